From an optimization exercise on the open Yosys and OpenROAD flow, aimed at small area; shortcuts taken in it are not production practice.
RTL that was checked went through simulation tests only; none was proved equivalent to the original.
Runs are listed by start time; runs that overlapped did not see each other's results, and the first one shown may already differ from the original design.
Some runs may be left out. An edit can pass the tests and still lose a function that they never use.
Function not checked in run 13: the RTL went through the layout flow alone.

==> design/flow/design.v <==
package parking_pkg;
	typedef logic [15:0] plate_t;
	typedef logic [2:0] floor_t;  
	typedef logic [7:0] fee_t;
	typedef enum logic {
		order_park,
		order_retrieve
	} order_kind_t;
	typedef enum logic [2:0] {
		st_idle,         
		st_plate_swap,   
		st_load,         
		st_travel_out,
		st_store,        
		st_pickup,       
		st_travel_home
	} elevator_state_t;
	localparam int NUM_FLOORS = 7;
	localparam int QUEUE_DEPTH = 8;
	localparam logic [3:0] CLASS_HANDICAPPED = 4'b1001;
	localparam logic [3:0] CLASS_HYBRID = 4'b1000;
	localparam fee_t FEE_MAX = 8'd255;
endpackage
`timescale 1ns/100ps
module order_queue (
	input logic clock,
	input logic reset,
	input logic park_req,
	input logic retrieve_req,
	input parking_pkg::plate_t order_plate,
	input logic order_take,
	output logic order_valid,
	output parking_pkg::order_kind_t order_kind,
	output parking_pkg::plate_t order_plate_q,
	output logic order_dropped
);
	parking_pkg::plate_t plate_mem [0:parking_pkg::QUEUE_DEPTH-1];
	logic kind_mem [0:parking_pkg::QUEUE_DEPTH-1];
	logic [$clog2(parking_pkg::QUEUE_DEPTH)-1:0] rd_ptr;
	logic [$clog2(parking_pkg::QUEUE_DEPTH)-1:0] wr_ptr;
	logic [$clog2(parking_pkg::QUEUE_DEPTH):0] count;
	logic strobe;
	logic full;
	logic push;
	logic pop;
	assign strobe = park_req || retrieve_req;
	assign full = (count == parking_pkg::QUEUE_DEPTH);
	assign push = strobe && !full;
	assign pop = order_take && order_valid;
	assign order_valid = (count != '0);
	assign order_kind = parking_pkg::order_kind_t'(kind_mem[rd_ptr]);
	assign order_plate_q = plate_mem[rd_ptr];
	always_ff @(posedge clock) begin
		if (push) begin
			plate_mem[wr_ptr] <= order_plate;
			kind_mem[wr_ptr] <= retrieve_req ? parking_pkg::order_retrieve
				: parking_pkg::order_park;
		end
	end
	always_ff @(posedge clock or posedge reset) begin
		if (reset) begin
			rd_ptr <= '0;
			wr_ptr <= '0;
			count <= '0;
			order_dropped <= 1'b0;
		end else begin
			order_dropped <= strobe && full;  
			if (push)
				wr_ptr <= wr_ptr + 1'b1;  
			if (pop)
				rd_ptr <= rd_ptr + 1'b1;
			if (push && !pop)
				count <= count + 1'b1;
			else if (pop && !push)
				count <= count - 1'b1;
		end
	end
endmodule
`timescale 1ns/100ps
module fee_meter (
	input logic clock,
	input logic reset,
	input logic occupied,
	input logic start,
	input logic [3:0] car_class,
	output parking_pkg::fee_t fee
);
	logic [1:0] rate;
	logic [8:0] sum;
	always_comb begin
		if (car_class == parking_pkg::CLASS_HANDICAPPED)
			rate = 2'd0;
		else if (car_class == parking_pkg::CLASS_HYBRID)
			rate = 2'd1;
		else
			rate = 2'd2;
	end
	assign sum = {1'b0, fee} + {7'b0, rate};  
	always_ff @(posedge clock or posedge reset) begin
		if (reset) begin
			fee <= '0;
		end else if (start) begin
			fee <= {6'b0, rate};  
		end else if (occupied) begin
			if (sum > {1'b0, parking_pkg::FEE_MAX})
				fee <= parking_pkg::FEE_MAX;
			else
				fee <= sum[7:0];
		end
	end
endmodule
`timescale 1ns/100ps
module slot_table (
	input logic clock,
	input logic reset,
	input logic store_strobe,
	input parking_pkg::plate_t store_plate,
	input logic clear_strobe,
	input parking_pkg::floor_t spot_floor,
	input logic spot_place,
	input parking_pkg::plate_t query_plate,
	output parking_pkg::floor_t free_floor,
	output logic free_place,
	output logic free_found,
	output parking_pkg::floor_t hit_floor,
	output logic hit_place,
	output logic hit_found,
	output parking_pkg::fee_t spot_fee,
	output logic full_sedan,
	output logic full_suv
);
	parking_pkg::plate_t spots [1:parking_pkg::NUM_FLOORS][2];
	parking_pkg::fee_t fees [1:parking_pkg::NUM_FLOORS][2];
	logic suv_query;
	assign suv_query = query_plate[0];
	always_ff @(posedge clock or posedge reset) begin
		if (reset) begin
			for (int f = 1; f <= parking_pkg::NUM_FLOORS; f++) begin
				spots[f][0] <= '0;
				spots[f][1] <= '0;
			end
		end else if (store_strobe || clear_strobe) begin
			for (int f = 1; f <= parking_pkg::NUM_FLOORS; f++) begin
				if (spot_floor == parking_pkg::floor_t'(f))
					spots[f][spot_place] <= store_strobe ? store_plate : '0;
			end
		end
	end
	always_comb begin
		full_sedan = 1'b1;
		full_suv = 1'b1;
		for (int f = 1; f <= parking_pkg::NUM_FLOORS; f++) begin
			if (f % 2 == 0)
				full_sedan = full_sedan && (spots[f][0] != '0) && (spots[f][1] != '0);
			else
				full_suv = full_suv && (spots[f][0] != '0) && (spots[f][1] != '0);
		end
	end
	always_comb begin
		logic allowed;
		free_found = 1'b0;
		free_floor = '0;
		free_place = 1'b0;
		for (int f = 1; f <= parking_pkg::NUM_FLOORS; f++) begin
			allowed = (f % 2 == 1) ? (suv_query || full_sedan) : !suv_query;
			if (allowed && !free_found && (spots[f][0] == '0 || spots[f][1] == '0)) begin
				free_found = 1'b1;
				free_floor = parking_pkg::floor_t'(f);
				free_place = (spots[f][0] != '0);  
			end
		end
	end
	always_comb begin
		hit_found = 1'b0;
		hit_floor = '0;
		hit_place = 1'b0;
		spot_fee = '0;
		for (int f = 1; f <= parking_pkg::NUM_FLOORS; f++) begin
			for (int p = 0; p < 2; p++) begin
				if (!hit_found && spots[f][p] != '0 && spots[f][p] == query_plate) begin
					hit_found = 1'b1;
					hit_floor = parking_pkg::floor_t'(f);
					hit_place = (p == 1);
				end
				if (spot_floor == parking_pkg::floor_t'(f) && spot_place == (p == 1))
					spot_fee = fees[f][p];
			end
		end
	end
	for (genvar f = 1; f <= parking_pkg::NUM_FLOORS; f++) begin : g_floor
		for (genvar p = 0; p < 2; p++) begin : g_place
			logic meter_start;
			assign meter_start = store_strobe && spot_floor == parking_pkg::floor_t'(f)
				&& spot_place == (p == 1);
			fee_meter meter_i (
				.clock(clock),
				.reset(reset),
				.occupied(spots[f][p] != '0),
				.start(meter_start),
				.car_class(meter_start ? store_plate[15:12] : spots[f][p][15:12]),  
				.fee(fees[f][p])
			);
		end
	end
endmodule
`timescale 1ns/100ps
module elevator_controller (
	input logic clock,
	input logic reset,
	input logic order_valid,
	input parking_pkg::order_kind_t order_kind,
	input parking_pkg::plate_t order_plate_q,
	input parking_pkg::floor_t free_floor,
	input logic free_place,
	input logic free_found,
	input parking_pkg::floor_t hit_floor,
	input logic hit_place,
	input logic hit_found,
	input parking_pkg::fee_t spot_fee,
	output logic order_take,
	output parking_pkg::plate_t query_plate,
	output logic store_strobe,
	output parking_pkg::plate_t store_plate,
	output logic clear_strobe,
	output parking_pkg::floor_t spot_floor,
	output logic spot_place,
	output parking_pkg::floor_t current_floor,
	output logic plate_type,
	output logic park_done,
	output logic car_out,
	output parking_pkg::plate_t car_out_plate,
	output parking_pkg::fee_t fee,
	output logic order_rejected
);
	parking_pkg::elevator_state_t state;
	parking_pkg::elevator_state_t state_next;
	parking_pkg::order_kind_t kind_r;  
	parking_pkg::plate_t plate_r;
	logic swap_needed;
	logic load_reject;
	logic arriving_home;
	assign swap_needed = (order_plate_q[0] != plate_type);
	assign load_reject = (plate_r == '0) || !free_found;
	assign query_plate = (state == parking_pkg::st_idle) ? order_plate_q : plate_r;
	assign order_take = (state == parking_pkg::st_idle) && order_valid;
	assign store_strobe = (state == parking_pkg::st_store);
	assign clear_strobe = (state == parking_pkg::st_pickup);
	assign store_plate = plate_r;
	assign park_done = (state == parking_pkg::st_store);
	assign car_out_plate = plate_r;
	assign order_rejected = (order_take && order_kind == parking_pkg::order_retrieve && !hit_found)
		|| (state == parking_pkg::st_load && load_reject);
	assign arriving_home = (current_floor == 3'd1)
		&& (state == parking_pkg::st_pickup
		|| (state == parking_pkg::st_travel_home && kind_r == parking_pkg::order_retrieve));
	always_comb begin
		state_next = state;
		case (state)
			parking_pkg::st_idle: begin
				if (order_valid) begin
					if (order_kind == parking_pkg::order_park)
						state_next = swap_needed ? parking_pkg::st_plate_swap : parking_pkg::st_load;
					else if (hit_found)
						state_next = swap_needed ? parking_pkg::st_plate_swap
							: parking_pkg::st_travel_out;
				end
			end
			parking_pkg::st_plate_swap: begin
				state_next = (kind_r == parking_pkg::order_park) ? parking_pkg::st_load
					: parking_pkg::st_travel_out;
			end
			parking_pkg::st_load:
				state_next = load_reject ? parking_pkg::st_idle : parking_pkg::st_travel_out;
			parking_pkg::st_travel_out: begin
				if (parking_pkg::floor_t'(current_floor + 3'd1) == spot_floor)
					state_next = (kind_r == parking_pkg::order_park) ? parking_pkg::st_store
						: parking_pkg::st_pickup;
			end
			parking_pkg::st_store, parking_pkg::st_pickup:
				state_next = (current_floor == 3'd1) ? parking_pkg::st_idle
					: parking_pkg::st_travel_home;
			parking_pkg::st_travel_home: begin
				if (current_floor == 3'd1)
					state_next = parking_pkg::st_idle;
			end
			default: state_next = parking_pkg::st_idle;
		endcase
	end
	always_ff @(posedge clock or posedge reset) begin
		if (reset) begin
			state <= parking_pkg::st_idle;
			current_floor <= '0;
			plate_type <= 1'b0;  
			car_out <= 1'b0;
			fee <= '0;
		end else begin
			state <= state_next;
			car_out <= arriving_home;
			case (state)
				parking_pkg::st_plate_swap: plate_type <= !plate_type;
				parking_pkg::st_travel_out: current_floor <= current_floor + 3'd1;
				parking_pkg::st_store, parking_pkg::st_travel_home:
					current_floor <= current_floor - 3'd1;  
				parking_pkg::st_pickup: begin
					current_floor <= current_floor - 3'd1;
					fee <= spot_fee;  
				end
				default: ;
			endcase
		end
	end
	always_ff @(posedge clock) begin
		if (order_take) begin
			plate_r <= order_plate_q;
			kind_r <= order_kind;
			spot_floor <= hit_floor;  
			spot_place <= hit_place;
		end else if (state == parking_pkg::st_load) begin
			spot_floor <= free_floor;
			spot_place <= free_place;
		end
	end
endmodule
`timescale 1ns/100ps
module parking_lot_top (
	input logic clock,
	input logic reset,
	input logic park_req,
	input logic retrieve_req,
	input parking_pkg::plate_t order_plate,
	output parking_pkg::floor_t current_floor,
	output logic plate_type,
	output logic park_done,
	output parking_pkg::floor_t park_floor,
	output logic park_place,
	output logic car_out,
	output parking_pkg::plate_t car_out_plate,
	output parking_pkg::fee_t fee,
	output logic order_rejected,
	output logic order_dropped,
	output logic full_sedan,
	output logic full_suv
);
	logic order_valid;
	logic order_take;
	parking_pkg::order_kind_t order_kind;
	parking_pkg::plate_t order_plate_q;
	parking_pkg::plate_t query_plate;
	parking_pkg::plate_t store_plate;
	logic store_strobe;
	logic clear_strobe;
	parking_pkg::floor_t free_floor;
	logic free_place;
	logic free_found;
	parking_pkg::floor_t hit_floor;
	logic hit_place;
	logic hit_found;
	parking_pkg::fee_t spot_fee;
	order_queue queue_i (
		.clock(clock),
		.reset(reset),
		.park_req(park_req),
		.retrieve_req(retrieve_req),
		.order_plate(order_plate),
		.order_take(order_take),
		.order_valid(order_valid),
		.order_kind(order_kind),
		.order_plate_q(order_plate_q),
		.order_dropped(order_dropped)
	);
	elevator_controller controller_i (
		.clock(clock),
		.reset(reset),
		.order_valid(order_valid),
		.order_kind(order_kind),
		.order_plate_q(order_plate_q),
		.free_floor(free_floor),
		.free_place(free_place),
		.free_found(free_found),
		.hit_floor(hit_floor),
		.hit_place(hit_place),
		.hit_found(hit_found),
		.spot_fee(spot_fee),
		.order_take(order_take),
		.query_plate(query_plate),
		.store_strobe(store_strobe),
		.store_plate(store_plate),
		.clear_strobe(clear_strobe),
		.spot_floor(park_floor),
		.spot_place(park_place),
		.current_floor(current_floor),
		.plate_type(plate_type),
		.park_done(park_done),
		.car_out(car_out),
		.car_out_plate(car_out_plate),
		.fee(fee),
		.order_rejected(order_rejected)
	);
	slot_table slots_i (
		.clock(clock),
		.reset(reset),
		.store_strobe(store_strobe),
		.store_plate(store_plate),
		.clear_strobe(clear_strobe),
		.spot_floor(park_floor),
		.spot_place(park_place),
		.query_plate(query_plate),
		.free_floor(free_floor),
		.free_place(free_place),
		.free_found(free_found),
		.hit_floor(hit_floor),
		.hit_place(hit_place),
		.hit_found(hit_found),
		.spot_fee(spot_fee),
		.full_sedan(full_sedan),
		.full_suv(full_suv)
	);
endmodule
==> design/flow/run.sh <==
#!/bin/bash
# synth_recipe.tcl (not shown) runs the flow's synth.tcl, then flattens the netlist and writes it again
# the make line also repeats each setting of config.mk as NAME=value (left out here)
make -C /OpenROAD-flow-scripts/flow DESIGN_CONFIG=/design/flow/config.mk WORK_HOME=/design/flow/orfs CLKGATE_MAP_FILE= SYNTH_SCRIPT=/design/flow/synth_recipe.tcl finish
==> design/flow/config.mk <==
export PLATFORM = sky130hd
export DESIGN_NAME = parking_lot_top
export DESIGN_NICKNAME = parking_lot_top
export VERILOG_FILES = /design/flow/design.v
export SDC_FILE = /design/flow/constraint.sdc
export NUM_CORES = 4
export LEC_CHECK = 0
export CAP_MARGIN = 20
export CORE_MARGIN = 2
export CORE_UTILIZATION = 40
export SLEW_MARGIN = 20
==> design/flow/constraint.sdc <==
create_clock -name core_clock -period 10.0 [get_ports {clock}]
set_input_delay 2.0000 -clock core_clock [delete_from_list [all_inputs] [get_ports {clock}]]
set_output_delay 2.0000 -clock core_clock [all_outputs]
set_load 0.01 [all_outputs]
==> results of run 1 <==
[final cells by class]
cell class                 instances  area [µm²]
clock buffer                      81        1697
clock inverter                    24       347.8
fill                            6508       38120
inverter                          48       183.9
multi-input combinational       2052       13650
sequential                       520       13800
tap                              940        1176
timing repair buffer             117        1054
[metal layers]
metal,track usage,wire (µm),vias to the layer above
li1,-,-,10390
met1,0.3768,43480,11790
met2,0.4365,46660,1311
met3,0.04756,8272,318
met4,0.1351,5494,0
met5,0,0,-
[worst reg2reg max path, cell delays in order, from the launching register on]
cell                       delay, ps
sky130_fd_sc_hd__dfrtp_4         880
sky130_fd_sc_hd__buf_4           550
sky130_fd_sc_hd__mux2_2          390
sky130_fd_sc_hd__o22ai_1         320
sky130_fd_sc_hd__o31a_1          790
sky130_fd_sc_hd__xor2_1          210
sky130_fd_sc_hd__o211ai_1        120
sky130_fd_sc_hd__nor4_1          620
sky130_fd_sc_hd__nor2_1          240
sky130_fd_sc_hd__nand3b_1        190
sky130_fd_sc_hd__nor3_1          100
sky130_fd_sc_hd__a31o_2          270
sky130_fd_sc_hd__o31a_1          270
[how the worst max path moves through the flow]
stage | start | endpoint | slack (ps) | cells past startpoint
2_1_floorplan | reset | controller_i.car_out | 3130 | 1
3_3_place_gp | queue_i.rd_ptr[0] | order_rejected | 3030 | 11
3_5_place_dp | queue_i.rd_ptr[0] | order_rejected | 2970 | 12
4_1_cts | queue_i.rd_ptr[0] | order_rejected | 2270 | 12
5_1_grt | queue_i.rd_ptr[0] | order_rejected | 1960 | 11
6_report | queue_i.rd_ptr[0] | order_rejected | 2150 | 11
[sequential cells by signal, indices dropped and copies added (netlist names), 4 cells and up]
signal / count
slots_i.spots: 224
slots_i.g_floor.g_place.meter_i.fee: 112
queue_i.plate_mem: 128
queue_i.kind_mem: 8
controller_i.fee: 8
controller_i.plate_r: 16
queue_i.count: 4
[Yosys cell counts (30+ instances only)]
master / count
sky130_fd_sc_hd__dfrtp_1: 363
sky130_fd_sc_hd__a22o_1: 117
sky130_fd_sc_hd__xnor2_1: 136
sky130_fd_sc_hd__clkbuf_1: 128
sky130_fd_sc_hd__o22ai_1: 30
sky130_fd_sc_hd__nor3_1: 77
sky130_fd_sc_hd__and3_1: 32
sky130_fd_sc_hd__ha_1: 36
sky130_fd_sc_hd__nor2_1: 148
sky130_fd_sc_hd__nand2_1: 310
sky130_fd_sc_hd__o21ai_0: 204
sky130_fd_sc_hd__xor2_1: 110
sky130_fd_sc_hd__a21oi_1: 90
sky130_fd_sc_hd__mux2i_1: 75
sky130_fd_sc_hd__inv_1: 47
sky130_fd_sc_hd__nand3_1: 61
sky130_fd_sc_hd__nand2b_1: 33
sky130_fd_sc_hd__nand4_1: 63
sky130_fd_sc_hd__edfxtp_1: 157
sky130_fd_sc_hd__a22oi_1: 83
sky130_fd_sc_hd__nor4_1: 95
[metrics by stage]
stage	hold slack [ps]	instances	utilization	setup slack (ps)
after floorplan	468.5	2788	-	3132
after global placement	464.1	3676	0.4262	3035
after detailed placement	469.8	3676	0.4262	2966
after CTS	482.4	3781	0.4554	2270
after global routing	505.8	3782	0.4557	1960
final	473.6	3782	0.4557	2151
[logic make-up after synthesis]
group / share of synthesized area
compound gates: 0.1761
xor+xnor: 0.07610
fa+ha+maj: 0.02651
buf+inv: 0.03248
flops: 0.4873
mux: 0.03341
simple gates: 0.1680
[layout by cell type (no fill, tap or decap), types with 33 or more instances in the layout]
master and n:
sky130_fd_sc_hd__a21oi_1 90, sky130_fd_sc_hd__a22o_1 117, sky130_fd_sc_hd__a22oi_1 83, sky130_fd_sc_hd__buf_4 57, sky130_fd_sc_hd__clkbuf_16 59, sky130_fd_sc_hd__clkdlybuf4s50_1 57
sky130_fd_sc_hd__dfrtp_1 362, sky130_fd_sc_hd__edfxtp_1 157, sky130_fd_sc_hd__ha_1 36, sky130_fd_sc_hd__inv_1 46, sky130_fd_sc_hd__mux2i_1 75, sky130_fd_sc_hd__nand2_1 310
sky130_fd_sc_hd__nand2b_1 33, sky130_fd_sc_hd__nand3_1 61, sky130_fd_sc_hd__nand4_1 63, sky130_fd_sc_hd__nor2_1 147, sky130_fd_sc_hd__nor3_1 73, sky130_fd_sc_hd__nor4_1 95
sky130_fd_sc_hd__o21ai_0 204, sky130_fd_sc_hd__xnor2_1 136, sky130_fd_sc_hd__xor2_1 110
==> impl_summary.txt, run 1 <==
----------------------------------------------------
[Run status]
  Result of the run ... no timing/DRC/antenna violations

[Timing]
  TNS Setup ... 0 ps
  Total count of max-transition violations in the final report ... 0
  Final worst clock skew ... about 23 ps
  Final setup fails ... 0
  Setup repair after global routing missed its margin ... no
  Max_slew headroom ... 0.2574
  Post-layout min period ... roughly 7800 ps
  Fmax achieved ... 127.4 MHz
  Slew at the pin with the worst max-slew slack ... 1114 ps
  Final clock period utilization by the worst path ... 0.7849
  Total count of hold-check failures in the final report ... 0

[Place]
  Placed instance area ... 29850 µm²
  Number of buffer cells added on primary ports ... 57
  Half-perimeter wire length of the detailed placement result ... about 73000 µm
  Final estimated routing congestion in global placement ... between 0.9 and 1

[Synth]
  Area share of the leading cell type in the synthesized netlist ... 0.3208
  FF+latch count, synth ... 520
  Primary FF master, synth ... sky130_fd_sc_hd__dfrtp_1
  Top post-synthesis cells by area ... sky130_fd_sc_hd__dfrtp_1 32%, sky130_fd_sc_hd__edfxtp_1 17%, sky130_fd_sc_hd__xnor2_1 4.2%
  Synthesized cell area ... 28310 µm²
  Post-synth cell types ... 85
  Async set-or-reset flop fraction in the synthesized netlist ... 0.6981
  Synth Area per Inst ... ~10 µm²
  Post-Synthesis Net Count ... 2859
  Post-Syn Instances ... roughly 2.8k
  Total of warnings raised by yosys ... 7
  Number of enable-type register cells in the synthesized netlist ... between 150 and 200
  Share of the yosys chip area belonging to registers ... 0.4873
  Largest area contributor in the netlist ... sky130_fd_sc_hd__dfrtp_1

[Drt]
  Detailed-route vias per instance ... approximately 6.3
  Routed length per instance ... 27.48 µm
  DR vias ... 23.80k
  DR pass1 iterations ... 6
  Remaining DRCs ... 0
  Final wirelength ... 103900 µm
  Number of nets still failing antenna checks after routing ... 0
  Count of routing violations after the opening detailed-route iteration ... about 2.9k

[Worst setup path]
  Critical path buffers and inverters ... 2
  Capture point of the worst reg-to-reg path ... controller_i.spot_place
  Setup slack on the worst flop-to-flop path ... 4800 ps
  Critical path, cell by cell ... buf_4 > mux2_2 > o22ai_1 > o31a_1 > a2111oi_0 > and4_1 > a22oi_1 > nand3b_1 > nand4b_1 > o22ai_1 > clkdlybuf4s50_1
  Master of the slowest instance on the critical path ... sky130_fd_sc_hd__dfrtp_4
  Category of the critical setup timing path ... register to output pin
  Kind of cell adding the most delay to the critical path ... compound AO/OA/AOI/OAI gates
  Startpoint Class ... register
  Arr. time, crit path ... 5850 ps
  Highest fanout seen on the critical path ... 41
  Worst path required time ... 8000 ps
  Setup crit end kind ... output pin
  Depth of the worst register-to-register path ... 12
  CP max stage delay ... 880 ps
  Reg2Reg Launch Point ... queue_i.rd_ptr[0]
  Most used cell, CP ... sky130_fd_sc_hd__o22ai_1

[Finish]
  Cell area after layout ... 31910 µm²
  Synth-to-layout area growth ... 12.70%
  Number of diodes ... 0
  Share of layout cells above drive strength 1 ... 0.07530
  Final-stage net count ... approximately 2.9k

[Hold path]
  Endpoint with the worst hold slack ... controller_i.fee[6]
  Worst hold path type ... register to register
  Hold Path Origin ... controller_i.fee[6]
  Number of cells on the worst hold path ... 2

[Clocking]
  Longest Clk Path Bufs ... 3
  TritonCTS Buffers ... 57
  Clock network latency to the later pin of the worst-skew pair ... 630 ps
  Total of hold buffers inserted after clock tree synthesis ... 0
  Clock tree from TritonCTS ... done
  Number of gates given a new drive strength after cts ... 0
  Post-CTS clock slew at the launch and capture registers of the worst setup and hold paths ... 60 ps
  CTS HTree Levels ... 2
  Root buffer cell ... sky130_fd_sc_hd__clkbuf_16
  Number of buffers inserted by post-CTS setup repair ... 0
  Clock net sink count ... 520

[GRT]
  Overall fraction of global-route tracks in use ... 0.2793
  Grt ovf ... 0
  Antenna violations before repair ... 3
  Largest net degree at the start of global routing ... 170
  Global-route wire length before repair ... ~150000 µm
  Vias in the first global route ... 22.94k

[Floorplanning]
  Full die area ... 72930 µm²
  Initial Util ... 0.4043
  Horizontal extent of the die ... around 270 µm
  Floorplan die height ... 270.1 µm
  Core outline area ... 70030 µm²
  IO Count ... 58
  Row count ... 97

[Flow run]
  Max-Cap Viols ... 0

----------------------------------------------------
Power of run 1 is not shown: the default activity estimate is doubtful for this run.
==> run 2: changes to the inputs <==
--- a/design/flow/design.v
+++ b/design/flow/design.v
@@ -38,5 +38,4 @@
 	logic kind_mem [0:parking_pkg::QUEUE_DEPTH-1];
-	logic [$clog2(parking_pkg::QUEUE_DEPTH)-1:0] rd_ptr;
-	logic [$clog2(parking_pkg::QUEUE_DEPTH)-1:0] wr_ptr;
-	logic [$clog2(parking_pkg::QUEUE_DEPTH):0] count;
+	logic [3:0] rd_ptr;
+	logic [3:0] wr_ptr;
 	logic strobe;
@@ -44,15 +43,12 @@
 	logic push;
-	logic pop;
 	assign strobe = park_req || retrieve_req;
-	assign full = (count == parking_pkg::QUEUE_DEPTH);
+	assign full = (wr_ptr ^ rd_ptr) == 4'b1000;
 	assign push = strobe && !full;
-	assign pop = order_take && order_valid;
-	assign order_valid = (count != '0);
-	assign order_kind = parking_pkg::order_kind_t'(kind_mem[rd_ptr]);
-	assign order_plate_q = plate_mem[rd_ptr];
+	assign order_valid = (wr_ptr != rd_ptr);
+	assign order_kind = parking_pkg::order_kind_t'(kind_mem[rd_ptr[2:0]]);
+	assign order_plate_q = plate_mem[rd_ptr[2:0]];
 	always_ff @(posedge clock) begin
 		if (push) begin
-			plate_mem[wr_ptr] <= order_plate;
-			kind_mem[wr_ptr] <= retrieve_req ? parking_pkg::order_retrieve
-				: parking_pkg::order_park;
+			plate_mem[wr_ptr[2:0]] <= order_plate;
+			kind_mem[wr_ptr[2:0]] <= retrieve_req;
 		end
@@ -63,14 +59,9 @@
 			wr_ptr <= '0;
-			count <= '0;
 			order_dropped <= 1'b0;
 		end else begin
-			order_dropped <= strobe && full;  
+			order_dropped <= strobe && full;
 			if (push)
-				wr_ptr <= wr_ptr + 1'b1;  
-			if (pop)
+				wr_ptr <= wr_ptr + 1'b1;
+			if (order_take)  
 				rd_ptr <= rd_ptr + 1'b1;
-			if (push && !pop)
-				count <= count + 1'b1;
-			else if (pop && !push)
-				count <= count - 1'b1;
 		end
@@ -81,30 +72,10 @@
 	input logic clock,
-	input logic reset,
-	input logic occupied,
-	input logic start,
-	input logic [3:0] car_class,
-	output parking_pkg::fee_t fee
+	input logic start,    
+	input logic run,      
+	output logic [7:0] count
 );
-	logic [1:0] rate;
-	logic [8:0] sum;
-	always_comb begin
-		if (car_class == parking_pkg::CLASS_HANDICAPPED)
-			rate = 2'd0;
-		else if (car_class == parking_pkg::CLASS_HYBRID)
-			rate = 2'd1;
-		else
-			rate = 2'd2;
-	end
-	assign sum = {1'b0, fee} + {7'b0, rate};  
-	always_ff @(posedge clock or posedge reset) begin
-		if (reset) begin
-			fee <= '0;
-		end else if (start) begin
-			fee <= {6'b0, rate};  
-		end else if (occupied) begin
-			if (sum > {1'b0, parking_pkg::FEE_MAX})
-				fee <= parking_pkg::FEE_MAX;
-			else
-				fee <= sum[7:0];
-		end
+	logic step;
+	assign step = run && !(&count);
+	always_ff @(posedge clock) begin
+		count <= start ? 8'd1 : count + {7'b0, step};
 	end
@@ -120,3 +91,4 @@
 	input logic spot_place,
-	input parking_pkg::plate_t query_plate,
+	input logic suv_query,
+	input parking_pkg::plate_t hit_plate,
 	output parking_pkg::floor_t free_floor,
@@ -127,3 +99,3 @@
 	output logic hit_found,
-	output parking_pkg::fee_t spot_fee,
+	output logic [7:0] spot_count,
 	output logic full_sedan,
@@ -132,5 +104,10 @@
 	parking_pkg::plate_t spots [1:parking_pkg::NUM_FLOORS][2];
-	parking_pkg::fee_t fees [1:parking_pkg::NUM_FLOORS][2];
-	logic suv_query;
-	assign suv_query = query_plate[0];
+	logic [7:0] counts [1:parking_pkg::NUM_FLOORS][2];
+	logic valid [1:parking_pkg::NUM_FLOORS][2];
+	logic sel [1:parking_pkg::NUM_FLOORS][2];
+	always_comb begin
+		for (int f = 1; f <= parking_pkg::NUM_FLOORS; f++)
+			for (int p = 0; p < 2; p++)
+				sel[f][p] = (spot_floor == parking_pkg::floor_t'(f)) && (spot_place == (p == 1));
+	end
 	always_ff @(posedge clock or posedge reset) begin
@@ -138,12 +115,18 @@
 			for (int f = 1; f <= parking_pkg::NUM_FLOORS; f++) begin
-				spots[f][0] <= '0;
-				spots[f][1] <= '0;
-			end
-		end else if (store_strobe || clear_strobe) begin
-			for (int f = 1; f <= parking_pkg::NUM_FLOORS; f++) begin
-				if (spot_floor == parking_pkg::floor_t'(f))
-					spots[f][spot_place] <= store_strobe ? store_plate : '0;
+				valid[f][0] <= 1'b0;
+				valid[f][1] <= 1'b0;
 			end
+		end else begin
+			for (int f = 1; f <= parking_pkg::NUM_FLOORS; f++)
+				for (int p = 0; p < 2; p++)
+					if (sel[f][p] && (store_strobe || clear_strobe))
+						valid[f][p] <= store_strobe;
 		end
 	end
+	always_ff @(posedge clock) begin
+		for (int f = 1; f <= parking_pkg::NUM_FLOORS; f++)
+			for (int p = 0; p < 2; p++)
+				if (sel[f][p] && store_strobe)
+					spots[f][p] <= store_plate;
+	end
 	always_comb begin
@@ -153,5 +136,5 @@
 			if (f % 2 == 0)
-				full_sedan = full_sedan && (spots[f][0] != '0) && (spots[f][1] != '0);
+				full_sedan = full_sedan && valid[f][0] && valid[f][1];
 			else
-				full_suv = full_suv && (spots[f][0] != '0) && (spots[f][1] != '0);
+				full_suv = full_suv && valid[f][0] && valid[f][1];
 		end
@@ -165,6 +148,6 @@
 			allowed = (f % 2 == 1) ? (suv_query || full_sedan) : !suv_query;
-			if (allowed && !free_found && (spots[f][0] == '0 || spots[f][1] == '0)) begin
+			if (allowed && !free_found && !(valid[f][0] && valid[f][1])) begin
 				free_found = 1'b1;
 				free_floor = parking_pkg::floor_t'(f);
-				free_place = (spots[f][0] != '0);  
+				free_place = valid[f][0];  
 			end
@@ -176,6 +159,6 @@
 		hit_place = 1'b0;
-		spot_fee = '0;
+		spot_count = '0;
 		for (int f = 1; f <= parking_pkg::NUM_FLOORS; f++) begin
 			for (int p = 0; p < 2; p++) begin
-				if (!hit_found && spots[f][p] != '0 && spots[f][p] == query_plate) begin
+				if (!hit_found && valid[f][p] && spots[f][p] == hit_plate) begin
 					hit_found = 1'b1;
@@ -184,4 +167,4 @@
 				end
-				if (spot_floor == parking_pkg::floor_t'(f) && spot_place == (p == 1))
-					spot_fee = fees[f][p];
+				if (sel[f][p])
+					spot_count = counts[f][p];
 			end
@@ -191,12 +174,7 @@
 		for (genvar p = 0; p < 2; p++) begin : g_place
-			logic meter_start;
-			assign meter_start = store_strobe && spot_floor == parking_pkg::floor_t'(f)
-				&& spot_place == (p == 1);
 			fee_meter meter_i (
 				.clock(clock),
-				.reset(reset),
-				.occupied(spots[f][p] != '0),
-				.start(meter_start),
-				.car_class(meter_start ? store_plate[15:12] : spots[f][p][15:12]),  
-				.fee(fees[f][p])
+				.start(store_strobe && sel[f][p]),
+				.run(valid[f][p] && !(clear_strobe && sel[f][p])),
+				.count(counts[f][p])
 			);
@@ -218,5 +196,5 @@
 	input logic hit_found,
-	input parking_pkg::fee_t spot_fee,
+	input logic [7:0] spot_count,
 	output logic order_take,
-	output parking_pkg::plate_t query_plate,
+	output logic suv_query,
 	output logic store_strobe,
@@ -241,5 +219,6 @@
 	logic arriving_home;
+	logic [3:0] car_class;
 	assign swap_needed = (order_plate_q[0] != plate_type);
 	assign load_reject = (plate_r == '0) || !free_found;
-	assign query_plate = (state == parking_pkg::st_idle) ? order_plate_q : plate_r;
+	assign suv_query = plate_r[0];
 	assign order_take = (state == parking_pkg::st_idle) && order_valid;
@@ -250,2 +229,11 @@
 	assign car_out_plate = plate_r;
+	assign car_class = plate_r[15:12];
+	always_comb begin
+		if (car_class == parking_pkg::CLASS_HANDICAPPED)
+			fee = '0;
+		else if (car_class == parking_pkg::CLASS_HYBRID)
+			fee = spot_count;
+		else
+			fee = spot_count[7] ? parking_pkg::FEE_MAX : {spot_count[6:0], 1'b0};
+	end
 	assign order_rejected = (order_take && order_kind == parking_pkg::order_retrieve && !hit_found)
@@ -294,3 +282,2 @@
 			car_out <= 1'b0;
-			fee <= '0;
 		end else begin
@@ -301,8 +288,4 @@
 				parking_pkg::st_travel_out: current_floor <= current_floor + 3'd1;
-				parking_pkg::st_store, parking_pkg::st_travel_home:
+				parking_pkg::st_store, parking_pkg::st_travel_home, parking_pkg::st_pickup:
 					current_floor <= current_floor - 3'd1;  
-				parking_pkg::st_pickup: begin
-					current_floor <= current_floor - 3'd1;
-					fee <= spot_fee;  
-				end
 				default: ;
@@ -347,3 +330,3 @@
 	parking_pkg::plate_t order_plate_q;
-	parking_pkg::plate_t query_plate;
+	logic suv_query;
 	parking_pkg::plate_t store_plate;
@@ -357,3 +340,3 @@
 	logic hit_found;
-	parking_pkg::fee_t spot_fee;
+	logic [7:0] spot_count;
 	order_queue queue_i (
@@ -382,5 +365,5 @@
 		.hit_found(hit_found),
-		.spot_fee(spot_fee),
+		.spot_count(spot_count),
 		.order_take(order_take),
-		.query_plate(query_plate),
+		.suv_query(suv_query),
 		.store_strobe(store_strobe),
@@ -406,3 +389,4 @@
 		.spot_place(park_place),
-		.query_plate(query_plate),
+		.suv_query(suv_query),
+		.hit_plate(order_plate_q),
 		.free_floor(free_floor),
@@ -413,3 +397,3 @@
 		.hit_found(hit_found),
-		.spot_fee(spot_fee),
+		.spot_count(spot_count),
 		.full_sedan(full_sedan),
==> run 2 against run 1 <==
Against the previous run:
- still clean on timing, DRC and antenna
- setup slack better by 82 ps
- non-clock buffer count is 4 lower
- sequential share of layout area is 11 points higher
- area after synthesis is 18% lower
- critical endpoint unchanged
- largest cell class unchanged
==> impl_summary.txt, run 2 <==
----------------------------------------------------
[Run status]
  Result of the run ... no timing/DRC/antenna violations (unchanged)

[Finish]
  Synth-to-layout area growth ... 14.55% (was 12.70%)
  Register bank with the most flops ... slots_i.spots (unchanged)
  Commonest non-fill, non-tap cell in the layout ... sky130_fd_sc_hd__edfxtp_1 (was sky130_fd_sc_hd__dfrtp_1)
  Number of diodes ... 0 (unchanged)
  Largest register FFs ... 224 (unchanged)
  Share of layout cells above drive strength 1 ... 0.1082 (was 0.07530)
  Final-stage net count ... 1940 (was 2867)
  Commonest cells after routing, fill and taps aside ... 381 x sky130_fd_sc_hd__edfxtp_1, 242 x sky130_fd_sc_hd__xor2_1, 175 x sky130_fd_sc_hd__nor2_1 (was 362 x sky130_fd_sc_hd__dfrtp_1, 310 x sky130_fd_sc_hd__nand2_1, 204 x sky130_fd_sc_hd__o21ai_0)

[Timing]
  Fmax achieved ... 128.8 MHz (was 127.4 MHz)
  Total count of max-transition violations in the final report ... 0 (unchanged)
  TNS Setup ... 0 ps (unchanged)
  Max_slew headroom ... 0.2120 (was 0.2574)
  Setup repair after global routing missed its margin ... no (unchanged)
  Post-layout min period ... 7767 ps (was 7849 ps)
  Total count of hold-check failures in the final report ... 0 (unchanged)
  Final worst clock skew ... 26.35 ps (was 22.72 ps)
  Final setup fails ... 0 (unchanged)
  Slew at the pin with the worst max-slew slack ... 1181 ps (was 1114 ps)
  Final clock period utilization by the worst path ... 0.7767 (was 0.7849)

[Drt]
  DR top layer ... met4 (unchanged)
  Remaining DRCs ... 0 (unchanged)
  DR vias ... 14.45k (was 23.80k)
  Met2 wire length ... 28310 µm (was 46660 µm)
  Detailed-route vias per instance ... 5.360 (was 6.294)
  Final wirelength ... 59590 µm (was 103900 µm)
  Number of nets still failing antenna checks after routing ... 0 (unchanged)
  DR pass1 iterations ... 5 (was 6)
  Met1 Wirelength ... 26240 µm (was 43480 µm)
  Count of routing violations after the opening detailed-route iteration ... 1150 (was 2885)
  Routed length per instance ... 22.10 µm (was 27.48 µm)
  Sum of met3 wire segment lengths after detailed routing ... 3423 µm (was 8272 µm)

[GRT]
  Largest net degree at the start of global routing ... 54 (was 170)
  Global-route wire length before repair ... 89440 µm (was 153200 µm)
  Vias in the first global route ... 14.28k (was 22.94k)
  Grt ovf ... 0 (unchanged)
  Overall fraction of global-route tracks in use ... 0.1990 (was 0.2793)
  Antenna violations before repair ... 1 (was 3)

[Place]
  Number of buffer cells added on primary ports ... 57 (unchanged)
  Half-perimeter wire length of the detailed placement result ... 38630 µm (was 73370 µm)
  Final estimated routing congestion in global placement ... 0.8593 (was 0.9748)

[Synth]
  Number of enable-type register cells in the synthesized netlist ... 381 (was 157)
  FF+latch count, synth ... 524 (was 520)
  Post-Synthesis Net Count ... 1832 (was 2859)
  Area share of the leading cell type in the synthesized netlist ... 0.4930 (was 0.3208)
  Primary FF master, synth ... sky130_fd_sc_hd__edfxtp_1 (was sky130_fd_sc_hd__dfrtp_1)
  Largest area contributor in the netlist ... sky130_fd_sc_hd__edfxtp_1 (was sky130_fd_sc_hd__dfrtp_1)
  Total of warnings raised by yosys ... 11 (was 7)
  Leading cell types by count after synthesis ... 381 x sky130_fd_sc_hd__edfxtp_1, 242 x sky130_fd_sc_hd__xor2_1, 191 x sky130_fd_sc_hd__nor2_1 (was 363 x sky130_fd_sc_hd__dfrtp_1, 310 x sky130_fd_sc_hd__nand2_1, 204 x sky130_fd_sc_hd__o21ai_0)
  Library cell with the highest instance count after synthesis ... sky130_fd_sc_hd__edfxtp_1 (was sky130_fd_sc_hd__dfrtp_1)
  Synth Area per Inst ... 13.04 µm² (was 10.16 µm²)
  Async set-or-reset flop fraction in the synthesized netlist ... 0.05916 (was 0.6981)
  Post-synth cell types ... 77 (was 85)
  Synthesized cell area ... 23200 µm² (was 28310 µm²)
  Top post-synthesis cells by area ... sky130_fd_sc_hd__edfxtp_1 49%, sky130_fd_sc_hd__dfxtp_1 9.7%, sky130_fd_sc_hd__xor2_1 9.1% (was sky130_fd_sc_hd__dfrtp_1 32%, sky130_fd_sc_hd__edfxtp_1 17%, sky130_fd_sc_hd__xnor2_1 4.2%)
  Share of the yosys chip area belonging to registers ... 0.6231 (was 0.4873)
  Post-Syn Instances ... 1779 (was 2788)

[Clocking]
  Clock tree from TritonCTS ... done (unchanged)
  Total of hold buffers inserted after clock tree synthesis ... 0 (unchanged)
  Number of gates given a new drive strength after cts ... 0 (unchanged)
  Clock net sink count ... 524 (was 520)
  Clock network latency to the later pin of the worst-skew pair ... 620 ps (was 630 ps)
  Post-CTS clock slew at the launch and capture registers of the worst setup and hold paths ... 60 ps (about the same)
  Number of buffers inserted by post-CTS setup repair ... 0 (unchanged)
  Root buffer cell ... sky130_fd_sc_hd__clkbuf_16 (unchanged)
  TritonCTS Buffers ... 54 (was 57)
  CTS HTree Levels ... 2 (unchanged)
  Longest Clk Path Bufs ... 3 (unchanged)

[Worst setup path]
  Critical path, cell by cell ... nor2b_2 > a22oi_1 > nand2_1 > nor2_1 > o2111ai_1 > nor4_1 > nor4_1 > nand4_1 > o32ai_1 > clkdlybuf4s50_1 (was buf_4 > mux2_2 > o22ai_1 > o31a_1 > a2111oi_0 > and4_1 > a22oi_1 > nand3b_1 > nand4b_1 > o22ai_1 > clkdlybuf4s50_1)
  Category of the critical setup timing path ... register to output pin (unchanged)
  Depth of the worst register-to-register path ... 10 (was 12)
  Master of the slowest instance on the critical path ... sky130_fd_sc_hd__dfrtp_1 (was sky130_fd_sc_hd__dfrtp_4)
  Highest fanout seen on the critical path ... 20 (was 41)
  Worst path required time ... 8000 ps (about the same)
  Setup slack on the worst flop-to-flop path ... 5300 ps (was 4800 ps)
  Most used cell, CP ... sky130_fd_sc_hd__nor4_1 (was sky130_fd_sc_hd__o22ai_1)
  Arr. time, crit path ... 5770 ps (was 5850 ps)
  Capture point of the worst reg-to-reg path ... controller_i.spot_floor[0] (was controller_i.spot_place)
  Startpoint Class ... register (unchanged)
  Reg2Reg Launch Point ... queue_i.rd_ptr[1] (was queue_i.rd_ptr[0])
  Setup crit end kind ... output pin (unchanged)
  CP max stage delay ... 900 ps (was 880 ps)
  Worst setup path startpoint ... queue_i.rd_ptr[1] (was queue_i.rd_ptr[0])

[Hold path]
  Worst hold path type ... register to register (unchanged)
  Hold Path Origin ... queue_i.wr_ptr[3] (was controller_i.fee[6])
  Number of cells on the worst hold path ... 1 (was 2)
  Endpoint with the worst hold slack ... queue_i.wr_ptr[3] (was controller_i.fee[6])

[Floorplanning]
  Row count ... 88 (was 97)
  Core outline area ... 57480 µm² (was 70030 µm²)
  Initial Util ... 0.4037 (was 0.4043)
  Full die area ... 59950 µm² (was 72930 µm²)
  Floorplan die height ... 244.9 µm (was 270.1 µm)
  IO Count ... 58 (unchanged)
  Horizontal extent of the die ... 244.9 µm (was 270.1 µm)

[Flow run]
  Max-Cap Viols ... 0 (unchanged)

----------------------------------------------------
[run 2: cell count changes after synthesis, moves of 84 or more]
cell | before | now
sky130_fd_sc_hd__nand2_1 | 310 | 72
sky130_fd_sc_hd__dfxtp_1 | 0 | 112
sky130_fd_sc_hd__dfrtp_1 | 363 | 31
sky130_fd_sc_hd__nor4_1 | 95 | 11
sky130_fd_sc_hd__xor2_1 | 110 | 242
sky130_fd_sc_hd__clkbuf_1 | 128 | 21
sky130_fd_sc_hd__edfxtp_1 | 157 | 381
sky130_fd_sc_hd__o21ai_0 | 204 | 49
sky130_fd_sc_hd__a22o_1 | 117 | 10
[run 2: through the flow]
stage | utilization | instance area, µm² | worst slack [ps] | hold slack, ps | instances
final | 0.4625 | 26580 | 2233 | 485.7 | 2696
after global routing | 0.4625 | 26580 | 1946 | 507.1 | 2696
after CTS | 0.4624 | 26580 | 1868 | 488.1 | 2696
after detailed placement | 0.4326 | 24860 | 2542 | 476.2 | 2596
after global placement | 0.4324 | 24850 | 2605 | 474.7 | 2595
after floorplan | - | 23200 | 5188 | 460.4 | 1779
[run 2: layout make-up]
type,instances,area (µm²)
clock buffer,71,1456
clock inverter,29,259.0
fill,5173,30890
inverter,32,120.1
multi-input combinational,1162,8332
sequential,524,14460
tap,765,957.2
timing repair buffer,113,994.7
[run 2: metal layers]
layer,global-route usage,up-vias
li1,-,6715
met1,0.2738,7216
met2,0.3245,427
met3,0.03182,93
met4,0.05972,0
met5,0,-
[run 2: worst max path at each step]
stage                endpoint  slack, ps
2_1_floorplan  order_rejected       5190
3_3_place_gp   order_rejected       2600
3_5_place_dp   order_rejected       2540
4_1_cts        order_rejected       1870
5_1_grt        order_rejected       1950
6_report       order_rejected       2230
[run 2: logic make-up after synthesis]
logic type / share of synthesized area
AO/OA/AOI/OAI: 0.05629
XOR/XNOR: 0.1185
adder cells (fa/ha/maj): 0.01779
buffers and inverters: 0.02033
flip-flops: 0.6231
multiplexers: 0.04659
AND/OR/NAND/NOR: 0.1174
[run 2: worst max-delay path, delay by kind of cell (launching register included)]
kind,cells,cell delay (ps)
and+or+nand+nor,6,2720
DFF,1,900
AOI/OAI and AO/OA,3,870
buffers and inverters,1,660
Power of run 2 is not shown: the default activity estimate is doubtful for this run.
==> run 3: changes to the inputs <==
--- a/design/flow/design.v
+++ b/design/flow/design.v
@@ -167,4 +167,3 @@
 				end
-				if (sel[f][p])
-					spot_count = counts[f][p];
+				spot_count = spot_count | (counts[f][p] & {8{sel[f][p]}});
 			end
--- a/design/flow/config.mk
+++ b/design/flow/config.mk
@@ -10,2 +10,5 @@
 export CORE_UTILIZATION = 40
+export CTS_BUF_LIST = sky130_fd_sc_hd__clkbuf_8
+export CTS_CLUSTER_DIAMETER = 60
+export CTS_CLUSTER_SIZE = 16
 export SLEW_MARGIN = 20
==> run 3 against run 2 <==
Against the previous run:
- via count shrank 0.73%
- critical path type unchanged
- utilization down 1.4 points
- register-to-register slack gained 90 ps
- sequential share of layout area is 2.6 points higher
==> impl_summary.txt, run 3 <==
----------------------------------------------------
[Clocking]
  Clock tree from TritonCTS ... done (unchanged)
  Clock net sink count ... 524 (unchanged)
  CTS HTree Levels ... 2 (unchanged)
  Clock network latency to the later pin of the worst-skew pair ... 660 ps (was 620 ps)
  Post-CTS clock slew at the launch and capture registers of the worst setup and hold paths ... 90 ps (was 60 ps)
  Longest Clk Path Bufs ... 3 (unchanged)
  Number of gates given a new drive strength after cts ... 0 (unchanged)
  Number of buffers inserted by post-CTS setup repair ... 0 (unchanged)
  Total of hold buffers inserted after clock tree synthesis ... 0 (unchanged)
  TritonCTS Buffers ... 45 (was 54)
  Root buffer cell ... sky130_fd_sc_hd__clkbuf_8 (was sky130_fd_sc_hd__clkbuf_16)

[Worst setup path]
  Highest fanout seen on the critical path ... 17 (was 20)
  Critical path, cell by cell ... nor2b_1 > a22oi_1 > nand2_2 > xor2_1 > nand4_1 > or4_1 > and4bb_2 > nand2_1 > or3_1 > o22ai_1 > clkdlybuf4s50_1 (was nor2b_2 > a22oi_1 > nand2_1 > nor2_1 > o2111ai_1 > nor4_1 > nor4_1 > nand4_1 > o32ai_1 > clkdlybuf4s50_1)
  CP max stage delay ... 1030 ps (was 900 ps)
  Capture point of the worst reg-to-reg path ... controller_i.spot_place (was controller_i.spot_floor[0])
  Startpoint Class ... register (unchanged)
  Depth of the worst register-to-register path ... 10 (unchanged)
  Worst setup path startpoint ... queue_i.rd_ptr[2] (was queue_i.rd_ptr[1])
  Setup slack on the worst flop-to-flop path ... 5390 ps (was 5300 ps)
  Arr. time, crit path ... 5610 ps (was 5770 ps)
  Worst path required time ... 8000 ps (about the same)
  Category of the critical setup timing path ... register to output pin (unchanged)
  Worst setup path endpoint ... order_rejected (unchanged)
  Kind of cell adding the most delay to the critical path ... simple AND/OR/NAND/NOR gates (unchanged)
  Reg2Reg Launch Point ... queue_i.rd_ptr[2] (was queue_i.rd_ptr[1])
  Number of cells on the critical path ... 11 (was 10)
  Critical path buffers and inverters ... 1 (unchanged)
  Setup crit end kind ... output pin (unchanged)
  Master of the slowest instance on the critical path ... sky130_fd_sc_hd__nor2b_1 (was sky130_fd_sc_hd__dfrtp_1)

[Synth]
  Total of warnings raised by yosys ... 11 (unchanged)
  FF+latch count, synth ... 524 (unchanged)
  Top post-synthesis cells by area ... sky130_fd_sc_hd__edfxtp_1 50%, sky130_fd_sc_hd__xor2_1 9.9%, sky130_fd_sc_hd__dfxtp_1 9.8% (was sky130_fd_sc_hd__edfxtp_1 49%, sky130_fd_sc_hd__dfxtp_1 9.7%, sky130_fd_sc_hd__xor2_1 9.1%)
  Primary FF master, synth ... sky130_fd_sc_hd__edfxtp_1 (unchanged)
  Largest area contributor in the netlist ... sky130_fd_sc_hd__edfxtp_1 (unchanged)
  Number of enable-type register cells in the synthesized netlist ... 381 (unchanged)
  Area share of the leading cell type in the synthesized netlist ... 0.4995 (was 0.4930)
  Synth Area per Inst ... 13.18 µm² (was 13.04 µm²)
  Mux contribution to synthesized area ... 0.03430 (was 0.04659)
  Leading cell types by count after synthesis ... 381 x sky130_fd_sc_hd__edfxtp_1, 259 x sky130_fd_sc_hd__xor2_1, 180 x sky130_fd_sc_hd__nor2_1 (was 381 x sky130_fd_sc_hd__edfxtp_1, 242 x sky130_fd_sc_hd__xor2_1, 191 x sky130_fd_sc_hd__nor2_1)
  Xor and xnor fraction of the mapped netlist area ... 0.1162 (was 0.1185)
  Share of synthesized cell area in and, or, nand and nor gates ... 0.1173 (was 0.1174)
  Async set-or-reset flop fraction in the synthesized netlist ... 0.05916 (unchanged)
  Largest family of logic cells by synthesized area ... simple AND/OR/NAND/NOR gates (was XOR/XNOR gates)
  Post-Synthesis Net Count ... 1791 (was 1832)
  Adder-cell area share of the yosys netlist ... 0.01802 (was 0.01779)
  Share of the yosys chip area belonging to registers ... 0.6312 (was 0.6231)
  Post-synth cell types ... 67 (was 77)
  Post-Syn Instances ... 1738 (was 1779)
  Library cell with the highest instance count after synthesis ... sky130_fd_sc_hd__edfxtp_1 (unchanged)
  Fraction of the mapped netlist area in compound gates ... 0.06107 (was 0.05629)
  Synthesized cell area ... 22910 µm² (was 23200 µm²)

[Place]
  Number of buffer cells added on primary ports ... 57 (unchanged)
  Final estimated routing congestion in global placement ... 0.8922 (was 0.8593)
  Half-perimeter wire length of the detailed placement result ... 39030 µm (was 38630 µm)

[Timing]
  Max_slew headroom ... 0.2112 (was 0.2120)
  Final worst clock skew ... 45.73 ps (was 26.35 ps)
  Fmax achieved ... 131.5 MHz (was 128.8 MHz)
  Setup repair after global routing missed its margin ... no (unchanged)
  Post-layout min period ... 7607 ps (was 7767 ps)
  Final setup fails ... 0 (unchanged)
  Final clock period utilization by the worst path ... 0.7607 (was 0.7767)
  Total count of max-transition violations in the final report ... 0 (unchanged)
  Slew at the pin with the worst max-slew slack ... 1181 ps (about the same)
  TNS Setup ... 0 ps (unchanged)
  Total count of hold-check failures in the final report ... 0 (unchanged)

[Drt]
  Met1 Wirelength ... 25340 µm (was 26240 µm)
  DR pass1 iterations ... 6 (was 5)
  Routed length per instance ... 22.32 µm (was 22.10 µm)
  DR vias ... 14.35k (was 14.45k)
  Detailed-route vias per instance ... 5.471 (was 5.360)
  Number of nets still failing antenna checks after routing ... 0 (unchanged)
  DR top layer ... met4 (unchanged)
  Met2 wire length ... 27830 µm (was 28310 µm)
  Remaining DRCs ... 0 (unchanged)
  Final wirelength ... 58530 µm (was 59590 µm)
  Count of routing violations after the opening detailed-route iteration ... 1438 (was 1150)
  Sum of met3 wire segment lengths after detailed routing ... 3638 µm (was 3423 µm)

[Flow run]
  Max-Cap Viols ... 0 (unchanged)

[Finish]
  Commonest cells after routing, fill and taps aside ... 381 x sky130_fd_sc_hd__edfxtp_1, 259 x sky130_fd_sc_hd__xor2_1, 163 x sky130_fd_sc_hd__nor2_1 (was 381 x sky130_fd_sc_hd__edfxtp_1, 242 x sky130_fd_sc_hd__xor2_1, 175 x sky130_fd_sc_hd__nor2_1)
  Fill cells ... 5051 (was 5173)
  Total area of multi-input combinational cells ... 8023 µm² (was 8332 µm²)
  Final-stage net count ... 1888 (was 1940)
  Register bank with the most flops ... slots_i.spots (unchanged)
  Largest register FFs ... 224 (unchanged)
  Share of layout cells above drive strength 1 ... 0.09276 (was 0.1082)
  Synth-to-layout area growth ... 10.63% (was 14.55%)
  Sequential cell area in the final layout ... 14460 µm² (about the same)
  Commonest non-fill, non-tap cell in the layout ... sky130_fd_sc_hd__edfxtp_1 (unchanged)

[GRT]
  Vias in the first global route ... 13.89k (was 14.28k)
  Overall fraction of global-route tracks in use ... 0.1945 (was 0.1990)
  Global-route wire length before repair ... 87000 µm (was 89440 µm)
  Largest net degree at the start of global routing ... 46 (was 54)
  Antenna violations before repair ... 1 (unchanged)
  Grt ovf ... 0 (unchanged)

[Floorplanning]
  Full die area ... 59200 µm² (was 59950 µm²)
  Initial Util ... 0.4055 (was 0.4037)
  IO Count ... 58 (unchanged)
  Horizontal extent of the die ... 243.3 µm (was 244.9 µm)
  Floorplan die height ... 243.3 µm (was 244.9 µm)
  Core outline area ... 56500 µm² (was 57480 µm²)
  Row count ... 87 (was 88)

[Hold path]
  Worst hold path type ... register to register (unchanged)

[Run status]
  Result of the run ... no timing/DRC/antenna violations (unchanged)

----------------------------------------------------
==> run 3: changes by cell type after synthesis, sizes merged, moves of 8 or more <==
cell / change
a21oi: -11
a22oi: +36
and3b: +8
clkbuf: -11
mux2i: -9
nand3: +16
nor2: -11
xnor2: -27
xor2: +17
==> run 3: per-layer routing <==
| metal | GRT usage | vias to the layer above |
|---|---|---|
| met2 | 0.3214 | 477 |
| met3 | 0.02941 | 102 |
| met5 | 0 | - |
| met4 | 0.06370 | 0 |
| met1 | 0.2630 | 7186 |
| li1 | - | 6580 |
==> run 3: metrics by stage <==
stage               hold WS [ps]    util  area [µm²]  setup WS, ps  instances
floorplan                  460.4       -       22910          5160       1738
finish                     490.0  0.4486       25340          2393       2622
global route               505.8  0.4486       25340          2215       2622
global placement           475.7  0.4317       24390          3166       2544
detailed placement         484.4  0.4319       24400          3139       2544
CTS                        497.4  0.4483       25330          2405       2621
==> run 3: how the worst min path moves through the flow <==
stage	startpoint	to	depth (start not counted)
global route	queue_i.rd_ptr[3]	queue_i.rd_ptr[3]	1
global placement	queue_i.wr_ptr[3]	queue_i.wr_ptr[3]	1
detailed placement	queue_i.wr_ptr[3]	queue_i.wr_ptr[3]	1
CTS	queue_i.wr_ptr[3]	queue_i.wr_ptr[3]	1
floorplan	queue_i.wr_ptr[3]	queue_i.wr_ptr[3]	1
finish	queue_i.wr_ptr[3]	queue_i.wr_ptr[3]	1
==> run 3: final cells by class <==
| cell class | count | share of cell area |
|---|---|---|
| Multi-Input combinational cell | 1136 | 0.3166 |
| Clock inverter | 27 | 0.009479 |
| Clock buffer | 50 | 0.02715 |
| Sequential cell | 524 | 0.5706 |
| Antenna cell | 1 | 0.00009874 |
| Inverter | 32 | 0.004740 |
| Tap cell | 756 | 0.03732 |
| Timing Repair Buffer | 96 | 0.03407 |
==> run 3: logic make-up (layout without fill, tap and decap cells) <==
kind of cell,count (synthesis),after routing
buf+inv,78,205
other cells,0,1
simple gates,533,533
xor+xnor,304,304
flops,524,524
compound gates,199,199
mux,67,67
fa+ha+maj,33,33
Power of run 3 is not shown: the default activity estimate is doubtful for this run.
==> run 4: changes to the inputs <==
--- a/design/flow/config.mk
+++ b/design/flow/config.mk
@@ -10,5 +10,6 @@
 export CORE_UTILIZATION = 40
-export CTS_BUF_LIST = sky130_fd_sc_hd__clkbuf_8
-export CTS_CLUSTER_DIAMETER = 60
-export CTS_CLUSTER_SIZE = 16
+export CTS_BUF_LIST = sky130_fd_sc_hd__clkbuf_16
+export CTS_CLUSTER_DIAMETER = 100
+export CTS_CLUSTER_SIZE = 26
+export GPL_TIMING_DRIVEN = 0
 export SLEW_MARGIN = 20
==> run 4 against run 3 <==
Against the previous run:
- critical path type unchanged
- count of clock-buffer cells in the layout down 25
- area after synthesis unchanged
- wire length down 1.3%
- flip-flop and latch count unchanged
- cell area up 0.36%
- highest routed layer unchanged
- global-route usage about the same
- via count down 0.67%
- sequential share of layout area down 0.21 points
- die area unchanged
- first-iteration DRC count down 26%
- fmax up 7.5%
==> impl_summary.txt, run 4 <==
----------------------------------------------------
[Run status]
  Result of the run ... no timing/DRC/antenna violations (unchanged)

[Timing]
  Final setup fails ... 0 (unchanged)
  Slew at the pin with the worst max-slew slack ... 1035 ps (was 1181 ps)
  TNS Setup ... 0 ps (unchanged)
  Total count of max-transition violations in the final report ... 0 (unchanged)
  Final worst clock skew ... 35.63 ps (was 45.73 ps)
  Post-layout min period ... 7074 ps (was 7607 ps)
  Fmax achieved ... 141.4 MHz (was 131.5 MHz)
  Final clock period utilization by the worst path ... 0.7074 (was 0.7607)
  Max_slew headroom ... 0.3049 (was 0.2112)
  Total count of hold-check failures in the final report ... 0 (unchanged)
  Setup repair after global routing missed its margin ... no (unchanged)

[Worst setup path]
  Worst path required time ... 8000 ps (about the same)
  Critical path buffers and inverters ... 5 (was 1)
  Setup crit end kind ... output pin (unchanged)
  Depth of the worst register-to-register path ... 14 (was 10)
  Highest fanout seen on the critical path ... 10 (was 17)
  Kind of cell adding the most delay to the critical path ... simple AND/OR/NAND/NOR gates (unchanged)
  Master of the slowest instance on the critical path ... sky130_fd_sc_hd__clkdlybuf4s50_1 (was sky130_fd_sc_hd__nor2b_1)
  Setup slack on the worst flop-to-flop path ... 5820 ps (was 5390 ps)
  Arr. time, crit path ... 5070 ps (was 5610 ps)
  Category of the critical setup timing path ... register to output pin (unchanged)
  Critical path, cell by cell ... buf_6 > buf_12 > nor2b_2 > buf_2 > a32oi_1 > nand2_1 > buf_6 > xor2_1 > nand4_1 > nor4_1 > nor4_1 > nand3_1 > or3_1 > o22ai_1 > clkdlybuf4s50_1 (was nor2b_1 > a22oi_1 > nand2_2 > xor2_1 > nand4_1 > or4_1 > and4bb_2 > nand2_1 > or3_1 > o22ai_1 > clkdlybuf4s50_1)
  CP max stage delay ... 610 ps (was 1030 ps)
  Capture point of the worst reg-to-reg path ... controller_i.spot_floor[0] (was controller_i.spot_place)
  Reg2Reg Launch Point ... queue_i.rd_ptr[1] (was queue_i.rd_ptr[2])
  Startpoint Class ... register (unchanged)

[Drt]
  Count of routing violations after the opening detailed-route iteration ... 1061 (was 1438)
  Final wirelength ... 57770 µm (was 58530 µm)
  Routed length per instance ... 22.16 µm (was 22.32 µm)
  DR pass1 iterations ... 5 (was 6)
  Sum of met3 wire segment lengths after detailed routing ... 2876 µm (was 3638 µm)
  DR top layer ... met4 (unchanged)
  Met1 Wirelength ... 25410 µm (was 25340 µm)
  DR vias ... 14.25k (was 14.35k)
  Number of nets still failing antenna checks after routing ... 0 (unchanged)
  Remaining DRCs ... 0 (unchanged)
  Detailed-route vias per instance ... 5.466 (was 5.471)
  Met2 wire length ... 27840 µm (was 27830 µm)

[Synth]
  Top post-synthesis cells by area ... sky130_fd_sc_hd__edfxtp_1 50%, sky130_fd_sc_hd__xor2_1 9.9%, sky130_fd_sc_hd__dfxtp_1 9.8% (unchanged)
  Post-synth cell types ... 67 (unchanged)
  Number of enable-type register cells in the synthesized netlist ... 381 (unchanged)
  FF+latch count, synth ... 524 (unchanged)
  Async set-or-reset flop fraction in the synthesized netlist ... 0.05916 (unchanged)
  Library cell with the highest instance count after synthesis ... sky130_fd_sc_hd__edfxtp_1 (unchanged)
  Post-Synthesis Net Count ... 1791 (unchanged)
  Largest area contributor in the netlist ... sky130_fd_sc_hd__edfxtp_1 (unchanged)
  Area share of the leading cell type in the synthesized netlist ... 0.4995 (unchanged)
  Synthesized cell area ... 22910 µm² (unchanged)
  Post-Syn Instances ... 1738 (unchanged)
  Total of warnings raised by yosys ... 11 (unchanged)
  Leading cell types by count after synthesis ... 381 x sky130_fd_sc_hd__edfxtp_1, 259 x sky130_fd_sc_hd__xor2_1, 180 x sky130_fd_sc_hd__nor2_1 (unchanged)
  Share of the yosys chip area belonging to registers ... 0.6312 (unchanged)
  Synth Area per Inst ... 13.18 µm² (unchanged)
  Primary FF master, synth ... sky130_fd_sc_hd__edfxtp_1 (unchanged)

[Clocking]
  CTS HTree Levels ... 1 (was 2)
  Post-CTS clock slew at the launch and capture registers of the worst setup and hold paths ... 100 ps (was 90 ps)
  Total of hold buffers inserted after clock tree synthesis ... 0 (unchanged)
  Number of buffers inserted by post-CTS setup repair ... 0 (unchanged)
  Number of gates given a new drive strength after cts ... 0 (unchanged)
  Clock tree from TritonCTS ... done (unchanged)
  Clock net sink count ... 524 (unchanged)
  Root buffer cell ... sky130_fd_sc_hd__clkbuf_16 (was sky130_fd_sc_hd__clkbuf_8)
  Clock network latency to the later pin of the worst-skew pair ... 580 ps (was 660 ps)
  Longest Clk Path Bufs ... 3 (unchanged)
  TritonCTS Buffers ... 24 (was 45)

[Finish]
  Final-stage net count ... 1887 (was 1888)
  Commonest non-fill, non-tap cell in the layout ... sky130_fd_sc_hd__edfxtp_1 (unchanged)
  Commonest cells after routing, fill and taps aside ... 381 x sky130_fd_sc_hd__edfxtp_1, 259 x sky130_fd_sc_hd__xor2_1, 160 x sky130_fd_sc_hd__nor2_1 (was 381 x sky130_fd_sc_hd__edfxtp_1, 259 x sky130_fd_sc_hd__xor2_1, 163 x sky130_fd_sc_hd__nor2_1)
  Register bank with the most flops ... slots_i.spots (unchanged)
  Synth-to-layout area growth ... 11.03% (was 10.63%)
  Number of diodes ... 0 (was 1)
  Share of layout cells above drive strength 1 ... 0.07834 (was 0.09276)
  Largest register FFs ... 224 (unchanged)

[GRT]
  Overall fraction of global-route tracks in use ... 0.1945 (about the same)
  Vias in the first global route ... 13.96k (was 13.89k)
  Grt ovf ... 0 (unchanged)
  Global-route wire length before repair ... 87880 µm (was 87000 µm)
  Antenna violations before repair ... 1 (unchanged)
  Largest net degree at the start of global routing ... 32 (was 46)

[Floorplanning]
  Horizontal extent of the die ... 243.3 µm (unchanged)
  IO Count ... 58 (unchanged)
  Full die area ... 59200 µm² (unchanged)
  Row count ... 87 (unchanged)
  Core outline area ... 56500 µm² (unchanged)
  Floorplan die height ... 243.3 µm (unchanged)
  Initial Util ... 0.4055 (unchanged)

[Flow run]
  Max-Cap Viols ... 0 (unchanged)

[Hold path]
  Worst hold path type ... register to register (unchanged)
  Hold Path Origin ... queue_i.wr_ptr[3] (unchanged)
  Number of cells on the worst hold path ... 1 (unchanged)
  Endpoint with the worst hold slack ... queue_i.wr_ptr[3] (unchanged)

[Place]
  Final estimated routing congestion in global placement ... 0.9121 (was 0.8922)
  Number of buffer cells added on primary ports ... 57 (unchanged)
  Half-perimeter wire length of the detailed placement result ... 39950 µm (was 39030 µm)

----------------------------------------------------
==> run 4: cell count changes in the layout (fill, tap and decap cells not counted), sizes merged <==
cell	before	now
diode	1	0
inv	46	49
buf	39	49
clkbuf	50	35
clkinvlp	3	0
bufinv	2	0
clkinv	8	1
==> run 4: logic make-up after synthesis <==
kind of cell               Yosys count  synth area share
DFF                                524            0.6312
buffers and inverters               78           0.02185
AOI/OAI and AO/OA                  199           0.06107
muxes                               67           0.03430
and+or+nand+nor                    533            0.1173
adders and majority gates           33           0.01803
xor gates and xnor gates           304            0.1162
==> run 4: how the worst max path moves through the flow <==
stage	start	end	slack, ps	cells after the start
after floorplan	queue_i.rd_ptr[1]	order_rejected	5160	14
after global placement	queue_i.rd_ptr[1]	order_rejected	3600	15
after detailed placement	queue_i.rd_ptr[1]	order_rejected	3550	15
after CTS	queue_i.rd_ptr[1]	order_rejected	2900	15
after global routing	queue_i.rd_ptr[1]	order_rejected	2780	15
final	queue_i.rd_ptr[1]	order_rejected	2930	15
==> run 4: final cells by class <==
class                           count  area (µm²)
Sequential cell                   524       14460
Inverter                           32       120.1
Timing Repair Buffer               70       729.5
Fill cell                        5084       31060
Clock buffer                       25       625.6
Clock inverter                     18       93.84
Tap cell                          756       945.9
Multi-Input combinational cell   1136        8078
Buffer                             46       381.6
==> run 4: per-stage QoR <==
step | hold WS, ps | cell area [µm²] | utilization | setup WS, ps | cells
floorplan | 460.4 | 22910 | - | 5160 | 1738
global placement | 472.6 | 24420 | 0.4323 | 3595 | 2551
detailed placement | 485.5 | 24710 | 0.4374 | 3548 | 2564
CTS | 502.6 | 25430 | 0.4501 | 2898 | 2607
global route | 535.5 | 25430 | 0.4502 | 2782 | 2607
finish | 497.7 | 25430 | 0.4502 | 2926 | 2607
==> run 4: routing by layer <==
metal  global-route usage  up-vias
met5                    0        -
met4              0.06153        0
met3              0.02049       83
met2               0.3254      402
met1               0.2662     7186
li1                     -     6578
Power of run 4 is not shown: the default activity estimate is doubtful for this run.
==> run 5: changes to the inputs <==
==> design/flow/flow/run.sh (new file) <==
#!/bin/bash
# Own layout flow: the standard ORFS flow (standard.sh) with three changes:
#  - ABC maps the logic with an area-oriented script (flow/abc_area.script) in
#    place of ORFS's speed script; every other synthesis step is unchanged, so
#    the registers, their names and cell types are the standard synthesis's;
#  - the port buffers are buf_1 cells;
#  - CTS clusters up to 26 sinks per clkbuf_16 and inserts no dummy loads.
# Each make run's full output goes to a log file of its own in this folder.
set -euo pipefail
W=$(pwd)
rm -rf "$W/scripts"
cp -r "$FLOW_HOME/scripts" "$W/scripts"
cp "$W/flow/abc_area.script" "$W/scripts/abc_speed.script"
ARGS=("SCRIPTS_DIR=$W/scripts"
	"BUFFER_PORTS_ARGS=-buffer_cell sky130_fd_sc_hd__buf_1"
	"CTS_ARGS=-sink_clustering_enable -repair_clock_nets -dont_use_dummy_load -buf_list sky130_fd_sc_hd__clkbuf_16 -sink_clustering_size 26 -sink_clustering_max_diameter 100")
bash standard.sh "${ARGS[@]}" synth > "$W/synth.log" 2>&1
bash standard.sh "${ARGS[@]}" finish > "$W/layout.log" 2>&1
==> design/flow/flow/abc_area.script (new file) <==
&get -n
&st
&dch
&nf -a
&put
topo
stime -c
==> design/flow/standard.sh (new file) <==
#!/bin/bash
# synth_recipe.tcl (not shown) runs the flow's synth.tcl, then flattens the netlist and writes it again
# the make line also repeats each setting of config.mk as NAME=value (left out here)
make -C /OpenROAD-flow-scripts/flow DESIGN_CONFIG=/design/flow/config.mk WORK_HOME=/design/flow/orfs CLKGATE_MAP_FILE= SYNTH_SCRIPT=/design/flow/synth_recipe.tcl "${@:-finish}"
==> design/flow/config.mk (replaced) <==
export PLATFORM = sky130hd
export DESIGN_NAME = parking_lot_top
export DESIGN_NICKNAME = parking_lot_top
export VERILOG_FILES = /design/flow/design.v
export SDC_FILE = /design/flow/constraint.sdc
export NUM_CORES = 4
export LEC_CHECK = 0
export CAP_MARGIN = 0
export CORE_MARGIN = 2
export CORE_UTILIZATION = 60
export GPL_TIMING_DRIVEN = 0
export PLACE_DENSITY = 0.75
export SLEW_MARGIN = 0
removed: design/flow/run.sh
==> run 5 against run 4 <==
Against the previous run:
- cell count decreased by 14%
- setup slack got worse by 200 ps
- first-iteration DRC count increased by 74%
- clock skew increased by 26 ps
- count of clock-buffer cells in the layout decreased by 1
- cell area decreased by 3.4%
- critical endpoint unchanged
==> impl_summary.txt, run 5 <==
----------------------------------------------------
[Hold path]
  Hold Path Origin ... queue_i.wr_ptr[3] (unchanged)
  Worst hold path type ... register to register (unchanged)

[Clocking]
  Clock network latency to the later pin of the worst-skew pair ... 590 ps (was 580 ps)
  Number of buffers inserted by post-CTS setup repair ... 0 (unchanged)
  Total of hold buffers inserted after clock tree synthesis ... 0 (unchanged)
  Longest Clk Path Bufs ... 3 (unchanged)
  Number of gates given a new drive strength after cts ... 0 (unchanged)
  Clock tree from TritonCTS ... done (unchanged)
  CTS HTree Levels ... 1 (unchanged)
  Root buffer cell ... sky130_fd_sc_hd__clkbuf_16 (unchanged)
  TritonCTS Buffers ... 24 (unchanged)
  Post-CTS clock slew at the launch and capture registers of the worst setup and hold paths ... 100 ps (about the same)
  Clock net sink count ... 524 (unchanged)

[Synth]
  Post-Synthesis Net Count ... 1692 (was 1791)
  Post-synth cell types ... 59 (was 67)
  Top post-synthesis cells by area ... sky130_fd_sc_hd__edfxtp_1 52%, sky130_fd_sc_hd__dfxtp_1 10%, sky130_fd_sc_hd__xor2_1 3.9% (was sky130_fd_sc_hd__edfxtp_1 50%, sky130_fd_sc_hd__xor2_1 9.9%, sky130_fd_sc_hd__dfxtp_1 9.8%)
  Library cell with the highest instance count after synthesis ... sky130_fd_sc_hd__edfxtp_1 (unchanged)
  Synthesized cell area ... 22050 µm² (was 22910 µm²)
  Share of the yosys chip area belonging to registers ... 0.6556 (was 0.6312)
  FF+latch count, synth ... 524 (unchanged)
  Area share of the leading cell type in the synthesized netlist ... 0.5187 (was 0.4995)
  Number of enable-type register cells in the synthesized netlist ... 381 (unchanged)
  Synth Area per Inst ... 13.46 µm² (was 13.18 µm²)
  Largest area contributor in the netlist ... sky130_fd_sc_hd__edfxtp_1 (unchanged)
  Leading cell types by count after synthesis ... 381 x sky130_fd_sc_hd__edfxtp_1, 176 x sky130_fd_sc_hd__nor2_1, 121 x sky130_fd_sc_hd__nand2_1 (was 381 x sky130_fd_sc_hd__edfxtp_1, 259 x sky130_fd_sc_hd__xor2_1, 180 x sky130_fd_sc_hd__nor2_1)
  Post-Syn Instances ... 1639 (was 1738)
  Async set-or-reset flop fraction in the synthesized netlist ... 0.05916 (unchanged)
  Primary FF master, synth ... sky130_fd_sc_hd__edfxtp_1 (unchanged)
  Total of warnings raised by yosys ... 11 (unchanged)

[Finish]
  Final-stage net count ... 1816 (was 1887)
  Register bank with the most flops ... slots_i.spots (unchanged)
  Fill cells ... 2527 (was 5084)
  Largest register FFs ... 224 (unchanged)
  Number of diodes ... 0 (unchanged)
  Synth-to-layout area growth ... 11.42% (was 11.03%)
  Commonest cells after routing, fill and taps aside ... 381 x sky130_fd_sc_hd__edfxtp_1, 156 x sky130_fd_sc_hd__nor2_1, 120 x sky130_fd_sc_hd__nand2_1 (was 381 x sky130_fd_sc_hd__edfxtp_1, 259 x sky130_fd_sc_hd__xor2_1, 160 x sky130_fd_sc_hd__nor2_1)
  Commonest non-fill, non-tap cell in the layout ... sky130_fd_sc_hd__edfxtp_1 (unchanged)
  Final core utilization ... 0.6745 (was 0.4502)
  Share of layout cells above drive strength 1 ... 0.08177 (was 0.07834)

[Floorplanning]
  Horizontal extent of the die ... 195.7 µm (was 243.3 µm)
  Full die area ... 38310 µm² (was 59200 µm²)
  IO Count ... 58 (unchanged)
  Floorplan die height ... 195.7 µm (was 243.3 µm)
  Row count ... 70 (was 87)
  Initial Util ... 0.6053 (was 0.4055)
  Core outline area ... 36430 µm² (was 56500 µm²)

[Run status]
  Result of the run ... no timing/DRC/antenna violations (unchanged)

[Worst setup path]
  Worst path required time ... 8000 ps (about the same)
  Critical path, cell by cell ... buf_12 > mux4_2 > mux2i_4 > buf_16 > o21ai_0 > nor4_1 > nand4_1 > or4_1 > and4_1 > nand4b_1 > and4b_1 > nand4_1 > o21ai_0 > buf_1 (was buf_6 > buf_12 > nor2b_2 > buf_2 > a32oi_1 > nand2_1 > buf_6 > xor2_1 > nand4_1 > nor4_1 > nor4_1 > nand3_1 > or3_1 > o22ai_1 > clkdlybuf4s50_1)
  CP max stage delay ... 870 ps (was 610 ps)
  Master of the slowest instance on the critical path ... sky130_fd_sc_hd__dfrtp_2 (was sky130_fd_sc_hd__clkdlybuf4s50_1)
  Kind of cell adding the most delay to the critical path ... simple AND/OR/NAND/NOR gates (unchanged)
  Setup crit end kind ... output pin (unchanged)
  Worst setup path startpoint ... queue_i.rd_ptr[0] (was queue_i.rd_ptr[1])
  Startpoint Class ... register (unchanged)
  Critical path buffers and inverters ... 3 (was 5)
  Reg2Reg Launch Point ... queue_i.rd_ptr[0] (was queue_i.rd_ptr[1])
  Category of the critical setup timing path ... register to output pin (unchanged)
  Highest fanout seen on the critical path ... 22 (was 10)
  Arr. time, crit path ... 5270 ps (was 5070 ps)

[Timing]
  Final clock period utilization by the worst path ... 0.7274 (was 0.7074)
  Total count of max-transition violations in the final report ... 0 (unchanged)
  Post-route worst setup slack ... 2726 ps (was 2926 ps)
  Final worst clock skew ... 62.02 ps (was 35.63 ps)
  TNS Setup ... 0 ps (unchanged)
  Post-layout min period ... 7274 ps (was 7074 ps)
  Fmax achieved ... 137.5 MHz (was 141.4 MHz)
  Max_slew headroom ... 0.2250 (was 0.3049)
  Setup repair after global routing missed its margin ... no (unchanged)
  Slew at the pin with the worst max-slew slack ... 1163 ps (was 1035 ps)
  Total count of hold-check failures in the final report ... 0 (unchanged)
  Final setup fails ... 0 (unchanged)

[Drt]
  Remaining DRCs ... 0 (unchanged)
  Final wirelength ... 56010 µm (was 57770 µm)
  DR pass1 iterations ... 10 (was 5)
  Detailed-route vias per instance ... 6.695 (was 5.466)
  DR vias ... 14.92k (was 14.25k)
  Count of routing violations after the opening detailed-route iteration ... 1846 (was 1061)
  Routed length per instance ... 25.13 µm (was 22.16 µm)
  Number of nets still failing antenna checks after routing ... 0 (unchanged)

[GRT]
  Global-route wire length before repair ... 85260 µm (was 87880 µm)
  Antenna violations before repair ... 0 (was 1)
  Vias in the first global route ... 14.53k (was 13.96k)
  Grt ovf ... 0 (unchanged)
  Largest net degree at the start of global routing ... 39 (was 32)
  Overall fraction of global-route tracks in use ... 0.2955 (was 0.1945)

[Flow run]
  Max-Cap Viols ... 0 (unchanged)

[Place]
  Final estimated routing congestion in global placement ... 0.9009 (was 0.9121)
  Half-perimeter wire length of the detailed placement result ... 36270 µm (was 39950 µm)
  Number of buffer cells added on primary ports ... 57 (unchanged)
  Worst slack at placement ... 3339 ps (was 3548 ps)

----------------------------------------------------
## run 5: cell types whose count changed after synthesis, sizes merged, moves of 35 or more
| cell | previous run | this run |
|---|---|---|
| a21oi | 19 | 56 |
| a22oi | 65 | 11 |
| buf | 36 | 1 |
| mux2i | 58 | 16 |
| nand2 | 73 | 121 |
| xor2 | 259 | 99 |
## run 5: path summary, 6_finish.rpt
path,cells past startpoint,to,slack [ps]
setup / recovery,14,order_rejected,2730
min in group asynchronous,2,queue_i.wr_ptr[0],1510
setup reg to reg,15,controller_i.state[0],4890
hold reg to reg,1,queue_i.wr_ptr[3],490
max in group asynchronous,2,slots_i.valid[10],7950
hold / removal,1,queue_i.wr_ptr[3],490
## run 5: final cells by class
cell class                      count  area (µm²)  area share
Sequential cell                   524       14460      0.5885
Tap cell                          468       585.6     0.02383
Inverter                           26       97.59    0.003971
Timing Repair Buffer               98        1060     0.04313
Buffer                              1       7.507   0.0003055
Multi-Input combinational cell   1088        7760      0.3158
Clock buffer                       24       600.6     0.02444
## run 5: worst reg2reg max path: cells and delay by family (launching register included)
family,cells,cell delay (ps)
AND/OR/NAND/NOR,8,1900
multiplexers,3,1440
flip-flops,1,870
buffers and inverters,2,510
AO/OA/AOI/OAI,2,280
## run 5: routing by layer
metal | global-route usage | wire [µm]
met5 | 0 | 0
met4 | 0.08530 | 1430
met3 | 0.04590 | 5466
met2 | 0.4940 | 27150
met1 | 0.4074 | 21970
## run 5: stage by stage
| step | area [µm²] | hold slack, ps | cells |
|---|---|---|---|
| after global placement | 22850 | 474.1 | 2164 |
| after floorplan | 22050 | 458.2 | 1639 |
| after detailed placement | 23960 | 487.7 | 2205 |
| after global routing | 24570 | 516.8 | 2229 |
| after CTS | 24560 | 501.5 | 2229 |
| final | 24570 | 493.7 | 2229 |
## run 5: logic make-up (layout without fill, tap and decap cells)
group                    Yosys count  in the layout  share of synthesized area
flip-flops                       524            524                     0.6556
adder cells (fa/ha/maj)           33             33                    0.01872
AO/OA/AOI/OAI                    303            303                    0.09599
multiplexers                      53             53                    0.04351
XOR/XNOR                         167            167                    0.06632
buffers and inverters             27            149                   0.004765
AND/OR/NAND/NOR                  532            532                     0.1151
Power of run 5 is not shown: the default activity estimate is doubtful for this run.
==> run 6: changes to the inputs <==
--- a/design/flow/config.mk
+++ b/design/flow/config.mk
@@ -9,5 +9,4 @@
 export CORE_MARGIN = 2
-export CORE_UTILIZATION = 60
+export CORE_UTILIZATION = 40
 export GPL_TIMING_DRIVEN = 0
-export PLACE_DENSITY = 0.75
 export SLEW_MARGIN = 0
==> run 6 against run 5 <==
Against the previous run:
- global-route usage fell by 9.3 points
- cell count increased by 11%
- sequential share of layout area is 0.70 points lower
- via count down 1.6%
- largest cell class unchanged
- wire length rose by 3.8%
- utilization shrank 22 points
- highest routed layer unchanged
==> impl_summary.txt, run 6 <==
----------------------------------------------------
[Synth]
  Total of warnings raised by yosys ... 11 (unchanged)
  FF+latch count, synth ... 524 (unchanged)
  Primary FF master, synth ... sky130_fd_sc_hd__edfxtp_1 (unchanged)
  Number of enable-type register cells in the synthesized netlist ... 381 (unchanged)
  Post-Synthesis Net Count ... 1692 (unchanged)
  Largest area contributor in the netlist ... sky130_fd_sc_hd__edfxtp_1 (unchanged)
  Post-synth cell types ... 59 (unchanged)
  Share of the yosys chip area belonging to registers ... 0.6556 (unchanged)
  Synthesized cell area ... 22050 µm² (unchanged)
  Async set-or-reset flop fraction in the synthesized netlist ... 0.05916 (unchanged)
  Top post-synthesis cells by area ... sky130_fd_sc_hd__edfxtp_1 52%, sky130_fd_sc_hd__dfxtp_1 10%, sky130_fd_sc_hd__xor2_1 3.9% (unchanged)
  Library cell with the highest instance count after synthesis ... sky130_fd_sc_hd__edfxtp_1 (unchanged)
  Area share of the leading cell type in the synthesized netlist ... 0.5187 (unchanged)
  Post-Syn Instances ... 1639 (unchanged)
  Synth Area per Inst ... 13.46 µm² (unchanged)
  Leading cell types by count after synthesis ... 381 x sky130_fd_sc_hd__edfxtp_1, 176 x sky130_fd_sc_hd__nor2_1, 121 x sky130_fd_sc_hd__nand2_1 (unchanged)

[GRT]
  Vias in the first global route ... 14.08k (was 14.53k)
  Overall fraction of global-route tracks in use ... 0.2024 (was 0.2955)
  Global-route wire length before repair ... 87030 µm (was 85260 µm)
  Largest net degree at the start of global routing ... 38 (was 39)
  Grt ovf ... 0 (unchanged)
  Antenna violations before repair ... 1 (was 0)

[Clocking]
  Root buffer cell ... sky130_fd_sc_hd__clkbuf_16 (unchanged)
  CTS HTree Levels ... 1 (unchanged)
  TritonCTS Buffers ... 24 (unchanged)
  Clock net sink count ... 524 (unchanged)
  Number of buffers inserted by post-CTS setup repair ... 0 (unchanged)
  Post-CTS clock slew at the launch and capture registers of the worst setup and hold paths ... 100 ps (about the same)
  Clock network latency to the later pin of the worst-skew pair ... 590 ps (about the same)
  Longest Clk Path Bufs ... 3 (unchanged)
  Clock tree from TritonCTS ... done (unchanged)
  Total of hold buffers inserted after clock tree synthesis ... 0 (unchanged)
  Number of gates given a new drive strength after cts ... 0 (unchanged)

[Worst setup path]
  Setup slack on the worst flop-to-flop path ... 4960 ps (was 4890 ps)
  Reg2Reg Launch Point ... queue_i.rd_ptr[0] (unchanged)
  Startpoint Class ... register (unchanged)
  Capture point of the worst reg-to-reg path ... controller_i.state[0] (unchanged)
  Highest fanout seen on the critical path ... 25 (was 22)
  Depth of the worst register-to-register path ... 15 (unchanged)
  Worst path required time ... 8000 ps (about the same)
  Category of the critical setup timing path ... register to output pin (unchanged)
  Setup crit end kind ... output pin (unchanged)
  Arr. time, crit path ... 5150 ps (was 5270 ps)

[Floorplanning]
  Core outline area ... 54770 µm² (was 36430 µm²)
  Row count ... 86 (was 70)
  Initial Util ... 0.4027 (was 0.6053)
  Horizontal extent of the die ... 238.8 µm (was 195.7 µm)
  Full die area ... 57030 µm² (was 38310 µm²)
  IO Count ... 58 (unchanged)
  Floorplan die height ... 238.8 µm (was 195.7 µm)

[Finish]
  Non-filler instance count after layout ... 2467 (was 2229)
  Final core utilization ... 0.4540 (was 0.6745)
  Commonest non-fill, non-tap cell in the layout ... sky130_fd_sc_hd__edfxtp_1 (unchanged)
  Final-stage net count ... 1818 (was 1816)
  Commonest cells after routing, fill and taps aside ... 381 x sky130_fd_sc_hd__edfxtp_1, 156 x sky130_fd_sc_hd__nor2_1, 121 x sky130_fd_sc_hd__nand2_1 (was 381 x sky130_fd_sc_hd__edfxtp_1, 156 x sky130_fd_sc_hd__nor2_1, 120 x sky130_fd_sc_hd__nand2_1)
  Largest register FFs ... 224 (unchanged)
  Cell area after layout ... 24870 µm² (was 24570 µm²)
  Synth-to-layout area growth ... 12.75% (was 11.42%)
  Number of diodes ... 0 (unchanged)
  Share of layout cells above drive strength 1 ... 0.08168 (was 0.08177)
  Register bank with the most flops ... slots_i.spots (unchanged)

[Timing]
  Fmax achieved ... 139.9 MHz (was 137.5 MHz)
  Max_slew headroom ... 0.1153 (was 0.2250)
  Total count of hold-check failures in the final report ... 0 (unchanged)
  Setup repair after global routing missed its margin ... no (unchanged)
  Final clock period utilization by the worst path ... 0.7146 (was 0.7274)
  TNS Setup ... 0 ps (unchanged)
  Slew at the pin with the worst max-slew slack ... 1327 ps (was 1163 ps)
  Total count of max-transition violations in the final report ... 0 (unchanged)
  Final worst clock skew ... 65.91 ps (was 62.02 ps)
  Final setup fails ... 0 (unchanged)
  Post-layout min period ... 7146 ps (was 7274 ps)

[Drt]
  Number of nets still failing antenna checks after routing ... 0 (unchanged)
  Count of routing violations after the opening detailed-route iteration ... 1524 (was 1846)
  Routed length per instance ... 23.57 µm (was 25.13 µm)
  DR vias ... 14.69k (was 14.92k)
  Remaining DRCs ... 0 (unchanged)
  DR pass1 iterations ... 7 (was 10)
  Detailed-route vias per instance ... 5.953 (was 6.695)
  Final wirelength ... 58150 µm (was 56010 µm)

[Place]
  Number of instances in the placed design ... 2442 (was 2205)
  Number of buffer cells added on primary ports ... 57 (unchanged)
  Placed instance area ... 24250 µm² (was 23960 µm²)
  Half-perimeter wire length of the detailed placement result ... 38600 µm (was 36270 µm)
  Final estimated routing congestion in global placement ... 0.8576 (was 0.9009)

[Run status]
  Result of the run ... no timing/DRC/antenna violations (unchanged)

[Hold path]
  Worst hold path type ... register to register (unchanged)
  Endpoint with the worst hold slack ... queue_i.wr_ptr[3] (unchanged)
  Number of cells on the worst hold path ... 1 (unchanged)
  Hold Path Origin ... queue_i.wr_ptr[3] (unchanged)

[Flow run]
  Max-Cap Viols ... 0 (unchanged)

----------------------------------------------------
run 6: cell counts after synthesis:
Identical to the previous run, type by type.
run 6: logic make-up (layout without fill, tap and decap cells):
group,Yosys count,in the layout,share of synthesized area
AOI/OAI and AO/OA,303,303,0.09599
buffers and inverters,27,151,0.004765
adders and majority gates,33,33,0.01872
xor gates and xnor gates,167,167,0.06632
and+or+nand+nor,532,532,0.1151
muxes,53,53,0.04351
DFF,524,524,0.6556
run 6: critical path, stage by stage, from the launching register on:
cell and delay, ps:
sky130_fd_sc_hd__dfrtp_2 690, sky130_fd_sc_hd__buf_12 290, sky130_fd_sc_hd__mux4_2 560, sky130_fd_sc_hd__mux2i_4 620
sky130_fd_sc_hd__buf_8 250, sky130_fd_sc_hd__xor2_1 160, sky130_fd_sc_hd__nand3_1 100, sky130_fd_sc_hd__nor4_1 290
sky130_fd_sc_hd__o2111ai_1 320, sky130_fd_sc_hd__and4_1 350, sky130_fd_sc_hd__nand4b_1 130, sky130_fd_sc_hd__and4b_1 230
sky130_fd_sc_hd__nand4_1 220, sky130_fd_sc_hd__o21ai_0 190, sky130_fd_sc_hd__buf_1 160
run 6: per-layer routing:
layer / global-route usage / vias up / wire (µm)
met5: 0 / - / 0
met3: 0.02425 / 83 / 3753
met1: 0.2885 / 7465 / 25850
li1: - / 6599 / -
met4: 0.04413 / 0 / 1109
met2: 0.3333 / 538 / 27430
run 6: how the worst max path moves through the flow:
stage                     endpoint              start  slack (ps)
global placement    order_rejected  queue_i.rd_ptr[0]         150
global route        order_rejected  queue_i.rd_ptr[0]        2560
detailed placement  order_rejected  queue_i.rd_ptr[0]        3450
CTS                 order_rejected  queue_i.rd_ptr[0]        2840
floorplan           order_rejected  queue_i.rd_ptr[0]        2790
finish              order_rejected  queue_i.rd_ptr[0]        2850
run 6: area by class of cell:
class,count,area [µm²]
timing repair buffer,100,1067
buffer,1,7.507
clock buffer,24,600.6
inverter,26,97.59
multi-input combinational,1088,7751
sequential,524,14460
tap,704,880.8
fill,4822,29900
run 6: metrics by stage:
step,setup WS [ps],hold slack (ps)
2_1_floorplan,2789,458.2
6_report,2854,502.8
3_3_place_gp,145.1,480.1
3_5_place_dp,3454,486.7
5_1_grt,2561,522.6
4_1_cts,2836,508.5
Power of run 6 is not shown: the default activity estimate is doubtful for this run.
==> run 7: changes to the inputs <==
==> design/flow/run.sh (new file) <==
#!/bin/bash
# synth_recipe.tcl (not shown) runs the flow's synth.tcl, then flattens the netlist and writes it again
# the make line also repeats each setting of config.mk as NAME=value (left out here)
make -C /OpenROAD-flow-scripts/flow DESIGN_CONFIG=/design/flow/config.mk WORK_HOME=/design/flow/orfs CLKGATE_MAP_FILE= SYNTH_SCRIPT=/design/flow/synth_recipe.tcl finish
--- a/design/flow/config.mk
+++ b/design/flow/config.mk
@@ -7,6 +7,8 @@
 export LEC_CHECK = 0
-export CAP_MARGIN = 0
+export CAP_MARGIN = 20
 export CORE_MARGIN = 2
 export CORE_UTILIZATION = 40
-export GPL_TIMING_DRIVEN = 0
-export SLEW_MARGIN = 0
+export CTS_BUF_LIST = sky130_fd_sc_hd__clkbuf_16
+export CTS_CLUSTER_DIAMETER = 100
+export CTS_CLUSTER_SIZE = 30
+export SLEW_MARGIN = 20
removed: design/flow/flow/run.sh
removed: design/flow/flow/abc_area.script
removed: design/flow/standard.sh
==> run 7 against run 6 <==
Against the previous run:
- area after synthesis up 3.9%
- global-route usage shrank 1.1 points
- flip-flop and latch count is the same
- non-clock buffer count fell by 5
- critical path type unchanged
- utilization decreased by 1.1 points
- fmax down 4.2%
- still clean
- critical endpoint unchanged
- first-iteration DRC count is 10% lower
==> impl_summary.txt, run 7 <==
----------------------------------------------------
[Worst setup path]
  Critical path, cell by cell ... nor2b_1 > a22oi_1 > nand2_2 > xor2_1 > nand4_1 > or4_1 > and4bb_2 > nand2_1 > or3_1 > o22ai_1 > clkdlybuf4s50_1 (was buf_12 > mux4_2 > mux2i_4 > buf_8 > xor2_1 > nand3_1 > nor4_1 > o2111ai_1 > and4_1 > nand4b_1 > and4b_1 > nand4_1 > o21ai_0 > buf_1)
  Master of the slowest instance on the critical path ... sky130_fd_sc_hd__nor2b_1 (was sky130_fd_sc_hd__dfrtp_2)
  Depth of the worst register-to-register path ... 10 (was 15)
  Kind of cell adding the most delay to the critical path ... simple AND/OR/NAND/NOR gates (unchanged)
  Capture point of the worst reg-to-reg path ... controller_i.spot_place (was controller_i.state[0])
  Setup slack on the worst flop-to-flop path ... 5490 ps (was 4960 ps)
  Category of the critical setup timing path ... register to output pin (unchanged)
  Highest fanout seen on the critical path ... 17 (was 25)
  Worst path required time ... 8000 ps (about the same)
  Arr. time, crit path ... 5460 ps (was 5150 ps)
  Critical path buffers and inverters ... 1 (was 3)
  Startpoint Class ... register (unchanged)
  Reg2Reg Launch Point ... queue_i.rd_ptr[2] (was queue_i.rd_ptr[0])
  CP max stage delay ... 970 ps (was 690 ps)
  Setup crit end kind ... output pin (unchanged)

[Drt]
  Final wirelength ... 58230 µm (was 58150 µm)
  Count of routing violations after the opening detailed-route iteration ... 1369 (was 1524)
  Detailed-route vias per instance ... 5.482 (was 5.953)
  Number of nets still failing antenna checks after routing ... 0 (unchanged)
  DR pass1 iterations ... 7 (unchanged)
  DR vias ... 14.14k (was 14.69k)
  Routed length per instance ... 22.57 µm (was 23.57 µm)
  Remaining DRCs ... 0 (unchanged)

[Clocking]
  Number of buffers inserted by post-CTS setup repair ... 0 (unchanged)
  Number of gates given a new drive strength after cts ... 0 (unchanged)
  Clock tree from TritonCTS ... done (unchanged)
  TritonCTS Buffers ... 21 (was 24)
  Post-CTS clock slew at the launch and capture registers of the worst setup and hold paths ... 110 ps (was 100 ps)
  CTS HTree Levels ... 1 (unchanged)
  Root buffer cell ... sky130_fd_sc_hd__clkbuf_16 (unchanged)
  Total of hold buffers inserted after clock tree synthesis ... 0 (unchanged)
  Clock network latency to the later pin of the worst-skew pair ... 590 ps (about the same)
  Clock net sink count ... 524 (unchanged)
  Longest Clk Path Bufs ... 3 (unchanged)

[GRT]
  Grt ovf ... 0 (unchanged)
  Antenna violations before repair ... 0 (was 1)
  Fraction of met3 tracks used by global routing ... 0.02060 (was 0.02425)
  Met1 Use GR ... 0.2652 (was 0.2885)
  Overall fraction of global-route tracks in use ... 0.1913 (was 0.2024)
  Met2 usage ... 0.3187 (was 0.3333)
  Global-route wire length before repair ... 86020 µm (was 87030 µm)
  Largest net degree at the start of global routing ... 46 (was 38)
  Vias in the first global route ... 13.64k (was 14.08k)
  Busiest metal layer after global routing ... met2 (unchanged)

[Synth]
  Post-synth cell types ... 67 (was 59)
  Synth Area per Inst ... 13.18 µm² (was 13.46 µm²)
  Largest area contributor in the netlist ... sky130_fd_sc_hd__edfxtp_1 (unchanged)
  Primary FF master, synth ... sky130_fd_sc_hd__edfxtp_1 (unchanged)
  Top post-synthesis cells by area ... sky130_fd_sc_hd__edfxtp_1 50%, sky130_fd_sc_hd__xor2_1 9.9%, sky130_fd_sc_hd__dfxtp_1 9.8% (was sky130_fd_sc_hd__edfxtp_1 52%, sky130_fd_sc_hd__dfxtp_1 10%, sky130_fd_sc_hd__xor2_1 3.9%)
  Share of the yosys chip area belonging to registers ... 0.6312 (was 0.6556)
  Synthesized cell area ... 22910 µm² (was 22050 µm²)
  Library cell with the highest instance count after synthesis ... sky130_fd_sc_hd__edfxtp_1 (unchanged)
  Leading cell types by count after synthesis ... 381 x sky130_fd_sc_hd__edfxtp_1, 259 x sky130_fd_sc_hd__xor2_1, 180 x sky130_fd_sc_hd__nor2_1 (was 381 x sky130_fd_sc_hd__edfxtp_1, 176 x sky130_fd_sc_hd__nor2_1, 121 x sky130_fd_sc_hd__nand2_1)
  Number of enable-type register cells in the synthesized netlist ... 381 (unchanged)
  Total of warnings raised by yosys ... 11 (unchanged)
  Async set-or-reset flop fraction in the synthesized netlist ... 0.05916 (unchanged)
  Post-Synthesis Net Count ... 1791 (was 1692)
  Area share of the leading cell type in the synthesized netlist ... 0.4995 (was 0.5187)
  FF+latch count, synth ... 524 (unchanged)
  Post-Syn Instances ... 1738 (was 1639)

[Finish]
  Share of layout cells above drive strength 1 ... 0.07182 (was 0.08168)
  Commonest non-fill, non-tap cell in the layout ... sky130_fd_sc_hd__edfxtp_1 (unchanged)
  Final-stage net count ... 1864 (was 1818)
  Largest register FFs ... 224 (unchanged)
  Commonest cells after routing, fill and taps aside ... 381 x sky130_fd_sc_hd__edfxtp_1, 259 x sky130_fd_sc_hd__xor2_1, 163 x sky130_fd_sc_hd__nor2_1 (was 381 x sky130_fd_sc_hd__edfxtp_1, 156 x sky130_fd_sc_hd__nor2_1, 121 x sky130_fd_sc_hd__nand2_1)
  Register bank with the most flops ... slots_i.spots (unchanged)
  Number of diodes ... 0 (unchanged)
  Synth-to-layout area growth ... 9.160% (was 12.75%)

[Timing]
  Post-layout min period ... 7463 ps (was 7146 ps)
  TNS Setup ... 0 ps (unchanged)
  Setup repair after global routing missed its margin ... no (unchanged)
  Fmax achieved ... 134.0 MHz (was 139.9 MHz)
  Slew at the pin with the worst max-slew slack ... 1104 ps (was 1327 ps)
  Final worst clock skew ... 32.88 ps (was 65.91 ps)
  Total count of max-transition violations in the final report ... 0 (unchanged)
  Final clock period utilization by the worst path ... 0.7463 (was 0.7146)
  Max_slew headroom ... 0.2584 (was 0.1153)
  Final setup fails ... 0 (unchanged)
  Total count of hold-check failures in the final report ... 0 (unchanged)

[Floorplanning]
  Full die area ... 59200 µm² (was 57030 µm²)
  Horizontal extent of the die ... 243.3 µm (was 238.8 µm)
  Core outline area ... 56500 µm² (was 54770 µm²)
  Initial Util ... 0.4055 (was 0.4027)
  IO Count ... 58 (unchanged)
  Row count ... 87 (was 86)
  Floorplan die height ... 243.3 µm (was 238.8 µm)

[Hold path]
  Number of cells on the worst hold path ... 1 (unchanged)
  Hold Path Origin ... queue_i.wr_ptr[3] (unchanged)
  Worst hold path type ... register to register (unchanged)
  Endpoint with the worst hold slack ... queue_i.wr_ptr[3] (unchanged)

[Flow run]
  Max-Cap Viols ... 0 (unchanged)

[Place]
  Number of buffer cells added on primary ports ... 57 (unchanged)
  Final estimated routing congestion in global placement ... 0.8922 (was 0.8576)
  Half-perimeter wire length of the detailed placement result ... 39030 µm (was 38600 µm)

[Run status]
  Result of the run ... no timing/DRC/antenna violations (unchanged)

----------------------------------------------------
[run 7: cell types whose count changed in the layout (fill, tap and decap cells not counted), moves of 52 or more]
| cell | delta |
|---|---|
| sky130_fd_sc_hd__mux2i_1 | +56 |
| sky130_fd_sc_hd__xor2_1 | +160 |
| sky130_fd_sc_hd__nand2_1 | -59 |
| sky130_fd_sc_hd__clkdlybuf4s50_1 | +57 |
| sky130_fd_sc_hd__buf_1 | -57 |
| sky130_fd_sc_hd__a22oi_1 | +52 |
[run 7: worst max path at each step]
stage / start / to / slack [ps] / depth (start not counted)
finish: queue_i.rd_ptr[2] / order_rejected / 2540 / 11
global route: queue_i.rd_ptr[0] / order_rejected / 2300 / 12
CTS: queue_i.rd_ptr[0] / order_rejected / 2510 / 12
detailed placement: queue_i.rd_ptr[0] / order_rejected / 3140 / 12
global placement: queue_i.rd_ptr[2] / order_rejected / 3170 / 11
floorplan: queue_i.rd_ptr[1] / order_rejected / 5160 / 14
[run 7: cell type report]
cell class	count	area [µm²]
clock buffer	21	525.5
clock inverter	15	67.56
fill	5054	31490
inverter	32	120.1
multi-input combinational	1136	8023
sequential	524	14460
tap	756	945.9
timing repair buffer	96	863.3
[run 7: layer usage]
| metal | share of wire | routed length, µm |
|---|---|---|
| met1 | 0.44 | 25750 |
| met2 | 0.47 | 27630 |
| met3 | 0.056 | 3259 |
| met4 | 0.027 | 1589 |
| met5 | 0 | 0 |
[run 7: through the flow]
stage            util  instance area, µm²  instances  worst slack, ps  hold slack (ps)
2_1_floorplan       -               22910       1738             5160            460.4
3_3_place_gp   0.4317               24390       2544             3166            475.7
3_5_place_dp   0.4319               24400       2544             3139            484.4
4_1_cts        0.4424               24990       2580             2509            500.0
5_1_grt        0.4426               25010       2580             2295            509.3
6_report       0.4426               25010       2580             2537            495.5
[run 7: logic make-up (layout without fill, tap and decap cells)]
logic type | count (synthesis) | count (layout) | share of synthesized area
AO/OA/AOI/OAI | 199 | 199 | 0.06107
XOR/XNOR | 304 | 304 | 0.1162
buffers and inverters | 78 | 164 | 0.02185
flip-flops | 524 | 524 | 0.6312
AND/OR/NAND/NOR | 533 | 533 | 0.1173
multiplexers | 67 | 67 | 0.03430
adder cells (fa/ha/maj) | 33 | 33 | 0.01803
Power of run 7 is not shown: the default activity estimate is doubtful for this run.
==> run 8: changes to the inputs <==
==> design/flow/flow/run.sh (new file) <==
#!/bin/bash
# Own layout flow: the standard ORFS flow (standard.sh) with three changes:
#  - ABC maps the logic with an area-oriented script (flow/abc_area.script) in
#    place of ORFS's speed script; every other synthesis step is unchanged, so
#    the registers, their names and cell types are the standard synthesis's;
#  - the port buffers are buf_1 cells;
#  - CTS clusters up to 26 sinks per clkbuf_16 and inserts no dummy loads.
# Each make run's full output goes to a log file of its own in this folder.
set -euo pipefail
W=$(pwd)
rm -rf "$W/scripts"
cp -r "$FLOW_HOME/scripts" "$W/scripts"
cp "$W/flow/abc_area.script" "$W/scripts/abc_speed.script"
ARGS=("SCRIPTS_DIR=$W/scripts"
	"BUFFER_PORTS_ARGS=-buffer_cell sky130_fd_sc_hd__buf_1"
	"CTS_ARGS=-sink_clustering_enable -repair_clock_nets -dont_use_dummy_load -buf_list sky130_fd_sc_hd__clkbuf_16 -sink_clustering_size 26 -sink_clustering_max_diameter 100")
bash standard.sh "${ARGS[@]}" synth > "$W/synth.log" 2>&1
bash standard.sh "${ARGS[@]}" finish > "$W/layout.log" 2>&1
==> design/flow/flow/abc_area.script (new file) <==
&get -n
&st
&dch
&nf -a
&put
topo
stime -c
==> design/flow/standard.sh (new file) <==
#!/bin/bash
# synth_recipe.tcl (not shown) runs the flow's synth.tcl, then flattens the netlist and writes it again
# the make line also repeats each setting of config.mk as NAME=value (left out here)
make -C /OpenROAD-flow-scripts/flow DESIGN_CONFIG=/design/flow/config.mk WORK_HOME=/design/flow/orfs CLKGATE_MAP_FILE= SYNTH_SCRIPT=/design/flow/synth_recipe.tcl "${@:-finish}"
--- a/design/flow/config.mk
+++ b/design/flow/config.mk
@@ -10,5 +10,3 @@
 export CORE_UTILIZATION = 40
-export CTS_BUF_LIST = sky130_fd_sc_hd__clkbuf_16
-export CTS_CLUSTER_DIAMETER = 100
-export CTS_CLUSTER_SIZE = 30
+export GPL_TIMING_DRIVEN = 0
 export SLEW_MARGIN = 20
removed: design/flow/run.sh
==> run 8 against run 7 <==
Against the previous run:
- still clean on timing, DRC and antenna
- first-iteration DRC count grew 10%
- synthesized cell count is 5.7% lower
- fmax increased by 6.0%
- count of clock-buffer cells in the layout grew 3
- cell area shrank 0.92%
- setup slack better by 430 ps
- wire length shrank 0.31%
- flip-flop and latch count unchanged
- register-to-register slack worse by 420 ps
- area after synthesis fell by 3.7%
==> impl_summary.txt, run 8 <==
----------------------------------------------------
[Timing]
  Fmax achieved ... 142.1 MHz (was 134.0 MHz)
  Total count of hold-check failures in the final report ... 0 (unchanged)
  Final worst clock skew ... 69.96 ps (was 32.88 ps)
  Setup repair after global routing missed its margin ... no (unchanged)
  TNS Setup ... 0 ps (unchanged)
  Total count of max-transition violations in the final report ... 0 (unchanged)
  Slew at the pin with the worst max-slew slack ... 1102 ps (was 1104 ps)
  Final setup fails ... 0 (unchanged)
  Post-layout min period ... 7037 ps (was 7463 ps)
  Final clock period utilization by the worst path ... 0.7037 (was 0.7463)
  Max_slew headroom ... 0.2650 (was 0.2584)

[GRT]
  Largest net degree at the start of global routing ... 34 (was 46)
  Global-route wire length before repair ... 88040 µm (was 86020 µm)
  Grt ovf ... 0 (unchanged)
  Antenna violations before repair ... 2 (was 0)
  Vias in the first global route ... 14.11k (was 13.64k)
  Overall fraction of global-route tracks in use ... 0.2041 (was 0.1913)

[Drt]
  Detailed-route vias per instance ... 5.923 (was 5.482)
  Number of nets still failing antenna checks after routing ... 0 (unchanged)
  Final wirelength ... 58050 µm (was 58230 µm)
  Remaining DRCs ... 0 (unchanged)
  Routed length per instance ... 23.60 µm (was 22.57 µm)
  DR pass1 iterations ... 6 (was 7)
  DR vias ... 14.57k (was 14.14k)
  Count of routing violations after the opening detailed-route iteration ... 1507 (was 1369)

[Synth]
  Primary FF master, synth ... sky130_fd_sc_hd__edfxtp_1 (unchanged)
  Post-synth cell types ... 59 (was 67)
  Number of enable-type register cells in the synthesized netlist ... 381 (unchanged)
  Synthesized cell area ... 22050 µm² (was 22910 µm²)
  Share of the yosys chip area belonging to registers ... 0.6556 (was 0.6312)
  Async set-or-reset flop fraction in the synthesized netlist ... 0.05916 (unchanged)
  Total of warnings raised by yosys ... 11 (unchanged)
  Post-Synthesis Net Count ... 1692 (was 1791)
  Leading cell types by count after synthesis ... 381 x sky130_fd_sc_hd__edfxtp_1, 176 x sky130_fd_sc_hd__nor2_1, 121 x sky130_fd_sc_hd__nand2_1 (was 381 x sky130_fd_sc_hd__edfxtp_1, 259 x sky130_fd_sc_hd__xor2_1, 180 x sky130_fd_sc_hd__nor2_1)
  Library cell with the highest instance count after synthesis ... sky130_fd_sc_hd__edfxtp_1 (unchanged)
  Top post-synthesis cells by area ... sky130_fd_sc_hd__edfxtp_1 52%, sky130_fd_sc_hd__dfxtp_1 10%, sky130_fd_sc_hd__xor2_1 3.9% (was sky130_fd_sc_hd__edfxtp_1 50%, sky130_fd_sc_hd__xor2_1 9.9%, sky130_fd_sc_hd__dfxtp_1 9.8%)
  Largest area contributor in the netlist ... sky130_fd_sc_hd__edfxtp_1 (unchanged)
  FF+latch count, synth ... 524 (unchanged)
  Post-Syn Instances ... 1639 (was 1738)
  Synth Area per Inst ... 13.46 µm² (was 13.18 µm²)
  Area share of the leading cell type in the synthesized netlist ... 0.5187 (was 0.4995)

[Place]
  Placed instance area ... 24170 µm² (was 24400 µm²)
  Final estimated routing congestion in global placement ... 0.8576 (was 0.8922)
  Half-perimeter wire length of the detailed placement result ... 39150 µm (was 39030 µm)
  Number of buffer cells added on primary ports ... 57 (unchanged)

[Finish]
  Final-stage net count ... 1811 (was 1864)
  Register bank with the most flops ... slots_i.spots (unchanged)
  Cell area after layout ... 24780 µm² (was 25010 µm²)
  Synth-to-layout area growth ... 12.33% (was 9.160%)
  Commonest cells after routing, fill and taps aside ... 381 x sky130_fd_sc_hd__edfxtp_1, 156 x sky130_fd_sc_hd__nor2_1, 120 x sky130_fd_sc_hd__nand2_1 (was 381 x sky130_fd_sc_hd__edfxtp_1, 259 x sky130_fd_sc_hd__xor2_1, 163 x sky130_fd_sc_hd__nor2_1)
  Commonest non-fill, non-tap cell in the layout ... sky130_fd_sc_hd__edfxtp_1 (unchanged)
  Share of layout cells above drive strength 1 ... 0.07916 (was 0.07182)
  Largest register FFs ... 224 (unchanged)
  Number of diodes ... 0 (unchanged)

[Worst setup path]
  Worst path required time ... 8000 ps (about the same)
  Startpoint Class ... register (unchanged)
  Category of the critical setup timing path ... register to output pin (unchanged)
  Highest fanout seen on the critical path ... 25 (was 17)
  Setup slack on the worst flop-to-flop path ... 5070 ps (was 5490 ps)
  Arr. time, crit path ... 5040 ps (was 5460 ps)
  Setup crit end kind ... output pin (unchanged)

[Hold path]
  Worst hold path type ... register to register (unchanged)

[Clocking]
  TritonCTS Buffers ... 24 (was 21)
  Clock tree from TritonCTS ... done (unchanged)
  Number of gates given a new drive strength after cts ... 0 (unchanged)
  Clock net sink count ... 524 (unchanged)
  Total of hold buffers inserted after clock tree synthesis ... 0 (unchanged)
  Post-CTS clock slew at the launch and capture registers of the worst setup and hold paths ... 100 ps (was 110 ps)
  Number of buffers inserted by post-CTS setup repair ... 0 (unchanged)
  Longest Clk Path Bufs ... 3 (unchanged)
  CTS HTree Levels ... 1 (unchanged)
  Clock network latency to the later pin of the worst-skew pair ... 590 ps (about the same)
  Root buffer cell ... sky130_fd_sc_hd__clkbuf_16 (unchanged)

[Floorplanning]
  Full die area ... 57030 µm² (was 59200 µm²)
  Floorplan die height ... 238.8 µm (was 243.3 µm)
  IO Count ... 58 (unchanged)
  Row count ... 86 (was 87)
  Horizontal extent of the die ... 238.8 µm (was 243.3 µm)
  Initial Util ... 0.4027 (was 0.4055)
  Core outline area ... 54770 µm² (was 56500 µm²)

[Flow run]
  Max-Cap Viols ... 0 (unchanged)

[Run status]
  Result of the run ... no timing/DRC/antenna violations (unchanged)

----------------------------------------------------
run 8: area by class of cell:
class,count,area (µm²)
Sequential cell,524,14470
Tap cell,704,880.8
Inverter,26,98.84
Clock buffer,24,600.6
Fill cell,4835,30000
Multi-Input combinational cell,1088,7835
Buffer,1,7.507
Timing Repair Buffer,93,884.6
run 8: cell families (layout without fill, tap and decap cells):
family / after synthesis / count (layout) / share of synthesized area
simple gates: 532 / 532 / 0.1151
flops: 524 / 524 / 0.6556
compound gates: 303 / 303 / 0.09599
xor+xnor: 167 / 167 / 0.06632
mux: 53 / 53 / 0.04351
fa+ha+maj: 33 / 33 / 0.01872
buf+inv: 27 / 144 / 0.004765
run 8: final timing paths:
check	from	to	depth (start not counted)
worst max-delay path	queue_i.rd_ptr[0]	order_rejected	14
worst min-delay path	queue_i.wr_ptr[3]	queue_i.wr_ptr[3]	1
worst min register to register	queue_i.wr_ptr[3]	queue_i.wr_ptr[3]	1
min in group asynchronous	reset	queue_i.wr_ptr[2]	2
worst max register to register	queue_i.rd_ptr[0]	controller_i.state[0]	15
max in group asynchronous	reset	queue_i.rd_ptr[0]	2
run 8: through the flow:
stage	instances	utilization	hold WS, ps	worst slack, ps
after global placement	2400	0.4227	480.1	145.1
after global routing	2460	0.4523	513.5	2602
final	2460	0.4523	496.7	2963
after CTS	2460	0.4522	502.0	2954
after detailed placement	2436	0.4413	484.5	3571
after floorplan	1639	-	458.2	2789
run 8: critical path, stage by stage, from the launching register on:
cell and delay (ps):
sky130_fd_sc_hd__dfrtp_4 630, sky130_fd_sc_hd__buf_12 270, sky130_fd_sc_hd__mux4_2 560, sky130_fd_sc_hd__mux2i_4 620, sky130_fd_sc_hd__buf_8 250, sky130_fd_sc_hd__xor2_1 160, sky130_fd_sc_hd__o221ai_1 120, sky130_fd_sc_hd__a2111oi_0 360
sky130_fd_sc_hd__nand4_1 300, sky130_fd_sc_hd__nand2_1 220, sky130_fd_sc_hd__nand4b_1 160, sky130_fd_sc_hd__and4b_1 230, sky130_fd_sc_hd__nand4_1 200, sky130_fd_sc_hd__o21ai_0 190, sky130_fd_sc_hd__buf_1 160
run 8: metal layers:
metal,wire [µm],track usage
met1,25750,0.2944
met5,13,0
met4,896,0.04318
met2,27280,0.3325
met3,4098,0.02506
Power of run 8 is not shown: the default activity estimate is doubtful for this run.
==> run 9: changes to the inputs <==
--- a/design/flow/flow/run.sh
+++ b/design/flow/flow/run.sh
@@ -1,3 +1,3 @@
 #!/bin/bash
-# Own layout flow: the standard ORFS flow (standard.sh) with three changes:
+# Own layout flow: the standard ORFS flow (standard.sh) with these changes:
 #  - ABC maps the logic with an area-oriented script (flow/abc_area.script) in
@@ -5,2 +5,5 @@
 #    the registers, their names and cell types are the standard synthesis's;
+#  - after synthesis, the platform's don't-use list is extended with the large
+#    buffers and inverters (flow/dont_use.txt), so that repair fixes slew with
+#    small buffers;
 #  - the port buffers are buf_1 cells;
@@ -17,2 +20,2 @@
 bash standard.sh "${ARGS[@]}" synth > "$W/synth.log" 2>&1
-bash standard.sh "${ARGS[@]}" finish > "$W/layout.log" 2>&1
+bash standard.sh "${ARGS[@]}" "DONT_USE_CELLS=$(cat "$W/flow/dont_use.txt")" finish > "$W/layout.log" 2>&1
==> design/flow/flow/dont_use.txt (new file) <==
sky130_fd_sc_hd__probe_p_8 sky130_fd_sc_hd__probec_p_8 sky130_fd_sc_hd__lpflow_bleeder_1 sky130_fd_sc_hd__lpflow_clkbufkapwr_1 sky130_fd_sc_hd__lpflow_clkbufkapwr_16 sky130_fd_sc_hd__lpflow_clkbufkapwr_2 sky130_fd_sc_hd__lpflow_clkbufkapwr_4 sky130_fd_sc_hd__lpflow_clkbufkapwr_8 sky130_fd_sc_hd__lpflow_clkinvkapwr_1 sky130_fd_sc_hd__lpflow_clkinvkapwr_16 sky130_fd_sc_hd__lpflow_clkinvkapwr_2 sky130_fd_sc_hd__lpflow_clkinvkapwr_4 sky130_fd_sc_hd__lpflow_clkinvkapwr_8 sky130_fd_sc_hd__lpflow_decapkapwr_12 sky130_fd_sc_hd__lpflow_decapkapwr_3 sky130_fd_sc_hd__lpflow_decapkapwr_4 sky130_fd_sc_hd__lpflow_decapkapwr_6 sky130_fd_sc_hd__lpflow_decapkapwr_8 sky130_fd_sc_hd__lpflow_inputiso0n_1 sky130_fd_sc_hd__lpflow_inputiso0p_1 sky130_fd_sc_hd__lpflow_inputiso1n_1 sky130_fd_sc_hd__lpflow_inputiso1p_1 sky130_fd_sc_hd__lpflow_inputisolatch_1 sky130_fd_sc_hd__lpflow_isobufsrc_1 sky130_fd_sc_hd__lpflow_isobufsrc_16 sky130_fd_sc_hd__lpflow_isobufsrc_2 sky130_fd_sc_hd__lpflow_isobufsrc_4 sky130_fd_sc_hd__lpflow_isobufsrc_8 sky130_fd_sc_hd__lpflow_isobufsrckapwr_16 sky130_fd_sc_hd__lpflow_lsbuf_lh_hl_isowell_tap_1 sky130_fd_sc_hd__lpflow_lsbuf_lh_hl_isowell_tap_2 sky130_fd_sc_hd__lpflow_lsbuf_lh_hl_isowell_tap_4 sky130_fd_sc_hd__lpflow_lsbuf_lh_isowell_4 sky130_fd_sc_hd__lpflow_lsbuf_lh_isowell_tap_1 sky130_fd_sc_hd__lpflow_lsbuf_lh_isowell_tap_2 sky130_fd_sc_hd__lpflow_lsbuf_lh_isowell_tap_4 sky130_fd_sc_hd__buf_6 sky130_fd_sc_hd__buf_8 sky130_fd_sc_hd__buf_12 sky130_fd_sc_hd__buf_16 sky130_fd_sc_hd__bufbuf_8 sky130_fd_sc_hd__bufbuf_16 sky130_fd_sc_hd__bufinv_8 sky130_fd_sc_hd__bufinv_16 sky130_fd_sc_hd__inv_6 sky130_fd_sc_hd__inv_8 sky130_fd_sc_hd__inv_12 sky130_fd_sc_hd__inv_16
==> run 9 against run 8 <==
Against the previous run:
- still clean on timing, DRC and antenna
- cell count fell by 0.16%
- setup slack got worse by 380 ps
- first-iteration DRC count rose by 8.5%
- cell area fell by 1.8%
- fmax fell by 5.1%
- via count fell by 0.49%
- critical endpoint unchanged
- highest routed layer is now met4
==> impl_summary.txt, run 9 <==
----------------------------------------------------
[Worst setup path]
  CP max stage delay ... 610 ps (was 630 ps)
  Startpoint Class ... register (unchanged)
  Critical path, cell by cell ... buf_4 > mux4_2 > mux2i_4 > buf_4 > o22ai_1 > nor4_1 > nand3_1 > nor4_1 > o2111ai_1 > and4b_1 > nand4_1 > o21ai_0 > buf_1 (was buf_12 > mux4_2 > mux2i_4 > buf_8 > xor2_1 > o221ai_1 > a2111oi_0 > nand4_1 > nand2_1 > nand4b_1 > and4b_1 > nand4_1 > o21ai_0 > buf_1)
  Worst path required time ... 8000 ps (about the same)
  Setup crit end kind ... output pin (unchanged)
  Arr. time, crit path ... 5410 ps (was 5040 ps)
  Master of the slowest instance on the critical path ... sky130_fd_sc_hd__dfrtp_4 (unchanged)
  Category of the critical setup timing path ... register to output pin (unchanged)
  Highest fanout seen on the critical path ... 25 (unchanged)

[Clocking]
  Clock network latency to the later pin of the worst-skew pair ... 580 ps (was 590 ps)
  CTS HTree Levels ... 1 (unchanged)
  Clock net sink count ... 524 (unchanged)
  Post-CTS clock slew at the launch and capture registers of the worst setup and hold paths ... 100 ps (about the same)
  Longest Clk Path Bufs ... 3 (unchanged)
  Clock tree from TritonCTS ... done (unchanged)
  Number of gates given a new drive strength after cts ... 0 (unchanged)
  Root buffer cell ... sky130_fd_sc_hd__clkbuf_16 (unchanged)
  TritonCTS Buffers ... 24 (unchanged)
  Number of buffers inserted by post-CTS setup repair ... 0 (unchanged)
  Total of hold buffers inserted after clock tree synthesis ... 0 (unchanged)

[Timing]
  Fmax achieved ... 134.9 MHz (was 142.1 MHz)
  Max_slew headroom ... 0.2406 (was 0.2650)
  Setup repair after global routing missed its margin ... no (unchanged)
  Post-route worst setup slack ... 2586 ps (was 2963 ps)
  Slew at the pin with the worst max-slew slack ... 1139 ps (was 1102 ps)
  Final worst clock skew ... 40.95 ps (was 69.96 ps)
  Final clock period utilization by the worst path ... 0.7414 (was 0.7037)
  Total count of max-transition violations in the final report ... 0 (unchanged)
  Final setup fails ... 0 (unchanged)
  Total count of hold-check failures in the final report ... 0 (unchanged)
  TNS Setup ... 0 ps (unchanged)
  Post-layout min period ... 7414 ps (was 7037 ps)

[GRT]
  Met1 Use GR ... 0.2895 (was 0.2944)
  Largest net degree at the start of global routing ... 34 (unchanged)
  Met2 usage ... 0.3273 (was 0.3325)
  Grt ovf ... 0 (unchanged)
  Overall fraction of global-route tracks in use ... 0.2033 (was 0.2041)
  Antenna violations before repair ... 0 (was 2)
  Global-route wire length before repair ... 87340 µm (was 88040 µm)
  Fraction of met3 tracks used by global routing ... 0.02910 (was 0.02506)
  Busiest metal layer after global routing ... met2 (unchanged)
  Vias in the first global route ... 14.10k (was 14.11k)

[Finish]
  Register bank with the most flops ... slots_i.spots (unchanged)
  Share of layout cells above drive strength 1 ... 0.07705 (was 0.07916)
  Number of diodes ... 0 (unchanged)
  Fill cells ... 4892 (was 4835)
  Non-filler instance count after layout ... 2456 (was 2460)
  Commonest non-fill, non-tap cell in the layout ... sky130_fd_sc_hd__edfxtp_1 (unchanged)
  Largest register FFs ... 224 (unchanged)
  Cell area after layout ... 24330 µm² (was 24780 µm²)
  Synth-to-layout area growth ... 10.34% (was 12.33%)
  Final-stage net count ... 1807 (was 1811)
  Commonest cells after routing, fill and taps aside ... 381 x sky130_fd_sc_hd__edfxtp_1, 156 x sky130_fd_sc_hd__nor2_1, 120 x sky130_fd_sc_hd__nand2_1 (unchanged)

[Synth]
  Number of enable-type register cells in the synthesized netlist ... 381 (unchanged)
  Top post-synthesis cells by area ... sky130_fd_sc_hd__edfxtp_1 52%, sky130_fd_sc_hd__dfxtp_1 10%, sky130_fd_sc_hd__xor2_1 3.9% (unchanged)
  Area share of the leading cell type in the synthesized netlist ... 0.5187 (unchanged)
  Primary FF master, synth ... sky130_fd_sc_hd__edfxtp_1 (unchanged)
  Synth Area per Inst ... 13.46 µm² (unchanged)
  Post-synth cell types ... 59 (unchanged)
  Largest area contributor in the netlist ... sky130_fd_sc_hd__edfxtp_1 (unchanged)
  Library cell with the highest instance count after synthesis ... sky130_fd_sc_hd__edfxtp_1 (unchanged)
  FF+latch count, synth ... 524 (unchanged)
  Share of the yosys chip area belonging to registers ... 0.6556 (unchanged)
  Total of warnings raised by yosys ... 11 (unchanged)
  Post-Syn Instances ... 1639 (unchanged)
  Post-Synthesis Net Count ... 1692 (unchanged)
  Leading cell types by count after synthesis ... 381 x sky130_fd_sc_hd__edfxtp_1, 176 x sky130_fd_sc_hd__nor2_1, 121 x sky130_fd_sc_hd__nand2_1 (unchanged)
  Async set-or-reset flop fraction in the synthesized netlist ... 0.05916 (unchanged)
  Synthesized cell area ... 22050 µm² (unchanged)

[Place]
  Worst slack at placement ... 3151 ps (was 3571 ps)
  Placed instance area ... 23720 µm² (was 24170 µm²)
  Number of buffer cells added on primary ports ... 57 (unchanged)
  Final estimated routing congestion in global placement ... 0.8576 (unchanged)
  Half-perimeter wire length of the detailed placement result ... 38990 µm (was 39150 µm)
  Number of instances in the placed design ... 2431 (was 2436)

[Drt]
  Remaining DRCs ... 0 (unchanged)
  Number of nets still failing antenna checks after routing ... 0 (unchanged)
  DR pass1 iterations ... 7 (was 6)
  Routed length per instance ... 23.63 µm (was 23.60 µm)
  Detailed-route vias per instance ... 5.903 (was 5.923)
  Final wirelength ... 58040 µm (was 58050 µm)
  Count of routing violations after the opening detailed-route iteration ... 1635 (was 1507)
  DR vias ... 14.50k (was 14.57k)

[Flow run]
  Max-Cap Viols ... 0 (unchanged)

[Floorplanning]
  Row count ... 86 (unchanged)
  IO Count ... 58 (unchanged)
  Floorplan die height ... 238.8 µm (unchanged)
  Core outline area ... 54770 µm² (unchanged)
  Initial Util ... 0.4027 (unchanged)
  Full die area ... 57030 µm² (unchanged)
  Horizontal extent of the die ... 238.8 µm (unchanged)

[Hold path]
  Worst hold path type ... register to register (unchanged)

[Run status]
  Result of the run ... no timing/DRC/antenna violations (unchanged)

----------------------------------------------------
## run 9: cell count changes in the layout (fill, tap and decap cells not counted)
cell and delta:
sky130_fd_sc_hd__buf_4 +28, sky130_fd_sc_hd__buf_6 -8, sky130_fd_sc_hd__buf_8 -14, sky130_fd_sc_hd__buf_12 -2, sky130_fd_sc_hd__buf_2 +4, sky130_fd_sc_hd__buf_16 -12
## run 9: worst max-delay path, delay by kind of cell, from the launching register on
kind,cells,cell delay [ps]
flip-flops,1,610
AND/OR/NAND/NOR,5,1260
buffers and inverters,3,1000
AO/OA/AOI/OAI,3,700
multiplexers,2,1220
## run 9: kinds of logic (layout without fill, tap and decap cells)
group,count (synthesis),after routing,share of synthesized area
simple gates,532,532,0.1151
flops,524,524,0.6556
compound gates,303,303,0.09599
xor+xnor,167,167,0.06632
mux,53,53,0.04351
fa+ha+maj,33,33,0.01872
buf+inv,27,140,0.004765
## run 9: layout make-up
type                       instances  area (µm²)  share of cell area
sequential                       524       14470              0.5945
multi-input combinational       1088        7835              0.3220
tap                              704       880.8             0.03620
clock buffer                      24       600.6             0.02468
timing repair buffer              89       444.2             0.01825
inverter                          26       98.84            0.004062
buffer                             1       7.507           0.0003085
## run 9: through the flow
| step | hold WS, ps | util |
|---|---|---|
| after CTS | 508.6 | 0.4441 |
| after floorplan | 458.2 | - |
| after global placement | 480.1 | 0.4227 |
| final | 499.0 | 0.4443 |
| after global routing | 523.6 | 0.4443 |
| after detailed placement | 486.7 | 0.4331 |
## run 9: worst paths after layout
path	endpoint	slack (ps)	cells past startpoint	startpoint
worst max-delay path	order_rejected	2590	13	queue_i.rd_ptr[0]
worst min-delay path	queue_i.wr_ptr[3]	500	1	queue_i.wr_ptr[3]
worst max register to register	controller_i.state[0]	4680	14	queue_i.rd_ptr[0]
worst min register to register	queue_i.wr_ptr[3]	500	1	queue_i.wr_ptr[3]
max in group asynchronous	queue_i.rd_ptr[0]	8060	2	reset
min in group asynchronous	queue_i.wr_ptr[1]	1480	2	reset
## run 9: per-layer routing
layer,part of all wire,wire (µm)
met1,0.44,25390
met3,0.075,4335
met5,0,0
met4,0.017,1013
met2,0.47,27300
Power of run 9 is not shown: the default activity estimate is doubtful for this run.
==> run 10: changes to the inputs <==
--- a/design/flow/flow/run.sh
+++ b/design/flow/flow/run.sh
@@ -1,9 +1,6 @@
 #!/bin/bash
-# Own layout flow: the standard ORFS flow (standard.sh) with these changes:
-#  - ABC maps the logic with an area-oriented script (flow/abc_area.script) in
+# Own layout flow: the standard ORFS flow (standard.sh) with three changes:
+#  - ABC maps the logic with an area-oriented script (flow/abc_area.script, which then buffers and sizes for load) in
 #    place of ORFS's speed script; every other synthesis step is unchanged, so
 #    the registers, their names and cell types are the standard synthesis's;
-#  - after synthesis, the platform's don't-use list is extended with the large
-#    buffers and inverters (flow/dont_use.txt), so that repair fixes slew with
-#    small buffers;
 #  - the port buffers are buf_1 cells;
@@ -20,2 +17,2 @@
 bash standard.sh "${ARGS[@]}" synth > "$W/synth.log" 2>&1
-bash standard.sh "${ARGS[@]}" "DONT_USE_CELLS=$(cat "$W/flow/dont_use.txt")" finish > "$W/layout.log" 2>&1
+bash standard.sh "${ARGS[@]}" finish > "$W/layout.log" 2>&1
==> design/flow/flow/abc_area.script (replaced) <==
&get -n
&st
&dch
&nf -a
&put
buffer -c
topo
stime -c
upsize -c
dnsize -c
removed: design/flow/flow/dont_use.txt
==> run 10 against run 9 <==
Against the previous run:
- via count grew 0.74%
- first-iteration DRC count shrank 4.8%
- worst hold slack better by 5.0 ps
- cell count is 3.7% higher
- sequential share of layout area shrank 0.74 points
- synthesized cell count is 3.6% higher
- count of clock-buffer cells in the layout is the same
- die area is 2.4% higher
- utilization shrank 0.50 points
- setup slack improved by 190 ps
==> impl_summary.txt, run 10 <==
----------------------------------------------------
[Floorplanning]
  Row count ... 87 (was 86)
  IO Count ... 58 (unchanged)
  Initial Util ... 0.4029 (was 0.4027)
  Horizontal extent of the die ... 241.6 µm (was 238.8 µm)
  Floorplan die height ... 241.6 µm (was 238.8 µm)
  Full die area ... 58380 µm² (was 57030 µm²)
  Core outline area ... 56060 µm² (was 54770 µm²)

[Drt]
  DR pass1 iterations ... 8 (was 7)
  DR vias ... 14.61k (was 14.50k)
  Detailed-route vias per instance ... 5.736 (was 5.903)
  Routed length per instance ... 23.29 µm (was 23.63 µm)
  Number of nets still failing antenna checks after routing ... 0 (unchanged)
  Remaining DRCs ... 0 (unchanged)
  Count of routing violations after the opening detailed-route iteration ... 1557 (was 1635)
  Final wirelength ... 59310 µm (was 58040 µm)

[GRT]
  Vias in the first global route ... 14.11k (was 14.10k)
  Grt ovf ... 0 (unchanged)
  Overall fraction of global-route tracks in use ... 0.1984 (was 0.2033)
  Largest net degree at the start of global routing ... 32 (was 34)
  Antenna violations before repair ... 0 (unchanged)
  Global-route wire length before repair ... 88490 µm (was 87340 µm)

[Worst setup path]
  Capture point of the worst reg-to-reg path ... controller_i.spot_place (was controller_i.state[0])
  CP max stage delay ... 700 ps (was 610 ps)
  Reg2Reg Launch Point ... queue_i.rd_ptr[0] (unchanged)
  Setup crit end kind ... output pin (unchanged)
  Highest fanout seen on the critical path ... 10 (was 25)
  Depth of the worst register-to-register path ... 15 (was 14)
  Arr. time, crit path ... 5230 ps (was 5410 ps)
  Category of the critical setup timing path ... register to output pin (unchanged)
  Master of the slowest instance on the critical path ... sky130_fd_sc_hd__buf_1 (was sky130_fd_sc_hd__dfrtp_4)
  Critical path, cell by cell ... buf_6 > mux4_2 > mux2i_2 > buf_2 > buf_1 > a221oi_1 > nand4_1 > nor4_1 > nand3_1 > and4b_1 > nand4_2 > o21ai_0 > buf_1 (was buf_4 > mux4_2 > mux2i_4 > buf_4 > o22ai_1 > nor4_1 > nand3_1 > nor4_1 > o2111ai_1 > and4b_1 > nand4_1 > o21ai_0 > buf_1)
  Setup slack on the worst flop-to-flop path ... 5180 ps (was 4680 ps)
  Startpoint Class ... register (unchanged)
  Worst path required time ... 8000 ps (about the same)
  Critical path buffers and inverters ... 4 (was 3)
  Kind of cell adding the most delay to the critical path ... buffers and inverters (was simple AND/OR/NAND/NOR gates)
  Most used cell, CP ... sky130_fd_sc_hd__buf_1

[Synth]
  Mux contribution to synthesized area ... 0.04870 (was 0.04351)
  Number of enable-type register cells in the synthesized netlist ... 381 (unchanged)
  Xor and xnor fraction of the mapped netlist area ... 0.06476 (was 0.06632)
  Share of the yosys chip area belonging to registers ... 0.6402 (was 0.6556)
  Largest family of logic cells by synthesized area ... simple AND/OR/NAND/NOR gates (unchanged)
  Area share of the leading cell type in the synthesized netlist ... 0.5066 (was 0.5187)
  Largest area contributor in the netlist ... sky130_fd_sc_hd__edfxtp_1 (unchanged)
  Post-Synthesis Net Count ... 1751 (was 1692)
  Post-Syn Instances ... 1698 (was 1639)
  Total of warnings raised by yosys ... 11 (unchanged)
  Async set-or-reset flop fraction in the synthesized netlist ... 0.05916 (unchanged)
  Primary FF master, synth ... sky130_fd_sc_hd__edfxtp_1 (unchanged)
  Share of synthesized cell area in and, or, nand and nor gates ... 0.1142 (was 0.1151)
  Synthesized cell area ... 22580 µm² (was 22050 µm²)
  Library cell with the highest instance count after synthesis ... sky130_fd_sc_hd__edfxtp_1 (unchanged)
  Leading cell types by count after synthesis ... 381 x sky130_fd_sc_hd__edfxtp_1, 176 x sky130_fd_sc_hd__nor2_1, 120 x sky130_fd_sc_hd__nand2_1 (was 381 x sky130_fd_sc_hd__edfxtp_1, 176 x sky130_fd_sc_hd__nor2_1, 121 x sky130_fd_sc_hd__nand2_1)
  Fraction of the mapped netlist area in compound gates ... 0.09446 (was 0.09599)
  Top post-synthesis cells by area ... sky130_fd_sc_hd__edfxtp_1 51%, sky130_fd_sc_hd__dfxtp_1 9.9%, sky130_fd_sc_hd__xor2_1 3.8% (was sky130_fd_sc_hd__edfxtp_1 52%, sky130_fd_sc_hd__dfxtp_1 10%, sky130_fd_sc_hd__xor2_1 3.9%)
  FF+latch count, synth ... 524 (unchanged)
  Adder-cell area share of the yosys netlist ... 0.01828 (was 0.01872)
  Post-synth cell types ... 77 (was 59)
  Synth Area per Inst ... 13.30 µm² (was 13.46 µm²)

[Clocking]
  Post-CTS clock slew at the launch and capture registers of the worst setup and hold paths ... 100 ps (about the same)
  Clock tree from TritonCTS ... done (unchanged)
  Root buffer cell ... sky130_fd_sc_hd__clkbuf_16 (unchanged)
  Number of buffers inserted by post-CTS setup repair ... 0 (unchanged)
  Number of gates given a new drive strength after cts ... 0 (unchanged)
  Total of hold buffers inserted after clock tree synthesis ... 0 (unchanged)
  Clock network latency to the later pin of the worst-skew pair ... 580 ps (about the same)
  Clock net sink count ... 524 (unchanged)
  CTS HTree Levels ... 1 (unchanged)
  TritonCTS Buffers ... 24 (unchanged)
  Longest Clk Path Bufs ... 3 (unchanged)

[Finish]
  Register bank with the most flops ... slots_i.spots (unchanged)
  Cell area after layout ... 24630 µm² (was 24330 µm²)
  Share of layout cells above drive strength 1 ... 0.1006 (was 0.07705)
  Commonest cells after routing, fill and taps aside ... 381 x sky130_fd_sc_hd__edfxtp_1, 156 x sky130_fd_sc_hd__nor2_1, 120 x sky130_fd_sc_hd__nand2_1 (unchanged)
  Synth-to-layout area growth ... 9.041% (was 10.34%)
  Largest register FFs ... 224 (unchanged)
  Commonest non-fill, non-tap cell in the layout ... sky130_fd_sc_hd__edfxtp_1 (unchanged)
  Final-stage net count ... 1844 (was 1807)

[Hold path]
  Number of cells on the worst hold path ... 1 (unchanged)
  Endpoint with the worst hold slack ... queue_i.wr_ptr[3] (unchanged)
  Worst hold path type ... register to register (unchanged)
  Hold Path Origin ... queue_i.wr_ptr[3] (unchanged)

[Timing]
  Post-layout min period ... 7226 ps (was 7414 ps)
  Post-route worst setup slack ... 2774 ps (was 2586 ps)
  Hold slack ... 503.9 ps (was 499.0 ps)
  Max_slew headroom ... 0.2256 (was 0.2406)
  Final setup fails ... 0 (unchanged)
  Slew at the pin with the worst max-slew slack ... 1162 ps (was 1139 ps)
  Final worst clock skew ... 60.13 ps (was 40.95 ps)
  Total count of max-transition violations in the final report ... 0 (unchanged)
  Setup repair after global routing missed its margin ... no (unchanged)
  TNS Setup ... 0 ps (unchanged)
  Final clock period utilization by the worst path ... 0.7226 (was 0.7414)
  Total count of hold-check failures in the final report ... 0 (unchanged)
  Fmax achieved ... 138.4 MHz (was 134.9 MHz)

[Place]
  Number of buffer cells added on primary ports ... 57 (unchanged)
  Final estimated routing congestion in global placement ... 0.8430 (was 0.8576)
  Half-perimeter wire length of the detailed placement result ... 39610 µm (was 38990 µm)
  Placed instance area ... 23990 µm² (was 23720 µm²)
  Worst slack at placement ... 3423 ps (was 3151 ps)

[Flow run]
  Max-Cap Viols ... 0 (unchanged)

[Run status]
  Result of the run ... no timing/DRC/antenna violations (unchanged)

----------------------------------------------------
==> run 10: how the worst max path moves through the flow <==
stage / start / endpoint / slack, ps / cells past startpoint
5_1_grt: queue_i.rd_ptr[0] / order_rejected / 2540 / 14
3_3_place_gp: queue_i.rd_ptr[0] / order_rejected / 3410 / 14
4_1_cts: queue_i.rd_ptr[0] / order_rejected / 2780 / 13
6_report: queue_i.rd_ptr[0] / order_rejected / 2770 / 13
2_1_floorplan: queue_i.rd_ptr[0] / order_rejected / 4900 / 13
3_5_place_dp: queue_i.rd_ptr[0] / order_rejected / 3420 / 13
==> run 10: area by class of cell <==
| cell class | count | area (µm²) |
|---|---|---|
| antenna | 1 | 2.502 |
| clock buffer | 24 | 600.6 |
| multi-input combinational | 1088 | 7833 |
| fill | 5019 | 31430 |
| sequential | 524 | 14460 |
| buffer | 60 | 341.6 |
| tap | 756 | 945.9 |
| timing repair buffer | 67 | 346.6 |
| inverter | 26 | 97.59 |
==> run 10: worst register-to-register path: cells and delay by family, from the launching register on <==
kind	cells	cell delay, ps
flip-flops	1	380
AO/OA/AOI/OAI	3	450
XOR/XNOR	1	90
buffers and inverters	4	1120
AND/OR/NAND/NOR	5	1630
multiplexers	2	890
==> run 10: logic make-up after synthesis <==
family / after synthesis
simple gates: 532
xor+xnor: 167
buf+inv: 86
flops: 524
fa+ha+maj: 33
mux: 53
compound gates: 303
==> run 10: metrics by stage <==
step / util / std cells
after detailed placement: 0.4280 / 2520
after floorplan: - / 1698
after global routing: 0.4392 / 2545
after global placement: 0.4235 / 2511
after CTS: 0.4387 / 2544
final: 0.4393 / 2546
==> run 10: metal layers <==
| layer | track usage | share of wire | vias to the layer above | wire length, µm |
|---|---|---|---|---|
| li1 | - | - | 6660 | - |
| met1 | 0.2804 | 0.44 | 7437 | 26370 |
| met2 | 0.3300 | 0.48 | 454 | 28240 |
| met3 | 0.02708 | 0.065 | 54 | 3841 |
| met4 | 0.03635 | 0.014 | 0 | 855 |
| met5 | 0 | 0 | - | 0 |
Power of run 10 is not shown: the default activity estimate is doubtful for this run.
==> run 11: changes to the inputs <==
--- a/design/flow/flow/run.sh
+++ b/design/flow/flow/run.sh
@@ -1,6 +1,9 @@
 #!/bin/bash
-# Own layout flow: the standard ORFS flow (standard.sh) with three changes:
-#  - ABC maps the logic with an area-oriented script (flow/abc_area.script, which then buffers and sizes for load) in
+# Own layout flow: the standard ORFS flow (standard.sh) with these changes:
+#  - ABC maps the logic with an area-oriented script (flow/abc_area.script) in
 #    place of ORFS's speed script; every other synthesis step is unchanged, so
 #    the registers, their names and cell types are the standard synthesis's;
+#  - after synthesis, the platform's don't-use list is extended with the large
+#    buffers, inverters and logic gates of drive 4 and
+#    up (flow/dont_use.txt), so that repair fixes slew with small buffers;
 #  - the port buffers are buf_1 cells;
@@ -17,2 +20,2 @@
 bash standard.sh "${ARGS[@]}" synth > "$W/synth.log" 2>&1
-bash standard.sh "${ARGS[@]}" finish > "$W/layout.log" 2>&1
+bash standard.sh "${ARGS[@]}" "DONT_USE_CELLS=$(cat "$W/flow/dont_use.txt")" finish > "$W/layout.log" 2>&1
==> design/flow/flow/abc_area.script (replaced) <==
&get -n
&st
&dch
&nf -a
&put
topo
stime -c
==> design/flow/flow/dont_use.txt (new file) <==
sky130_fd_sc_hd__probe_p_8 sky130_fd_sc_hd__probec_p_8 sky130_fd_sc_hd__lpflow_bleeder_1 sky130_fd_sc_hd__lpflow_clkbufkapwr_1 sky130_fd_sc_hd__lpflow_clkbufkapwr_16 sky130_fd_sc_hd__lpflow_clkbufkapwr_2 sky130_fd_sc_hd__lpflow_clkbufkapwr_4 sky130_fd_sc_hd__lpflow_clkbufkapwr_8 sky130_fd_sc_hd__lpflow_clkinvkapwr_1 sky130_fd_sc_hd__lpflow_clkinvkapwr_16 sky130_fd_sc_hd__lpflow_clkinvkapwr_2 sky130_fd_sc_hd__lpflow_clkinvkapwr_4 sky130_fd_sc_hd__lpflow_clkinvkapwr_8 sky130_fd_sc_hd__lpflow_decapkapwr_12 sky130_fd_sc_hd__lpflow_decapkapwr_3 sky130_fd_sc_hd__lpflow_decapkapwr_4 sky130_fd_sc_hd__lpflow_decapkapwr_6 sky130_fd_sc_hd__lpflow_decapkapwr_8 sky130_fd_sc_hd__lpflow_inputiso0n_1 sky130_fd_sc_hd__lpflow_inputiso0p_1 sky130_fd_sc_hd__lpflow_inputiso1n_1 sky130_fd_sc_hd__lpflow_inputiso1p_1 sky130_fd_sc_hd__lpflow_inputisolatch_1 sky130_fd_sc_hd__lpflow_isobufsrc_1 sky130_fd_sc_hd__lpflow_isobufsrc_16 sky130_fd_sc_hd__lpflow_isobufsrc_2 sky130_fd_sc_hd__lpflow_isobufsrc_4 sky130_fd_sc_hd__lpflow_isobufsrc_8 sky130_fd_sc_hd__lpflow_isobufsrckapwr_16 sky130_fd_sc_hd__lpflow_lsbuf_lh_hl_isowell_tap_1 sky130_fd_sc_hd__lpflow_lsbuf_lh_hl_isowell_tap_2 sky130_fd_sc_hd__lpflow_lsbuf_lh_hl_isowell_tap_4 sky130_fd_sc_hd__lpflow_lsbuf_lh_isowell_4 sky130_fd_sc_hd__lpflow_lsbuf_lh_isowell_tap_1 sky130_fd_sc_hd__lpflow_lsbuf_lh_isowell_tap_2 sky130_fd_sc_hd__lpflow_lsbuf_lh_isowell_tap_4 sky130_fd_sc_hd__buf_6 sky130_fd_sc_hd__buf_8 sky130_fd_sc_hd__buf_12 sky130_fd_sc_hd__buf_16 sky130_fd_sc_hd__bufbuf_8 sky130_fd_sc_hd__bufbuf_16 sky130_fd_sc_hd__bufinv_8 sky130_fd_sc_hd__bufinv_16 sky130_fd_sc_hd__inv_6 sky130_fd_sc_hd__inv_8 sky130_fd_sc_hd__inv_12 sky130_fd_sc_hd__inv_16 sky130_fd_sc_hd__a2111o_4 sky130_fd_sc_hd__a2111oi_4 sky130_fd_sc_hd__a211o_4 sky130_fd_sc_hd__a211oi_4 sky130_fd_sc_hd__a21bo_4 sky130_fd_sc_hd__a21boi_4 sky130_fd_sc_hd__a21o_4 sky130_fd_sc_hd__a21oi_4 sky130_fd_sc_hd__a221o_4 sky130_fd_sc_hd__a221oi_4 sky130_fd_sc_hd__a22o_4 sky130_fd_sc_hd__a22oi_4 sky130_fd_sc_hd__a2bb2o_4 sky130_fd_sc_hd__a2bb2oi_4 sky130_fd_sc_hd__a311o_4 sky130_fd_sc_hd__a311oi_4 sky130_fd_sc_hd__a31o_4 sky130_fd_sc_hd__a31oi_4 sky130_fd_sc_hd__a32o_4 sky130_fd_sc_hd__a32oi_4 sky130_fd_sc_hd__a41o_4 sky130_fd_sc_hd__a41oi_4 sky130_fd_sc_hd__and2_4 sky130_fd_sc_hd__and2b_4 sky130_fd_sc_hd__and3_4 sky130_fd_sc_hd__and3b_4 sky130_fd_sc_hd__and4_4 sky130_fd_sc_hd__and4b_4 sky130_fd_sc_hd__and4bb_4 sky130_fd_sc_hd__fa_4 sky130_fd_sc_hd__ha_4 sky130_fd_sc_hd__maj3_4 sky130_fd_sc_hd__mux2_4 sky130_fd_sc_hd__mux2_8 sky130_fd_sc_hd__mux2i_4 sky130_fd_sc_hd__mux4_4 sky130_fd_sc_hd__nand2_4 sky130_fd_sc_hd__nand2_8 sky130_fd_sc_hd__nand2b_4 sky130_fd_sc_hd__nand3_4 sky130_fd_sc_hd__nand3b_4 sky130_fd_sc_hd__nand4_4 sky130_fd_sc_hd__nand4b_4 sky130_fd_sc_hd__nand4bb_4 sky130_fd_sc_hd__nor2_4 sky130_fd_sc_hd__nor2_8 sky130_fd_sc_hd__nor2b_4 sky130_fd_sc_hd__nor3_4 sky130_fd_sc_hd__nor3b_4 sky130_fd_sc_hd__nor4_4 sky130_fd_sc_hd__nor4b_4 sky130_fd_sc_hd__nor4bb_4 sky130_fd_sc_hd__o2111a_4 sky130_fd_sc_hd__o2111ai_4 sky130_fd_sc_hd__o211a_4 sky130_fd_sc_hd__o211ai_4 sky130_fd_sc_hd__o21a_4 sky130_fd_sc_hd__o21ai_4 sky130_fd_sc_hd__o21ba_4 sky130_fd_sc_hd__o21bai_4 sky130_fd_sc_hd__o221a_4 sky130_fd_sc_hd__o221ai_4 sky130_fd_sc_hd__o22a_4 sky130_fd_sc_hd__o22ai_4 sky130_fd_sc_hd__o2bb2a_4 sky130_fd_sc_hd__o2bb2ai_4 sky130_fd_sc_hd__o311a_4 sky130_fd_sc_hd__o311ai_4 sky130_fd_sc_hd__o31a_4 sky130_fd_sc_hd__o31ai_4 sky130_fd_sc_hd__o32a_4 sky130_fd_sc_hd__o32ai_4 sky130_fd_sc_hd__o41a_4 sky130_fd_sc_hd__o41ai_4 sky130_fd_sc_hd__or2_4 sky130_fd_sc_hd__or2b_4 sky130_fd_sc_hd__or3_4 sky130_fd_sc_hd__or3b_4 sky130_fd_sc_hd__or4_4 sky130_fd_sc_hd__or4b_4 sky130_fd_sc_hd__or4bb_4 sky130_fd_sc_hd__sdlclkp_4 sky130_fd_sc_hd__xnor2_4 sky130_fd_sc_hd__xnor3_4 sky130_fd_sc_hd__xor2_4 sky130_fd_sc_hd__xor3_4
==> run 11 against run 10 <==
Against the previous run:
- global-route usage grew 0.36 points
- utilization grew 0.52 points
- worst hold slack lost 2.3 ps
- count of clock-buffer cells in the layout is the same
- synthesized cell count shrank 3.5%
- register-to-register slack lost 560 ps
- via count grew 0.63%
- cell area shrank 1.1%
- first-iteration DRC count grew 14%
==> impl_summary.txt, run 11 <==
----------------------------------------------------
[Synth]
  Synth Area per Inst ... 13.46 µm² (was 13.30 µm²)
  Adder-cell area share of the yosys netlist ... 0.01872 (was 0.01828)
  Post-synth cell types ... 59 (was 77)
  Post-Syn Instances ... 1639 (was 1698)
  FF+latch count, synth ... 524 (unchanged)
  Primary FF master, synth ... sky130_fd_sc_hd__edfxtp_1 (unchanged)
  Largest family of logic cells by synthesized area ... simple AND/OR/NAND/NOR gates (unchanged)
  Leading cell types by count after synthesis ... 381 x sky130_fd_sc_hd__edfxtp_1, 176 x sky130_fd_sc_hd__nor2_1, 121 x sky130_fd_sc_hd__nand2_1 (was 381 x sky130_fd_sc_hd__edfxtp_1, 176 x sky130_fd_sc_hd__nor2_1, 120 x sky130_fd_sc_hd__nand2_1)
  Mux contribution to synthesized area ... 0.04351 (was 0.04870)
  Async set-or-reset flop fraction in the synthesized netlist ... 0.05916 (unchanged)
  Xor and xnor fraction of the mapped netlist area ... 0.06632 (was 0.06476)
  Library cell with the highest instance count after synthesis ... sky130_fd_sc_hd__edfxtp_1 (unchanged)
  Share of the yosys chip area belonging to registers ... 0.6556 (was 0.6402)
  Area share of the leading cell type in the synthesized netlist ... 0.5187 (was 0.5066)
  Post-Synthesis Net Count ... 1692 (was 1751)
  Fraction of the mapped netlist area in compound gates ... 0.09599 (was 0.09446)
  Share of synthesized cell area in and, or, nand and nor gates ... 0.1151 (was 0.1142)
  Total of warnings raised by yosys ... 11 (unchanged)
  Top post-synthesis cells by area ... sky130_fd_sc_hd__edfxtp_1 52%, sky130_fd_sc_hd__dfxtp_1 10%, sky130_fd_sc_hd__xor2_1 3.9% (was sky130_fd_sc_hd__edfxtp_1 51%, sky130_fd_sc_hd__dfxtp_1 9.9%, sky130_fd_sc_hd__xor2_1 3.8%)
  Synthesized cell area ... 22050 µm² (was 22580 µm²)
  Number of enable-type register cells in the synthesized netlist ... 381 (unchanged)
  Largest area contributor in the netlist ... sky130_fd_sc_hd__edfxtp_1 (unchanged)

[Floorplanning]
  Row count ... 86 (was 87)
  Horizontal extent of the die ... 238.8 µm (was 241.6 µm)
  Floorplan die height ... 238.8 µm (was 241.6 µm)
  Initial Util ... 0.4027 (was 0.4029)
  IO Count ... 58 (unchanged)
  Core outline area ... 54770 µm² (was 56060 µm²)
  Full die area ... 57030 µm² (was 58380 µm²)

[Clocking]
  TritonCTS Buffers ... 24 (unchanged)
  Post-CTS clock slew at the launch and capture registers of the worst setup and hold paths ... 100 ps (about the same)
  CTS HTree Levels ... 1 (unchanged)
  Longest Clk Path Bufs ... 3 (unchanged)
  Root buffer cell ... sky130_fd_sc_hd__clkbuf_16 (unchanged)
  Clock net sink count ... 524 (unchanged)
  Number of buffers inserted by post-CTS setup repair ... 0 (unchanged)
  Total of hold buffers inserted after clock tree synthesis ... 0 (unchanged)
  Clock network latency to the later pin of the worst-skew pair ... 590 ps (was 580 ps)
  Number of gates given a new drive strength after cts ... 0 (unchanged)
  Clock tree from TritonCTS ... done (unchanged)

[Finish]
  Commonest cells after routing, fill and taps aside ... 381 x sky130_fd_sc_hd__edfxtp_1, 156 x sky130_fd_sc_hd__nor2_1, 120 x sky130_fd_sc_hd__nand2_1 (unchanged)
  Largest register FFs ... 224 (unchanged)
  Register bank with the most flops ... slots_i.spots (unchanged)
  Number of diodes ... 0 (was 1)
  Commonest non-fill, non-tap cell in the layout ... sky130_fd_sc_hd__edfxtp_1 (unchanged)
  Final-stage net count ... 1842 (was 1844)
  Synth-to-layout area growth ... 10.39% (was 9.041%)
  Share of layout cells above drive strength 1 ... 0.09457 (was 0.1006)

[Drt]
  Final wirelength ... 57800 µm (was 59310 µm)
  Number of nets still failing antenna checks after routing ... 0 (unchanged)
  DR vias ... 14.70k (was 14.61k)
  Count of routing violations after the opening detailed-route iteration ... 1770 (was 1557)
  DR pass1 iterations ... 6 (was 8)
  Detailed-route vias per instance ... 5.900 (was 5.736)
  Remaining DRCs ... 0 (unchanged)
  Routed length per instance ... 23.20 µm (was 23.29 µm)

[Worst setup path]
  Setup crit end kind ... output pin (unchanged)
  Startpoint Class ... register (unchanged)
  Arr. time, crit path ... 5490 ps (was 5230 ps)
  Worst path required time ... 8000 ps (about the same)
  Highest fanout seen on the critical path ... 25 (was 10)
  Category of the critical setup timing path ... register to output pin (unchanged)

[GRT]
  Vias in the first global route ... 13.97k (was 14.11k)
  Antenna violations before repair ... 2 (was 0)
  Overall fraction of global-route tracks in use ... 0.2020 (was 0.1984)
  Grt ovf ... 0 (unchanged)
  Global-route wire length before repair ... 87050 µm (was 88490 µm)
  Largest net degree at the start of global routing ... 34 (was 32)

[Run status]
  Result of the run ... no timing/DRC/antenna violations (unchanged)

[Timing]
  Setup repair after global routing missed its margin ... no (unchanged)
  Post-layout min period ... 7488 ps (was 7226 ps)
  Final clock period utilization by the worst path ... 0.7488 (was 0.7226)
  Fmax achieved ... 133.5 MHz (was 138.4 MHz)
  Total count of max-transition violations in the final report ... 0 (unchanged)
  Final worst clock skew ... 38.25 ps (was 60.13 ps)
  TNS Setup ... 0 ps (unchanged)
  Max_slew headroom ... 0.2549 (was 0.2256)
  Final setup fails ... 0 (unchanged)
  Total count of hold-check failures in the final report ... 0 (unchanged)
  Slew at the pin with the worst max-slew slack ... 1118 ps (was 1162 ps)

[Flow run]
  Max-Cap Viols ... 0 (unchanged)

[Hold path]
  Worst hold path type ... register to register (unchanged)

[Place]
  Number of buffer cells added on primary ports ... 57 (unchanged)
  Half-perimeter wire length of the detailed placement result ... 40010 µm (was 39610 µm)
  Final estimated routing congestion in global placement ... 0.8576 (was 0.8430)

----------------------------------------------------
[run 11: changes by cell type after synthesis, sizes merged]
cell and delta:
inv -26, clkbuf -16, clkinv +26, buf -43
[run 11: kinds of logic after synthesis]
family,count (synthesis)
muxes,53
AOI/OAI and AO/OA,303
and+or+nand+nor,532
buffers and inverters,27
DFF,524
adders and majority gates,33
xor gates and xnor gates,167
[run 11: cell type report]
cell class	instances	area (µm²)
Tap cell	704	880.8
Multi-Input combinational cell	1088	7614
Fill cell	4898	30420
Inverter	26	98.84
Buffer	1	7.507
Clock buffer	24	600.6
Timing Repair Buffer	124	679.4
Sequential cell	524	14470
[run 11: per-layer routing]
| metal | part of all wire | track usage | vias to the layer above | routed length, µm |
|---|---|---|---|---|
| li1 | - | - | 6643 | - |
| met1 | 0.44 | 0.2899 | 7430 | 25350 |
| met2 | 0.47 | 0.3288 | 557 | 27380 |
| met3 | 0.072 | 0.02760 | 65 | 4150 |
| met4 | 0.016 | 0.04205 | 2 | 914 |
| met5 | 0.00014 | 0 | - | 8 |
[run 11: critical path, stage by stage, from the launching register on]
cell and delay (ps):
sky130_fd_sc_hd__dfrtp_4 600, sky130_fd_sc_hd__buf_4 480, sky130_fd_sc_hd__mux4_2 590, sky130_fd_sc_hd__mux2i_2 640
sky130_fd_sc_hd__buf_4 350, sky130_fd_sc_hd__o22ai_1 110, sky130_fd_sc_hd__a221oi_1 240, sky130_fd_sc_hd__o2111ai_1 180
sky130_fd_sc_hd__or4_1 550, sky130_fd_sc_hd__and4_1 250, sky130_fd_sc_hd__nand4b_1 130, sky130_fd_sc_hd__and4b_1 230
sky130_fd_sc_hd__nand4_1 190, sky130_fd_sc_hd__o21ai_0 180, sky130_fd_sc_hd__buf_1 160
[run 11: metrics by stage]
step           hold slack [ps]  cells    util  worst slack, ps  instance area, µm²
2_1_floorplan            458.2   1639       -             2789               22050
3_3_place_gp             480.1   2400  0.4227            145.1               23150
3_5_place_dp             484.5   2467  0.4335             3070               23750
4_1_cts                  502.2   2491  0.4445             2439               24350
5_1_grt                  513.7   2491  0.4445             2085               24350
6_report                 501.7   2491  0.4445             2512               24350
[run 11: final timing paths]
| kind | startpoint | to | slack (ps) | cells past startpoint |
|---|---|---|---|---|
| max | queue_i.rd_ptr[0] | order_rejected | 2510 | 14 |
| min | queue_i.wr_ptr[3] | queue_i.wr_ptr[3] | 500 | 1 |
| max reg2reg | queue_i.rd_ptr[0] | controller_i.state[0] | 4620 | 15 |
| min reg2reg | queue_i.wr_ptr[3] | queue_i.wr_ptr[3] | 500 | 1 |
| max in group asynchronous | reset | queue_i.rd_ptr[0] | 8070 | 2 |
| min in group asynchronous | reset | queue_i.wr_ptr[1] | 1480 | 2 |
Power of run 11 is not shown: the default activity estimate is doubtful for this run.
==> run 12: changes to the inputs <==
--- a/design/flow/flow/run.sh
+++ b/design/flow/flow/run.sh
@@ -6,6 +6,6 @@
 #  - after synthesis, the platform's don't-use list is extended with the large
-#    buffers, inverters and logic gates of drive 4 and
-#    up (flow/dont_use.txt), so that repair fixes slew with small buffers;
+#    buffers and inverters (flow/dont_use.txt), so that repair fixes slew with
+#    small buffers;
 #  - the port buffers are buf_1 cells;
-#  - CTS clusters up to 26 sinks per clkbuf_16 and inserts no dummy loads.
+#  - CTS clusters up to 18 sinks per clkbuf_8 and inserts no dummy loads.
 # Each make run's full output goes to a log file of its own in this folder.
@@ -18,3 +18,3 @@
 	"BUFFER_PORTS_ARGS=-buffer_cell sky130_fd_sc_hd__buf_1"
-	"CTS_ARGS=-sink_clustering_enable -repair_clock_nets -dont_use_dummy_load -buf_list sky130_fd_sc_hd__clkbuf_16 -sink_clustering_size 26 -sink_clustering_max_diameter 100")
+	"CTS_ARGS=-sink_clustering_enable -repair_clock_nets -dont_use_dummy_load -buf_list sky130_fd_sc_hd__clkbuf_8 -sink_clustering_size 18 -sink_clustering_max_diameter 80")
 bash standard.sh "${ARGS[@]}" synth > "$W/synth.log" 2>&1
==> design/flow/flow/dont_use.txt (replaced) <==
sky130_fd_sc_hd__probe_p_8 sky130_fd_sc_hd__probec_p_8 sky130_fd_sc_hd__lpflow_bleeder_1 sky130_fd_sc_hd__lpflow_clkbufkapwr_1 sky130_fd_sc_hd__lpflow_clkbufkapwr_16 sky130_fd_sc_hd__lpflow_clkbufkapwr_2 sky130_fd_sc_hd__lpflow_clkbufkapwr_4 sky130_fd_sc_hd__lpflow_clkbufkapwr_8 sky130_fd_sc_hd__lpflow_clkinvkapwr_1 sky130_fd_sc_hd__lpflow_clkinvkapwr_16 sky130_fd_sc_hd__lpflow_clkinvkapwr_2 sky130_fd_sc_hd__lpflow_clkinvkapwr_4 sky130_fd_sc_hd__lpflow_clkinvkapwr_8 sky130_fd_sc_hd__lpflow_decapkapwr_12 sky130_fd_sc_hd__lpflow_decapkapwr_3 sky130_fd_sc_hd__lpflow_decapkapwr_4 sky130_fd_sc_hd__lpflow_decapkapwr_6 sky130_fd_sc_hd__lpflow_decapkapwr_8 sky130_fd_sc_hd__lpflow_inputiso0n_1 sky130_fd_sc_hd__lpflow_inputiso0p_1 sky130_fd_sc_hd__lpflow_inputiso1n_1 sky130_fd_sc_hd__lpflow_inputiso1p_1 sky130_fd_sc_hd__lpflow_inputisolatch_1 sky130_fd_sc_hd__lpflow_isobufsrc_1 sky130_fd_sc_hd__lpflow_isobufsrc_16 sky130_fd_sc_hd__lpflow_isobufsrc_2 sky130_fd_sc_hd__lpflow_isobufsrc_4 sky130_fd_sc_hd__lpflow_isobufsrc_8 sky130_fd_sc_hd__lpflow_isobufsrckapwr_16 sky130_fd_sc_hd__lpflow_lsbuf_lh_hl_isowell_tap_1 sky130_fd_sc_hd__lpflow_lsbuf_lh_hl_isowell_tap_2 sky130_fd_sc_hd__lpflow_lsbuf_lh_hl_isowell_tap_4 sky130_fd_sc_hd__lpflow_lsbuf_lh_isowell_4 sky130_fd_sc_hd__lpflow_lsbuf_lh_isowell_tap_1 sky130_fd_sc_hd__lpflow_lsbuf_lh_isowell_tap_2 sky130_fd_sc_hd__lpflow_lsbuf_lh_isowell_tap_4 sky130_fd_sc_hd__buf_6 sky130_fd_sc_hd__buf_8 sky130_fd_sc_hd__buf_12 sky130_fd_sc_hd__buf_16 sky130_fd_sc_hd__bufbuf_8 sky130_fd_sc_hd__bufbuf_16 sky130_fd_sc_hd__bufinv_8 sky130_fd_sc_hd__bufinv_16 sky130_fd_sc_hd__inv_6 sky130_fd_sc_hd__inv_8 sky130_fd_sc_hd__inv_12 sky130_fd_sc_hd__inv_16
==> run 12 against run 11 <==
Against the previous run:
- wire length increased by 0.95%
- worst hold slack improved by 0.75 ps
- area after synthesis unchanged
- count of clock-buffer cells in the layout increased by 12
- via count decreased by 0.54%
- cell area decreased by 0.51%
- flip-flop and latch count unchanged
- cell count decreased by 0.96%
- synthesized cell count unchanged
- global-route usage increased by 0.36 points
- utilization decreased by 0.23 points
- setup slack improved by 63 ps
- critical path type unchanged
==> impl_summary.txt, run 12 <==
----------------------------------------------------
[Floorplanning]
  Floorplan die height ... 238.8 µm (unchanged)
  Horizontal extent of the die ... 238.8 µm (unchanged)
  Full die area ... 57030 µm² (unchanged)
  Initial Util ... 0.4027 (unchanged)
  Row count ... 86 (unchanged)
  Core outline area ... 54770 µm² (unchanged)
  IO Count ... 58 (unchanged)

[Run status]
  Result of the run ... no timing/DRC/antenna violations (unchanged)

[Synth]
  Post-Syn Instances ... 1639 (unchanged)
  FF+latch count, synth ... 524 (unchanged)
  Synthesized cell area ... 22050 µm² (unchanged)
  Library cell with the highest instance count after synthesis ... sky130_fd_sc_hd__edfxtp_1 (unchanged)
  Largest area contributor in the netlist ... sky130_fd_sc_hd__edfxtp_1 (unchanged)
  Number of enable-type register cells in the synthesized netlist ... 381 (unchanged)
  Post-Synthesis Net Count ... 1692 (unchanged)
  Synth Area per Inst ... 13.46 µm² (unchanged)
  Leading cell types by count after synthesis ... 381 x sky130_fd_sc_hd__edfxtp_1, 176 x sky130_fd_sc_hd__nor2_1, 121 x sky130_fd_sc_hd__nand2_1 (unchanged)
  Share of the yosys chip area belonging to registers ... 0.6556 (unchanged)
  Async set-or-reset flop fraction in the synthesized netlist ... 0.05916 (unchanged)
  Total of warnings raised by yosys ... 11 (unchanged)
  Top post-synthesis cells by area ... sky130_fd_sc_hd__edfxtp_1 52%, sky130_fd_sc_hd__dfxtp_1 10%, sky130_fd_sc_hd__xor2_1 3.9% (unchanged)
  Primary FF master, synth ... sky130_fd_sc_hd__edfxtp_1 (unchanged)
  Post-synth cell types ... 59 (unchanged)
  Area share of the leading cell type in the synthesized netlist ... 0.5187 (unchanged)

[GRT]
  Largest net degree at the start of global routing ... 34 (unchanged)
  Global-route wire length before repair ... 87730 µm (was 87050 µm)
  Vias in the first global route ... 14.19k (was 13.97k)
  Met1 Use GR ... 0.2895 (was 0.2899)
  Busiest metal layer after global routing ... met2 (unchanged)
  Antenna violations before repair ... 0 (was 2)
  Overall fraction of global-route tracks in use ... 0.2056 (was 0.2020)
  Grt ovf ... 0 (unchanged)
  Met2 usage ... 0.3295 (was 0.3288)
  Fraction of met3 tracks used by global routing ... 0.03129 (was 0.02760)

[Clocking]
  Clock net sink count ... 524 (unchanged)
  CTS HTree Levels ... 2 (was 1)
  Clock tree from TritonCTS ... done (unchanged)
  Root buffer cell ... sky130_fd_sc_hd__clkbuf_8 (was sky130_fd_sc_hd__clkbuf_16)
  Post-CTS clock slew at the launch and capture registers of the worst setup and hold paths ... 100 ps (about the same)
  Longest Clk Path Bufs ... 3 (unchanged)
  Total of hold buffers inserted after clock tree synthesis ... 0 (unchanged)
  Clock network latency to the later pin of the worst-skew pair ... 630 ps (was 590 ps)
  TritonCTS Buffers ... 36 (was 24)
  Number of gates given a new drive strength after cts ... 0 (unchanged)
  Number of buffers inserted by post-CTS setup repair ... 0 (unchanged)

[Finish]
  Register bank with the most flops ... slots_i.spots (unchanged)
  Fill cells ... 4900 (was 4898)
  Commonest cells after routing, fill and taps aside ... 381 x sky130_fd_sc_hd__edfxtp_1, 156 x sky130_fd_sc_hd__nor2_1, 120 x sky130_fd_sc_hd__nand2_1 (unchanged)
  Largest register FFs ... 224 (unchanged)
  Commonest non-fill, non-tap cell in the layout ... sky130_fd_sc_hd__edfxtp_1 (unchanged)
  Number of diodes ... 0 (unchanged)
  Final core utilization ... 0.4422 (was 0.4445)
  Final-stage net count ... 1818 (was 1842)
  Share of layout cells above drive strength 1 ... 0.08281 (was 0.09457)
  Synth-to-layout area growth ... 9.826% (was 10.39%)
  Non-filler instance count after layout ... 2467 (was 2491)
  Cell area after layout ... 24220 µm² (was 24350 µm²)

[Drt]
  Final wirelength ... 58350 µm (was 57800 µm)
  Detailed-route vias per instance ... 5.925 (was 5.900)
  Number of nets still failing antenna checks after routing ... 0 (unchanged)
  Routed length per instance ... 23.65 µm (was 23.20 µm)
  DR vias ... 14.62k (was 14.70k)
  Remaining DRCs ... 0 (unchanged)
  Count of routing violations after the opening detailed-route iteration ... 1484 (was 1770)
  DR pass1 iterations ... 5 (was 6)

[Worst setup path]
  Worst path required time ... 8000 ps (about the same)
  Highest fanout seen on the critical path ... 25 (unchanged)
  Critical path, cell by cell ... buf_4 > mux4_2 > mux2i_4 > buf_4 > nor2_1 > a21oi_1 > o221ai_1 > a2111oi_0 > nand4_1 > or4_1 > and4b_1 > nand4_1 > o21ai_0 > buf_1 (was buf_4 > mux4_2 > mux2i_2 > buf_4 > o22ai_1 > a221oi_1 > o2111ai_1 > or4_1 > and4_1 > nand4b_1 > and4b_1 > nand4_1 > o21ai_0 > buf_1)
  Setup crit end kind ... output pin (unchanged)
  Startpoint Class ... register (unchanged)
  Critical path buffers and inverters ... 3 (unchanged)
  Arr. time, crit path ... 5430 ps (was 5490 ps)
  Kind of cell adding the most delay to the critical path ... multiplexers (was simple AND/OR/NAND/NOR gates)
  Master of the slowest instance on the critical path ... sky130_fd_sc_hd__mux4_2 (was sky130_fd_sc_hd__mux2i_2)
  CP max stage delay ... 610 ps (was 640 ps)
  Category of the critical setup timing path ... register to output pin (unchanged)

[Timing]
  Slew at the pin with the worst max-slew slack ... 1130 ps (was 1118 ps)
  Post-layout min period ... 7425 ps (was 7488 ps)
  Final setup fails ... 0 (unchanged)
  Max_slew headroom ... 0.2465 (was 0.2549)
  Total count of max-transition violations in the final report ... 0 (unchanged)
  Final worst clock skew ... 67.54 ps (was 38.25 ps)
  Setup repair after global routing missed its margin ... no (unchanged)
  TNS Setup ... 0 ps (unchanged)
  Final clock period utilization by the worst path ... 0.7425 (was 0.7488)
  Total count of hold-check failures in the final report ... 0 (unchanged)
  Fmax achieved ... 134.7 MHz (was 133.5 MHz)

[Place]
  Placed instance area ... 23720 µm² (was 23750 µm²)
  Half-perimeter wire length of the detailed placement result ... 38990 µm (was 40010 µm)
  Final estimated routing congestion in global placement ... 0.8576 (unchanged)
  Number of instances in the placed design ... 2431 (was 2467)
  Number of buffer cells added on primary ports ... 57 (unchanged)

[Hold path]
  Worst hold path type ... register to register (unchanged)

[Flow run]
  Max-Cap Viols ... 0 (unchanged)

----------------------------------------------------
run 12: cell counts after synthesis:
No cell type changed its count.
run 12: area by class of cell:
| type | instances | area [µm²] | area share |
|---|---|---|---|
| flip-flops and latches | 524 | 14470 | 0.5973 |
| multi-input cells | 1088 | 7835 | 0.3235 |
| well taps | 704 | 880.8 | 0.03637 |
| clock buffers | 36 | 495.5 | 0.02046 |
| repair buffers | 88 | 436.7 | 0.01803 |
| inverters | 26 | 98.84 | 0.004081 |
| plain buffers | 1 | 7.507 | 0.0003099 |
run 12: through the flow:
step                hold slack, ps  worst slack (ps)
CTS                          509.6              2465
floorplan                    458.2              2789
finish                       502.4              2575
detailed placement           486.7              3151
global placement             480.1             145.1
global route                 524.8              2149
run 12: logic make-up (layout without fill, tap and decap cells):
| logic type | after synthesis | after routing | synth area share |
|---|---|---|---|
| buffers and inverters | 27 | 151 | 0.004765 |
| AND/OR/NAND/NOR | 532 | 532 | 0.1151 |
| multiplexers | 53 | 53 | 0.04351 |
| AO/OA/AOI/OAI | 303 | 303 | 0.09599 |
| adder cells (fa/ha/maj) | 33 | 33 | 0.01872 |
| XOR/XNOR | 167 | 167 | 0.06632 |
| flip-flops | 524 | 524 | 0.6556 |
run 12: worst paths after layout:
| kind | from | endpoint | slack (ps) | cells past startpoint |
|---|---|---|---|---|
| hold reg to reg | queue_i.wr_ptr[3] | queue_i.wr_ptr[3] | 500 | 1 |
| max in group asynchronous | reset | queue_i.rd_ptr[0] | 8070 | 2 |
| setup reg to reg | queue_i.rd_ptr[0] | controller_i.state[0] | 4690 | 15 |
| hold / removal | queue_i.wr_ptr[3] | queue_i.wr_ptr[3] | 500 | 1 |
| setup / recovery | queue_i.rd_ptr[0] | order_rejected | 2570 | 14 |
| min in group asynchronous | reset | queue_i.wr_ptr[1] | 1440 | 2 |
run 12: routing by layer:
metal / part of all wire / vias up
met5: 0 / -
met4: 0.026 / 0
met3: 0.075 / 93
met2: 0.46 / 555
met1: 0.44 / 7374
li1: - / 6595
Power of run 12 is not shown: the default activity estimate is doubtful for this run.
==> run 13: changes to the inputs <==
--- a/design/flow/design.v
+++ b/design/flow/design.v
@@ -38,4 +38,8 @@
 	logic kind_mem [0:parking_pkg::QUEUE_DEPTH-1];
-	logic [3:0] rd_ptr;
-	logic [3:0] wr_ptr;
+	logic [parking_pkg::QUEUE_DEPTH-1:0] rd_hot;
+	logic rd_lap;
+	logic [2:0] wr_ptr;
+	logic wr_lap;
+	logic [parking_pkg::QUEUE_DEPTH-1:0] wr_hot;
+	logic same_slot;
 	logic strobe;
@@ -43,12 +47,27 @@
 	logic push;
+	always_comb begin
+		for (int i = 0; i < parking_pkg::QUEUE_DEPTH; i++)
+			wr_hot[i] = (wr_ptr == 3'(i));
+	end
+	assign same_slot = |(rd_hot & wr_hot);
 	assign strobe = park_req || retrieve_req;
-	assign full = (wr_ptr ^ rd_ptr) == 4'b1000;
+	assign full = same_slot && (rd_lap != wr_lap);
 	assign push = strobe && !full;
-	assign order_valid = (wr_ptr != rd_ptr);
-	assign order_kind = parking_pkg::order_kind_t'(kind_mem[rd_ptr[2:0]]);
-	assign order_plate_q = plate_mem[rd_ptr[2:0]];
+	assign order_valid = !(same_slot && (rd_lap == wr_lap));
+	always_comb begin
+		logic kind_q;
+		kind_q = 1'b0;
+		order_plate_q = '0;
+		for (int i = 0; i < parking_pkg::QUEUE_DEPTH; i++) begin
+			order_plate_q = order_plate_q | (plate_mem[i] & {16{rd_hot[i]}});
+			kind_q = kind_q | (kind_mem[i] & rd_hot[i]);
+		end
+		order_kind = parking_pkg::order_kind_t'(kind_q);
+	end
 	always_ff @(posedge clock) begin
-		if (push) begin
-			plate_mem[wr_ptr[2:0]] <= order_plate;
-			kind_mem[wr_ptr[2:0]] <= retrieve_req;
+		for (int i = 0; i < parking_pkg::QUEUE_DEPTH; i++) begin
+			if (push && wr_hot[i]) begin
+				plate_mem[i] <= order_plate;
+				kind_mem[i] <= retrieve_req;
+			end
 		end
@@ -57,4 +76,6 @@
 		if (reset) begin
-			rd_ptr <= '0;
+			rd_hot <= 8'b0000_0001;
+			rd_lap <= 1'b0;
 			wr_ptr <= '0;
+			wr_lap <= 1'b0;
 			order_dropped <= 1'b0;
@@ -63,5 +84,7 @@
 			if (push)
-				wr_ptr <= wr_ptr + 1'b1;
-			if (order_take)  
-				rd_ptr <= rd_ptr + 1'b1;
+				{wr_lap, wr_ptr} <= {wr_lap, wr_ptr} + 1'b1;
+			if (order_take) begin  
+				rd_hot <= {rd_hot[6:0], rd_hot[7]};
+				rd_lap <= rd_lap ^ rd_hot[7];
+			end
 		end
--- a/design/flow/flow/run.sh
+++ b/design/flow/flow/run.sh
@@ -9,3 +9,3 @@
 #  - the port buffers are buf_1 cells;
-#  - CTS clusters up to 18 sinks per clkbuf_8 and inserts no dummy loads.
+#  - CTS clusters up to 26 sinks per clkbuf_16 and inserts no dummy loads.
 # Each make run's full output goes to a log file of its own in this folder.
@@ -18,3 +18,3 @@
 	"BUFFER_PORTS_ARGS=-buffer_cell sky130_fd_sc_hd__buf_1"
-	"CTS_ARGS=-sink_clustering_enable -repair_clock_nets -dont_use_dummy_load -buf_list sky130_fd_sc_hd__clkbuf_8 -sink_clustering_size 18 -sink_clustering_max_diameter 80")
+	"CTS_ARGS=-sink_clustering_enable -repair_clock_nets -dont_use_dummy_load -buf_list sky130_fd_sc_hd__clkbuf_16 -sink_clustering_size 26 -sink_clustering_max_diameter 100")
 bash standard.sh "${ARGS[@]}" synth > "$W/synth.log" 2>&1
==> run 13 against run 12 <==
Against the previous run:
- global-route usage increased by 0.59 points
- worst hold slack got worse by 9.3 ps
- largest cell class unchanged
- highest routed layer unchanged
- flip-flop and latch count increased by 5
- synthesized cell count increased by 5.6%
- cell count increased by 3.2%
- die area increased by 0.12%
- still clean on timing, DRC and antenna
==> impl_summary.txt, run 13 <==
----------------------------------------------------
[GRT]
  Antenna violations before repair ... 0 (unchanged)
  Vias in the first global route ... 14.45k (was 14.19k)
  Global-route wire length before repair ... 90660 µm (was 87730 µm)
  Grt ovf ... 0 (unchanged)
  Largest net degree at the start of global routing ... 30 (was 34)
  Overall fraction of global-route tracks in use ... 0.2115 (was 0.2056)

[Drt]
  Count of routing violations after the opening detailed-route iteration ... 1801 (was 1484)
  DR pass1 iterations ... 9 (was 5)
  Remaining DRCs ... 0 (unchanged)
  DR vias ... 15.21k (was 14.62k)
  Number of nets still failing antenna checks after routing ... 0 (unchanged)
  Final wirelength ... 61060 µm (was 58350 µm)
  Routed length per instance ... 23.98 µm (was 23.65 µm)
  Detailed-route vias per instance ... 5.976 (was 5.925)

[Floorplanning]
  Floorplan die height ... 239.0 µm (was 238.8 µm)
  Full die area ... 57100 µm² (was 57030 µm²)
  IO Count ... 58 (unchanged)
  Core outline area ... 54880 µm² (was 54770 µm²)
  Horizontal extent of the die ... 239.0 µm (was 238.8 µm)
  Initial Util ... 0.4024 (was 0.4027)
  Row count ... 86 (unchanged)

[Clocking]
  Longest Clk Path Bufs ... 3 (unchanged)
  CTS HTree Levels ... 1 (was 2)
  Clock network latency to the later pin of the worst-skew pair ... 590 ps (was 630 ps)
  Total of hold buffers inserted after clock tree synthesis ... 0 (unchanged)
  TritonCTS Buffers ... 24 (was 36)
  Post-CTS clock slew at the launch and capture registers of the worst setup and hold paths ... 100 ps (about the same)
  Clock tree from TritonCTS ... done (unchanged)
  Root buffer cell ... sky130_fd_sc_hd__clkbuf_16 (was sky130_fd_sc_hd__clkbuf_8)
  Number of gates given a new drive strength after cts ... 0 (unchanged)
  Number of buffers inserted by post-CTS setup repair ... 0 (unchanged)
  Clock net sink count ... 529 (was 524)

[Timing]
  Post-route worst setup slack ... 2156 ps (was 2575 ps)
  Slew at the pin with the worst max-slew slack ... 1135 ps (was 1130 ps)
  Total count of max-transition violations in the final report ... 0 (unchanged)
  Max_slew headroom ... 0.2434 (was 0.2465)
  Final worst clock skew ... 53.31 ps (was 67.54 ps)
  Setup repair after global routing missed its margin ... no (unchanged)
  Final setup fails ... 0 (unchanged)
  Final clock period utilization by the worst path ... 0.7844 (was 0.7425)
  Post-layout min period ... 7844 ps (was 7425 ps)
  Fmax achieved ... 127.5 MHz (was 134.7 MHz)
  Total count of hold-check failures in the final report ... 0 (unchanged)

[Hold path]
  Number of cells on the worst hold path ... 1 (unchanged)
  Hold Path Origin ... queue_i.wr_lap (was queue_i.wr_ptr[3])
  Worst hold path type ... register to register (unchanged)
  Endpoint with the worst hold slack ... queue_i.wr_lap (was queue_i.wr_ptr[3])

[Worst setup path]
  Depth of the worst register-to-register path ... 12 (was 15)
  Reg2Reg Launch Point ... queue_i.rd_hot[1] (was queue_i.rd_ptr[0])
  Category of the critical setup timing path ... register to output pin (unchanged)
  Worst path required time ... 8000 ps (about the same)
  Setup crit end kind ... output pin (unchanged)
  Master of the slowest instance on the critical path ... sky130_fd_sc_hd__and2_2 (was sky130_fd_sc_hd__mux4_2)
  Most used cell, CP ... sky130_fd_sc_hd__nand4_1
  Worst setup path startpoint ... queue_i.rd_hot[1] (was queue_i.rd_ptr[0])
  CP max stage delay ... 750 ps (was 610 ps)
  Capture point of the worst reg-to-reg path ... controller_i.state[0] (unchanged)
  Critical path, cell by cell ... a222oi_1 > a21boi_0 > and2_2 > a2111oi_0 > nand4_1 > nand4_1 > nor4_1 > nand4_1 > nor4_2 > nand2_1 > o31ai_1 > buf_1 (was buf_4 > mux4_2 > mux2i_4 > buf_4 > nor2_1 > a21oi_1 > o221ai_1 > a2111oi_0 > nand4_1 > or4_1 > and4b_1 > nand4_1 > o21ai_0 > buf_1)
  Highest fanout seen on the critical path ... 25 (unchanged)
  Setup slack on the worst flop-to-flop path ... 4370 ps (was 4690 ps)
  Arr. time, crit path ... 5840 ps (was 5430 ps)
  Startpoint Class ... register (unchanged)

[Finish]
  Fill cells ... 5010 (was 4900)
  Final-stage net count ... 1900 (was 1818)
  Share of layout cells above drive strength 1 ... 0.05432 (was 0.08281)
  Commonest cells after routing, fill and taps aside ... 381 x sky130_fd_sc_hd__edfxtp_1, 170 x sky130_fd_sc_hd__nand2_1, 151 x sky130_fd_sc_hd__nor2_1 (was 381 x sky130_fd_sc_hd__edfxtp_1, 156 x sky130_fd_sc_hd__nor2_1, 120 x sky130_fd_sc_hd__nand2_1)
  Register bank with the most flops ... slots_i.spots (unchanged)
  Largest register FFs ... 224 (unchanged)
  Commonest non-fill, non-tap cell in the layout ... sky130_fd_sc_hd__edfxtp_1 (unchanged)
  Synth-to-layout area growth ... 9.548% (was 9.826%)

[Synth]
  Post-Synthesis Net Count ... 1788 (was 1692)
  Leading cell types by count after synthesis ... 381 x sky130_fd_sc_hd__edfxtp_1, 170 x sky130_fd_sc_hd__nand2_1, 168 x sky130_fd_sc_hd__nor2_1 (was 381 x sky130_fd_sc_hd__edfxtp_1, 176 x sky130_fd_sc_hd__nor2_1, 121 x sky130_fd_sc_hd__nand2_1)
  Total of warnings raised by yosys ... 13 (was 11)
  Post-synth cell types ... 55 (was 59)
  Largest area contributor in the netlist ... sky130_fd_sc_hd__edfxtp_1 (unchanged)
  Primary FF master, synth ... sky130_fd_sc_hd__edfxtp_1 (unchanged)
  Top post-synthesis cells by area ... sky130_fd_sc_hd__edfxtp_1 52%, sky130_fd_sc_hd__dfxtp_1 10%, sky130_fd_sc_hd__xnor2_1 4.0% (was sky130_fd_sc_hd__edfxtp_1 52%, sky130_fd_sc_hd__dfxtp_1 10%, sky130_fd_sc_hd__xor2_1 3.9%)
  Async set-or-reset flop fraction in the synthesized netlist ... 0.06805 (was 0.05916)
  Area share of the leading cell type in the synthesized netlist ... 0.5181 (was 0.5187)
  FF+latch count, synth ... 529 (was 524)
  Synth Area per Inst ... 12.76 µm² (was 13.46 µm²)
  Library cell with the highest instance count after synthesis ... sky130_fd_sc_hd__edfxtp_1 (unchanged)
  Number of enable-type register cells in the synthesized netlist ... 381 (unchanged)
  Share of the yosys chip area belonging to registers ... 0.6605 (was 0.6556)
  Synthesized cell area ... 22080 µm² (was 22050 µm²)
  Post-Syn Instances ... 1731 (was 1639)

[Place]
  Number of buffer cells added on primary ports ... 57 (unchanged)
  Worst slack at placement ... 2587 ps (was 3151 ps)
  Half-perimeter wire length of the detailed placement result ... 38870 µm (was 38990 µm)
  Final estimated routing congestion in global placement ... 0.8567 (was 0.8576)

[Run status]
  Result of the run ... no timing/DRC/antenna violations (unchanged)

[Flow run]
  Max-Cap Viols ... 0 (unchanged)

----------------------------------------------------
run 13: cell count changes after synthesis, moves of 16 or more:
cell                      before  now
sky130_fd_sc_hd__mux4_2       34    0
sky130_fd_sc_hd__a22oi_1      11   33
sky130_fd_sc_hd__nand2_1     121  170
sky130_fd_sc_hd__mux2i_1      16    0
sky130_fd_sc_hd__xnor2_1      68  101
sky130_fd_sc_hd__xor2_1       99   48
sky130_fd_sc_hd__and3_1        2   19
run 13: how the worst max path moves through the flow:
stage / end / slack, ps / cells past startpoint
2_1_floorplan: order_rejected / 3510 / 11
3_3_place_gp: order_rejected / -540 / 13
3_5_place_dp: order_rejected / 2590 / 12
4_1_cts: order_rejected / 1930 / 12
5_1_grt: order_rejected / 1780 / 13
6_report: order_rejected / 2160 / 12
run 13: worst max-delay path, delay by kind of cell (launching register included):
kind / cells / cell delay (ps)
flops: 1 / 720
simple gates: 7 / 2870
compound gates: 4 / 1440
buf+inv: 1 / 200
run 13: cells by family (layout without fill, tap and decap cells):
kind of cell,Yosys count,count (layout),synth area share
adder cells (fa/ha/maj),37,37,0.02097
AO/OA/AOI/OAI,363,363,0.1196
other,0,1,0
XOR/XNOR,149,149,0.05910
multiplexers,3,3,0.001530
flip-flops,529,529,0.6605
buffers and inverters,40,150,0.006970
AND/OR/NAND/NOR,610,610,0.1313
run 13: cell type report:
class	count	area (µm²)	area share
flip-flops and latches	529	14590	0.6031
multi-input cells	1162	7555	0.3123
repair buffers	86	406.6	0.01681
clock buffers	24	600.6	0.02483
diodes	1	2.502	0.0001035
well taps	704	880.8	0.03641
plain buffers	1	7.507	0.0003104
inverters	39	148.9	0.006155
run 13: stage by stage:
step	setup TNS (ps)	utilization	cell area (µm²)	instances	hold WS (ps)
floorplan	0	-	22080	1731	457.6
global placement	-543.8	0.4223	23180	2492	477.0
detailed placement	0	0.4294	23570	2519	483.6
CTS	0	0.4404	24170	2543	499.4
global route	0	0.4407	24190	2545	512.0
finish	0	0.4408	24190	2546	493.2
run 13: per-layer routing:
layer / vias up / track usage / wire, µm
met2: 581 / 0.3495 / 28850
li1: 6919 / - / -
met5: - / 0 / 0
met3: 72 / 0.02136 / 4295
met1: 7642 / 0.3018 / 26690
met4: 0 / 0.04735 / 1222
Power of run 13 is not shown: the default activity estimate is doubtful for this run.
==> run 14: changes to the inputs <==
--- a/design/flow/design.v
+++ b/design/flow/design.v
@@ -38,8 +38,4 @@
 	logic kind_mem [0:parking_pkg::QUEUE_DEPTH-1];
-	logic [parking_pkg::QUEUE_DEPTH-1:0] rd_hot;
-	logic rd_lap;
-	logic [2:0] wr_ptr;
-	logic wr_lap;
-	logic [parking_pkg::QUEUE_DEPTH-1:0] wr_hot;
-	logic same_slot;
+	logic [3:0] rd_ptr;
+	logic [3:0] wr_ptr;
 	logic strobe;
@@ -47,27 +43,12 @@
 	logic push;
-	always_comb begin
-		for (int i = 0; i < parking_pkg::QUEUE_DEPTH; i++)
-			wr_hot[i] = (wr_ptr == 3'(i));
-	end
-	assign same_slot = |(rd_hot & wr_hot);
 	assign strobe = park_req || retrieve_req;
-	assign full = same_slot && (rd_lap != wr_lap);
+	assign full = (wr_ptr ^ rd_ptr) == 4'b1000;
 	assign push = strobe && !full;
-	assign order_valid = !(same_slot && (rd_lap == wr_lap));
-	always_comb begin
-		logic kind_q;
-		kind_q = 1'b0;
-		order_plate_q = '0;
-		for (int i = 0; i < parking_pkg::QUEUE_DEPTH; i++) begin
-			order_plate_q = order_plate_q | (plate_mem[i] & {16{rd_hot[i]}});
-			kind_q = kind_q | (kind_mem[i] & rd_hot[i]);
-		end
-		order_kind = parking_pkg::order_kind_t'(kind_q);
-	end
+	assign order_valid = (wr_ptr != rd_ptr);
+	assign order_kind = parking_pkg::order_kind_t'(kind_mem[rd_ptr[2:0]]);
+	assign order_plate_q = plate_mem[rd_ptr[2:0]];
 	always_ff @(posedge clock) begin
-		for (int i = 0; i < parking_pkg::QUEUE_DEPTH; i++) begin
-			if (push && wr_hot[i]) begin
-				plate_mem[i] <= order_plate;
-				kind_mem[i] <= retrieve_req;
-			end
+		if (push) begin
+			plate_mem[wr_ptr[2:0]] <= order_plate;
+			kind_mem[wr_ptr[2:0]] <= retrieve_req;
 		end
@@ -76,6 +57,4 @@
 		if (reset) begin
-			rd_hot <= 8'b0000_0001;
-			rd_lap <= 1'b0;
+			rd_ptr <= '0;
 			wr_ptr <= '0;
-			wr_lap <= 1'b0;
 			order_dropped <= 1'b0;
@@ -84,7 +63,5 @@
 			if (push)
-				{wr_lap, wr_ptr} <= {wr_lap, wr_ptr} + 1'b1;
-			if (order_take) begin  
-				rd_hot <= {rd_hot[6:0], rd_hot[7]};
-				rd_lap <= rd_lap ^ rd_hot[7];
-			end
+				wr_ptr <= wr_ptr + 1'b1;
+			if (order_take)  
+				rd_ptr <= rd_ptr + 1'b1;
 		end
--- a/design/flow/flow/run.sh
+++ b/design/flow/flow/run.sh
@@ -9,3 +9,3 @@
 #  - the port buffers are buf_1 cells;
-#  - CTS clusters up to 26 sinks per clkbuf_16 and inserts no dummy loads.
+#  - CTS clusters up to 10 sinks per clkbuf_4 and inserts no dummy loads.
 # Each make run's full output goes to a log file of its own in this folder.
@@ -18,3 +18,3 @@
 	"BUFFER_PORTS_ARGS=-buffer_cell sky130_fd_sc_hd__buf_1"
-	"CTS_ARGS=-sink_clustering_enable -repair_clock_nets -dont_use_dummy_load -buf_list sky130_fd_sc_hd__clkbuf_16 -sink_clustering_size 26 -sink_clustering_max_diameter 100")
+	"CTS_ARGS=-sink_clustering_enable -repair_clock_nets -dont_use_dummy_load -buf_list sky130_fd_sc_hd__clkbuf_4 -sink_clustering_size 10 -sink_clustering_max_diameter 50")
 bash standard.sh "${ARGS[@]}" synth > "$W/synth.log" 2>&1
==> run 14 against run 13 <==
Against the previous run:
- still clean on timing, DRC and antenna
- cell area is 0.15% higher
- non-clock buffer count up 2
- worst hold slack gained 9.9 ps
- utilization is 0.15 points higher
- setup slack gained 190 ps
- flip-flop and latch count decreased by 5
- synthesized cell count down 5.3%
- critical endpoint unchanged
==> impl_summary.txt, run 14 <==
----------------------------------------------------
[Clocking]
  Number of gates given a new drive strength after cts ... 0 (unchanged)
  CTS HTree Levels ... 3 (was 1)
  TritonCTS Buffers ... 66 (was 24)
  Number of buffers inserted by post-CTS setup repair ... 0 (unchanged)
  Clock tree from TritonCTS ... done (unchanged)
  Post-CTS clock slew at the launch and capture registers of the worst setup and hold paths ... 110 ps (was 100 ps)
  Clock network latency to the later pin of the worst-skew pair ... 800 ps (was 590 ps)
  Total of hold buffers inserted after clock tree synthesis ... 0 (unchanged)
  Root buffer cell ... sky130_fd_sc_hd__clkbuf_4 (was sky130_fd_sc_hd__clkbuf_16)
  Longest Clk Path Bufs ... 3 (unchanged)
  Clock net sink count ... 524 (was 529)

[Worst setup path]
  Arr. time, crit path ... 5660 ps (was 5840 ps)
  Critical path buffers and inverters ... 3 (was 1)
  Kind of cell adding the most delay to the critical path ... multiplexers (was simple AND/OR/NAND/NOR gates)
  Highest fanout seen on the critical path ... 25 (unchanged)
  CP max stage delay ... 620 ps (was 750 ps)
  Critical path, cell by cell ... buf_4 > mux4_2 > mux2i_4 > buf_4 > nor2_1 > a21oi_1 > o221ai_1 > a2111oi_0 > nand4_1 > or4_1 > and4b_1 > nand4_1 > o21ai_0 > buf_1 (was a222oi_1 > a21boi_0 > and2_2 > a2111oi_0 > nand4_1 > nand4_1 > nor4_1 > nand4_1 > nor4_2 > nand2_1 > o31ai_1 > buf_1)
  Master of the slowest instance on the critical path ... sky130_fd_sc_hd__mux2i_4 (was sky130_fd_sc_hd__and2_2)
  Worst path required time ... 8000 ps (about the same)
  Setup crit end kind ... output pin (unchanged)
  Startpoint Class ... register (unchanged)
  Category of the critical setup timing path ... register to output pin (unchanged)

[Synth]
  Share of the yosys chip area belonging to registers ... 0.6556 (was 0.6605)
  Primary FF master, synth ... sky130_fd_sc_hd__edfxtp_1 (unchanged)
  Post-Synthesis Net Count ... 1692 (was 1788)
  Area share of the leading cell type in the synthesized netlist ... 0.5187 (was 0.5181)
  Async set-or-reset flop fraction in the synthesized netlist ... 0.05916 (was 0.06805)
  Top post-synthesis cells by area ... sky130_fd_sc_hd__edfxtp_1 52%, sky130_fd_sc_hd__dfxtp_1 10%, sky130_fd_sc_hd__xor2_1 3.9% (was sky130_fd_sc_hd__edfxtp_1 52%, sky130_fd_sc_hd__dfxtp_1 10%, sky130_fd_sc_hd__xnor2_1 4.0%)
  Synth Area per Inst ... 13.46 µm² (was 12.76 µm²)
  Post-synth cell types ... 59 (was 55)
  Leading cell types by count after synthesis ... 381 x sky130_fd_sc_hd__edfxtp_1, 176 x sky130_fd_sc_hd__nor2_1, 121 x sky130_fd_sc_hd__nand2_1 (was 381 x sky130_fd_sc_hd__edfxtp_1, 170 x sky130_fd_sc_hd__nand2_1, 168 x sky130_fd_sc_hd__nor2_1)
  Largest area contributor in the netlist ... sky130_fd_sc_hd__edfxtp_1 (unchanged)
  Post-Syn Instances ... 1639 (was 1731)
  Total of warnings raised by yosys ... 11 (was 13)
  Synthesized cell area ... 22050 µm² (was 22080 µm²)
  FF+latch count, synth ... 524 (was 529)
  Number of enable-type register cells in the synthesized netlist ... 381 (unchanged)
  Library cell with the highest instance count after synthesis ... sky130_fd_sc_hd__edfxtp_1 (unchanged)

[Timing]
  Total count of hold-check failures in the final report ... 0 (unchanged)
  Setup repair after global routing missed its margin ... no (unchanged)
  TNS Setup ... 0 ps (unchanged)
  Final worst clock skew ... 98.61 ps (was 53.31 ps)
  Fmax achieved ... 130.6 MHz (was 127.5 MHz)
  Max_slew headroom ... 0.2069 (was 0.2434)
  Post-layout min period ... 7656 ps (was 7844 ps)
  Slew at the pin with the worst max-slew slack ... 1190 ps (was 1135 ps)
  Final clock period utilization by the worst path ... 0.7656 (was 0.7844)
  Final setup fails ... 0 (unchanged)
  Total count of max-transition violations in the final report ... 0 (unchanged)

[GRT]
  Vias in the first global route ... 14.36k (was 14.45k)
  Overall fraction of global-route tracks in use ... 0.2085 (was 0.2115)
  Largest net degree at the start of global routing ... 34 (was 30)
  Grt ovf ... 0 (unchanged)
  Global-route wire length before repair ... 88600 µm (was 90660 µm)
  Antenna violations before repair ... 1 (was 0)

[Drt]
  Detailed-route vias per instance ... 5.898 (was 5.976)
  Final wirelength ... 58970 µm (was 61060 µm)
  Routed length per instance ... 23.60 µm (was 23.98 µm)
  Remaining DRCs ... 0 (unchanged)
  DR vias ... 14.73k (was 15.21k)
  Number of nets still failing antenna checks after routing ... 0 (unchanged)
  DR pass1 iterations ... 6 (was 9)
  Count of routing violations after the opening detailed-route iteration ... 1490 (was 1801)

[Place]
  Final estimated routing congestion in global placement ... 0.8576 (was 0.8567)
  Half-perimeter wire length of the detailed placement result ... 38990 µm (was 38870 µm)
  Number of buffer cells added on primary ports ... 57 (unchanged)

[Finish]
  Final-stage net count ... 1848 (was 1900)
  Register bank with the most flops ... slots_i.spots (unchanged)
  Share of layout cells above drive strength 1 ... 0.09816 (was 0.05432)
  Largest register FFs ... 224 (unchanged)
  Commonest non-fill, non-tap cell in the layout ... sky130_fd_sc_hd__edfxtp_1 (unchanged)
  Commonest cells after routing, fill and taps aside ... 381 x sky130_fd_sc_hd__edfxtp_1, 156 x sky130_fd_sc_hd__nor2_1, 120 x sky130_fd_sc_hd__nand2_1 (was 381 x sky130_fd_sc_hd__edfxtp_1, 170 x sky130_fd_sc_hd__nand2_1, 151 x sky130_fd_sc_hd__nor2_1)
  Synth-to-layout area growth ... 9.837% (was 9.548%)

[Floorplanning]
  Initial Util ... 0.4027 (was 0.4024)
  Row count ... 86 (unchanged)
  Horizontal extent of the die ... 238.8 µm (was 239.0 µm)
  Floorplan die height ... 238.8 µm (was 239.0 µm)
  Core outline area ... 54770 µm² (was 54880 µm²)
  Full die area ... 57030 µm² (was 57100 µm²)
  IO Count ... 58 (unchanged)

[Hold path]
  Worst hold path type ... register to register (unchanged)

[Run status]
  Result of the run ... no timing/DRC/antenna violations (unchanged)

[Flow run]
  Max-Cap Viols ... 0 (unchanged)

----------------------------------------------------
==> run 14: per-stage QoR <==
stage / instance area [µm²] / util / std cells / setup WS (ps) / hold WS [ps]
after floorplan: 22050 / - / 1639 / 2789 / 458.2
after global placement: 23150 / 0.4227 / 2400 / 145.1 / 480.1
after detailed placement: 23720 / 0.4331 / 2431 / 3151 / 486.7
after CTS: 24220 / 0.4421 / 2497 / 2236 / 510.8
after global routing: 24220 / 0.4423 / 2498 / 1936 / 525.3
final: 24220 / 0.4423 / 2498 / 2344 / 503.1
==> run 14: path summary, 6_finish.rpt <==
path | depth (start not counted) | startpoint | slack [ps] | end
min in group asynchronous | 2 | reset | 1250 | queue_i.wr_ptr[1]
max reg2reg | 15 | queue_i.rd_ptr[0] | 4660 | controller_i.state[0]
min reg2reg | 1 | queue_i.wr_ptr[3] | 500 | queue_i.wr_ptr[3]
min | 1 | queue_i.wr_ptr[3] | 500 | queue_i.wr_ptr[3]
max | 14 | queue_i.rd_ptr[0] | 2340 | order_rejected
max in group asynchronous | 2 | reset | 8270 | queue_i.rd_ptr[0]
==> run 14: worst reg2reg max path, delay by kind of cell, from the launching register on <==
kind            cells  cell delay, ps
compound gates      4             790
buf+inv             2             860
mux                 3            1580
simple gates        6            1370
flops               1             600
==> run 14: layout make-up <==
cell class | instances | area, µm²
antenna | 1 | 2.502
buffer | 1 | 7.507
clock buffer | 66 | 495.5
fill | 4911 | 30550
inverter | 26 | 98.84
multi-input combinational | 1088 | 7835
sequential | 524 | 14470
tap | 704 | 880.8
timing repair buffer | 88 | 436.7
==> run 14: routing by layer <==
layer | GRT usage | up-vias | routed length [µm]
met4 | 0.07083 | 0 | 1448
met5 | 0 | - | 0
li1 | - | 6672 | -
met1 | 0.2889 | 7398 | 25740
met3 | 0.03949 | 97 | 4639
met2 | 0.3300 | 566 | 27130
==> run 14: logic make-up (layout without fill, tap and decap cells) <==
group / after synthesis / after routing / share of synthesized area
buffers and inverters: 27 / 181 / 0.004765
AO/OA/AOI/OAI: 303 / 303 / 0.09599
adder cells (fa/ha/maj): 33 / 33 / 0.01872
AND/OR/NAND/NOR: 532 / 532 / 0.1151
XOR/XNOR: 167 / 167 / 0.06632
multiplexers: 53 / 53 / 0.04351
flip-flops: 524 / 524 / 0.6556
other: 0 / 1 / 0
Power of run 14 is not shown: the default activity estimate is doubtful for this run.
==> run 15: changes to the inputs <==
--- a/design/flow/design.v
+++ b/design/flow/design.v
@@ -38,4 +38,8 @@
 	logic kind_mem [0:parking_pkg::QUEUE_DEPTH-1];
-	logic [3:0] rd_ptr;
-	logic [3:0] wr_ptr;
+	logic [parking_pkg::QUEUE_DEPTH-1:0] rd_hot;
+	logic rd_lap;
+	logic [2:0] wr_ptr;
+	logic wr_lap;
+	logic [parking_pkg::QUEUE_DEPTH-1:0] wr_hot;
+	logic same_slot;
 	logic strobe;
@@ -43,12 +47,27 @@
 	logic push;
+	always_comb begin
+		for (int i = 0; i < parking_pkg::QUEUE_DEPTH; i++)
+			wr_hot[i] = (wr_ptr == 3'(i));
+	end
+	assign same_slot = |(rd_hot & wr_hot);
 	assign strobe = park_req || retrieve_req;
-	assign full = (wr_ptr ^ rd_ptr) == 4'b1000;
+	assign full = same_slot && (rd_lap != wr_lap);
 	assign push = strobe && !full;
-	assign order_valid = (wr_ptr != rd_ptr);
-	assign order_kind = parking_pkg::order_kind_t'(kind_mem[rd_ptr[2:0]]);
-	assign order_plate_q = plate_mem[rd_ptr[2:0]];
+	assign order_valid = !(same_slot && (rd_lap == wr_lap));
+	always_comb begin
+		logic kind_q;
+		kind_q = 1'b0;
+		order_plate_q = '0;
+		for (int i = 0; i < parking_pkg::QUEUE_DEPTH; i++) begin
+			order_plate_q = order_plate_q | (plate_mem[i] & {16{rd_hot[i]}});
+			kind_q = kind_q | (kind_mem[i] & rd_hot[i]);
+		end
+		order_kind = parking_pkg::order_kind_t'(kind_q);
+	end
 	always_ff @(posedge clock) begin
-		if (push) begin
-			plate_mem[wr_ptr[2:0]] <= order_plate;
-			kind_mem[wr_ptr[2:0]] <= retrieve_req;
+		for (int i = 0; i < parking_pkg::QUEUE_DEPTH; i++) begin
+			if (push && wr_hot[i]) begin
+				plate_mem[i] <= order_plate;
+				kind_mem[i] <= retrieve_req;
+			end
 		end
@@ -57,4 +76,6 @@
 		if (reset) begin
-			rd_ptr <= '0;
+			rd_hot <= 8'b0000_0001;
+			rd_lap <= 1'b0;
 			wr_ptr <= '0;
+			wr_lap <= 1'b0;
 			order_dropped <= 1'b0;
@@ -63,5 +84,7 @@
 			if (push)
-				wr_ptr <= wr_ptr + 1'b1;
-			if (order_take)  
-				rd_ptr <= rd_ptr + 1'b1;
+				{wr_lap, wr_ptr} <= {wr_lap, wr_ptr} + 1'b1;
+			if (order_take) begin  
+				rd_hot <= {rd_hot[6:0], rd_hot[7]};
+				rd_lap <= rd_lap ^ rd_hot[7];
+			end
 		end
@@ -214,3 +237,3 @@
 	parking_pkg::order_kind_t kind_r;  
-	parking_pkg::plate_t plate_r;
+	logic [15:1] plate_r;  
 	logic swap_needed;
@@ -220,4 +243,4 @@
 	assign swap_needed = (order_plate_q[0] != plate_type);
-	assign load_reject = (plate_r == '0) || !free_found;
-	assign suv_query = plate_r[0];
+	assign load_reject = ({plate_r, plate_type} == '0) || !free_found;
+	assign suv_query = plate_type;
 	assign order_take = (state == parking_pkg::st_idle) && order_valid;
@@ -225,5 +248,5 @@
 	assign clear_strobe = (state == parking_pkg::st_pickup);
-	assign store_plate = plate_r;
+	assign store_plate = {plate_r, plate_type};
 	assign park_done = (state == parking_pkg::st_store);
-	assign car_out_plate = plate_r;
+	assign car_out_plate = {plate_r, plate_type};
 	assign car_class = plate_r[15:12];
@@ -295,3 +318,3 @@
 		if (order_take) begin
-			plate_r <= order_plate_q;
+			plate_r <= order_plate_q[15:1];
 			kind_r <= order_kind;
--- a/design/flow/flow/run.sh
+++ b/design/flow/flow/run.sh
@@ -9,3 +9,3 @@
 #  - the port buffers are buf_1 cells;
-#  - CTS clusters up to 10 sinks per clkbuf_4 and inserts no dummy loads.
+#  - CTS clusters up to 18 sinks per clkbuf_8 and inserts no dummy loads.
 # Each make run's full output goes to a log file of its own in this folder.
@@ -18,3 +18,3 @@
 	"BUFFER_PORTS_ARGS=-buffer_cell sky130_fd_sc_hd__buf_1"
-	"CTS_ARGS=-sink_clustering_enable -repair_clock_nets -dont_use_dummy_load -buf_list sky130_fd_sc_hd__clkbuf_4 -sink_clustering_size 10 -sink_clustering_max_diameter 50")
+	"CTS_ARGS=-sink_clustering_enable -repair_clock_nets -dont_use_dummy_load -buf_list sky130_fd_sc_hd__clkbuf_8 -sink_clustering_size 18 -sink_clustering_max_diameter 80")
 bash standard.sh "${ARGS[@]}" synth > "$W/synth.log" 2>&1
==> run 15 against run 14 <==
Against the previous run:
- first-iteration DRC count grew 8.5%
- via count grew 2.2%
- cell count grew 1.4%
- sequential share of layout area grew 0.91 points
- non-clock buffer count shrank 2
- setup slack lost 77 ps
- fmax shrank 1.0%
- global-route usage grew 0.13 points
- flip-flop and latch count grew 4
- register-to-register slack gained 250 ps
- utilization shrank 0.40 points
- die area shrank 0.10%
==> impl_summary.txt, run 15 <==
----------------------------------------------------
[Worst setup path]
  Critical path buffers and inverters ... 1 (was 3)
  Category of the critical setup timing path ... register to output pin (unchanged)
  Reg2Reg Launch Point ... queue_i.rd_hot[1] (was queue_i.rd_ptr[0])
  Worst path required time ... 8000 ps (about the same)
  Capture point of the worst reg-to-reg path ... controller_i.spot_place (was controller_i.state[0])
  Master of the slowest instance on the critical path ... sky130_fd_sc_hd__dfrtp_1 (was sky130_fd_sc_hd__mux2i_4)
  Highest fanout seen on the critical path ... 22 (was 25)
  Startpoint Class ... register (unchanged)
  Arr. time, crit path ... 5730 ps (was 5660 ps)
  Most used cell, CP ... sky130_fd_sc_hd__nor4_1
  Kind of cell adding the most delay to the critical path ... simple AND/OR/NAND/NOR gates (was multiplexers)
  CP max stage delay ... 750 ps (was 620 ps)
  Setup slack on the worst flop-to-flop path ... 4910 ps (was 4660 ps)
  Critical path, cell by cell ... a222oi_1 > a21boi_0 > and2_2 > a22o_1 > nor4_1 > and4_1 > nor4_1 > and4b_1 > nand4_1 > nor3b_1 > nand2_1 > o22ai_1 > buf_1 (was buf_4 > mux4_2 > mux2i_4 > buf_4 > nor2_1 > a21oi_1 > o221ai_1 > a2111oi_0 > nand4_1 > or4_1 > and4b_1 > nand4_1 > o21ai_0 > buf_1)
  Depth of the worst register-to-register path ... 12 (was 15)
  Setup crit end kind ... output pin (unchanged)

[Finish]
  Final-stage net count ... 1887 (was 1848)
  Commonest cells after routing, fill and taps aside ... 380 x sky130_fd_sc_hd__edfxtp_1, 153 x sky130_fd_sc_hd__nor2_1, 152 x sky130_fd_sc_hd__nand2_1 (was 381 x sky130_fd_sc_hd__edfxtp_1, 156 x sky130_fd_sc_hd__nor2_1, 120 x sky130_fd_sc_hd__nand2_1)
  Register bank with the most flops ... slots_i.spots (unchanged)
  Synth-to-layout area growth ... 8.956% (was 9.837%)
  Fill cells ... 4971 (was 4911)
  Commonest non-fill, non-tap cell in the layout ... sky130_fd_sc_hd__edfxtp_1 (unchanged)
  Largest register FFs ... 224 (unchanged)
  Share of layout cells above drive strength 1 ... 0.05853 (was 0.09816)

[Drt]
  Number of nets still failing antenna checks after routing ... 0 (unchanged)
  Remaining DRCs ... 0 (unchanged)
  Detailed-route vias per instance ... 5.945 (was 5.898)
  Count of routing violations after the opening detailed-route iteration ... 1616 (was 1490)
  Final wirelength ... 59930 µm (was 58970 µm)
  DR vias ... 15.06k (was 14.73k)
  DR pass1 iterations ... 8 (was 6)
  Routed length per instance ... 23.66 µm (was 23.60 µm)

[Synth]
  FF+latch count, synth ... 528 (was 524)
  Async set-or-reset flop fraction in the synthesized netlist ... 0.06818 (was 0.05916)
  Share of the yosys chip area belonging to registers ... 0.6606 (was 0.6556)
  Mux contribution to synthesized area ... 0 (was 0.04351)
  Number of enable-type register cells in the synthesized netlist ... 380 (was 381)
  Largest area contributor in the netlist ... sky130_fd_sc_hd__edfxtp_1 (unchanged)
  Share of synthesized cell area in and, or, nand and nor gates ... 0.1281 (was 0.1151)
  Total of warnings raised by yosys ... 13 (was 11)
  Synthesized cell area ... 22030 µm² (was 22050 µm²)
  Post-Synthesis Net Count ... 1764 (was 1692)
  Synth Area per Inst ... 12.91 µm² (was 13.46 µm²)
  Post-synth cell types ... 62 (was 59)
  Fraction of the mapped netlist area in compound gates ... 0.1240 (was 0.09599)
  Adder-cell area share of the yosys netlist ... 0.02101 (was 0.01872)
  Library cell with the highest instance count after synthesis ... sky130_fd_sc_hd__edfxtp_1 (unchanged)
  Largest family of logic cells by synthesized area ... simple AND/OR/NAND/NOR gates (unchanged)
  Area share of the leading cell type in the synthesized netlist ... 0.5179 (was 0.5187)
  Xor and xnor fraction of the mapped netlist area ... 0.05963 (was 0.06632)
  Post-Syn Instances ... 1707 (was 1639)
  Primary FF master, synth ... sky130_fd_sc_hd__edfxtp_1 (unchanged)
  Top post-synthesis cells by area ... sky130_fd_sc_hd__edfxtp_1 52%, sky130_fd_sc_hd__dfxtp_1 10%, sky130_fd_sc_hd__dfrtp_1 4.0% (was sky130_fd_sc_hd__edfxtp_1 52%, sky130_fd_sc_hd__dfxtp_1 10%, sky130_fd_sc_hd__xor2_1 3.9%)
  Leading cell types by count after synthesis ... 380 x sky130_fd_sc_hd__edfxtp_1, 172 x sky130_fd_sc_hd__nor2_1, 153 x sky130_fd_sc_hd__nand2_1 (was 381 x sky130_fd_sc_hd__edfxtp_1, 176 x sky130_fd_sc_hd__nor2_1, 121 x sky130_fd_sc_hd__nand2_1)

[GRT]
  Fraction of met3 tracks used by global routing ... 0.04388 (was 0.03949)
  Vias in the first global route ... 14.55k (was 14.36k)
  Busiest metal layer after global routing ... met2 (unchanged)
  Met2 usage ... 0.3334 (was 0.3300)
  Largest net degree at the start of global routing ... 37 (was 34)
  Met1 Use GR ... 0.2873 (was 0.2889)
  Antenna violations before repair ... 1 (unchanged)
  Global-route wire length before repair ... 89760 µm (was 88600 µm)
  Grt ovf ... 0 (unchanged)
  Overall fraction of global-route tracks in use ... 0.2098 (was 0.2085)

[Floorplanning]
  Full die area ... 56980 µm² (was 57030 µm²)
  Initial Util ... 0.4023 (was 0.4027)
  Core outline area ... 54770 µm² (unchanged)
  Horizontal extent of the die ... 238.7 µm (was 238.8 µm)
  IO Count ... 58 (unchanged)
  Floorplan die height ... 238.7 µm (was 238.8 µm)
  Row count ... 86 (unchanged)

[Clocking]
  Post-CTS clock slew at the launch and capture registers of the worst setup and hold paths ... 110 ps (about the same)
  Clock network latency to the later pin of the worst-skew pair ... 630 ps (was 800 ps)
  Total of hold buffers inserted after clock tree synthesis ... 0 (unchanged)
  Clock net sink count ... 528 (was 524)
  Clock tree from TritonCTS ... done (unchanged)
  Number of gates given a new drive strength after cts ... 0 (unchanged)
  Root buffer cell ... sky130_fd_sc_hd__clkbuf_8 (was sky130_fd_sc_hd__clkbuf_4)
  CTS HTree Levels ... 2 (was 3)
  Number of buffers inserted by post-CTS setup repair ... 0 (unchanged)
  TritonCTS Buffers ... 35 (was 66)
  Longest Clk Path Bufs ... 3 (unchanged)

[Timing]
  Post-layout min period ... 7733 ps (was 7656 ps)
  Final clock period utilization by the worst path ... 0.7733 (was 0.7656)
  Max_slew headroom ... 0.2123 (was 0.2069)
  TNS Setup ... 0 ps (unchanged)
  Setup repair after global routing missed its margin ... no (unchanged)
  Final worst clock skew ... 79.64 ps (was 98.61 ps)
  Total count of hold-check failures in the final report ... 0 (unchanged)
  Final setup fails ... 0 (unchanged)
  Total count of max-transition violations in the final report ... 0 (unchanged)
  Slew at the pin with the worst max-slew slack ... 1182 ps (was 1190 ps)
  Fmax achieved ... 129.3 MHz (was 130.6 MHz)

[Place]
  Final estimated routing congestion in global placement ... 0.8441 (was 0.8576)
  Number of buffer cells added on primary ports ... 57 (unchanged)
  Half-perimeter wire length of the detailed placement result ... 37760 µm (was 38990 µm)

[Hold path]
  Hold Path Origin ... queue_i.wr_lap (was queue_i.wr_ptr[3])
  Worst hold path type ... register to register (unchanged)
  Endpoint with the worst hold slack ... queue_i.wr_lap (was queue_i.wr_ptr[3])
  Number of cells on the worst hold path ... 1 (unchanged)

[Flow run]
  Max-Cap Viols ... 0 (unchanged)

[Run status]
  Result of the run ... no timing/DRC/antenna violations (unchanged)

----------------------------------------------------
[run 15: cell types whose count changed after synthesis, sizes merged, moves of 18 or more]
cell and change:
a222oi +18, a22oi +32, mux4 -34, nand2 +32
xnor2 +18, xor2 -35
[run 15: worst reg2reg max path: stages, from the launching register on]
cell and delay (ps):
sky130_fd_sc_hd__dfrtp_1 750, sky130_fd_sc_hd__a222oi_1 450, sky130_fd_sc_hd__a21boi_0 470, sky130_fd_sc_hd__and2_2 730, sky130_fd_sc_hd__a22o_1 240, sky130_fd_sc_hd__nor4_1 60, sky130_fd_sc_hd__and4_1 250, sky130_fd_sc_hd__nor4_1 520
sky130_fd_sc_hd__and4b_1 350, sky130_fd_sc_hd__nand4_1 190, sky130_fd_sc_hd__nor4b_1 530, sky130_fd_sc_hd__nor2_1 150, sky130_fd_sc_hd__o22ai_1 260
[run 15: cells by family after synthesis]
family / after synthesis
compound gates: 368
xor+xnor: 150
fa+ha+maj: 37
buf+inv: 38
flops: 528
simple gates: 586
[run 15: worst max path at each step]
stage / startpoint / endpoint / slack [ps] / cells past startpoint
2_1_floorplan: queue_i.rd_hot[1] / order_rejected / 3470 / 12
3_3_place_gp: queue_i.rd_hot[1] / order_rejected / 150 / 13
3_5_place_dp: queue_i.rd_hot[1] / order_rejected / 2950 / 13
4_1_cts: queue_i.rd_hot[1] / order_rejected / 2280 / 13
5_1_grt: queue_i.rd_hot[1] / order_rejected / 1950 / 13
6_report: queue_i.rd_hot[1] / order_rejected / 2270 / 13
[run 15: stage by stage]
stage | std cells | util | setup slack, ps | area (µm²) | hold WS [ps]
detailed placement | 2495 | 0.4290 | 2947 | 23490 | 484.5
floorplan | 1707 | - | 3472 | 22030 | 454.9
global placement | 2468 | 0.4223 | 145.5 | 23130 | 476.9
CTS | 2530 | 0.4377 | 2280 | 23980 | 503.2
finish | 2533 | 0.4383 | 2267 | 24010 | 501.9
global route | 2533 | 0.4383 | 1953 | 24010 | 536.1
[run 15: layout make-up]
| cell class | instances | area, µm² | share of cell area |
|---|---|---|---|
| Inverter | 37 | 140.1 | 0.005838 |
| Multi-Input combinational cell | 1141 | 7517 | 0.3131 |
| Timing Repair Buffer | 86 | 420.4 | 0.01751 |
| Buffer | 1 | 7.507 | 0.0003127 |
| Sequential cell | 528 | 14560 | 0.6063 |
| Tap cell | 704 | 880.8 | 0.03669 |
| Clock buffer | 35 | 481.7 | 0.02007 |
| Antenna cell | 1 | 2.502 | 0.0001042 |
[run 15: routing by layer]
metal / part of all wire / routed length (µm)
met5: 0 / 0
met4: 0.029 / 1730
met3: 0.082 / 4896
met2: 0.46 / 27590
met1: 0.43 / 25710
Power of run 15 is not shown: the default activity estimate is doubtful for this run.
==> run 16: changes to the inputs <==
==> design/flow/flow/abc_area.script (replaced) <==
&get -n
&st
&dch
&nf -a
&put
strash
&get -n
&st
&dch
&nf -a
&put
topo
stime -c
==> run 16 against run 15 <==
Against the previous run:
- die area decreased by 0.20%
- cell count is 2.5% lower
- wire length increased by 1.5%
- clock skew down 14 ps
- still clean on timing, DRC and antenna
- fmax is 3.3% higher
- non-clock buffer count fell by 16
- cell area fell by 1.2%
- synthesized cell count is 2.3% lower
- flip-flop and latch count unchanged
- area after synthesis decreased by 0.20%
- register-to-register slack improved by 170 ps
- largest cell class unchanged
- highest routed layer unchanged
- count of clock-buffer cells in the layout unchanged
==> impl_summary.txt, run 16 <==
----------------------------------------------------
[Place]
  Worst slack at placement ... 3273 ps (was 2947 ps)
  Number of buffer cells added on primary ports ... 57 (unchanged)
  Final estimated routing congestion in global placement ... 0.8618 (was 0.8441)
  Half-perimeter wire length of the detailed placement result ... 37870 µm (was 37760 µm)

[Clocking]
  Total of hold buffers inserted after clock tree synthesis ... 0 (unchanged)
  Clock tree from TritonCTS ... done (unchanged)
  CTS HTree Levels ... 2 (unchanged)
  TritonCTS Buffers ... 35 (unchanged)
  Number of gates given a new drive strength after cts ... 0 (unchanged)
  Clock net sink count ... 528 (unchanged)
  Root buffer cell ... sky130_fd_sc_hd__clkbuf_8 (unchanged)
  Post-CTS clock slew at the launch and capture registers of the worst setup and hold paths ... 110 ps (about the same)
  Clock network latency to the later pin of the worst-skew pair ... 630 ps (about the same)
  Longest Clk Path Bufs ... 3 (unchanged)
  Number of buffers inserted by post-CTS setup repair ... 0 (unchanged)

[GRT]
  Met2 usage ... 0.3542 (was 0.3334)
  Global-route wire length before repair ... 90790 µm (was 89760 µm)
  Met1 Use GR ... 0.2954 (was 0.2873)
  Vias in the first global route ... 14.56k (was 14.55k)
  Overall fraction of global-route tracks in use ... 0.2135 (was 0.2098)
  Largest net degree at the start of global routing ... 37 (unchanged)
  Grt ovf ... 0 (unchanged)
  Busiest metal layer after global routing ... met2 (unchanged)
  Antenna violations before repair ... 0 (was 1)
  Fraction of met3 tracks used by global routing ... 0.03066 (was 0.04388)

[Hold path]
  Number of cells on the worst hold path ... 1 (unchanged)
  Endpoint with the worst hold slack ... queue_i.wr_lap (unchanged)
  Hold Path Origin ... queue_i.wr_lap (unchanged)
  Worst hold path type ... register to register (unchanged)

[Drt]
  Final wirelength ... 60810 µm (was 59930 µm)
  DR pass1 iterations ... 6 (was 8)
  Number of nets still failing antenna checks after routing ... 0 (unchanged)
  Detailed-route vias per instance ... 6.114 (was 5.945)
  DR vias ... 15.10k (was 15.06k)
  Count of routing violations after the opening detailed-route iteration ... 1754 (was 1616)
  Routed length per instance ... 24.63 µm (was 23.66 µm)
  Remaining DRCs ... 0 (unchanged)

[Finish]
  Share of layout cells above drive strength 1 ... 0.04287 (was 0.05853)
  Synth-to-layout area growth ... 7.910% (was 8.956%)
  Register bank with the most flops ... slots_i.spots (unchanged)
  Number of diodes ... 0 (was 1)
  Final-stage net count ... 1832 (was 1887)
  Commonest cells after routing, fill and taps aside ... 380 x sky130_fd_sc_hd__edfxtp_1, 113 x sky130_fd_sc_hd__nand2_1, 112 x sky130_fd_sc_hd__dfxtp_1 (was 380 x sky130_fd_sc_hd__edfxtp_1, 153 x sky130_fd_sc_hd__nor2_1, 152 x sky130_fd_sc_hd__nand2_1)
  Commonest non-fill, non-tap cell in the layout ... sky130_fd_sc_hd__edfxtp_1 (unchanged)
  Largest register FFs ... 224 (unchanged)

[Synth]
  FF+latch count, synth ... 528 (unchanged)
  Post-Syn Instances ... 1668 (was 1707)
  Largest area contributor in the netlist ... sky130_fd_sc_hd__edfxtp_1 (unchanged)
  Leading cell types by count after synthesis ... 380 x sky130_fd_sc_hd__edfxtp_1, 113 x sky130_fd_sc_hd__nand2_1, 112 x sky130_fd_sc_hd__dfxtp_1 (was 380 x sky130_fd_sc_hd__edfxtp_1, 172 x sky130_fd_sc_hd__nor2_1, 153 x sky130_fd_sc_hd__nand2_1)
  Number of enable-type register cells in the synthesized netlist ... 380 (unchanged)
  Area share of the leading cell type in the synthesized netlist ... 0.5190 (was 0.5179)
  Primary FF master, synth ... sky130_fd_sc_hd__edfxtp_1 (unchanged)
  Top post-synthesis cells by area ... sky130_fd_sc_hd__edfxtp_1 52%, sky130_fd_sc_hd__dfxtp_1 10%, sky130_fd_sc_hd__dfrtp_1 4.0% (unchanged)
  Async set-or-reset flop fraction in the synthesized netlist ... 0.06818 (unchanged)
  Synth Area per Inst ... 13.18 µm² (was 12.91 µm²)
  Post-Synthesis Net Count ... 1725 (was 1764)
  Share of the yosys chip area belonging to registers ... 0.6620 (was 0.6606)
  Total of warnings raised by yosys ... 13 (unchanged)
  Synthesized cell area ... 21990 µm² (was 22030 µm²)
  Post-synth cell types ... 58 (was 62)
  Library cell with the highest instance count after synthesis ... sky130_fd_sc_hd__edfxtp_1 (unchanged)

[Timing]
  Post-route worst setup slack ... 2517 ps (was 2267 ps)
  Final setup fails ... 0 (unchanged)
  TNS Setup ... 0 ps (unchanged)
  Slew at the pin with the worst max-slew slack ... 1127 ps (was 1182 ps)
  Final worst clock skew ... 65.77 ps (was 79.64 ps)
  Total count of max-transition violations in the final report ... 0 (unchanged)
  Final clock period utilization by the worst path ... 0.7483 (was 0.7733)
  Fmax achieved ... 133.6 MHz (was 129.3 MHz)
  Total count of hold-check failures in the final report ... 0 (unchanged)
  Max_slew headroom ... 0.2432 (was 0.2123)
  Setup repair after global routing missed its margin ... no (unchanged)
  Post-layout min period ... 7483 ps (was 7733 ps)

[Floorplanning]
  Initial Util ... 0.4062 (was 0.4023)
  Horizontal extent of the die ... 238.5 µm (was 238.7 µm)
  IO Count ... 58 (unchanged)
  Core outline area ... 54130 µm² (was 54770 µm²)
  Row count ... 85 (was 86)
  Full die area ... 56860 µm² (was 56980 µm²)
  Floorplan die height ... 238.5 µm (was 238.7 µm)

[Flow run]
  Max-Cap Viols ... 0 (unchanged)

[Worst setup path]
  Reg2Reg Launch Point ... queue_i.rd_hot[3] (was queue_i.rd_hot[1])
  Setup crit end kind ... output pin (unchanged)
  Depth of the worst register-to-register path ... 11 (was 12)
  Highest fanout seen on the critical path ... 22 (unchanged)
  Capture point of the worst reg-to-reg path ... controller_i.spot_floor[0] (was controller_i.spot_place)
  Startpoint Class ... register (unchanged)
  Category of the critical setup timing path ... register to output pin (unchanged)
  Setup slack on the worst flop-to-flop path ... 5080 ps (was 4910 ps)
  Worst path required time ... 8000 ps (about the same)
  Arr. time, crit path ... 5480 ps (was 5730 ps)

[Run status]
  Result of the run ... no timing/DRC/antenna violations (unchanged)

----------------------------------------------------
-- run 16: changes by cell type in the layout (fill, tap and decap cells not counted), sizes merged, moves of 17 or more --
cell | before | now
a31oi | 8 | 29
nor3 | 32 | 51
a22oi | 43 | 78
nor2 | 172 | 109
and3 | 18 | 40
xor2 | 64 | 47
nand2 | 153 | 113
-- run 16: logic make-up after synthesis --
| family | count (synthesis) | share of synthesized area |
|---|---|---|
| buf+inv | 47 | 0.008195 |
| flops | 528 | 0.6620 |
| simple gates | 519 | 0.1212 |
| compound gates | 404 | 0.1339 |
| mux | 6 | 0.003073 |
| xor+xnor | 127 | 0.05059 |
| fa+ha+maj | 37 | 0.02105 |
-- run 16: layout make-up --
type | count | area [µm²]
tap | 696 | 870.8
fill | 4901 | 30410
buffer | 1 | 7.507
timing repair buffer | 70 | 317.8
sequential | 528 | 14560
clock buffer | 35 | 481.7
multi-input combinational | 1093 | 7318
inverter | 46 | 173.9
-- run 16: how the worst max path moves through the flow --
stage                       from              to  slack, ps  cells past startpoint
2_1_floorplan  queue_i.rd_hot[1]  order_rejected       4570                      9
3_3_place_gp   queue_i.rd_hot[1]  order_rejected       2480                     10
3_5_place_dp   queue_i.rd_hot[2]  order_rejected       3270                     10
4_1_cts        queue_i.rd_hot[2]  order_rejected       2590                     10
5_1_grt        queue_i.rd_hot[1]  order_rejected       2290                     10
6_report       queue_i.rd_hot[2]  order_rejected       2520                     10
-- run 16: per-stage QoR --
step	util	instance area, µm²	hold WS [ps]	std cells
after detailed placement	0.4291	23230	478.1	2433
after floorplan	-	21990	460.4	1668
after global placement	0.4262	23070	479.8	2421
final	0.4383	23730	491.3	2469
after global routing	0.4383	23730	514.0	2469
after CTS	0.4380	23710	496.8	2468
-- run 16: per-layer routing --
metal	vias to the layer above	wire, µm
li1	6804	-
met1	7603	26320
met2	598	29000
met3	91	4068
met4	0	1418
met5	-	0
-- run 16: critical path, stage by stage (launching register included) --
cell and delay, ps:
sky130_fd_sc_hd__dfrtp_1 760, sky130_fd_sc_hd__a222oi_1 410, sky130_fd_sc_hd__a21boi_0 580, sky130_fd_sc_hd__and2_2 750
sky130_fd_sc_hd__a21oi_1 180, sky130_fd_sc_hd__and3_1 200, sky130_fd_sc_hd__nand4_1 260, sky130_fd_sc_hd__nand4_1 370
sky130_fd_sc_hd__or3_1 510, sky130_fd_sc_hd__o32ai_1 630, sky130_fd_sc_hd__buf_1 210
Power of run 16 is not shown: the default activity estimate is doubtful for this run.
==> run 17: changes to the inputs <==
==> design/flow/flow/run.sh (replaced) <==
#!/bin/bash
# Own layout flow: the standard ORFS flow (standard.sh) with these changes:
#  - synthesis is ORFS's own synth.tcl, except that its single abc call maps
#    the logic with each of the area-oriented ABC scripts flow/abc_try_*.script
#    and keeps the smallest mapping (flow/abc_multi.tcl); abc maps only the
#    combinational logic, so the registers, their names and cell types are the
#    standard synthesis's;
#  - after synthesis, the platform's don't-use list is extended with the large
#    buffers and inverters (flow/dont_use.txt), so that repair fixes slew with
#    small buffers;
#  - the port buffers are buf_1 cells;
#  - CTS clusters up to 14 sinks per clkbuf_8 and inserts no dummy loads.
# Each make run's full output goes to a log file of its own in this folder.
set -euo pipefail
W=$(pwd)
rm -rf "$W/scripts"
cp -r "$FLOW_HOME/scripts" "$W/scripts"
cp "$W/flow/abc_multi.tcl" "$W"/flow/abc_try_*.script "$W/scripts/"
python3 - "$W/scripts/synth.tcl" <<'PY'
import sys
p = sys.argv[1]
s = open(p).read()
old = "  log_cmd abc {*}$abc_args\n"
assert s.count(old) == 1, "synth.tcl: abc call not found"
open(p, "w").write(s.replace(old, "  source $::env(SCRIPTS_DIR)/abc_multi.tcl\n"))
PY
export ABC_TRY_SCRIPTS="$(ls "$W"/scripts/abc_try_*.script | tr '\n' ' ')"
ARGS=("SCRIPTS_DIR=$W/scripts"
	"BUFFER_PORTS_ARGS=-buffer_cell sky130_fd_sc_hd__buf_1"
	"CTS_ARGS=-sink_clustering_enable -repair_clock_nets -dont_use_dummy_load -buf_list sky130_fd_sc_hd__clkbuf_8 -sink_clustering_size 14 -sink_clustering_max_diameter 60")
bash standard.sh "${ARGS[@]}" synth > "$W/synth.log" 2>&1
grep "abc_multi:" "$W/orfs/logs/$FLOW_PLATFORM/parking_lot_top/base/1_2_yosys.log" || true
bash standard.sh "${ARGS[@]}" "DONT_USE_CELLS=$(cat "$W/flow/dont_use.txt")" finish > "$W/layout.log" 2>&1
==> design/flow/flow/abc_multi.tcl (new file) <==
# Maps the design with each ABC script in ABC_TRY_SCRIPTS and keeps the
# mapping with the smallest cell area. Sourced by synth.tcl in place of its
# single abc call; abc maps only the combinational logic, so the registers are
# the same whichever mapping is kept.
design -save abc_multi_pre
set abc_multi_best_area ""
set abc_multi_best ""
foreach abc_multi_script $::env(ABC_TRY_SCRIPTS) {
  design -load abc_multi_pre
  set abc_multi_args [lreplace $abc_args 1 1 $abc_multi_script]
  log_cmd abc {*}$abc_multi_args
  set abc_multi_stat [tee -q -s result.string stat {*}$lib_args]
  if { ![regexp {Chip area for (?:top )?module '[^']*': ([0-9.eE+-]+)} $abc_multi_stat -> abc_multi_area] } {
    error "abc_multi: no area for $abc_multi_script"
  }
  puts "abc_multi: $abc_multi_script area $abc_multi_area"
  if { $abc_multi_best_area eq "" || $abc_multi_area < $abc_multi_best_area } {
    set abc_multi_best_area $abc_multi_area
    set abc_multi_best $abc_multi_script
    design -save abc_multi_best
  }
}
design -load abc_multi_best
puts "abc_multi: kept $abc_multi_best area $abc_multi_best_area"
==> design/flow/flow/abc_try_a2.script (new file) <==
&get -n
&st
&dch
&nf -a
&put
topo
stime -c
==> design/flow/flow/abc_try_b3.script (new file) <==
strash
ifraig
dc2
&get -n
&st
&dch
&nf -a
&put
topo
stime -c
==> design/flow/flow/abc_try_b4.script (new file) <==
&get -n
&st
&dch
&nf -a
&put
strash
&get -n
&st
&dch
&nf -a
&put
topo
stime -c
==> design/flow/flow/abc_try_c3.script (new file) <==
&get -n
&st
&dch -f
&nf -a
&put
strash
&get -n
&st
&dch -f
&nf -a
&put
topo
stime -c
==> design/flow/flow/abc_try_c6.script (new file) <==
&get -n
&st
&dch
&nf -a
&put
strash
&get -n
&st
&dch
&nf -a -E 10
&put
topo
stime -c
==> design/flow/flow/abc_try_e3.script (new file) <==
&get -n
&st
&dch
&nf -a
&put
strash
&get -n
&st
&dch
&nf -a
&put
mfs3 -a
topo
stime -c
removed: design/flow/flow/abc_area.script
==> run 17 against run 16 <==
Against the previous run:
- still clean
- worst hold slack improved by 2.7 ps
- clock skew is 28 ps lower
- cell count increased by 0.81%
- global-route usage down 0.075 points
- fmax grew 4.8%
- flip-flop and latch count stayed put
- via count increased by 0.25%
- register-to-register slack worse by 20 ps
- critical path type unchanged
- largest cell class unchanged
==> impl_summary.txt, run 17 <==
----------------------------------------------------
[Run status]
  Result of the run ... no timing/DRC/antenna violations (unchanged)

[Synth]
  Async set-or-reset flop fraction in the synthesized netlist ... 0.06818 (unchanged)
  Number of enable-type register cells in the synthesized netlist ... 380 (unchanged)
  Post-Synthesis Net Count ... 1731 (was 1725)
  FF+latch count, synth ... 528 (unchanged)
  Post-synth cell types ... 53 (was 58)
  Library cell with the highest instance count after synthesis ... sky130_fd_sc_hd__edfxtp_1 (unchanged)
  Top post-synthesis cells by area ... sky130_fd_sc_hd__edfxtp_1 52%, sky130_fd_sc_hd__dfxtp_1 10%, sky130_fd_sc_hd__dfrtp_1 4.0% (unchanged)
  Area share of the leading cell type in the synthesized netlist ... 0.5211 (was 0.5190)
  Leading cell types by count after synthesis ... 380 x sky130_fd_sc_hd__edfxtp_1, 120 x sky130_fd_sc_hd__nand2_1, 112 x sky130_fd_sc_hd__dfxtp_1, 112 x sky130_fd_sc_hd__nor2_1, 80 x sky130_fd_sc_hd__xnor2_1 (was 380 x sky130_fd_sc_hd__edfxtp_1, 113 x sky130_fd_sc_hd__nand2_1, 112 x sky130_fd_sc_hd__dfxtp_1)
  Synthesized cell area ... 21900 µm² (was 21990 µm²)
  Primary FF master, synth ... sky130_fd_sc_hd__edfxtp_1 (unchanged)
  Largest area contributor in the netlist ... sky130_fd_sc_hd__edfxtp_1 (unchanged)
  Total of warnings raised by yosys ... 13 (unchanged)
  Post-Syn Instances ... 1674 (was 1668)
  Share of the yosys chip area belonging to registers ... 0.6647 (was 0.6620)
  Synth Area per Inst ... 13.08 µm² (was 13.18 µm²)

[Drt]
  Count of routing violations after the opening detailed-route iteration ... 1757 (was 1754)
  Remaining DRCs ... 0 (unchanged)
  DR pass1 iterations ... 9 (was 6)
  Number of nets still failing antenna checks after routing ... 0 (unchanged)
  DR vias ... 15.13k (was 15.10k)
  Routed length per instance ... 24.46 µm (was 24.63 µm)
  Final wirelength ... 60890 µm (was 60810 µm)
  Detailed-route vias per instance ... 6.080 (was 6.114)

[Timing]
  Total count of hold-check failures in the final report ... 0 (unchanged)
  Final setup fails ... 0 (unchanged)
  Total count of max-transition violations in the final report ... 0 (unchanged)
  Final worst clock skew ... 37.69 ps (was 65.77 ps)
  Post-layout min period ... 7140 ps (was 7483 ps)
  Hold slack ... 494.1 ps (was 491.3 ps)
  Setup repair after global routing missed its margin ... no (unchanged)
  TNS Setup ... 0 ps (unchanged)
  Slew at the pin with the worst max-slew slack ... 1131 ps (was 1127 ps)
  Final clock period utilization by the worst path ... 0.7140 (was 0.7483)
  Fmax achieved ... 140.0 MHz (was 133.6 MHz)
  Max_slew headroom ... 0.2460 (was 0.2432)

[GRT]
  Vias in the first global route ... 14.33k (was 14.56k)
  Largest net degree at the start of global routing ... 36 (was 37)
  Antenna violations before repair ... 0 (unchanged)
  Overall fraction of global-route tracks in use ... 0.2127 (was 0.2135)
  Grt ovf ... 0 (unchanged)
  Global-route wire length before repair ... 89940 µm (was 90790 µm)

[Worst setup path]
  Setup crit end kind ... output pin (unchanged)
  Arr. time, crit path ... 5140 ps (was 5480 ps)
  Startpoint Class ... register (unchanged)
  Category of the critical setup timing path ... register to output pin (unchanged)
  Highest fanout seen on the critical path ... 20 (was 22)
  Worst path required time ... 8000 ps (about the same)

[Clocking]
  CTS HTree Levels ... 2 (unchanged)
  Longest Clk Path Bufs ... 3 (unchanged)
  Post-CTS clock slew at the launch and capture registers of the worst setup and hold paths ... 90 ps (was 110 ps)
  Root buffer cell ... sky130_fd_sc_hd__clkbuf_8 (unchanged)
  Clock net sink count ... 528 (unchanged)
  Number of gates given a new drive strength after cts ... 0 (unchanged)
  Number of buffers inserted by post-CTS setup repair ... 0 (unchanged)
  Clock tree from TritonCTS ... done (unchanged)
  TritonCTS Buffers ... 46 (was 35)
  Total of hold buffers inserted after clock tree synthesis ... 0 (unchanged)
  Clock network latency to the later pin of the worst-skew pair ... 630 ps (about the same)

[Finish]
  Number of diodes ... 0 (unchanged)
  Synth-to-layout area growth ... 8.759% (was 7.910%)
  Register bank with the most flops ... slots_i.spots (unchanged)
  Commonest cells after routing, fill and taps aside ... 380 x sky130_fd_sc_hd__edfxtp_1, 120 x sky130_fd_sc_hd__nand2_1, 112 x sky130_fd_sc_hd__dfxtp_1 (was 380 x sky130_fd_sc_hd__edfxtp_1, 113 x sky130_fd_sc_hd__nand2_1, 112 x sky130_fd_sc_hd__dfxtp_1)
  Cell area after layout ... 23820 µm² (was 23730 µm²)
  Final-stage net count ... 1852 (was 1832)
  Commonest non-fill, non-tap cell in the layout ... sky130_fd_sc_hd__edfxtp_1 (unchanged)
  Largest register FFs ... 224 (unchanged)
  Share of layout cells above drive strength 1 ... 0.05187 (was 0.04287)

[Place]
  Final estimated routing congestion in global placement ... 0.8824 (was 0.8618)
  Half-perimeter wire length of the detailed placement result ... 37500 µm (was 37870 µm)
  Placed instance area ... 23170 µm² (was 23230 µm²)
  Number of buffer cells added on primary ports ... 57 (unchanged)

[Hold path]
  Worst hold path type ... register to register (unchanged)

[Flow run]
  Max-Cap Viols ... 0 (unchanged)

[Floorplanning]
  Core outline area ... 54030 µm² (was 54130 µm²)
  Floorplan die height ... 238.0 µm (was 238.5 µm)
  Row count ... 85 (unchanged)
  Horizontal extent of the die ... 238.0 µm (was 238.5 µm)
  Full die area ... 56630 µm² (was 56860 µm²)
  Initial Util ... 0.4053 (was 0.4062)
  IO Count ... 58 (unchanged)

----------------------------------------------------
-- run 17: cell types whose count changed in the layout (fill, tap and decap cells not counted), moves of 4 or more --
| cell | before | now |
|---|---|---|
| sky130_fd_sc_hd__nand2_1 | 113 | 120 |
| sky130_fd_sc_hd__and3_1 | 36 | 32 |
| sky130_fd_sc_hd__o21ai_0 | 48 | 54 |
| sky130_fd_sc_hd__o2bb2ai_1 | 10 | 4 |
| sky130_fd_sc_hd__clkinv_1 | 45 | 56 |
| sky130_fd_sc_hd__a21oi_1 | 47 | 57 |
| sky130_fd_sc_hd__nor2_1 | 102 | 107 |
| sky130_fd_sc_hd__a2bb2oi_1 | 10 | 0 |
| sky130_fd_sc_hd__clkbuf_8 | 36 | 46 |
-- run 17: worst max-delay path, stage by stage, from the launching register on --
cell and delay (ps):
sky130_fd_sc_hd__dfrtp_1 760, sky130_fd_sc_hd__a222oi_1 460, sky130_fd_sc_hd__and3_2 680, sky130_fd_sc_hd__clkinv_1 340, sky130_fd_sc_hd__xnor2_1 210, sky130_fd_sc_hd__nand4_1 100, sky130_fd_sc_hd__nor4_1 60, sky130_fd_sc_hd__and3_1 250
sky130_fd_sc_hd__or4_1 630, sky130_fd_sc_hd__nor2b_1 140, sky130_fd_sc_hd__nand2_1 70, sky130_fd_sc_hd__o32ai_1 570, sky130_fd_sc_hd__buf_1 210
-- run 17: metrics by stage --
| stage | cells | setup slack (ps) | util |
|---|---|---|---|
| 2_1_floorplan | 1674 | 4663 | - |
| 3_3_place_gp | 2427 | 2430 | 0.4254 |
| 3_5_place_dp | 2443 | 3555 | 0.4289 |
| 4_1_cts | 2489 | 2825 | 0.4406 |
| 5_1_grt | 2489 | 2590 | 0.4408 |
| 6_report | 2489 | 2860 | 0.4408 |
-- run 17: final timing paths --
check | start | cells after the start | slack, ps | endpoint
setup / recovery | queue_i.rd_hot[1] | 12 | 2860 | order_rejected
hold / removal | queue_i.wr_lap | 1 | 490 | queue_i.wr_lap
setup reg to reg | queue_i.rd_hot[1] | 12 | 5060 | controller_i.spot_floor[0]
hold reg to reg | queue_i.wr_lap | 1 | 490 | queue_i.wr_lap
max in group asynchronous | reset | 3 | 8100 | controller_i.plate_type
min in group asynchronous | reset | 2 | 1180 | queue_i.order_dropped
-- run 17: layout make-up --
cell class	instances	area (µm²)
sequential	528	14560
inverter	57	215.2
clock buffer	46	633.1
timing repair buffer	73	331.6
multi-input combinational	1088	7202
fill	4931	30210
buffer	1	7.507
tap	696	870.8
-- run 17: per-layer routing --
metal | global-route usage | vias up | share of wire | routed length [µm]
met3 | 0.03829 | 108 | 0.091 | 5564
met1 | 0.2985 | 7523 | 0.42 | 25800
li1 | - | 6805 | - | -
met5 | 0 | - | 0 | 0
met2 | 0.3363 | 697 | 0.46 | 27890
met4 | 0.06761 | 0 | 0.027 | 1639
-- run 17: cells by family (layout without fill, tap and decap cells) --
kind of cell / Yosys count / in the layout / synth area share
multiplexers: 6 / 6 / 0.003085
flip-flops: 528 / 528 / 0.6647
adder cells (fa/ha/maj): 37 / 37 / 0.02114
AND/OR/NAND/NOR: 518 / 518 / 0.1202
buffers and inverters: 58 / 177 / 0.01011
AO/OA/AOI/OAI: 399 / 399 / 0.1296
XOR/XNOR: 128 / 128 / 0.05119
Power of run 17 is not shown: the default activity estimate is doubtful for this run.
==> run 18: changes to the inputs <==
--- a/design/flow/flow/run.sh
+++ b/design/flow/flow/run.sh
@@ -11,3 +11,3 @@
 #  - the port buffers are buf_1 cells;
-#  - CTS clusters up to 14 sinks per clkbuf_8 and inserts no dummy loads.
+#  - CTS clusters up to 26 sinks per clkbuf_16 and inserts no dummy loads.
 # Each make run's full output goes to a log file of its own in this folder.
@@ -29,3 +29,3 @@
 	"BUFFER_PORTS_ARGS=-buffer_cell sky130_fd_sc_hd__buf_1"
-	"CTS_ARGS=-sink_clustering_enable -repair_clock_nets -dont_use_dummy_load -buf_list sky130_fd_sc_hd__clkbuf_8 -sink_clustering_size 14 -sink_clustering_max_diameter 60")
+	"CTS_ARGS=-sink_clustering_enable -repair_clock_nets -dont_use_dummy_load -buf_list sky130_fd_sc_hd__clkbuf_16 -sink_clustering_size 26 -sink_clustering_max_diameter 100")
 bash standard.sh "${ARGS[@]}" synth > "$W/synth.log" 2>&1
==> run 18 against run 17 <==
Against the previous run:
- register-to-register slack worse by 20 ps
- flip-flop and latch count stayed put
- setup slack worse by 15 ps
- largest cell class unchanged
- global-route usage is 0.40 points lower
- fmax decreased by 0.20%
- worst hold slack better by 1.0 ps
- critical endpoint unchanged
- count of clock-buffer cells in the layout is 22 lower
- cell area fell by 0.14%
- first-iteration DRC count is 10% higher
- cell count decreased by 0.88%
==> impl_summary.txt, run 18 <==
----------------------------------------------------
[Drt]
  DR pass1 iterations ... 9 (unchanged)
  Sum of met3 wire segment lengths after detailed routing ... 5512 µm (was 5564 µm)
  Met1 Wirelength ... 25430 µm (was 25800 µm)
  DR top layer ... met4 (unchanged)
  Routed length per instance ... 24.32 µm (was 24.46 µm)
  DR vias ... 15.05k (was 15.13k)
  Number of nets still failing antenna checks after routing ... 0 (unchanged)
  Final wirelength ... 60010 µm (was 60890 µm)
  Remaining DRCs ... 0 (unchanged)
  Count of routing violations after the opening detailed-route iteration ... 1932 (was 1757)
  Detailed-route vias per instance ... 6.100 (was 6.080)
  Met2 wire length ... 27660 µm (was 27890 µm)

[Finish]
  Largest register FFs ... 224 (unchanged)
  Number of diodes ... 0 (unchanged)
  Final-stage net count ... 1830 (was 1852)
  Synth-to-layout area growth ... 8.611% (was 8.759%)
  Share of layout cells above drive strength 1 ... 0.04009 (was 0.05187)
  Commonest non-fill, non-tap cell in the layout ... sky130_fd_sc_hd__edfxtp_1 (unchanged)
  Register bank with the most flops ... slots_i.spots (unchanged)
  Non-filler instance count after layout ... 2467 (was 2489)
  Fill cells ... 4933 (was 4931)
  Commonest cells after routing, fill and taps aside ... 380 x sky130_fd_sc_hd__edfxtp_1, 120 x sky130_fd_sc_hd__nand2_1, 112 x sky130_fd_sc_hd__dfxtp_1 (unchanged)
  Final core utilization ... 0.4402 (was 0.4408)

[Timing]
  Final clock period utilization by the worst path ... 0.7155 (was 0.7140)
  Post-route worst setup slack ... 2845 ps (was 2860 ps)
  Final setup fails ... 0 (unchanged)
  Final worst clock skew ... 38.28 ps (was 37.69 ps)
  Slew at the pin with the worst max-slew slack ... 1104 ps (was 1131 ps)
  Fmax achieved ... 139.8 MHz (was 140.0 MHz)
  TNS Setup ... 0 ps (unchanged)
  Total count of hold-check failures in the final report ... 0 (unchanged)
  Post-layout min period ... 7155 ps (was 7140 ps)
  Setup repair after global routing missed its margin ... no (unchanged)
  Total count of max-transition violations in the final report ... 0 (unchanged)
  Max_slew headroom ... 0.2640 (was 0.2460)

[Clocking]
  Total of hold buffers inserted after clock tree synthesis ... 0 (unchanged)
  Clock net sink count ... 528 (unchanged)
  Clock tree from TritonCTS ... done (unchanged)
  Post-CTS clock slew at the launch and capture registers of the worst setup and hold paths ... 100 ps (was 90 ps)
  Number of gates given a new drive strength after cts ... 0 (unchanged)
  Clock network latency to the later pin of the worst-skew pair ... 580 ps (was 630 ps)
  Number of buffers inserted by post-CTS setup repair ... 0 (unchanged)
  Longest Clk Path Bufs ... 3 (unchanged)
  CTS HTree Levels ... 1 (was 2)
  TritonCTS Buffers ... 24 (was 46)
  Root buffer cell ... sky130_fd_sc_hd__clkbuf_16 (was sky130_fd_sc_hd__clkbuf_8)

[Place]
  Half-perimeter wire length of the detailed placement result ... 37500 µm (unchanged)
  Final estimated routing congestion in global placement ... 0.8824 (unchanged)
  Number of instances in the placed design ... 2443 (unchanged)
  Worst slack at placement ... 3555 ps (unchanged)
  Number of buffer cells added on primary ports ... 57 (unchanged)

[Synth]
  Library cell with the highest instance count after synthesis ... sky130_fd_sc_hd__edfxtp_1 (unchanged)
  Post-Syn Instances ... 1674 (unchanged)
  Share of the yosys chip area belonging to registers ... 0.6647 (unchanged)
  Number of enable-type register cells in the synthesized netlist ... 380 (unchanged)
  FF+latch count, synth ... 528 (unchanged)
  Top post-synthesis cells by area ... sky130_fd_sc_hd__edfxtp_1 52%, sky130_fd_sc_hd__dfxtp_1 10%, sky130_fd_sc_hd__dfrtp_1 4.0% (unchanged)
  Largest area contributor in the netlist ... sky130_fd_sc_hd__edfxtp_1 (unchanged)
  Total of warnings raised by yosys ... 13 (unchanged)
  Async set-or-reset flop fraction in the synthesized netlist ... 0.06818 (unchanged)
  Primary FF master, synth ... sky130_fd_sc_hd__edfxtp_1 (unchanged)
  Synth Area per Inst ... 13.08 µm² (unchanged)
  Area share of the leading cell type in the synthesized netlist ... 0.5211 (unchanged)
  Leading cell types by count after synthesis ... 380 x sky130_fd_sc_hd__edfxtp_1, 120 x sky130_fd_sc_hd__nand2_1, 112 x sky130_fd_sc_hd__dfxtp_1, 112 x sky130_fd_sc_hd__nor2_1, 80 x sky130_fd_sc_hd__xnor2_1 (unchanged)
  Post-Synthesis Net Count ... 1731 (unchanged)
  Post-synth cell types ... 53 (unchanged)
  Synthesized cell area ... 21900 µm² (unchanged)

[GRT]
  Antenna violations before repair ... 0 (unchanged)
  Global-route wire length before repair ... 88950 µm (was 89940 µm)
  Largest net degree at the start of global routing ... 36 (unchanged)
  Vias in the first global route ... 14.10k (was 14.33k)
  Grt ovf ... 0 (unchanged)
  Overall fraction of global-route tracks in use ... 0.2087 (was 0.2127)

[Floorplanning]
  Row count ... 85 (unchanged)
  Floorplan die height ... 238.0 µm (unchanged)
  IO Count ... 58 (unchanged)
  Core outline area ... 54030 µm² (unchanged)
  Full die area ... 56630 µm² (unchanged)
  Horizontal extent of the die ... 238.0 µm (unchanged)
  Initial Util ... 0.4053 (unchanged)

[Worst setup path]
  Arr. time, crit path ... 5150 ps (was 5140 ps)
  Setup crit end kind ... output pin (unchanged)
  Startpoint Class ... register (unchanged)
  Category of the critical setup timing path ... register to output pin (unchanged)
  Highest fanout seen on the critical path ... 20 (unchanged)
  Worst path required time ... 8000 ps (about the same)

[Run status]
  Result of the run ... no timing/DRC/antenna violations (unchanged)

[Hold path]
  Worst hold path type ... register to register (unchanged)

[Flow run]
  Max-Cap Viols ... 0 (unchanged)

----------------------------------------------------
[run 18: cell counts after synthesis]
No cell type changed its count.
[run 18: final timing paths]
kind	to	slack, ps	startpoint	depth (start not counted)
worst max-delay path	order_rejected	2850	queue_i.rd_hot[3]	12
worst min-delay path	queue_i.wr_lap	500	queue_i.wr_lap	1
worst max register to register	controller_i.spot_floor[0]	5040	queue_i.rd_hot[3]	12
worst min register to register	queue_i.wr_lap	500	queue_i.wr_lap	1
max in group asynchronous	controller_i.plate_type	8060	reset	3
min in group asynchronous	queue_i.order_dropped	1230	reset	2
[run 18: cell type report]
type	instances	area [µm²]	area share
Timing Repair Buffer	73	331.6	0.01394
Sequential cell	528	14560	0.6120
Tap cell	696	870.8	0.03661
Clock buffer	24	600.6	0.02525
Buffer	1	7.507	0.0003156
Inverter	57	215.2	0.009048
Multi-Input combinational cell	1088	7202	0.3028
[run 18: worst max-delay path: stages, from the launching register on]
cell	delay (ps)
sky130_fd_sc_hd__dfrtp_1	780
sky130_fd_sc_hd__a222oi_1	460
sky130_fd_sc_hd__and3_2	680
sky130_fd_sc_hd__clkinv_1	340
sky130_fd_sc_hd__xnor2_1	210
sky130_fd_sc_hd__nand4_1	100
sky130_fd_sc_hd__nor4_1	50
sky130_fd_sc_hd__and3_1	240
sky130_fd_sc_hd__or4_1	620
sky130_fd_sc_hd__nor2b_1	140
sky130_fd_sc_hd__nand2_1	70
sky130_fd_sc_hd__o32ai_1	630
sky130_fd_sc_hd__buf_1	220
[run 18: logic make-up after synthesis]
| group | synth area share |
|---|---|
| flip-flops | 0.6647 |
| AND/OR/NAND/NOR | 0.1202 |
| AO/OA/AOI/OAI | 0.1296 |
| XOR/XNOR | 0.05119 |
| buffers and inverters | 0.01011 |
| adder cells (fa/ha/maj) | 0.02114 |
| multiplexers | 0.003085 |
[run 18: per-layer routing]
| metal | up-vias | GRT usage |
|---|---|---|
| li1 | 6777 | - |
| met1 | 7504 | 0.2984 |
| met4 | 0 | 0.05303 |
| met2 | 683 | 0.3355 |
| met5 | - | 0 |
| met3 | 85 | 0.03008 |
[run 18: through the flow]
| stage | instance area, µm² | hold slack (ps) |
|---|---|---|
| finish | 23780 | 495.1 |
| CTS | 23770 | 497.8 |
| detailed placement | 23170 | 484.8 |
| floorplan | 21900 | 460.4 |
| global route | 23780 | 502.6 |
| global placement | 22980 | 476.9 |
Power of run 18 is not shown: the default activity estimate is doubtful for this run.
==> run 19: changes to the inputs <==
--- a/design/flow/flow/run.sh
+++ b/design/flow/flow/run.sh
@@ -11,3 +11,3 @@
 #  - the port buffers are buf_1 cells;
-#  - CTS clusters up to 26 sinks per clkbuf_16 and inserts no dummy loads.
+#  - CTS clusters up to 16 sinks per clkbuf_8 and inserts no dummy loads.
 # Each make run's full output goes to a log file of its own in this folder.
@@ -29,3 +29,3 @@
 	"BUFFER_PORTS_ARGS=-buffer_cell sky130_fd_sc_hd__buf_1"
-	"CTS_ARGS=-sink_clustering_enable -repair_clock_nets -dont_use_dummy_load -buf_list sky130_fd_sc_hd__clkbuf_16 -sink_clustering_size 26 -sink_clustering_max_diameter 100")
+	"CTS_ARGS=-sink_clustering_enable -repair_clock_nets -dont_use_dummy_load -buf_list sky130_fd_sc_hd__clkbuf_8 -sink_clustering_size 16 -sink_clustering_max_diameter 70")
 bash standard.sh "${ARGS[@]}" synth > "$W/synth.log" 2>&1
==> design/flow/flow/abc_try_f1.script (new file) <==
&get -n
&st
&dch
&nf -a
&put
mfs3 -a
strash
&get -n
&st
&dch
&nf -a
&put
mfs3 -a
topo
stime -c
==> design/flow/flow/abc_try_f5.script (new file) <==
&get -n
&st
&dch -f
&nf -a
&put
mfs3 -a
strash
&get -n
&st
&dch -f
&nf -a
&put
mfs3 -a
topo
stime -c
removed: design/flow/flow/abc_try_a2.script
removed: design/flow/flow/abc_try_b3.script
removed: design/flow/flow/abc_try_c6.script
==> run 19 against run 18 <==
Against the previous run:
- critical endpoint unchanged
- critical path type unchanged
- largest cell class unchanged
- first-iteration DRC count decreased by 4.6%
- synthesized cell count up 0.60%
- cell area fell by 0.52%
- critical path depth down 1
- global-route usage rose by 0.65 points
- clock skew is 54 ps higher
- setup slack got worse by 150 ps
==> impl_summary.txt, run 19 <==
----------------------------------------------------
[Synth]
  Number of enable-type register cells in the synthesized netlist ... 380 (unchanged)
  Area share of the leading cell type in the synthesized netlist ... 0.5224 (was 0.5211)
  Largest area contributor in the netlist ... sky130_fd_sc_hd__edfxtp_1 (unchanged)
  Synth Area per Inst ... 12.97 µm² (was 13.08 µm²)
  Library cell with the highest instance count after synthesis ... sky130_fd_sc_hd__edfxtp_1 (unchanged)
  Post-Synthesis Net Count ... 1741 (was 1731)
  Leading cell types by count after synthesis ... 380 x sky130_fd_sc_hd__edfxtp_1, 135 x sky130_fd_sc_hd__nand2_1, 130 x sky130_fd_sc_hd__nor2_1 (was 380 x sky130_fd_sc_hd__edfxtp_1, 120 x sky130_fd_sc_hd__nand2_1, 112 x sky130_fd_sc_hd__dfxtp_1, 112 x sky130_fd_sc_hd__nor2_1, 80 x sky130_fd_sc_hd__xnor2_1)
  Total of warnings raised by yosys ... 13 (unchanged)
  Primary FF master, synth ... sky130_fd_sc_hd__edfxtp_1 (unchanged)
  Post-synth cell types ... 53 (unchanged)
  Synthesized cell area ... 21840 µm² (was 21900 µm²)
  Top post-synthesis cells by area ... sky130_fd_sc_hd__edfxtp_1 52%, sky130_fd_sc_hd__dfxtp_1 10%, sky130_fd_sc_hd__dfrtp_1 4.0% (unchanged)
  Post-Syn Instances ... 1684 (was 1674)
  FF+latch count, synth ... 528 (unchanged)
  Async set-or-reset flop fraction in the synthesized netlist ... 0.06818 (unchanged)
  Share of the yosys chip area belonging to registers ... 0.6663 (was 0.6647)

[Drt]
  DR pass1 iterations ... 9 (unchanged)
  Detailed-route vias per instance ... 6.092 (was 6.100)
  Count of routing violations after the opening detailed-route iteration ... 1843 (was 1932)
  DR vias ... 15.17k (was 15.05k)
  Remaining DRCs ... 0 (unchanged)
  Number of nets still failing antenna checks after routing ... 0 (unchanged)
  Routed length per instance ... 24.47 µm (was 24.32 µm)
  Final wirelength ... 60960 µm (was 60010 µm)

[Worst setup path]
  Arr. time, crit path ... 5310 ps (was 5150 ps)
  Setup crit end kind ... output pin (unchanged)
  Highest fanout seen on the critical path ... 23 (was 20)
  Category of the critical setup timing path ... register to output pin (unchanged)
  Startpoint Class ... register (unchanged)
  Depth of the worst register-to-register path ... 12 (unchanged)
  Worst path required time ... 8000 ps (about the same)

[Clocking]
  Number of buffers inserted by post-CTS setup repair ... 0 (unchanged)
  Total of hold buffers inserted after clock tree synthesis ... 0 (unchanged)
  Longest Clk Path Bufs ... 3 (unchanged)
  Root buffer cell ... sky130_fd_sc_hd__clkbuf_8 (was sky130_fd_sc_hd__clkbuf_16)
  Clock tree from TritonCTS ... done (unchanged)
  Clock net sink count ... 528 (unchanged)
  Number of gates given a new drive strength after cts ... 0 (unchanged)
  Post-CTS clock slew at the launch and capture registers of the worst setup and hold paths ... 90 ps (was 100 ps)
  CTS HTree Levels ... 2 (was 1)
  TritonCTS Buffers ... 40 (was 24)
  Clock network latency to the later pin of the worst-skew pair ... 680 ps (was 580 ps)

[GRT]
  Antenna violations before repair ... 2 (was 0)
  Largest net degree at the start of global routing ... 37 (was 36)
  Overall fraction of global-route tracks in use ... 0.2152 (was 0.2087)
  Grt ovf ... 0 (unchanged)
  Vias in the first global route ... 14.66k (was 14.10k)
  Global-route wire length before repair ... 91400 µm (was 88950 µm)

[Timing]
  Total count of max-transition violations in the final report ... 0 (unchanged)
  Final worst clock skew ... 92.69 ps (was 38.28 ps)
  Max_slew headroom ... 0.2417 (was 0.2640)
  Final setup fails ... 0 (unchanged)
  Post-layout min period ... 7307 ps (was 7155 ps)
  TNS Setup ... 0 ps (unchanged)
  Slew at the pin with the worst max-slew slack ... 1138 ps (was 1104 ps)
  Setup repair after global routing missed its margin ... no (unchanged)
  Fmax achieved ... 136.9 MHz (was 139.8 MHz)
  Total count of hold-check failures in the final report ... 0 (unchanged)
  Final clock period utilization by the worst path ... 0.7307 (was 0.7155)

[Floorplanning]
  Initial Util ... 0.4051 (was 0.4053)
  Horizontal extent of the die ... 237.7 µm (was 238.0 µm)
  IO Count ... 58 (unchanged)
  Floorplan die height ... 237.7 µm (was 238.0 µm)
  Core outline area ... 53920 µm² (was 54030 µm²)
  Full die area ... 56490 µm² (was 56630 µm²)
  Row count ... 85 (unchanged)

[Finish]
  Commonest non-fill, non-tap cell in the layout ... sky130_fd_sc_hd__edfxtp_1 (unchanged)
  Largest register FFs ... 224 (unchanged)
  Commonest cells after routing, fill and taps aside ... 380 x sky130_fd_sc_hd__edfxtp_1, 135 x sky130_fd_sc_hd__nand2_1, 125 x sky130_fd_sc_hd__nor2_1 (was 380 x sky130_fd_sc_hd__edfxtp_1, 120 x sky130_fd_sc_hd__nand2_1, 112 x sky130_fd_sc_hd__dfxtp_1)
  Synth-to-layout area growth ... 8.323% (was 8.611%)
  Share of layout cells above drive strength 1 ... 0.04629 (was 0.04009)
  Final-stage net count ... 1852 (was 1830)
  Register bank with the most flops ... slots_i.spots (unchanged)

[Place]
  Half-perimeter wire length of the detailed placement result ... 37610 µm (was 37500 µm)
  Number of buffer cells added on primary ports ... 57 (unchanged)
  Final estimated routing congestion in global placement ... 0.8823 (was 0.8824)

[Hold path]
  Worst hold path type ... register to register (unchanged)
  Number of cells on the worst hold path ... 1 (unchanged)

[Flow run]
  Max-Cap Viols ... 0 (unchanged)

[Run status]
  Result of the run ... no timing/DRC/antenna violations (unchanged)

----------------------------------------------------
## run 19: cell count changes after synthesis, sizes merged, moves of 7 or more
cell | previous run | this run
xnor2 | 80 | 52
xor2 | 48 | 70
nor2 | 112 | 130
o21ai | 56 | 39
nand2 | 120 | 135
nor3 | 49 | 40
a2111oi | 4 | 11
a21oi | 57 | 64
nor4 | 25 | 18
o22ai | 25 | 32
## run 19: metal layers
metal,GRT usage,vias to the layer above,share of wire
li1,-,6821,-
met1,0.3084,7590,0.44
met2,0.3402,665,0.46
met3,0.02996,98,0.080
met4,0.06537,0,0.023
met5,0,-,0
## run 19: area by class of cell
| class | count | area, µm² |
|---|---|---|
| Antenna cell | 2 | 5.005 |
| Fill cell | 4920 | 30260 |
| Inverter | 61 | 230.2 |
| Clock buffer | 40 | 550.5 |
| Sequential cell | 528 | 14560 |
| Buffer | 1 | 7.507 |
| Multi-Input combinational cell | 1094 | 7133 |
| Tap cell | 696 | 870.8 |
| Timing Repair Buffer | 69 | 307.8 |
## run 19: worst max-delay path: stages, from the launching register on
cell and delay, ps:
sky130_fd_sc_hd__dfrtp_1 790, sky130_fd_sc_hd__a222oi_1 490, sky130_fd_sc_hd__and3_2 800, sky130_fd_sc_hd__xnor2_1 190, sky130_fd_sc_hd__or4_1 140, sky130_fd_sc_hd__nor4_1 90, sky130_fd_sc_hd__a21oi_1 300, sky130_fd_sc_hd__nand4b_1 250
sky130_fd_sc_hd__nor4_1 900, sky130_fd_sc_hd__nand4_1 220, sky130_fd_sc_hd__o22ai_1 310, sky130_fd_sc_hd__buf_1 200
## run 19: kinds of logic after synthesis
logic type / Yosys count / synth area share
adders and majority gates: 37 / 0.02119
buffers and inverters: 62 / 0.01083
and+or+nand+nor: 534 / 0.1209
AOI/OAI and AO/OA: 401 / 0.1318
DFF: 528 / 0.6663
xor gates and xnor gates: 122 / 0.04892
## run 19: metrics by stage
stage                     setup WS [ps]  hold WS, ps  area [µm²]    util  instances
after CTS                          2687        499.8       23640  0.4385       2488
after global routing               2307        516.9       23660  0.4388       2490
final                              2693        495.8       23660  0.4388       2491
after global placement             2687        481.0       22930  0.4252       2437
after detailed placement           3399        486.8       23090  0.4283       2448
after floorplan                    4826        460.4       21840       -       1684
## run 19: path summary, 6_finish.rpt
kind                       slack (ps)                    endpoint         startpoint
max in group asynchronous        8080     controller_i.plate_type              reset
hold reg to reg                   500              queue_i.wr_lap     queue_i.wr_lap
min in group asynchronous        1380       queue_i.order_dropped              reset
hold / removal                    500              queue_i.wr_lap     queue_i.wr_lap
setup reg to reg                 4790  controller_i.spot_floor[0]  queue_i.rd_hot[2]
setup / recovery                 2690              order_rejected  queue_i.rd_hot[2]
Power of run 19 is not shown: the default activity estimate is doubtful for this run.
==> run 20: changes to the inputs <==
--- a/design/flow/config.mk
+++ b/design/flow/config.mk
@@ -10,3 +10,2 @@
 export CORE_UTILIZATION = 40
-export GPL_TIMING_DRIVEN = 0
 export SLEW_MARGIN = 20
==> run 20 against run 19 <==
Against the previous run:
- area after synthesis unchanged
- wire length up 4.8%
- cell area up 0.16%
- sequential share of layout area down 0.11 points
- first-iteration DRC count up 20%
- via count up 2.8%
- setup slack worse by 140 ps
- flip-flop and latch count unchanged
- synthesized cell count unchanged
- highest routed layer is now met5
==> impl_summary.txt, run 20 <==
----------------------------------------------------
[Run status]
  Result of the run ... no timing/DRC/antenna violations (unchanged)

[GRT]
  Grt ovf ... 0 (unchanged)
  Global-route wire length before repair ... 95010 µm (was 91400 µm)
  Largest net degree at the start of global routing ... 25 (was 37)
  Met1 Use GR ... 0.3132 (was 0.3084)
  Busiest metal layer after global routing ... met2 (unchanged)
  Met2 usage ... 0.3601 (was 0.3402)
  Fraction of met3 tracks used by global routing ... 0.03937 (was 0.02996)
  Overall fraction of global-route tracks in use ... 0.2246 (was 0.2152)
  Antenna violations before repair ... 3 (was 2)
  Vias in the first global route ... 14.99k (was 14.66k)

[Synth]
  Leading cell types by count after synthesis ... 380 x sky130_fd_sc_hd__edfxtp_1, 135 x sky130_fd_sc_hd__nand2_1, 130 x sky130_fd_sc_hd__nor2_1 (unchanged)
  Share of the yosys chip area belonging to registers ... 0.6663 (unchanged)
  Synthesized cell area ... 21840 µm² (unchanged)
  Area share of the leading cell type in the synthesized netlist ... 0.5224 (unchanged)
  Number of enable-type register cells in the synthesized netlist ... 380 (unchanged)
  Largest area contributor in the netlist ... sky130_fd_sc_hd__edfxtp_1 (unchanged)
  Synth Area per Inst ... 12.97 µm² (unchanged)
  Post-synth cell types ... 53 (unchanged)
  Top post-synthesis cells by area ... sky130_fd_sc_hd__edfxtp_1 52%, sky130_fd_sc_hd__dfxtp_1 10%, sky130_fd_sc_hd__dfrtp_1 4.0% (unchanged)
  Total of warnings raised by yosys ... 13 (unchanged)
  Library cell with the highest instance count after synthesis ... sky130_fd_sc_hd__edfxtp_1 (unchanged)
  Async set-or-reset flop fraction in the synthesized netlist ... 0.06818 (unchanged)
  FF+latch count, synth ... 528 (unchanged)
  Post-Synthesis Net Count ... 1741 (unchanged)
  Primary FF master, synth ... sky130_fd_sc_hd__edfxtp_1 (unchanged)
  Post-Syn Instances ... 1684 (unchanged)

[Drt]
  DR vias ... 15.59k (was 15.17k)
  Number of nets still failing antenna checks after routing ... 0 (unchanged)
  Remaining DRCs ... 0 (unchanged)
  Routed length per instance ... 25.30 µm (was 24.47 µm)
  Detailed-route vias per instance ... 6.177 (was 6.092)
  DR pass1 iterations ... 9 (unchanged)
  Final wirelength ... 63870 µm (was 60960 µm)
  Count of routing violations after the opening detailed-route iteration ... 2216 (was 1843)

[Clocking]
  Root buffer cell ... sky130_fd_sc_hd__clkbuf_8 (unchanged)
  Post-CTS clock slew at the launch and capture registers of the worst setup and hold paths ... 100 ps (was 90 ps)
  CTS HTree Levels ... 2 (unchanged)
  Longest Clk Path Bufs ... 3 (unchanged)
  Number of gates given a new drive strength after cts ... 0 (unchanged)
  Total of hold buffers inserted after clock tree synthesis ... 0 (unchanged)
  Clock network latency to the later pin of the worst-skew pair ... 680 ps (about the same)
  TritonCTS Buffers ... 41 (was 40)
  Number of buffers inserted by post-CTS setup repair ... 0 (unchanged)
  Clock net sink count ... 528 (unchanged)
  Clock tree from TritonCTS ... done (unchanged)

[Floorplanning]
  IO Count ... 58 (unchanged)
  Core outline area ... 53920 µm² (unchanged)
  Horizontal extent of the die ... 237.7 µm (unchanged)
  Row count ... 85 (unchanged)
  Initial Util ... 0.4051 (unchanged)
  Full die area ... 56490 µm² (unchanged)
  Floorplan die height ... 237.7 µm (unchanged)

[Finish]
  Commonest cells after routing, fill and taps aside ... 380 x sky130_fd_sc_hd__edfxtp_1, 135 x sky130_fd_sc_hd__nand2_1, 128 x sky130_fd_sc_hd__nor2_1 (was 380 x sky130_fd_sc_hd__edfxtp_1, 135 x sky130_fd_sc_hd__nand2_1, 125 x sky130_fd_sc_hd__nor2_1)
  Commonest non-fill, non-tap cell in the layout ... sky130_fd_sc_hd__edfxtp_1 (unchanged)
  Largest register FFs ... 224 (unchanged)
  Register bank with the most flops ... slots_i.spots (unchanged)
  Share of layout cells above drive strength 1 ... 0.03178 (was 0.04629)
  Synth-to-layout area growth ... 8.500% (was 8.323%)
  Final-stage net count ... 1884 (was 1852)

[Worst setup path]
  Category of the critical setup timing path ... register to output pin (unchanged)
  Arr. time, crit path ... 5450 ps (was 5310 ps)
  Worst path required time ... 8000 ps (about the same)
  Startpoint Class ... register (unchanged)
  Reg2Reg Launch Point ... queue_i.rd_hot[3] (was queue_i.rd_hot[2])
  Worst setup path startpoint ... queue_i.rd_hot[3] (was queue_i.rd_hot[2])
  Highest fanout seen on the critical path ... 20 (was 23)
  Setup crit end kind ... output pin (unchanged)

[Place]
  Half-perimeter wire length of the detailed placement result ... 43370 µm (was 37610 µm)
  Final estimated routing congestion in global placement ... 0.9404 (was 0.8823)
  Number of buffer cells added on primary ports ... 57 (unchanged)

[Timing]
  TNS Setup ... 0 ps (unchanged)
  Final clock period utilization by the worst path ... 0.7448 (was 0.7307)
  Post-layout min period ... 7448 ps (was 7307 ps)
  Max_slew headroom ... 0.2202 (was 0.2417)
  Slew at the pin with the worst max-slew slack ... 1170 ps (was 1138 ps)
  Total count of max-transition violations in the final report ... 0 (unchanged)
  Setup repair after global routing missed its margin ... no (unchanged)
  Fmax achieved ... 134.3 MHz (was 136.9 MHz)
  Total count of hold-check failures in the final report ... 0 (unchanged)
  Final worst clock skew ... 84.09 ps (was 92.69 ps)
  Final setup fails ... 0 (unchanged)

[Hold path]
  Worst hold path type ... register to register (unchanged)
  Hold Path Origin ... queue_i.wr_lap (unchanged)

[Flow run]
  Max-Cap Viols ... 0 (unchanged)

----------------------------------------------------
==> run 20: cell counts after synthesis <==
No cell type changed its count.
==> run 20: final cells by class <==
type / instances / area, µm²
inverters: 61 / 229.0
clock buffers: 41 / 564.3
multi-input cells: 1094 / 7077
repair buffers: 101 / 396.6
well taps: 696 / 870.8
flip-flops and latches: 528 / 14560
diodes: 3 / 7.507
fillers: 4894 / 30220
==> run 20: metal layers <==
metal | routed length, µm | share of wire
met2 | 29130 | 0.46
met1 | 27400 | 0.43
met5 | 13 | 0.00020
met4 | 1915 | 0.030
met3 | 5415 | 0.085
==> run 20: critical path, cell delays in order (launching register included) <==
cell                        delay [ps]
sky130_fd_sc_hd__dfrtp_1           710
sky130_fd_sc_hd__a222oi_1          440
sky130_fd_sc_hd__and3_1            700
sky130_fd_sc_hd__buf_1             650
sky130_fd_sc_hd__o22ai_1           170
sky130_fd_sc_hd__a221o_1           290
sky130_fd_sc_hd__a2111oi_0         470
sky130_fd_sc_hd__o2111ai_1         280
sky130_fd_sc_hd__o311ai_0          210
sky130_fd_sc_hd__nor4_1            140
sky130_fd_sc_hd__buf_1             200
sky130_fd_sc_hd__nand4_1           150
sky130_fd_sc_hd__o22ai_1           140
sky130_fd_sc_hd__buf_1             170
==> run 20: final timing paths <==
check	slack, ps	endpoint	cells past startpoint
max	2550	order_rejected	13
min	490	queue_i.wr_lap	1
max reg2reg	4450	controller_i.spot_floor[0]	12
min reg2reg	490	queue_i.wr_lap	1
max in group asynchronous	7690	queue_i.rd_hot[0]	3
min in group asynchronous	1380	slots_i.valid[1]	2
==> run 20: cells by family (layout without fill, tap and decap cells) <==
group | after synthesis | in the layout | share of synthesized area
adders and majority gates | 37 | 37 | 0.02119
and+or+nand+nor | 534 | 534 | 0.1209
AOI/OAI and AO/OA | 401 | 401 | 0.1318
buffers and inverters | 62 | 203 | 0.01083
xor gates and xnor gates | 122 | 122 | 0.04892
other | 0 | 3 | 0
DFF | 528 | 528 | 0.6663
==> run 20: through the flow <==
step	util	hold WS [ps]	setup WS, ps	instances	area (µm²)
floorplan	-	460.4	4826	1684	21840
global placement	0.4284	478.1	2961	2478	23100
detailed placement	0.4287	480.8	3179	2479	23120
CTS	0.4392	496.2	2407	2520	23680
global route	0.4394	529.4	2203	2522	23700
finish	0.4395	489.2	2552	2524	23700
Power of run 20 is not shown: the default activity estimate is doubtful for this run.

[what the ideal ports hide]
Ports are ideal in the flow. The routed layouts listed here were re-timed in OpenROAD.
Step 1: set_driving_cell puts a clkbuf_16 on clock and a buf_2 on each other input, an assumption about the parent block.
Step 2 also shifts input and output timing later by t, the mid clock arrival at the registers, as if the neighbouring blocks saw the same clock.
a / b / c = ideal / step 1 / step 2; a / b = the first two.
run	t, ns	slack for setup (ns)	slew at the worst register clock pin (ns)	worst data-port slew with drivers (ns)
run 1	0.682	2.151 / 2.088 / 2.770	0.08 / 0.08	0.08
run 2	0.661	2.233 / 2.176 / 2.837	0.07 / 0.07	0.06
run 3	0.692	2.393 / 2.342 / 3.034	0.11 / 0.11	0.05
run 4	0.625	2.926 / 2.867 / 3.491	0.11 / 0.11	0.06
run 5	0.612	2.726 / 2.674 / 3.286	0.10 / 0.10	0.05
run 6	0.619	2.854 / 2.796 / 3.416	0.11 / 0.11	0.06
run 7	0.627	2.537 / 2.479 / 3.105	0.12 / 0.12	0.05
run 8	0.613	2.963 / 2.906 / 3.519	0.11 / 0.11	0.05
run 9	0.623	2.586 / 2.527 / 3.150	0.10 / 0.10	0.07
run 10	0.603	2.774 / 2.719 / 3.322	0.11 / 0.11	0.07
run 11	0.625	2.512 / 2.455 / 3.080	0.11 / 0.11	0.06
run 12	0.651	2.575 / 2.523 / 3.174	0.12 / 0.12	0.06
run 13	0.632	2.156 / 2.091 / 2.723	0.11 / 0.11	0.07
run 14	0.820	2.344 / 2.293 / 3.112	0.12 / 0.12	0.06
run 15	0.648	2.267 / 2.213 / 2.861	0.12 / 0.12	0.07
run 16	0.657	2.517 / 2.461 / 3.118	0.12 / 0.12	0.07
run 17	0.672	2.860 / 2.808 / 3.480	0.10 / 0.10	0.07
run 18	0.617	2.845 / 2.787 / 3.405	0.11 / 0.11	0.07
run 19	0.688	2.693 / 2.640 / 3.327	0.11 / 0.11	0.08
run 20	0.689	2.552 / 2.497 / 3.186	0.10 / 0.10	0.07
After both steps every run listed still meets setup and hold.
